From an optimization exercise on the open Yosys and OpenROAD flow, aimed at a short achievable clock period and few clock cycles per item; shortcuts taken in it are not production practice. In this exercise RTL edits were held to simulation tests only and were not proved equivalent to the original. Order is by start time. A run may have started before the one above it ended, and the first run may already hold edits. Some runs may be left out. An edit can pass the tests and still lose a function that they never use.

### flow/config.mk
export PLATFORM = sky130hd
export DESIGN_NAME = pid_controller_clamped_integral_unit
export DESIGN_NICKNAME = pid_controller_clamped_integral_unit
export VERILOG_FILES = /design/flow/design.v
export SDC_FILE = /design/flow/constraint.sdc
export NUM_CORES = 4
export LEC_CHECK = 0
export ABC_CLOCK_PERIOD_IN_PS = 2000
export CAP_MARGIN = 20
export CORE_MARGIN = 2
export CORE_UTILIZATION = 50
export GPL_TIMING_DRIVEN = 1
export SETUP_SLACK_MARGIN = 5
export SLEW_MARGIN = 20
### flow/constraint.sdc
create_clock -name core_clock -period 9.0 [get_ports {clk}]
set_input_delay 1.8000 -clock core_clock [delete_from_list [all_inputs] [get_ports {clk}]]
set_output_delay 1.8000 -clock core_clock [all_outputs]
set_load 0.01 [all_outputs]
### flow/design.v
package pidc_pkg;
  localparam int MUL_STEPS = 32;
  localparam int DIV_STEPS = 64;
  localparam logic [2:0] REG_KP     = 3'd0;
  localparam logic [2:0] REG_KI     = 3'd1;
  localparam logic [2:0] REG_KD     = 3'd2;
  localparam logic [2:0] REG_TARGET = 3'd3;
  localparam logic [2:0] REG_OFFSET = 3'd4;
  localparam logic [2:0] REG_BOUND  = 3'd5;
  localparam logic [31:0] MS_PER_SECOND = 32'd1000;
  typedef struct packed {
    logic               start;
    logic signed [33:0] a;
    logic signed [32:0] b;
  } mul_req_t;
  typedef struct packed {
    logic               done;
    logic signed [65:0] p;
  } mul_rsp_t;
  typedef struct packed {
    logic        start;
    logic [63:0] num;
    logic [31:0] den;
  } div_req_t;
  typedef struct packed {
    logic        done;
    logic [63:0] quo;
  } div_rsp_t;
  function automatic logic signed [31:0] sat32(input logic signed [63:0] v);
    if (v > 64'sd2147483647) begin
      sat32 = 32'sh7fffffff;
    end else if (v < -64'sd2147483648) begin
      sat32 = 32'sh80000000;
    end else begin
      sat32 = v[31:0];
    end
  endfunction
endpackage
module pidc_mul (
  input  logic               clk,
  input  logic               rst,
  input  pidc_pkg::mul_req_t req,
  output pidc_pkg::mul_rsp_t rsp
);
  logic        busy;
  logic        done;
  logic [4:0]  cnt;
  logic [32:0] amag;
  logic [32:0] hi;
  logic [31:0] lo;
  logic        neg;
  logic [33:0] a_abs;
  logic [32:0] b_abs;
  logic [33:0] t;
  logic [65:0] mag;
  assign a_abs = req.a[33] ? 34'(-req.a) : req.a;
  assign b_abs = req.b[32] ? 33'(-req.b) : req.b;
  assign t = {1'b0, hi} + (lo[0] ? {1'b0, amag} : 34'd0);
  assign mag = {1'b0, hi, lo};
  always_ff @(posedge clk) begin
    if (rst) begin
      busy <= 1'b0;
      done <= 1'b0;
    end else begin
      done <= 1'b0;
      if (req.start) begin
        busy <= 1'b1;
        cnt  <= '0;
        amag <= a_abs[32:0];
        lo   <= b_abs[31:0];
        hi   <= '0;
        neg  <= req.a[33] ^ req.b[32];
      end else if (busy) begin
        hi  <= t[33:1];
        lo  <= {t[0], lo[31:1]};
        cnt <= cnt + 5'd1;
        if (cnt == 5'(pidc_pkg::MUL_STEPS - 1)) begin
          busy <= 1'b0;
          done <= 1'b1;
        end
      end
    end
  end
  assign rsp.done = done;
  assign rsp.p    = neg ? $signed(-mag) : $signed(mag);
endmodule
module pidc_div (
  input  logic               clk,
  input  logic               rst,
  input  pidc_pkg::div_req_t req,
  output pidc_pkg::div_rsp_t rsp
);
  logic        busy;
  logic        done;
  logic [5:0]  cnt;
  logic [31:0] rem;
  logic [63:0] quo;
  logic [31:0] den;
  logic [32:0] r;
  logic        fits;
  assign r    = {rem, quo[63]};
  assign fits = r >= {1'b0, den};
  always_ff @(posedge clk) begin
    if (rst) begin
      busy <= 1'b0;
      done <= 1'b0;
    end else begin
      done <= 1'b0;
      if (req.start) begin
        busy <= 1'b1;
        cnt  <= '0;
        rem  <= '0;
        quo  <= req.num;
        den  <= req.den;
      end else if (busy) begin
        rem <= fits ? 32'(r - {1'b0, den}) : r[31:0];
        quo <= {quo[62:0], fits};
        cnt <= cnt + 6'd1;
        if (cnt == 6'(pidc_pkg::DIV_STEPS - 1)) begin
          busy <= 1'b0;
          done <= 1'b1;
        end
      end
    end
  end
  assign rsp.done = done;
  assign rsp.quo  = quo;
endmodule
module pid_controller_clamped_integral_unit (
  input  logic        clk,
  input  logic        rst,
  input  logic        s_tvalid,
  output logic        s_tready,
  input  logic [63:0] s_tdata,
  output logic        m_tvalid,
  input  logic        m_tready,
  output logic [71:0] m_tdata,
  input  logic        psel,
  input  logic        penable,
  input  logic        pwrite,
  input  logic [4:0]  paddr,
  input  logic [31:0] pwdata,
  output logic [31:0] prdata,
  output logic        pready
);
  logic [31:0] kp, ki, kd, target, offset;
  logic [30:0] bound;
  logic [33:0] tgtoff;
  logic [31:0] bnd_neg;
  logic [33:0] kd_pos, kd_neg;
  logic [65:0] kd_max, kd_nmin;
  logic        primed;
  logic [31:0] last_err, t_last, integral;
  logic        s_rdy, o_v, acc_in;
  logic [64:0] o_d;
  logic [16:0][64:0] fifo;
  logic [4:0]  wp, rp;
  logic [5:0]  fcnt, cnt;
  logic        take, fempty, xfer;
  logic [4:0]  wp_inc, rp_inc, wp_t0, wp_t1;
  logic [5:0]  fc_t0, fc_t1, cnt_inc, cnt_dec;
  logic        lt_p1, lt_0, lt_m1;
  logic        wr;
  logic [31:0] rdmux;
  logic [33:0] errfull;
  logic [31:0] errsat;
  logic [0:0] v_q1;
  logic [0:0] prm_q1;
  logic [31:0] err_q1;
  logic [31:0] ep_q1;
  logic [31:0] el_q1;
  logic [32:0] dif1;
  logic [32:0] dif2;
  logic [0:0] dsign_q2;
  logic [31:0] adiff_q2;
  logic [0:0] esign_q2;
  logic [31:0] aerr_q2;
  logic [0:0] elz_q2;
  logic [33:0] el3_q2;
  logic [34:0] el5_q2;
  logic [34:0] el7_q2;
  logic [63:0] sa_1;
  logic [63:0] pp_2;
  logic [63:0] pp_3;
  logic [63:0] pp_4;
  logic [63:0] pp_5;
  logic [63:0] pp_6;
  logic [63:0] pp_7;
  logic [63:0] pp_8;
  logic [63:0] pp_9;
  logic [63:0] pp_10;
  logic [63:0] pp_11;
  logic [63:0] pp_12;
  logic [63:0] pp_13;
  logic [63:0] pp_14;
  logic [63:0] pp_15;
  logic [63:0] pp_16;
  logic [63:0] pp_17;
  logic [63:0] pp_18;
  logic [63:0] pp_19;
  logic [63:0] pp_20;
  logic [63:0] pp_21;
  logic [63:0] pp_22;
  logic [63:0] pp_23;
  logic [63:0] pp_24;
  logic [63:0] pp_25;
  logic [63:0] pp_26;
  logic [63:0] pp_27;
  logic [63:0] pp_28;
  logic [63:0] pp_29;
  logic [63:0] pp_30;
  logic [63:0] pp_31;
  logic [63:0] pp_32;
  logic [63:0] pp_33;
  logic [63:0] pp_34;
  logic [63:0] cs_s_35, cs_c_36, cs_m_37;
  logic [63:0] cs_s_38, cs_c_39, cs_m_40;
  logic [63:0] cs_s_41, cs_c_42, cs_m_43;
  logic [63:0] cs_s_44, cs_c_45, cs_m_46;
  logic [63:0] cs_s_47, cs_c_48, cs_m_49;
  logic [63:0] cs_s_50, cs_c_51, cs_m_52;
  logic [63:0] cs_s_53, cs_c_54, cs_m_55;
  logic [63:0] cs_s_56, cs_c_57, cs_m_58;
  logic [63:0] cs_s_59, cs_c_60, cs_m_61;
  logic [63:0] cs_s_62, cs_c_63, cs_m_64;
  logic [63:0] cs_s_65, cs_c_66, cs_m_67;
  logic [63:0] cs_s_68, cs_c_69, cs_m_70;
  logic [63:0] cs_s_71, cs_c_72, cs_m_73;
  logic [63:0] cs_s_74, cs_c_75, cs_m_76;
  logic [63:0] cs_s_77, cs_c_78, cs_m_79;
  logic [63:0] cs_s_80, cs_c_81, cs_m_82;
  logic [63:0] cs_s_83, cs_c_84, cs_m_85;
  logic [63:0] cs_s_86, cs_c_87, cs_m_88;
  logic [63:0] cs_s_89, cs_c_90, cs_m_91;
  logic [63:0] cs_s_92, cs_c_93, cs_m_94;
  logic [63:0] cs_s_95, cs_c_96, cs_m_97;
  logic [63:0] cs_s_98, cs_c_99, cs_m_100;
  logic [63:0] cs_s_101, cs_c_102, cs_m_103;
  logic [63:0] cs_s_104, cs_c_105, cs_m_106;
  logic [63:0] cs_s_107, cs_c_108, cs_m_109;
  logic [63:0] cs_s_110, cs_c_111, cs_m_112;
  logic [63:0] p1_0_0_q2;
  logic [63:0] p1_0_1_q2;
  logic [63:0] p1_0_2_q2;
  logic [63:0] p1_0_3_q2;
  logic [63:0] p1_0_4_q2;
  logic [63:0] p1_0_5_q2;
  logic [63:0] p1_0_6_q2;
  logic [63:0] cs_s_113, cs_c_114, cs_m_115;
  logic [63:0] cs_s_116, cs_c_117, cs_m_118;
  logic [63:0] cs_s_119, cs_c_120, cs_m_121;
  logic [63:0] cs_s_122, cs_c_123, cs_m_124;
  logic [63:0] cs_s_125, cs_c_126, cs_m_127;
  logic [63:0] p1_1_0_q3;
  logic [63:0] p1_1_1_q3;
  logic [63:0] p1_sum_128;
  logic [47:0] p1h_q4;
  logic [75:0] ysrc;
  logic [75:0] mg_129;
  logic [75:0] mg_130;
  logic [75:0] mg_131;
  logic [75:0] mg_132;
  logic [75:0] mg_133;
  logic [75:0] mg_134;
  logic [75:0] mg_135;
  logic [75:0] mg_136;
  logic [75:0] mg_137;
  logic [75:0] mg_138;
  logic [75:0] mg_139;
  logic [75:0] mg_140;
  logic [75:0] mg_141;
  logic [75:0] mg_142;
  logic [75:0] mg_143;
  logic [75:0] mg_144;
  logic [75:0] mg_145;
  logic [75:0] cs_s_146, cs_c_147, cs_m_148;
  logic [75:0] cs_s_149, cs_c_150, cs_m_151;
  logic [75:0] cs_s_152, cs_c_153, cs_m_154;
  logic [75:0] cs_s_155, cs_c_156, cs_m_157;
  logic [75:0] cs_s_158, cs_c_159, cs_m_160;
  logic [75:0] cs_s_161, cs_c_162, cs_m_163;
  logic [75:0] cs_s_164, cs_c_165, cs_m_166;
  logic [75:0] cs_s_167, cs_c_168, cs_m_169;
  logic [75:0] cs_s_170, cs_c_171, cs_m_172;
  logic [75:0] cs_s_173, cs_c_174, cs_m_175;
  logic [75:0] cs_s_176, cs_c_177, cs_m_178;
  logic [75:0] cs_s_179, cs_c_180, cs_m_181;
  logic [75:0] cs_s_182, cs_c_183, cs_m_184;
  logic [75:0] ym_0_0_q2;
  logic [75:0] ym_0_1_q2;
  logic [75:0] ym_0_2_q2;
  logic [75:0] ym_0_3_q2;
  logic [75:0] cs_s_185, cs_c_186, cs_m_187;
  logic [75:0] cs_s_188, cs_c_189, cs_m_190;
  logic [75:0] ym_1_0_q3;
  logic [75:0] ym_1_1_q3;
  logic [75:0] ym_sum_191;
  logic [74:0] ym_q4;
  logic [31:0] aerr_q3;
  logic [31:0] aerr_q4;
  logic [107:0] pz_192;
  logic [107:0] pz_193;
  logic [107:0] pz_194;
  logic [107:0] pz_195;
  logic [107:0] pz_196;
  logic [107:0] pz_197;
  logic [107:0] pz_198;
  logic [107:0] pz_199;
  logic [107:0] pz_200;
  logic [107:0] pz_201;
  logic [107:0] pz_202;
  logic [107:0] pz_203;
  logic [107:0] pz_204;
  logic [107:0] pz_205;
  logic [107:0] pz_206;
  logic [107:0] pz_207;
  logic [107:0] pz_208;
  logic [107:0] pz_209;
  logic [107:0] pz_210;
  logic [107:0] pz_211;
  logic [107:0] pz_212;
  logic [107:0] pz_213;
  logic [107:0] pz_214;
  logic [107:0] pz_215;
  logic [107:0] pz_216;
  logic [107:0] pz_217;
  logic [107:0] pz_218;
  logic [107:0] pz_219;
  logic [107:0] pz_220;
  logic [107:0] pz_221;
  logic [107:0] pz_222;
  logic [107:0] pz_223;
  logic [107:0] cs_s_224, cs_c_225, cs_m_226;
  logic [107:0] cs_s_227, cs_c_228, cs_m_229;
  logic [107:0] cs_s_230, cs_c_231, cs_m_232;
  logic [107:0] cs_s_233, cs_c_234, cs_m_235;
  logic [107:0] cs_s_236, cs_c_237, cs_m_238;
  logic [107:0] cs_s_239, cs_c_240, cs_m_241;
  logic [107:0] cs_s_242, cs_c_243, cs_m_244;
  logic [107:0] cs_s_245, cs_c_246, cs_m_247;
  logic [107:0] cs_s_248, cs_c_249, cs_m_250;
  logic [107:0] cs_s_251, cs_c_252, cs_m_253;
  logic [107:0] cs_s_254, cs_c_255, cs_m_256;
  logic [107:0] cs_s_257, cs_c_258, cs_m_259;
  logic [107:0] cs_s_260, cs_c_261, cs_m_262;
  logic [107:0] cs_s_263, cs_c_264, cs_m_265;
  logic [107:0] cs_s_266, cs_c_267, cs_m_268;
  logic [107:0] cs_s_269, cs_c_270, cs_m_271;
  logic [107:0] cs_s_272, cs_c_273, cs_m_274;
  logic [107:0] cs_s_275, cs_c_276, cs_m_277;
  logic [107:0] cs_s_278, cs_c_279, cs_m_280;
  logic [107:0] cs_s_281, cs_c_282, cs_m_283;
  logic [107:0] cs_s_284, cs_c_285, cs_m_286;
  logic [107:0] cs_s_287, cs_c_288, cs_m_289;
  logic [107:0] cs_s_290, cs_c_291, cs_m_292;
  logic [107:0] cs_s_293, cs_c_294, cs_m_295;
  logic [107:0] cs_s_296, cs_c_297, cs_m_298;
  logic [107:0] zm_0_0_q5;
  logic [107:0] zm_0_1_q5;
  logic [107:0] zm_0_2_q5;
  logic [107:0] zm_0_3_q5;
  logic [107:0] zm_0_4_q5;
  logic [107:0] zm_0_5_q5;
  logic [107:0] zm_0_6_q5;
  logic [107:0] cs_s_299, cs_c_300, cs_m_301;
  logic [107:0] cs_s_302, cs_c_303, cs_m_304;
  logic [107:0] cs_s_305, cs_c_306, cs_m_307;
  logic [107:0] cs_s_308, cs_c_309, cs_m_310;
  logic [107:0] cs_s_311, cs_c_312, cs_m_313;
  logic [107:0] zm_1_0_q6;
  logic [107:0] zm_1_1_q6;
  logic [107:0] zm_sum_314;
  logic [55:0] zh_q7;
  logic [0:0] zsat_q8;
  logic [31:0] stp_q8;
  logic [0:0] esign_q3;
  logic [0:0] esign_q4;
  logic [0:0] esign_q5;
  logic [0:0] esign_q6;
  logic [0:0] esign_q7;
  logic [34:0] ub_q8;
  logic [34:0] lb_q8;
  logic [34:0] ise;
  logic [0:0] clhi;
  logic [0:0] esign_q8;
  logic [0:0] cllo;
  logic [31:0] isum;
  logic [31:0] inew;
  logic [0:0] iupd;
  logic [0:0] v_q2;
  logic [0:0] v_q3;
  logic [0:0] v_q4;
  logic [0:0] v_q5;
  logic [0:0] v_q6;
  logic [0:0] v_q7;
  logic [0:0] v_q8;
  logic [0:0] prm_q2;
  logic [0:0] prm_q3;
  logic [0:0] prm_q4;
  logic [0:0] prm_q5;
  logic [0:0] prm_q6;
  logic [0:0] prm_q7;
  logic [0:0] prm_q8;
  logic [31:0] integ_q9;
  logic [0:0] clamp_q9;
  logic [63:0] sa_315;
  logic [63:0] pp_316;
  logic [63:0] pp_317;
  logic [63:0] pp_318;
  logic [63:0] pp_319;
  logic [63:0] pp_320;
  logic [63:0] pp_321;
  logic [63:0] pp_322;
  logic [63:0] pp_323;
  logic [63:0] pp_324;
  logic [63:0] pp_325;
  logic [63:0] pp_326;
  logic [63:0] pp_327;
  logic [63:0] pp_328;
  logic [63:0] pp_329;
  logic [63:0] pp_330;
  logic [63:0] pp_331;
  logic [63:0] pp_332;
  logic [63:0] pp_333;
  logic [63:0] pp_334;
  logic [63:0] pp_335;
  logic [63:0] pp_336;
  logic [63:0] pp_337;
  logic [63:0] pp_338;
  logic [63:0] pp_339;
  logic [63:0] pp_340;
  logic [63:0] pp_341;
  logic [63:0] pp_342;
  logic [63:0] pp_343;
  logic [63:0] pp_344;
  logic [63:0] pp_345;
  logic [63:0] pp_346;
  logic [63:0] pp_347;
  logic [63:0] pp_348;
  logic [63:0] cs_s_349, cs_c_350, cs_m_351;
  logic [63:0] cs_s_352, cs_c_353, cs_m_354;
  logic [63:0] cs_s_355, cs_c_356, cs_m_357;
  logic [63:0] cs_s_358, cs_c_359, cs_m_360;
  logic [63:0] cs_s_361, cs_c_362, cs_m_363;
  logic [63:0] cs_s_364, cs_c_365, cs_m_366;
  logic [63:0] cs_s_367, cs_c_368, cs_m_369;
  logic [63:0] cs_s_370, cs_c_371, cs_m_372;
  logic [63:0] cs_s_373, cs_c_374, cs_m_375;
  logic [63:0] cs_s_376, cs_c_377, cs_m_378;
  logic [63:0] cs_s_379, cs_c_380, cs_m_381;
  logic [63:0] cs_s_382, cs_c_383, cs_m_384;
  logic [63:0] cs_s_385, cs_c_386, cs_m_387;
  logic [63:0] cs_s_388, cs_c_389, cs_m_390;
  logic [63:0] cs_s_391, cs_c_392, cs_m_393;
  logic [63:0] cs_s_394, cs_c_395, cs_m_396;
  logic [63:0] cs_s_397, cs_c_398, cs_m_399;
  logic [63:0] cs_s_400, cs_c_401, cs_m_402;
  logic [63:0] cs_s_403, cs_c_404, cs_m_405;
  logic [63:0] cs_s_406, cs_c_407, cs_m_408;
  logic [63:0] cs_s_409, cs_c_410, cs_m_411;
  logic [63:0] cs_s_412, cs_c_413, cs_m_414;
  logic [63:0] cs_s_415, cs_c_416, cs_m_417;
  logic [63:0] cs_s_418, cs_c_419, cs_m_420;
  logic [63:0] cs_s_421, cs_c_422, cs_m_423;
  logic [63:0] cs_s_424, cs_c_425, cs_m_426;
  logic [63:0] p2_0_0_q10;
  logic [63:0] p2_0_1_q10;
  logic [63:0] p2_0_2_q10;
  logic [63:0] p2_0_3_q10;
  logic [63:0] p2_0_4_q10;
  logic [63:0] p2_0_5_q10;
  logic [63:0] p2_0_6_q10;
  logic [63:0] cs_s_427, cs_c_428, cs_m_429;
  logic [63:0] cs_s_430, cs_c_431, cs_m_432;
  logic [63:0] cs_s_433, cs_c_434, cs_m_435;
  logic [63:0] cs_s_436, cs_c_437, cs_m_438;
  logic [63:0] cs_s_439, cs_c_440, cs_m_441;
  logic [63:0] p2_1_0_q11;
  logic [63:0] p2_1_1_q11;
  logic [63:0] p2_sum_442;
  logic [47:0] p2h_q12;
  logic [49:0] ab_q13;
  logic [47:0] p1h_q5;
  logic [47:0] p1h_q6;
  logic [47:0] p1h_q7;
  logic [47:0] p1h_q8;
  logic [47:0] p1h_q9;
  logic [47:0] p1h_q10;
  logic [47:0] p1h_q11;
  logic [47:0] p1h_q12;
  logic [41:0] num_q3;
  logic [31:0] el1_q3;
  logic [31:0] el_q2;
  logic [0:0] elbig;
  logic [18:0] kel1;
  logic [15:0] ks1_q3;
  logic [18:0] kel2;
  logic [15:0] ks2_q3;
  logic [18:0] kel3;
  logic [15:0] ks3_q3;
  logic [18:0] kel4;
  logic [15:0] ks4_q3;
  logic [18:0] kel5;
  logic [15:0] ks5_q3;
  logic [18:0] kel6;
  logic [15:0] ks6_q3;
  logic [18:0] kel7;
  logic [15:0] ks7_q3;
  logic [18:0] kel8;
  logic [15:0] ks8_q3;
  logic [18:0] kel9;
  logic [15:0] ks9_q3;
  logic [18:0] kel10;
  logic [15:0] ks10_q3;
  logic [18:0] kel11;
  logic [15:0] ks11_q3;
  logic [18:0] kel12;
  logic [15:0] ks12_q3;
  logic [18:0] kel13;
  logic [15:0] ks13_q3;
  logic [18:0] kel14;
  logic [15:0] ks14_q3;
  logic [18:0] kel15;
  logic [15:0] ks15_q3;
  logic [15:0] rp0;
  logic [16:0] dd0_1;
  logic [0:0] ge0_1;
  logic [16:0] dd0_2;
  logic [0:0] ge0_2;
  logic [16:0] dd0_3;
  logic [0:0] ge0_3;
  logic [16:0] dd0_4;
  logic [0:0] ge0_4;
  logic [16:0] dd0_5;
  logic [0:0] ge0_5;
  logic [16:0] dd0_6;
  logic [0:0] ge0_6;
  logic [16:0] dd0_7;
  logic [0:0] ge0_7;
  logic [16:0] dd0_8;
  logic [0:0] ge0_8;
  logic [16:0] dd0_9;
  logic [0:0] ge0_9;
  logic [16:0] dd0_10;
  logic [0:0] ge0_10;
  logic [16:0] dd0_11;
  logic [0:0] ge0_11;
  logic [16:0] dd0_12;
  logic [0:0] ge0_12;
  logic [16:0] dd0_13;
  logic [0:0] ge0_13;
  logic [16:0] dd0_14;
  logic [0:0] ge0_14;
  logic [16:0] dd0_15;
  logic [0:0] ge0_15;
  logic [0:0] ge0_16;
  logic [0:0] oh0_1;
  logic [0:0] oh0_2;
  logic [0:0] oh0_3;
  logic [0:0] oh0_4;
  logic [0:0] oh0_5;
  logic [0:0] oh0_6;
  logic [0:0] oh0_7;
  logic [0:0] oh0_8;
  logic [0:0] oh0_9;
  logic [0:0] oh0_10;
  logic [0:0] oh0_11;
  logic [0:0] oh0_12;
  logic [0:0] oh0_13;
  logic [0:0] oh0_14;
  logic [0:0] oh0_15;
  logic [31:0] rem0_q4;
  logic [3:0] dig0_q4;
  logic [0:0] ovf;
  logic [0:0] mask_q4;
  logic [0:0] elz_q3;
  logic [33:0] kds_q4;
  logic [0:0] dsign_q3;
  logic [26:0] nlo_q4;
  logic [65:0] acs0_q4;
  logic [65:0] acc0_q4;
  logic [34:0] rp1;
  logic [35:0] dd1_1;
  logic [31:0] el1_q4;
  logic [0:0] ge1_1;
  logic [35:0] dd1_2;
  logic [0:0] ge1_2;
  logic [35:0] dd1_3;
  logic [33:0] el3_q3;
  logic [33:0] el3_q4;
  logic [0:0] ge1_3;
  logic [35:0] dd1_4;
  logic [0:0] ge1_4;
  logic [35:0] dd1_5;
  logic [34:0] el5_q3;
  logic [34:0] el5_q4;
  logic [0:0] ge1_5;
  logic [35:0] dd1_6;
  logic [0:0] ge1_6;
  logic [35:0] dd1_7;
  logic [34:0] el7_q3;
  logic [34:0] el7_q4;
  logic [0:0] ge1_7;
  logic [0:0] ge1_8;
  logic [0:0] oh1_1;
  logic [0:0] oh1_2;
  logic [0:0] oh1_3;
  logic [0:0] oh1_4;
  logic [0:0] oh1_5;
  logic [0:0] oh1_6;
  logic [0:0] oh1_7;
  logic [31:0] rem1_q5;
  logic [2:0] dig1_q5;
  logic [65:0] pp_443;
  logic [65:0] pp_444;
  logic [65:0] pp_445;
  logic [65:0] pp_446;
  logic [65:0] cs_s_447, cs_c_448, cs_m_449;
  logic [65:0] cs_s_450, cs_c_451, cs_m_452;
  logic [65:0] cs_s_453, cs_c_454, cs_m_455;
  logic [65:0] cs_s_456, cs_c_457, cs_m_458;
  logic [65:0] acs1_q5;
  logic [65:0] acc1_q5;
  logic [34:0] rp2;
  logic [26:0] nlo_q5;
  logic [35:0] dd2_1;
  logic [31:0] el1_q5;
  logic [0:0] ge2_1;
  logic [35:0] dd2_2;
  logic [0:0] ge2_2;
  logic [35:0] dd2_3;
  logic [33:0] el3_q5;
  logic [0:0] ge2_3;
  logic [35:0] dd2_4;
  logic [0:0] ge2_4;
  logic [35:0] dd2_5;
  logic [34:0] el5_q5;
  logic [0:0] ge2_5;
  logic [35:0] dd2_6;
  logic [0:0] ge2_6;
  logic [35:0] dd2_7;
  logic [34:0] el7_q5;
  logic [0:0] ge2_7;
  logic [0:0] ge2_8;
  logic [0:0] oh2_1;
  logic [0:0] oh2_2;
  logic [0:0] oh2_3;
  logic [0:0] oh2_4;
  logic [0:0] oh2_5;
  logic [0:0] oh2_6;
  logic [0:0] oh2_7;
  logic [31:0] rem2_q6;
  logic [2:0] dig2_q6;
  logic [33:0] kds_q5;
  logic [0:0] mask_q5;
  logic [65:0] pp_459;
  logic [65:0] pp_460;
  logic [65:0] pp_461;
  logic [65:0] cs_s_462, cs_c_463, cs_m_464;
  logic [65:0] cs_s_465, cs_c_466, cs_m_467;
  logic [65:0] cs_s_468, cs_c_469, cs_m_470;
  logic [65:0] acs2_q6;
  logic [65:0] acc2_q6;
  logic [34:0] rp3;
  logic [26:0] nlo_q6;
  logic [35:0] dd3_1;
  logic [31:0] el1_q6;
  logic [0:0] ge3_1;
  logic [35:0] dd3_2;
  logic [0:0] ge3_2;
  logic [35:0] dd3_3;
  logic [33:0] el3_q6;
  logic [0:0] ge3_3;
  logic [35:0] dd3_4;
  logic [0:0] ge3_4;
  logic [35:0] dd3_5;
  logic [34:0] el5_q6;
  logic [0:0] ge3_5;
  logic [35:0] dd3_6;
  logic [0:0] ge3_6;
  logic [35:0] dd3_7;
  logic [34:0] el7_q6;
  logic [0:0] ge3_7;
  logic [0:0] ge3_8;
  logic [0:0] oh3_1;
  logic [0:0] oh3_2;
  logic [0:0] oh3_3;
  logic [0:0] oh3_4;
  logic [0:0] oh3_5;
  logic [0:0] oh3_6;
  logic [0:0] oh3_7;
  logic [31:0] rem3_q7;
  logic [2:0] dig3_q7;
  logic [33:0] kds_q6;
  logic [0:0] mask_q6;
  logic [65:0] pp_471;
  logic [65:0] pp_472;
  logic [65:0] pp_473;
  logic [65:0] cs_s_474, cs_c_475, cs_m_476;
  logic [65:0] cs_s_477, cs_c_478, cs_m_479;
  logic [65:0] cs_s_480, cs_c_481, cs_m_482;
  logic [65:0] acs3_q7;
  logic [65:0] acc3_q7;
  logic [34:0] rp4;
  logic [26:0] nlo_q7;
  logic [35:0] dd4_1;
  logic [31:0] el1_q7;
  logic [0:0] ge4_1;
  logic [35:0] dd4_2;
  logic [0:0] ge4_2;
  logic [35:0] dd4_3;
  logic [33:0] el3_q7;
  logic [0:0] ge4_3;
  logic [35:0] dd4_4;
  logic [0:0] ge4_4;
  logic [35:0] dd4_5;
  logic [34:0] el5_q7;
  logic [0:0] ge4_5;
  logic [35:0] dd4_6;
  logic [0:0] ge4_6;
  logic [35:0] dd4_7;
  logic [34:0] el7_q7;
  logic [0:0] ge4_7;
  logic [0:0] ge4_8;
  logic [0:0] oh4_1;
  logic [0:0] oh4_2;
  logic [0:0] oh4_3;
  logic [0:0] oh4_4;
  logic [0:0] oh4_5;
  logic [0:0] oh4_6;
  logic [0:0] oh4_7;
  logic [31:0] rem4_q8;
  logic [2:0] dig4_q8;
  logic [33:0] kds_q7;
  logic [0:0] mask_q7;
  logic [65:0] pp_483;
  logic [65:0] pp_484;
  logic [65:0] pp_485;
  logic [65:0] cs_s_486, cs_c_487, cs_m_488;
  logic [65:0] cs_s_489, cs_c_490, cs_m_491;
  logic [65:0] cs_s_492, cs_c_493, cs_m_494;
  logic [65:0] acs4_q8;
  logic [65:0] acc4_q8;
  logic [34:0] rp5;
  logic [26:0] nlo_q8;
  logic [35:0] dd5_1;
  logic [31:0] el1_q8;
  logic [0:0] ge5_1;
  logic [35:0] dd5_2;
  logic [0:0] ge5_2;
  logic [35:0] dd5_3;
  logic [33:0] el3_q8;
  logic [0:0] ge5_3;
  logic [35:0] dd5_4;
  logic [0:0] ge5_4;
  logic [35:0] dd5_5;
  logic [34:0] el5_q8;
  logic [0:0] ge5_5;
  logic [35:0] dd5_6;
  logic [0:0] ge5_6;
  logic [35:0] dd5_7;
  logic [34:0] el7_q8;
  logic [0:0] ge5_7;
  logic [0:0] ge5_8;
  logic [0:0] oh5_1;
  logic [0:0] oh5_2;
  logic [0:0] oh5_3;
  logic [0:0] oh5_4;
  logic [0:0] oh5_5;
  logic [0:0] oh5_6;
  logic [0:0] oh5_7;
  logic [31:0] rem5_q9;
  logic [2:0] dig5_q9;
  logic [33:0] kds_q8;
  logic [0:0] mask_q8;
  logic [65:0] pp_495;
  logic [65:0] pp_496;
  logic [65:0] pp_497;
  logic [65:0] cs_s_498, cs_c_499, cs_m_500;
  logic [65:0] cs_s_501, cs_c_502, cs_m_503;
  logic [65:0] cs_s_504, cs_c_505, cs_m_506;
  logic [65:0] acs5_q9;
  logic [65:0] acc5_q9;
  logic [34:0] rp6;
  logic [26:0] nlo_q9;
  logic [35:0] dd6_1;
  logic [31:0] el1_q9;
  logic [0:0] ge6_1;
  logic [35:0] dd6_2;
  logic [0:0] ge6_2;
  logic [35:0] dd6_3;
  logic [33:0] el3_q9;
  logic [0:0] ge6_3;
  logic [35:0] dd6_4;
  logic [0:0] ge6_4;
  logic [35:0] dd6_5;
  logic [34:0] el5_q9;
  logic [0:0] ge6_5;
  logic [35:0] dd6_6;
  logic [0:0] ge6_6;
  logic [35:0] dd6_7;
  logic [34:0] el7_q9;
  logic [0:0] ge6_7;
  logic [0:0] ge6_8;
  logic [0:0] oh6_1;
  logic [0:0] oh6_2;
  logic [0:0] oh6_3;
  logic [0:0] oh6_4;
  logic [0:0] oh6_5;
  logic [0:0] oh6_6;
  logic [0:0] oh6_7;
  logic [31:0] rem6_q10;
  logic [2:0] dig6_q10;
  logic [33:0] kds_q9;
  logic [0:0] mask_q9;
  logic [65:0] pp_507;
  logic [65:0] pp_508;
  logic [65:0] pp_509;
  logic [65:0] cs_s_510, cs_c_511, cs_m_512;
  logic [65:0] cs_s_513, cs_c_514, cs_m_515;
  logic [65:0] cs_s_516, cs_c_517, cs_m_518;
  logic [65:0] acs6_q10;
  logic [65:0] acc6_q10;
  logic [34:0] rp7;
  logic [26:0] nlo_q10;
  logic [35:0] dd7_1;
  logic [31:0] el1_q10;
  logic [0:0] ge7_1;
  logic [35:0] dd7_2;
  logic [0:0] ge7_2;
  logic [35:0] dd7_3;
  logic [33:0] el3_q10;
  logic [0:0] ge7_3;
  logic [35:0] dd7_4;
  logic [0:0] ge7_4;
  logic [35:0] dd7_5;
  logic [34:0] el5_q10;
  logic [0:0] ge7_5;
  logic [35:0] dd7_6;
  logic [0:0] ge7_6;
  logic [35:0] dd7_7;
  logic [34:0] el7_q10;
  logic [0:0] ge7_7;
  logic [0:0] ge7_8;
  logic [0:0] oh7_1;
  logic [0:0] oh7_2;
  logic [0:0] oh7_3;
  logic [0:0] oh7_4;
  logic [0:0] oh7_5;
  logic [0:0] oh7_6;
  logic [0:0] oh7_7;
  logic [31:0] rem7_q11;
  logic [2:0] dig7_q11;
  logic [33:0] kds_q10;
  logic [0:0] mask_q10;
  logic [65:0] pp_519;
  logic [65:0] pp_520;
  logic [65:0] pp_521;
  logic [65:0] cs_s_522, cs_c_523, cs_m_524;
  logic [65:0] cs_s_525, cs_c_526, cs_m_527;
  logic [65:0] cs_s_528, cs_c_529, cs_m_530;
  logic [65:0] acs7_q11;
  logic [65:0] acc7_q11;
  logic [34:0] rp8;
  logic [26:0] nlo_q11;
  logic [35:0] dd8_1;
  logic [31:0] el1_q11;
  logic [0:0] ge8_1;
  logic [35:0] dd8_2;
  logic [0:0] ge8_2;
  logic [35:0] dd8_3;
  logic [33:0] el3_q11;
  logic [0:0] ge8_3;
  logic [35:0] dd8_4;
  logic [0:0] ge8_4;
  logic [35:0] dd8_5;
  logic [34:0] el5_q11;
  logic [0:0] ge8_5;
  logic [35:0] dd8_6;
  logic [0:0] ge8_6;
  logic [35:0] dd8_7;
  logic [34:0] el7_q11;
  logic [0:0] ge8_7;
  logic [0:0] ge8_8;
  logic [0:0] oh8_1;
  logic [0:0] oh8_2;
  logic [0:0] oh8_3;
  logic [0:0] oh8_4;
  logic [0:0] oh8_5;
  logic [0:0] oh8_6;
  logic [0:0] oh8_7;
  logic [31:0] rem8_q12;
  logic [2:0] dig8_q12;
  logic [33:0] kds_q11;
  logic [0:0] mask_q11;
  logic [65:0] pp_531;
  logic [65:0] pp_532;
  logic [65:0] pp_533;
  logic [65:0] cs_s_534, cs_c_535, cs_m_536;
  logic [65:0] cs_s_537, cs_c_538, cs_m_539;
  logic [65:0] cs_s_540, cs_c_541, cs_m_542;
  logic [65:0] acs8_q12;
  logic [65:0] acc8_q12;
  logic [34:0] rp9;
  logic [26:0] nlo_q12;
  logic [35:0] dd9_1;
  logic [31:0] el1_q12;
  logic [0:0] ge9_1;
  logic [35:0] dd9_2;
  logic [0:0] ge9_2;
  logic [35:0] dd9_3;
  logic [33:0] el3_q12;
  logic [0:0] ge9_3;
  logic [35:0] dd9_4;
  logic [0:0] ge9_4;
  logic [35:0] dd9_5;
  logic [34:0] el5_q12;
  logic [0:0] ge9_5;
  logic [35:0] dd9_6;
  logic [0:0] ge9_6;
  logic [35:0] dd9_7;
  logic [34:0] el7_q12;
  logic [0:0] ge9_7;
  logic [0:0] ge9_8;
  logic [0:0] oh9_1;
  logic [0:0] oh9_2;
  logic [0:0] oh9_3;
  logic [0:0] oh9_4;
  logic [0:0] oh9_5;
  logic [0:0] oh9_6;
  logic [0:0] oh9_7;
  logic [31:0] rem9_q13;
  logic [2:0] dig9_q13;
  logic [33:0] kds_q12;
  logic [0:0] mask_q12;
  logic [65:0] pp_543;
  logic [65:0] pp_544;
  logic [65:0] pp_545;
  logic [65:0] cs_s_546, cs_c_547, cs_m_548;
  logic [65:0] cs_s_549, cs_c_550, cs_m_551;
  logic [65:0] cs_s_552, cs_c_553, cs_m_554;
  logic [65:0] acs9_q13;
  logic [65:0] acc9_q13;
  logic [33:0] kds_q13;
  logic [0:0] mask_q13;
  logic [65:0] pp_555;
  logic [65:0] pp_556;
  logic [65:0] pp_557;
  logic [65:0] abrow;
  logic [65:0] cs_s_558, cs_c_559, cs_m_560;
  logic [65:0] cs_s_561, cs_c_562, cs_m_563;
  logic [65:0] cs_s_564, cs_c_565, cs_m_566;
  logic [65:0] cs_s_567, cs_c_568, cs_m_569;
  logic [65:0] fas_q14;
  logic [65:0] fac_q14;
  logic [65:0] tsum;
  logic [49:0] tot_q15;
  logic [31:0] drv;
  logic [64:0] res_w;
  logic [0:0] clamp_q10;
  logic [0:0] clamp_q11;
  logic [0:0] clamp_q12;
  logic [0:0] clamp_q13;
  logic [0:0] clamp_q14;
  logic [0:0] clamp_q15;
  logic [31:0] err_q2;
  logic [31:0] err_q3;
  logic [31:0] err_q4;
  logic [31:0] err_q5;
  logic [31:0] err_q6;
  logic [31:0] err_q7;
  logic [31:0] err_q8;
  logic [31:0] err_q9;
  logic [31:0] err_q10;
  logic [31:0] err_q11;
  logic [31:0] err_q12;
  logic [31:0] err_q13;
  logic [31:0] err_q14;
  logic [31:0] err_q15;
  logic [0:0] prm_q9;
  logic [0:0] prm_q10;
  logic [0:0] prm_q11;
  logic [0:0] prm_q12;
  logic [0:0] prm_q13;
  logic [0:0] prm_q14;
  logic [0:0] prm_q15;
  logic [0:0] v_q9;
  logic [0:0] v_q10;
  logic [0:0] v_q11;
  logic [0:0] v_q12;
  logic [0:0] v_q13;
  logic [0:0] v_q14;
  logic [0:0] v_q15;
  assign errfull = tgtoff - {{2{s_tdata[31]}}, s_tdata[31:0]};
  assign errsat = (errfull[33:31] == 3'b000 || errfull[33:31] == 3'b111) ? errfull[31:0] : (errfull[33] ? 32'h80000000 : 32'h7fffffff);
  assign dif1 = {err_q1[31], err_q1} - {ep_q1[31], ep_q1};
  assign dif2 = {ep_q1[31], ep_q1} - {err_q1[31], err_q1};
  assign sa_1 = {{32{kp[31]}}, kp};
  assign pp_2 = err_q1[0] ? (sa_1 << 0) : 64'd0;
  assign pp_3 = err_q1[1] ? (sa_1 << 1) : 64'd0;
  assign pp_4 = err_q1[2] ? (sa_1 << 2) : 64'd0;
  assign pp_5 = err_q1[3] ? (sa_1 << 3) : 64'd0;
  assign pp_6 = err_q1[4] ? (sa_1 << 4) : 64'd0;
  assign pp_7 = err_q1[5] ? (sa_1 << 5) : 64'd0;
  assign pp_8 = err_q1[6] ? (sa_1 << 6) : 64'd0;
  assign pp_9 = err_q1[7] ? (sa_1 << 7) : 64'd0;
  assign pp_10 = err_q1[8] ? (sa_1 << 8) : 64'd0;
  assign pp_11 = err_q1[9] ? (sa_1 << 9) : 64'd0;
  assign pp_12 = err_q1[10] ? (sa_1 << 10) : 64'd0;
  assign pp_13 = err_q1[11] ? (sa_1 << 11) : 64'd0;
  assign pp_14 = err_q1[12] ? (sa_1 << 12) : 64'd0;
  assign pp_15 = err_q1[13] ? (sa_1 << 13) : 64'd0;
  assign pp_16 = err_q1[14] ? (sa_1 << 14) : 64'd0;
  assign pp_17 = err_q1[15] ? (sa_1 << 15) : 64'd0;
  assign pp_18 = err_q1[16] ? (sa_1 << 16) : 64'd0;
  assign pp_19 = err_q1[17] ? (sa_1 << 17) : 64'd0;
  assign pp_20 = err_q1[18] ? (sa_1 << 18) : 64'd0;
  assign pp_21 = err_q1[19] ? (sa_1 << 19) : 64'd0;
  assign pp_22 = err_q1[20] ? (sa_1 << 20) : 64'd0;
  assign pp_23 = err_q1[21] ? (sa_1 << 21) : 64'd0;
  assign pp_24 = err_q1[22] ? (sa_1 << 22) : 64'd0;
  assign pp_25 = err_q1[23] ? (sa_1 << 23) : 64'd0;
  assign pp_26 = err_q1[24] ? (sa_1 << 24) : 64'd0;
  assign pp_27 = err_q1[25] ? (sa_1 << 25) : 64'd0;
  assign pp_28 = err_q1[26] ? (sa_1 << 26) : 64'd0;
  assign pp_29 = err_q1[27] ? (sa_1 << 27) : 64'd0;
  assign pp_30 = err_q1[28] ? (sa_1 << 28) : 64'd0;
  assign pp_31 = err_q1[29] ? (sa_1 << 29) : 64'd0;
  assign pp_32 = err_q1[30] ? (sa_1 << 30) : 64'd0;
  assign pp_33 = err_q1[31] ? ~(sa_1 << 31) : 64'd0;
  assign pp_34 = {63'd0, err_q1[31]};
  assign cs_s_35 = pp_2 ^ pp_3 ^ pp_4;
  assign cs_m_37 = (pp_2 & pp_3) | (pp_2 & pp_4) | (pp_3 & pp_4);
  assign cs_c_36 = {cs_m_37[62:0], 1'b0};
  assign cs_s_38 = pp_5 ^ pp_6 ^ pp_7;
  assign cs_m_40 = (pp_5 & pp_6) | (pp_5 & pp_7) | (pp_6 & pp_7);
  assign cs_c_39 = {cs_m_40[62:0], 1'b0};
  assign cs_s_41 = pp_8 ^ pp_9 ^ pp_10;
  assign cs_m_43 = (pp_8 & pp_9) | (pp_8 & pp_10) | (pp_9 & pp_10);
  assign cs_c_42 = {cs_m_43[62:0], 1'b0};
  assign cs_s_44 = pp_11 ^ pp_12 ^ pp_13;
  assign cs_m_46 = (pp_11 & pp_12) | (pp_11 & pp_13) | (pp_12 & pp_13);
  assign cs_c_45 = {cs_m_46[62:0], 1'b0};
  assign cs_s_47 = pp_14 ^ pp_15 ^ pp_16;
  assign cs_m_49 = (pp_14 & pp_15) | (pp_14 & pp_16) | (pp_15 & pp_16);
  assign cs_c_48 = {cs_m_49[62:0], 1'b0};
  assign cs_s_50 = pp_17 ^ pp_18 ^ pp_19;
  assign cs_m_52 = (pp_17 & pp_18) | (pp_17 & pp_19) | (pp_18 & pp_19);
  assign cs_c_51 = {cs_m_52[62:0], 1'b0};
  assign cs_s_53 = pp_20 ^ pp_21 ^ pp_22;
  assign cs_m_55 = (pp_20 & pp_21) | (pp_20 & pp_22) | (pp_21 & pp_22);
  assign cs_c_54 = {cs_m_55[62:0], 1'b0};
  assign cs_s_56 = pp_23 ^ pp_24 ^ pp_25;
  assign cs_m_58 = (pp_23 & pp_24) | (pp_23 & pp_25) | (pp_24 & pp_25);
  assign cs_c_57 = {cs_m_58[62:0], 1'b0};
  assign cs_s_59 = pp_26 ^ pp_27 ^ pp_28;
  assign cs_m_61 = (pp_26 & pp_27) | (pp_26 & pp_28) | (pp_27 & pp_28);
  assign cs_c_60 = {cs_m_61[62:0], 1'b0};
  assign cs_s_62 = pp_29 ^ pp_30 ^ pp_31;
  assign cs_m_64 = (pp_29 & pp_30) | (pp_29 & pp_31) | (pp_30 & pp_31);
  assign cs_c_63 = {cs_m_64[62:0], 1'b0};
  assign cs_s_65 = pp_32 ^ pp_33 ^ pp_34;
  assign cs_m_67 = (pp_32 & pp_33) | (pp_32 & pp_34) | (pp_33 & pp_34);
  assign cs_c_66 = {cs_m_67[62:0], 1'b0};
  assign cs_s_68 = cs_s_35 ^ cs_c_36 ^ cs_s_38;
  assign cs_m_70 = (cs_s_35 & cs_c_36) | (cs_s_35 & cs_s_38) | (cs_c_36 & cs_s_38);
  assign cs_c_69 = {cs_m_70[62:0], 1'b0};
  assign cs_s_71 = cs_c_39 ^ cs_s_41 ^ cs_c_42;
  assign cs_m_73 = (cs_c_39 & cs_s_41) | (cs_c_39 & cs_c_42) | (cs_s_41 & cs_c_42);
  assign cs_c_72 = {cs_m_73[62:0], 1'b0};
  assign cs_s_74 = cs_s_44 ^ cs_c_45 ^ cs_s_47;
  assign cs_m_76 = (cs_s_44 & cs_c_45) | (cs_s_44 & cs_s_47) | (cs_c_45 & cs_s_47);
  assign cs_c_75 = {cs_m_76[62:0], 1'b0};
  assign cs_s_77 = cs_c_48 ^ cs_s_50 ^ cs_c_51;
  assign cs_m_79 = (cs_c_48 & cs_s_50) | (cs_c_48 & cs_c_51) | (cs_s_50 & cs_c_51);
  assign cs_c_78 = {cs_m_79[62:0], 1'b0};
  assign cs_s_80 = cs_s_53 ^ cs_c_54 ^ cs_s_56;
  assign cs_m_82 = (cs_s_53 & cs_c_54) | (cs_s_53 & cs_s_56) | (cs_c_54 & cs_s_56);
  assign cs_c_81 = {cs_m_82[62:0], 1'b0};
  assign cs_s_83 = cs_c_57 ^ cs_s_59 ^ cs_c_60;
  assign cs_m_85 = (cs_c_57 & cs_s_59) | (cs_c_57 & cs_c_60) | (cs_s_59 & cs_c_60);
  assign cs_c_84 = {cs_m_85[62:0], 1'b0};
  assign cs_s_86 = cs_s_62 ^ cs_c_63 ^ cs_s_65;
  assign cs_m_88 = (cs_s_62 & cs_c_63) | (cs_s_62 & cs_s_65) | (cs_c_63 & cs_s_65);
  assign cs_c_87 = {cs_m_88[62:0], 1'b0};
  assign cs_s_89 = cs_s_68 ^ cs_c_69 ^ cs_s_71;
  assign cs_m_91 = (cs_s_68 & cs_c_69) | (cs_s_68 & cs_s_71) | (cs_c_69 & cs_s_71);
  assign cs_c_90 = {cs_m_91[62:0], 1'b0};
  assign cs_s_92 = cs_c_72 ^ cs_s_74 ^ cs_c_75;
  assign cs_m_94 = (cs_c_72 & cs_s_74) | (cs_c_72 & cs_c_75) | (cs_s_74 & cs_c_75);
  assign cs_c_93 = {cs_m_94[62:0], 1'b0};
  assign cs_s_95 = cs_s_77 ^ cs_c_78 ^ cs_s_80;
  assign cs_m_97 = (cs_s_77 & cs_c_78) | (cs_s_77 & cs_s_80) | (cs_c_78 & cs_s_80);
  assign cs_c_96 = {cs_m_97[62:0], 1'b0};
  assign cs_s_98 = cs_c_81 ^ cs_s_83 ^ cs_c_84;
  assign cs_m_100 = (cs_c_81 & cs_s_83) | (cs_c_81 & cs_c_84) | (cs_s_83 & cs_c_84);
  assign cs_c_99 = {cs_m_100[62:0], 1'b0};
  assign cs_s_101 = cs_s_86 ^ cs_c_87 ^ cs_c_66;
  assign cs_m_103 = (cs_s_86 & cs_c_87) | (cs_s_86 & cs_c_66) | (cs_c_87 & cs_c_66);
  assign cs_c_102 = {cs_m_103[62:0], 1'b0};
  assign cs_s_104 = cs_s_89 ^ cs_c_90 ^ cs_s_92;
  assign cs_m_106 = (cs_s_89 & cs_c_90) | (cs_s_89 & cs_s_92) | (cs_c_90 & cs_s_92);
  assign cs_c_105 = {cs_m_106[62:0], 1'b0};
  assign cs_s_107 = cs_c_93 ^ cs_s_95 ^ cs_c_96;
  assign cs_m_109 = (cs_c_93 & cs_s_95) | (cs_c_93 & cs_c_96) | (cs_s_95 & cs_c_96);
  assign cs_c_108 = {cs_m_109[62:0], 1'b0};
  assign cs_s_110 = cs_s_98 ^ cs_c_99 ^ cs_s_101;
  assign cs_m_112 = (cs_s_98 & cs_c_99) | (cs_s_98 & cs_s_101) | (cs_c_99 & cs_s_101);
  assign cs_c_111 = {cs_m_112[62:0], 1'b0};
  assign cs_s_113 = p1_0_0_q2 ^ p1_0_1_q2 ^ p1_0_2_q2;
  assign cs_m_115 = (p1_0_0_q2 & p1_0_1_q2) | (p1_0_0_q2 & p1_0_2_q2) | (p1_0_1_q2 & p1_0_2_q2);
  assign cs_c_114 = {cs_m_115[62:0], 1'b0};
  assign cs_s_116 = p1_0_3_q2 ^ p1_0_4_q2 ^ p1_0_5_q2;
  assign cs_m_118 = (p1_0_3_q2 & p1_0_4_q2) | (p1_0_3_q2 & p1_0_5_q2) | (p1_0_4_q2 & p1_0_5_q2);
  assign cs_c_117 = {cs_m_118[62:0], 1'b0};
  assign cs_s_119 = cs_s_113 ^ cs_c_114 ^ cs_s_116;
  assign cs_m_121 = (cs_s_113 & cs_c_114) | (cs_s_113 & cs_s_116) | (cs_c_114 & cs_s_116);
  assign cs_c_120 = {cs_m_121[62:0], 1'b0};
  assign cs_s_122 = cs_s_119 ^ cs_c_120 ^ cs_c_117;
  assign cs_m_124 = (cs_s_119 & cs_c_120) | (cs_s_119 & cs_c_117) | (cs_c_120 & cs_c_117);
  assign cs_c_123 = {cs_m_124[62:0], 1'b0};
  assign cs_s_125 = cs_s_122 ^ cs_c_123 ^ p1_0_6_q2;
  assign cs_m_127 = (cs_s_122 & cs_c_123) | (cs_s_122 & p1_0_6_q2) | (cs_c_123 & p1_0_6_q2);
  assign cs_c_126 = {cs_m_127[62:0], 1'b0};
  assign p1_sum_128 = p1_1_0_q3 + p1_1_1_q3;
  assign ysrc = {44'd0, el_q1};
  assign mg_129 = ~(ysrc << 0);
  assign mg_130 = ~(ysrc << 2);
  assign mg_131 = ~(ysrc << 4);
  assign mg_132 = ysrc << 7;
  assign mg_133 = ~(ysrc << 10);
  assign mg_134 = ~(ysrc << 14);
  assign mg_135 = ysrc << 16;
  assign mg_136 = ysrc << 18;
  assign mg_137 = ~(ysrc << 20);
  assign mg_138 = ~(ysrc << 23);
  assign mg_139 = ysrc << 26;
  assign mg_140 = ysrc << 28;
  assign mg_141 = ysrc << 31;
  assign mg_142 = ~(ysrc << 35);
  assign mg_143 = ysrc << 37;
  assign mg_144 = ysrc << 42;
  assign mg_145 = 76'd8;
  assign cs_s_146 = mg_129 ^ mg_130 ^ mg_131;
  assign cs_m_148 = (mg_129 & mg_130) | (mg_129 & mg_131) | (mg_130 & mg_131);
  assign cs_c_147 = {cs_m_148[74:0], 1'b0};
  assign cs_s_149 = mg_132 ^ mg_133 ^ mg_134;
  assign cs_m_151 = (mg_132 & mg_133) | (mg_132 & mg_134) | (mg_133 & mg_134);
  assign cs_c_150 = {cs_m_151[74:0], 1'b0};
  assign cs_s_152 = mg_135 ^ mg_136 ^ mg_137;
  assign cs_m_154 = (mg_135 & mg_136) | (mg_135 & mg_137) | (mg_136 & mg_137);
  assign cs_c_153 = {cs_m_154[74:0], 1'b0};
  assign cs_s_155 = mg_138 ^ mg_139 ^ mg_140;
  assign cs_m_157 = (mg_138 & mg_139) | (mg_138 & mg_140) | (mg_139 & mg_140);
  assign cs_c_156 = {cs_m_157[74:0], 1'b0};
  assign cs_s_158 = mg_141 ^ mg_142 ^ mg_143;
  assign cs_m_160 = (mg_141 & mg_142) | (mg_141 & mg_143) | (mg_142 & mg_143);
  assign cs_c_159 = {cs_m_160[74:0], 1'b0};
  assign cs_s_161 = cs_s_146 ^ cs_c_147 ^ cs_s_149;
  assign cs_m_163 = (cs_s_146 & cs_c_147) | (cs_s_146 & cs_s_149) | (cs_c_147 & cs_s_149);
  assign cs_c_162 = {cs_m_163[74:0], 1'b0};
  assign cs_s_164 = cs_c_150 ^ cs_s_152 ^ cs_c_153;
  assign cs_m_166 = (cs_c_150 & cs_s_152) | (cs_c_150 & cs_c_153) | (cs_s_152 & cs_c_153);
  assign cs_c_165 = {cs_m_166[74:0], 1'b0};
  assign cs_s_167 = cs_s_155 ^ cs_c_156 ^ cs_s_158;
  assign cs_m_169 = (cs_s_155 & cs_c_156) | (cs_s_155 & cs_s_158) | (cs_c_156 & cs_s_158);
  assign cs_c_168 = {cs_m_169[74:0], 1'b0};
  assign cs_s_170 = cs_c_159 ^ mg_144 ^ mg_145;
  assign cs_m_172 = (cs_c_159 & mg_144) | (cs_c_159 & mg_145) | (mg_144 & mg_145);
  assign cs_c_171 = {cs_m_172[74:0], 1'b0};
  assign cs_s_173 = cs_s_161 ^ cs_c_162 ^ cs_s_164;
  assign cs_m_175 = (cs_s_161 & cs_c_162) | (cs_s_161 & cs_s_164) | (cs_c_162 & cs_s_164);
  assign cs_c_174 = {cs_m_175[74:0], 1'b0};
  assign cs_s_176 = cs_c_165 ^ cs_s_167 ^ cs_c_168;
  assign cs_m_178 = (cs_c_165 & cs_s_167) | (cs_c_165 & cs_c_168) | (cs_s_167 & cs_c_168);
  assign cs_c_177 = {cs_m_178[74:0], 1'b0};
  assign cs_s_179 = cs_s_173 ^ cs_c_174 ^ cs_s_176;
  assign cs_m_181 = (cs_s_173 & cs_c_174) | (cs_s_173 & cs_s_176) | (cs_c_174 & cs_s_176);
  assign cs_c_180 = {cs_m_181[74:0], 1'b0};
  assign cs_s_182 = cs_c_177 ^ cs_s_170 ^ cs_c_171;
  assign cs_m_184 = (cs_c_177 & cs_s_170) | (cs_c_177 & cs_c_171) | (cs_s_170 & cs_c_171);
  assign cs_c_183 = {cs_m_184[74:0], 1'b0};
  assign cs_s_185 = ym_0_0_q2 ^ ym_0_1_q2 ^ ym_0_2_q2;
  assign cs_m_187 = (ym_0_0_q2 & ym_0_1_q2) | (ym_0_0_q2 & ym_0_2_q2) | (ym_0_1_q2 & ym_0_2_q2);
  assign cs_c_186 = {cs_m_187[74:0], 1'b0};
  assign cs_s_188 = cs_s_185 ^ cs_c_186 ^ ym_0_3_q2;
  assign cs_m_190 = (cs_s_185 & cs_c_186) | (cs_s_185 & ym_0_3_q2) | (cs_c_186 & ym_0_3_q2);
  assign cs_c_189 = {cs_m_190[74:0], 1'b0};
  assign ym_sum_191 = ym_1_0_q3 + ym_1_1_q3;
  assign pz_192 = aerr_q4[0] ? ({33'd0, ym_q4} << 0) : 108'd0;
  assign pz_193 = aerr_q4[1] ? ({33'd0, ym_q4} << 1) : 108'd0;
  assign pz_194 = aerr_q4[2] ? ({33'd0, ym_q4} << 2) : 108'd0;
  assign pz_195 = aerr_q4[3] ? ({33'd0, ym_q4} << 3) : 108'd0;
  assign pz_196 = aerr_q4[4] ? ({33'd0, ym_q4} << 4) : 108'd0;
  assign pz_197 = aerr_q4[5] ? ({33'd0, ym_q4} << 5) : 108'd0;
  assign pz_198 = aerr_q4[6] ? ({33'd0, ym_q4} << 6) : 108'd0;
  assign pz_199 = aerr_q4[7] ? ({33'd0, ym_q4} << 7) : 108'd0;
  assign pz_200 = aerr_q4[8] ? ({33'd0, ym_q4} << 8) : 108'd0;
  assign pz_201 = aerr_q4[9] ? ({33'd0, ym_q4} << 9) : 108'd0;
  assign pz_202 = aerr_q4[10] ? ({33'd0, ym_q4} << 10) : 108'd0;
  assign pz_203 = aerr_q4[11] ? ({33'd0, ym_q4} << 11) : 108'd0;
  assign pz_204 = aerr_q4[12] ? ({33'd0, ym_q4} << 12) : 108'd0;
  assign pz_205 = aerr_q4[13] ? ({33'd0, ym_q4} << 13) : 108'd0;
  assign pz_206 = aerr_q4[14] ? ({33'd0, ym_q4} << 14) : 108'd0;
  assign pz_207 = aerr_q4[15] ? ({33'd0, ym_q4} << 15) : 108'd0;
  assign pz_208 = aerr_q4[16] ? ({33'd0, ym_q4} << 16) : 108'd0;
  assign pz_209 = aerr_q4[17] ? ({33'd0, ym_q4} << 17) : 108'd0;
  assign pz_210 = aerr_q4[18] ? ({33'd0, ym_q4} << 18) : 108'd0;
  assign pz_211 = aerr_q4[19] ? ({33'd0, ym_q4} << 19) : 108'd0;
  assign pz_212 = aerr_q4[20] ? ({33'd0, ym_q4} << 20) : 108'd0;
  assign pz_213 = aerr_q4[21] ? ({33'd0, ym_q4} << 21) : 108'd0;
  assign pz_214 = aerr_q4[22] ? ({33'd0, ym_q4} << 22) : 108'd0;
  assign pz_215 = aerr_q4[23] ? ({33'd0, ym_q4} << 23) : 108'd0;
  assign pz_216 = aerr_q4[24] ? ({33'd0, ym_q4} << 24) : 108'd0;
  assign pz_217 = aerr_q4[25] ? ({33'd0, ym_q4} << 25) : 108'd0;
  assign pz_218 = aerr_q4[26] ? ({33'd0, ym_q4} << 26) : 108'd0;
  assign pz_219 = aerr_q4[27] ? ({33'd0, ym_q4} << 27) : 108'd0;
  assign pz_220 = aerr_q4[28] ? ({33'd0, ym_q4} << 28) : 108'd0;
  assign pz_221 = aerr_q4[29] ? ({33'd0, ym_q4} << 29) : 108'd0;
  assign pz_222 = aerr_q4[30] ? ({33'd0, ym_q4} << 30) : 108'd0;
  assign pz_223 = aerr_q4[31] ? ({33'd0, ym_q4} << 31) : 108'd0;
  assign cs_s_224 = pz_192 ^ pz_193 ^ pz_194;
  assign cs_m_226 = (pz_192 & pz_193) | (pz_192 & pz_194) | (pz_193 & pz_194);
  assign cs_c_225 = {cs_m_226[106:0], 1'b0};
  assign cs_s_227 = pz_195 ^ pz_196 ^ pz_197;
  assign cs_m_229 = (pz_195 & pz_196) | (pz_195 & pz_197) | (pz_196 & pz_197);
  assign cs_c_228 = {cs_m_229[106:0], 1'b0};
  assign cs_s_230 = pz_198 ^ pz_199 ^ pz_200;
  assign cs_m_232 = (pz_198 & pz_199) | (pz_198 & pz_200) | (pz_199 & pz_200);
  assign cs_c_231 = {cs_m_232[106:0], 1'b0};
  assign cs_s_233 = pz_201 ^ pz_202 ^ pz_203;
  assign cs_m_235 = (pz_201 & pz_202) | (pz_201 & pz_203) | (pz_202 & pz_203);
  assign cs_c_234 = {cs_m_235[106:0], 1'b0};
  assign cs_s_236 = pz_204 ^ pz_205 ^ pz_206;
  assign cs_m_238 = (pz_204 & pz_205) | (pz_204 & pz_206) | (pz_205 & pz_206);
  assign cs_c_237 = {cs_m_238[106:0], 1'b0};
  assign cs_s_239 = pz_207 ^ pz_208 ^ pz_209;
  assign cs_m_241 = (pz_207 & pz_208) | (pz_207 & pz_209) | (pz_208 & pz_209);
  assign cs_c_240 = {cs_m_241[106:0], 1'b0};
  assign cs_s_242 = pz_210 ^ pz_211 ^ pz_212;
  assign cs_m_244 = (pz_210 & pz_211) | (pz_210 & pz_212) | (pz_211 & pz_212);
  assign cs_c_243 = {cs_m_244[106:0], 1'b0};
  assign cs_s_245 = pz_213 ^ pz_214 ^ pz_215;
  assign cs_m_247 = (pz_213 & pz_214) | (pz_213 & pz_215) | (pz_214 & pz_215);
  assign cs_c_246 = {cs_m_247[106:0], 1'b0};
  assign cs_s_248 = pz_216 ^ pz_217 ^ pz_218;
  assign cs_m_250 = (pz_216 & pz_217) | (pz_216 & pz_218) | (pz_217 & pz_218);
  assign cs_c_249 = {cs_m_250[106:0], 1'b0};
  assign cs_s_251 = pz_219 ^ pz_220 ^ pz_221;
  assign cs_m_253 = (pz_219 & pz_220) | (pz_219 & pz_221) | (pz_220 & pz_221);
  assign cs_c_252 = {cs_m_253[106:0], 1'b0};
  assign cs_s_254 = cs_s_224 ^ cs_c_225 ^ cs_s_227;
  assign cs_m_256 = (cs_s_224 & cs_c_225) | (cs_s_224 & cs_s_227) | (cs_c_225 & cs_s_227);
  assign cs_c_255 = {cs_m_256[106:0], 1'b0};
  assign cs_s_257 = cs_c_228 ^ cs_s_230 ^ cs_c_231;
  assign cs_m_259 = (cs_c_228 & cs_s_230) | (cs_c_228 & cs_c_231) | (cs_s_230 & cs_c_231);
  assign cs_c_258 = {cs_m_259[106:0], 1'b0};
  assign cs_s_260 = cs_s_233 ^ cs_c_234 ^ cs_s_236;
  assign cs_m_262 = (cs_s_233 & cs_c_234) | (cs_s_233 & cs_s_236) | (cs_c_234 & cs_s_236);
  assign cs_c_261 = {cs_m_262[106:0], 1'b0};
  assign cs_s_263 = cs_c_237 ^ cs_s_239 ^ cs_c_240;
  assign cs_m_265 = (cs_c_237 & cs_s_239) | (cs_c_237 & cs_c_240) | (cs_s_239 & cs_c_240);
  assign cs_c_264 = {cs_m_265[106:0], 1'b0};
  assign cs_s_266 = cs_s_242 ^ cs_c_243 ^ cs_s_245;
  assign cs_m_268 = (cs_s_242 & cs_c_243) | (cs_s_242 & cs_s_245) | (cs_c_243 & cs_s_245);
  assign cs_c_267 = {cs_m_268[106:0], 1'b0};
  assign cs_s_269 = cs_c_246 ^ cs_s_248 ^ cs_c_249;
  assign cs_m_271 = (cs_c_246 & cs_s_248) | (cs_c_246 & cs_c_249) | (cs_s_248 & cs_c_249);
  assign cs_c_270 = {cs_m_271[106:0], 1'b0};
  assign cs_s_272 = cs_s_251 ^ cs_c_252 ^ pz_222;
  assign cs_m_274 = (cs_s_251 & cs_c_252) | (cs_s_251 & pz_222) | (cs_c_252 & pz_222);
  assign cs_c_273 = {cs_m_274[106:0], 1'b0};
  assign cs_s_275 = cs_s_254 ^ cs_c_255 ^ cs_s_257;
  assign cs_m_277 = (cs_s_254 & cs_c_255) | (cs_s_254 & cs_s_257) | (cs_c_255 & cs_s_257);
  assign cs_c_276 = {cs_m_277[106:0], 1'b0};
  assign cs_s_278 = cs_c_258 ^ cs_s_260 ^ cs_c_261;
  assign cs_m_280 = (cs_c_258 & cs_s_260) | (cs_c_258 & cs_c_261) | (cs_s_260 & cs_c_261);
  assign cs_c_279 = {cs_m_280[106:0], 1'b0};
  assign cs_s_281 = cs_s_263 ^ cs_c_264 ^ cs_s_266;
  assign cs_m_283 = (cs_s_263 & cs_c_264) | (cs_s_263 & cs_s_266) | (cs_c_264 & cs_s_266);
  assign cs_c_282 = {cs_m_283[106:0], 1'b0};
  assign cs_s_284 = cs_c_267 ^ cs_s_269 ^ cs_c_270;
  assign cs_m_286 = (cs_c_267 & cs_s_269) | (cs_c_267 & cs_c_270) | (cs_s_269 & cs_c_270);
  assign cs_c_285 = {cs_m_286[106:0], 1'b0};
  assign cs_s_287 = cs_s_272 ^ cs_c_273 ^ pz_223;
  assign cs_m_289 = (cs_s_272 & cs_c_273) | (cs_s_272 & pz_223) | (cs_c_273 & pz_223);
  assign cs_c_288 = {cs_m_289[106:0], 1'b0};
  assign cs_s_290 = cs_s_275 ^ cs_c_276 ^ cs_s_278;
  assign cs_m_292 = (cs_s_275 & cs_c_276) | (cs_s_275 & cs_s_278) | (cs_c_276 & cs_s_278);
  assign cs_c_291 = {cs_m_292[106:0], 1'b0};
  assign cs_s_293 = cs_c_279 ^ cs_s_281 ^ cs_c_282;
  assign cs_m_295 = (cs_c_279 & cs_s_281) | (cs_c_279 & cs_c_282) | (cs_s_281 & cs_c_282);
  assign cs_c_294 = {cs_m_295[106:0], 1'b0};
  assign cs_s_296 = cs_s_284 ^ cs_c_285 ^ cs_s_287;
  assign cs_m_298 = (cs_s_284 & cs_c_285) | (cs_s_284 & cs_s_287) | (cs_c_285 & cs_s_287);
  assign cs_c_297 = {cs_m_298[106:0], 1'b0};
  assign cs_s_299 = zm_0_0_q5 ^ zm_0_1_q5 ^ zm_0_2_q5;
  assign cs_m_301 = (zm_0_0_q5 & zm_0_1_q5) | (zm_0_0_q5 & zm_0_2_q5) | (zm_0_1_q5 & zm_0_2_q5);
  assign cs_c_300 = {cs_m_301[106:0], 1'b0};
  assign cs_s_302 = zm_0_3_q5 ^ zm_0_4_q5 ^ zm_0_5_q5;
  assign cs_m_304 = (zm_0_3_q5 & zm_0_4_q5) | (zm_0_3_q5 & zm_0_5_q5) | (zm_0_4_q5 & zm_0_5_q5);
  assign cs_c_303 = {cs_m_304[106:0], 1'b0};
  assign cs_s_305 = cs_s_299 ^ cs_c_300 ^ cs_s_302;
  assign cs_m_307 = (cs_s_299 & cs_c_300) | (cs_s_299 & cs_s_302) | (cs_c_300 & cs_s_302);
  assign cs_c_306 = {cs_m_307[106:0], 1'b0};
  assign cs_s_308 = cs_s_305 ^ cs_c_306 ^ cs_c_303;
  assign cs_m_310 = (cs_s_305 & cs_c_306) | (cs_s_305 & cs_c_303) | (cs_c_306 & cs_c_303);
  assign cs_c_309 = {cs_m_310[106:0], 1'b0};
  assign cs_s_311 = cs_s_308 ^ cs_c_309 ^ zm_0_6_q5;
  assign cs_m_313 = (cs_s_308 & cs_c_309) | (cs_s_308 & zm_0_6_q5) | (cs_c_309 & zm_0_6_q5);
  assign cs_c_312 = {cs_m_313[106:0], 1'b0};
  assign zm_sum_314 = zm_1_0_q6 + zm_1_1_q6;
  assign ise = {{3{integral[31]}}, integral};
  assign clhi = zsat_q8 ? !esign_q8 : ($signed(ub_q8) < $signed(ise));
  assign cllo = zsat_q8 ? esign_q8 : ($signed(ise) < $signed(lb_q8));
  assign isum = integral + stp_q8;
  assign inew = clhi ? {1'b0, bound} : (cllo ? bnd_neg : isum);
  assign iupd = v_q8 && prm_q8;
  assign sa_315 = {{32{ki[31]}}, ki};
  assign pp_316 = integ_q9[0] ? (sa_315 << 0) : 64'd0;
  assign pp_317 = integ_q9[1] ? (sa_315 << 1) : 64'd0;
  assign pp_318 = integ_q9[2] ? (sa_315 << 2) : 64'd0;
  assign pp_319 = integ_q9[3] ? (sa_315 << 3) : 64'd0;
  assign pp_320 = integ_q9[4] ? (sa_315 << 4) : 64'd0;
  assign pp_321 = integ_q9[5] ? (sa_315 << 5) : 64'd0;
  assign pp_322 = integ_q9[6] ? (sa_315 << 6) : 64'd0;
  assign pp_323 = integ_q9[7] ? (sa_315 << 7) : 64'd0;
  assign pp_324 = integ_q9[8] ? (sa_315 << 8) : 64'd0;
  assign pp_325 = integ_q9[9] ? (sa_315 << 9) : 64'd0;
  assign pp_326 = integ_q9[10] ? (sa_315 << 10) : 64'd0;
  assign pp_327 = integ_q9[11] ? (sa_315 << 11) : 64'd0;
  assign pp_328 = integ_q9[12] ? (sa_315 << 12) : 64'd0;
  assign pp_329 = integ_q9[13] ? (sa_315 << 13) : 64'd0;
  assign pp_330 = integ_q9[14] ? (sa_315 << 14) : 64'd0;
  assign pp_331 = integ_q9[15] ? (sa_315 << 15) : 64'd0;
  assign pp_332 = integ_q9[16] ? (sa_315 << 16) : 64'd0;
  assign pp_333 = integ_q9[17] ? (sa_315 << 17) : 64'd0;
  assign pp_334 = integ_q9[18] ? (sa_315 << 18) : 64'd0;
  assign pp_335 = integ_q9[19] ? (sa_315 << 19) : 64'd0;
  assign pp_336 = integ_q9[20] ? (sa_315 << 20) : 64'd0;
  assign pp_337 = integ_q9[21] ? (sa_315 << 21) : 64'd0;
  assign pp_338 = integ_q9[22] ? (sa_315 << 22) : 64'd0;
  assign pp_339 = integ_q9[23] ? (sa_315 << 23) : 64'd0;
  assign pp_340 = integ_q9[24] ? (sa_315 << 24) : 64'd0;
  assign pp_341 = integ_q9[25] ? (sa_315 << 25) : 64'd0;
  assign pp_342 = integ_q9[26] ? (sa_315 << 26) : 64'd0;
  assign pp_343 = integ_q9[27] ? (sa_315 << 27) : 64'd0;
  assign pp_344 = integ_q9[28] ? (sa_315 << 28) : 64'd0;
  assign pp_345 = integ_q9[29] ? (sa_315 << 29) : 64'd0;
  assign pp_346 = integ_q9[30] ? (sa_315 << 30) : 64'd0;
  assign pp_347 = integ_q9[31] ? ~(sa_315 << 31) : 64'd0;
  assign pp_348 = {63'd0, integ_q9[31]};
  assign cs_s_349 = pp_316 ^ pp_317 ^ pp_318;
  assign cs_m_351 = (pp_316 & pp_317) | (pp_316 & pp_318) | (pp_317 & pp_318);
  assign cs_c_350 = {cs_m_351[62:0], 1'b0};
  assign cs_s_352 = pp_319 ^ pp_320 ^ pp_321;
  assign cs_m_354 = (pp_319 & pp_320) | (pp_319 & pp_321) | (pp_320 & pp_321);
  assign cs_c_353 = {cs_m_354[62:0], 1'b0};
  assign cs_s_355 = pp_322 ^ pp_323 ^ pp_324;
  assign cs_m_357 = (pp_322 & pp_323) | (pp_322 & pp_324) | (pp_323 & pp_324);
  assign cs_c_356 = {cs_m_357[62:0], 1'b0};
  assign cs_s_358 = pp_325 ^ pp_326 ^ pp_327;
  assign cs_m_360 = (pp_325 & pp_326) | (pp_325 & pp_327) | (pp_326 & pp_327);
  assign cs_c_359 = {cs_m_360[62:0], 1'b0};
  assign cs_s_361 = pp_328 ^ pp_329 ^ pp_330;
  assign cs_m_363 = (pp_328 & pp_329) | (pp_328 & pp_330) | (pp_329 & pp_330);
  assign cs_c_362 = {cs_m_363[62:0], 1'b0};
  assign cs_s_364 = pp_331 ^ pp_332 ^ pp_333;
  assign cs_m_366 = (pp_331 & pp_332) | (pp_331 & pp_333) | (pp_332 & pp_333);
  assign cs_c_365 = {cs_m_366[62:0], 1'b0};
  assign cs_s_367 = pp_334 ^ pp_335 ^ pp_336;
  assign cs_m_369 = (pp_334 & pp_335) | (pp_334 & pp_336) | (pp_335 & pp_336);
  assign cs_c_368 = {cs_m_369[62:0], 1'b0};
  assign cs_s_370 = pp_337 ^ pp_338 ^ pp_339;
  assign cs_m_372 = (pp_337 & pp_338) | (pp_337 & pp_339) | (pp_338 & pp_339);
  assign cs_c_371 = {cs_m_372[62:0], 1'b0};
  assign cs_s_373 = pp_340 ^ pp_341 ^ pp_342;
  assign cs_m_375 = (pp_340 & pp_341) | (pp_340 & pp_342) | (pp_341 & pp_342);
  assign cs_c_374 = {cs_m_375[62:0], 1'b0};
  assign cs_s_376 = pp_343 ^ pp_344 ^ pp_345;
  assign cs_m_378 = (pp_343 & pp_344) | (pp_343 & pp_345) | (pp_344 & pp_345);
  assign cs_c_377 = {cs_m_378[62:0], 1'b0};
  assign cs_s_379 = pp_346 ^ pp_347 ^ pp_348;
  assign cs_m_381 = (pp_346 & pp_347) | (pp_346 & pp_348) | (pp_347 & pp_348);
  assign cs_c_380 = {cs_m_381[62:0], 1'b0};
  assign cs_s_382 = cs_s_349 ^ cs_c_350 ^ cs_s_352;
  assign cs_m_384 = (cs_s_349 & cs_c_350) | (cs_s_349 & cs_s_352) | (cs_c_350 & cs_s_352);
  assign cs_c_383 = {cs_m_384[62:0], 1'b0};
  assign cs_s_385 = cs_c_353 ^ cs_s_355 ^ cs_c_356;
  assign cs_m_387 = (cs_c_353 & cs_s_355) | (cs_c_353 & cs_c_356) | (cs_s_355 & cs_c_356);
  assign cs_c_386 = {cs_m_387[62:0], 1'b0};
  assign cs_s_388 = cs_s_358 ^ cs_c_359 ^ cs_s_361;
  assign cs_m_390 = (cs_s_358 & cs_c_359) | (cs_s_358 & cs_s_361) | (cs_c_359 & cs_s_361);
  assign cs_c_389 = {cs_m_390[62:0], 1'b0};
  assign cs_s_391 = cs_c_362 ^ cs_s_364 ^ cs_c_365;
  assign cs_m_393 = (cs_c_362 & cs_s_364) | (cs_c_362 & cs_c_365) | (cs_s_364 & cs_c_365);
  assign cs_c_392 = {cs_m_393[62:0], 1'b0};
  assign cs_s_394 = cs_s_367 ^ cs_c_368 ^ cs_s_370;
  assign cs_m_396 = (cs_s_367 & cs_c_368) | (cs_s_367 & cs_s_370) | (cs_c_368 & cs_s_370);
  assign cs_c_395 = {cs_m_396[62:0], 1'b0};
  assign cs_s_397 = cs_c_371 ^ cs_s_373 ^ cs_c_374;
  assign cs_m_399 = (cs_c_371 & cs_s_373) | (cs_c_371 & cs_c_374) | (cs_s_373 & cs_c_374);
  assign cs_c_398 = {cs_m_399[62:0], 1'b0};
  assign cs_s_400 = cs_s_376 ^ cs_c_377 ^ cs_s_379;
  assign cs_m_402 = (cs_s_376 & cs_c_377) | (cs_s_376 & cs_s_379) | (cs_c_377 & cs_s_379);
  assign cs_c_401 = {cs_m_402[62:0], 1'b0};
  assign cs_s_403 = cs_s_382 ^ cs_c_383 ^ cs_s_385;
  assign cs_m_405 = (cs_s_382 & cs_c_383) | (cs_s_382 & cs_s_385) | (cs_c_383 & cs_s_385);
  assign cs_c_404 = {cs_m_405[62:0], 1'b0};
  assign cs_s_406 = cs_c_386 ^ cs_s_388 ^ cs_c_389;
  assign cs_m_408 = (cs_c_386 & cs_s_388) | (cs_c_386 & cs_c_389) | (cs_s_388 & cs_c_389);
  assign cs_c_407 = {cs_m_408[62:0], 1'b0};
  assign cs_s_409 = cs_s_391 ^ cs_c_392 ^ cs_s_394;
  assign cs_m_411 = (cs_s_391 & cs_c_392) | (cs_s_391 & cs_s_394) | (cs_c_392 & cs_s_394);
  assign cs_c_410 = {cs_m_411[62:0], 1'b0};
  assign cs_s_412 = cs_c_395 ^ cs_s_397 ^ cs_c_398;
  assign cs_m_414 = (cs_c_395 & cs_s_397) | (cs_c_395 & cs_c_398) | (cs_s_397 & cs_c_398);
  assign cs_c_413 = {cs_m_414[62:0], 1'b0};
  assign cs_s_415 = cs_s_400 ^ cs_c_401 ^ cs_c_380;
  assign cs_m_417 = (cs_s_400 & cs_c_401) | (cs_s_400 & cs_c_380) | (cs_c_401 & cs_c_380);
  assign cs_c_416 = {cs_m_417[62:0], 1'b0};
  assign cs_s_418 = cs_s_403 ^ cs_c_404 ^ cs_s_406;
  assign cs_m_420 = (cs_s_403 & cs_c_404) | (cs_s_403 & cs_s_406) | (cs_c_404 & cs_s_406);
  assign cs_c_419 = {cs_m_420[62:0], 1'b0};
  assign cs_s_421 = cs_c_407 ^ cs_s_409 ^ cs_c_410;
  assign cs_m_423 = (cs_c_407 & cs_s_409) | (cs_c_407 & cs_c_410) | (cs_s_409 & cs_c_410);
  assign cs_c_422 = {cs_m_423[62:0], 1'b0};
  assign cs_s_424 = cs_s_412 ^ cs_c_413 ^ cs_s_415;
  assign cs_m_426 = (cs_s_412 & cs_c_413) | (cs_s_412 & cs_s_415) | (cs_c_413 & cs_s_415);
  assign cs_c_425 = {cs_m_426[62:0], 1'b0};
  assign cs_s_427 = p2_0_0_q10 ^ p2_0_1_q10 ^ p2_0_2_q10;
  assign cs_m_429 = (p2_0_0_q10 & p2_0_1_q10) | (p2_0_0_q10 & p2_0_2_q10) | (p2_0_1_q10 & p2_0_2_q10);
  assign cs_c_428 = {cs_m_429[62:0], 1'b0};
  assign cs_s_430 = p2_0_3_q10 ^ p2_0_4_q10 ^ p2_0_5_q10;
  assign cs_m_432 = (p2_0_3_q10 & p2_0_4_q10) | (p2_0_3_q10 & p2_0_5_q10) | (p2_0_4_q10 & p2_0_5_q10);
  assign cs_c_431 = {cs_m_432[62:0], 1'b0};
  assign cs_s_433 = cs_s_427 ^ cs_c_428 ^ cs_s_430;
  assign cs_m_435 = (cs_s_427 & cs_c_428) | (cs_s_427 & cs_s_430) | (cs_c_428 & cs_s_430);
  assign cs_c_434 = {cs_m_435[62:0], 1'b0};
  assign cs_s_436 = cs_s_433 ^ cs_c_434 ^ cs_c_431;
  assign cs_m_438 = (cs_s_433 & cs_c_434) | (cs_s_433 & cs_c_431) | (cs_c_434 & cs_c_431);
  assign cs_c_437 = {cs_m_438[62:0], 1'b0};
  assign cs_s_439 = cs_s_436 ^ cs_c_437 ^ p2_0_6_q10;
  assign cs_m_441 = (cs_s_436 & cs_c_437) | (cs_s_436 & p2_0_6_q10) | (cs_c_437 & p2_0_6_q10);
  assign cs_c_440 = {cs_m_441[62:0], 1'b0};
  assign p2_sum_442 = p2_1_0_q11 + p2_1_1_q11;
  assign elbig = el_q2[31:15] != 17'd0;
  assign kel1 = (el_q2[18:0] << 0);
  assign kel2 = (el_q2[18:0] << 1);
  assign kel3 = (el3_q2[18:0] << 0);
  assign kel4 = (el_q2[18:0] << 2);
  assign kel5 = (el5_q2[18:0] << 0);
  assign kel6 = (el3_q2[18:0] << 1);
  assign kel7 = (el7_q2[18:0] << 0);
  assign kel8 = (el_q2[18:0] << 3);
  assign kel9 = (el_q2[18:0] << 0) + (el_q2[18:0] << 3);
  assign kel10 = (el5_q2[18:0] << 1);
  assign kel11 = (el3_q2[18:0] << 0) + (el_q2[18:0] << 3);
  assign kel12 = (el3_q2[18:0] << 2);
  assign kel13 = (el5_q2[18:0] << 0) + (el_q2[18:0] << 3);
  assign kel14 = (el7_q2[18:0] << 1);
  assign kel15 = (el7_q2[18:0] << 0) + (el_q2[18:0] << 3);
  assign rp0 = {1'b0, num_q3[41:27]};
  assign dd0_1 = {1'b0, rp0} - {1'b0, ks1_q3};
  assign ge0_1 = !dd0_1[16];
  assign dd0_2 = {1'b0, rp0} - {1'b0, ks2_q3};
  assign ge0_2 = !dd0_2[16];
  assign dd0_3 = {1'b0, rp0} - {1'b0, ks3_q3};
  assign ge0_3 = !dd0_3[16];
  assign dd0_4 = {1'b0, rp0} - {1'b0, ks4_q3};
  assign ge0_4 = !dd0_4[16];
  assign dd0_5 = {1'b0, rp0} - {1'b0, ks5_q3};
  assign ge0_5 = !dd0_5[16];
  assign dd0_6 = {1'b0, rp0} - {1'b0, ks6_q3};
  assign ge0_6 = !dd0_6[16];
  assign dd0_7 = {1'b0, rp0} - {1'b0, ks7_q3};
  assign ge0_7 = !dd0_7[16];
  assign dd0_8 = {1'b0, rp0} - {1'b0, ks8_q3};
  assign ge0_8 = !dd0_8[16];
  assign dd0_9 = {1'b0, rp0} - {1'b0, ks9_q3};
  assign ge0_9 = !dd0_9[16];
  assign dd0_10 = {1'b0, rp0} - {1'b0, ks10_q3};
  assign ge0_10 = !dd0_10[16];
  assign dd0_11 = {1'b0, rp0} - {1'b0, ks11_q3};
  assign ge0_11 = !dd0_11[16];
  assign dd0_12 = {1'b0, rp0} - {1'b0, ks12_q3};
  assign ge0_12 = !dd0_12[16];
  assign dd0_13 = {1'b0, rp0} - {1'b0, ks13_q3};
  assign ge0_13 = !dd0_13[16];
  assign dd0_14 = {1'b0, rp0} - {1'b0, ks14_q3};
  assign ge0_14 = !dd0_14[16];
  assign dd0_15 = {1'b0, rp0} - {1'b0, ks15_q3};
  assign ge0_15 = !dd0_15[16];
  assign ge0_16 = 1'b0;
  assign oh0_1 = ge0_1 & !ge0_2;
  assign oh0_2 = ge0_2 & !ge0_3;
  assign oh0_3 = ge0_3 & !ge0_4;
  assign oh0_4 = ge0_4 & !ge0_5;
  assign oh0_5 = ge0_5 & !ge0_6;
  assign oh0_6 = ge0_6 & !ge0_7;
  assign oh0_7 = ge0_7 & !ge0_8;
  assign oh0_8 = ge0_8 & !ge0_9;
  assign oh0_9 = ge0_9 & !ge0_10;
  assign oh0_10 = ge0_10 & !ge0_11;
  assign oh0_11 = ge0_11 & !ge0_12;
  assign oh0_12 = ge0_12 & !ge0_13;
  assign oh0_13 = ge0_13 & !ge0_14;
  assign oh0_14 = ge0_14 & !ge0_15;
  assign oh0_15 = ge0_15 & !ge0_16;
  assign ovf = (el1_q3[31:11] == 21'd0) && (num_q3[41:31] >= el1_q3[10:0]);
  assign rp1 = {rem0_q4, nlo_q4[26:24]};
  assign dd1_1 = {1'b0, rp1} - ({4'd0, el1_q4} << 0);
  assign ge1_1 = !dd1_1[35];
  assign dd1_2 = {1'b0, rp1} - ({4'd0, el1_q4} << 1);
  assign ge1_2 = !dd1_2[35];
  assign dd1_3 = {1'b0, rp1} - ({2'd0, el3_q4} << 0);
  assign ge1_3 = !dd1_3[35];
  assign dd1_4 = {1'b0, rp1} - ({4'd0, el1_q4} << 2);
  assign ge1_4 = !dd1_4[35];
  assign dd1_5 = {1'b0, rp1} - ({1'd0, el5_q4} << 0);
  assign ge1_5 = !dd1_5[35];
  assign dd1_6 = {1'b0, rp1} - ({2'd0, el3_q4} << 1);
  assign ge1_6 = !dd1_6[35];
  assign dd1_7 = {1'b0, rp1} - ({1'd0, el7_q4} << 0);
  assign ge1_7 = !dd1_7[35];
  assign ge1_8 = 1'b0;
  assign oh1_1 = ge1_1 & !ge1_2;
  assign oh1_2 = ge1_2 & !ge1_3;
  assign oh1_3 = ge1_3 & !ge1_4;
  assign oh1_4 = ge1_4 & !ge1_5;
  assign oh1_5 = ge1_5 & !ge1_6;
  assign oh1_6 = ge1_6 & !ge1_7;
  assign oh1_7 = ge1_7 & !ge1_8;
  assign pp_443 = (mask_q4 & dig0_q4[0]) ? ({{32{kds_q4[33]}}, kds_q4} << 27) : 66'd0;
  assign pp_444 = (mask_q4 & dig0_q4[1]) ? ({{32{kds_q4[33]}}, kds_q4} << 28) : 66'd0;
  assign pp_445 = (mask_q4 & dig0_q4[2]) ? ({{32{kds_q4[33]}}, kds_q4} << 29) : 66'd0;
  assign pp_446 = (mask_q4 & dig0_q4[3]) ? ({{32{kds_q4[33]}}, kds_q4} << 30) : 66'd0;
  assign cs_s_447 = acs0_q4 ^ acc0_q4 ^ pp_443;
  assign cs_m_449 = (acs0_q4 & acc0_q4) | (acs0_q4 & pp_443) | (acc0_q4 & pp_443);
  assign cs_c_448 = {cs_m_449[64:0], 1'b0};
  assign cs_s_450 = pp_444 ^ pp_445 ^ pp_446;
  assign cs_m_452 = (pp_444 & pp_445) | (pp_444 & pp_446) | (pp_445 & pp_446);
  assign cs_c_451 = {cs_m_452[64:0], 1'b0};
  assign cs_s_453 = cs_s_447 ^ cs_c_448 ^ cs_s_450;
  assign cs_m_455 = (cs_s_447 & cs_c_448) | (cs_s_447 & cs_s_450) | (cs_c_448 & cs_s_450);
  assign cs_c_454 = {cs_m_455[64:0], 1'b0};
  assign cs_s_456 = cs_s_453 ^ cs_c_454 ^ cs_c_451;
  assign cs_m_458 = (cs_s_453 & cs_c_454) | (cs_s_453 & cs_c_451) | (cs_c_454 & cs_c_451);
  assign cs_c_457 = {cs_m_458[64:0], 1'b0};
  assign rp2 = {rem1_q5, nlo_q5[23:21]};
  assign dd2_1 = {1'b0, rp2} - ({4'd0, el1_q5} << 0);
  assign ge2_1 = !dd2_1[35];
  assign dd2_2 = {1'b0, rp2} - ({4'd0, el1_q5} << 1);
  assign ge2_2 = !dd2_2[35];
  assign dd2_3 = {1'b0, rp2} - ({2'd0, el3_q5} << 0);
  assign ge2_3 = !dd2_3[35];
  assign dd2_4 = {1'b0, rp2} - ({4'd0, el1_q5} << 2);
  assign ge2_4 = !dd2_4[35];
  assign dd2_5 = {1'b0, rp2} - ({1'd0, el5_q5} << 0);
  assign ge2_5 = !dd2_5[35];
  assign dd2_6 = {1'b0, rp2} - ({2'd0, el3_q5} << 1);
  assign ge2_6 = !dd2_6[35];
  assign dd2_7 = {1'b0, rp2} - ({1'd0, el7_q5} << 0);
  assign ge2_7 = !dd2_7[35];
  assign ge2_8 = 1'b0;
  assign oh2_1 = ge2_1 & !ge2_2;
  assign oh2_2 = ge2_2 & !ge2_3;
  assign oh2_3 = ge2_3 & !ge2_4;
  assign oh2_4 = ge2_4 & !ge2_5;
  assign oh2_5 = ge2_5 & !ge2_6;
  assign oh2_6 = ge2_6 & !ge2_7;
  assign oh2_7 = ge2_7 & !ge2_8;
  assign pp_459 = (mask_q5 & dig1_q5[0]) ? ({{32{kds_q5[33]}}, kds_q5} << 24) : 66'd0;
  assign pp_460 = (mask_q5 & dig1_q5[1]) ? ({{32{kds_q5[33]}}, kds_q5} << 25) : 66'd0;
  assign pp_461 = (mask_q5 & dig1_q5[2]) ? ({{32{kds_q5[33]}}, kds_q5} << 26) : 66'd0;
  assign cs_s_462 = acs1_q5 ^ acc1_q5 ^ pp_459;
  assign cs_m_464 = (acs1_q5 & acc1_q5) | (acs1_q5 & pp_459) | (acc1_q5 & pp_459);
  assign cs_c_463 = {cs_m_464[64:0], 1'b0};
  assign cs_s_465 = cs_s_462 ^ cs_c_463 ^ pp_460;
  assign cs_m_467 = (cs_s_462 & cs_c_463) | (cs_s_462 & pp_460) | (cs_c_463 & pp_460);
  assign cs_c_466 = {cs_m_467[64:0], 1'b0};
  assign cs_s_468 = cs_s_465 ^ cs_c_466 ^ pp_461;
  assign cs_m_470 = (cs_s_465 & cs_c_466) | (cs_s_465 & pp_461) | (cs_c_466 & pp_461);
  assign cs_c_469 = {cs_m_470[64:0], 1'b0};
  assign rp3 = {rem2_q6, nlo_q6[20:18]};
  assign dd3_1 = {1'b0, rp3} - ({4'd0, el1_q6} << 0);
  assign ge3_1 = !dd3_1[35];
  assign dd3_2 = {1'b0, rp3} - ({4'd0, el1_q6} << 1);
  assign ge3_2 = !dd3_2[35];
  assign dd3_3 = {1'b0, rp3} - ({2'd0, el3_q6} << 0);
  assign ge3_3 = !dd3_3[35];
  assign dd3_4 = {1'b0, rp3} - ({4'd0, el1_q6} << 2);
  assign ge3_4 = !dd3_4[35];
  assign dd3_5 = {1'b0, rp3} - ({1'd0, el5_q6} << 0);
  assign ge3_5 = !dd3_5[35];
  assign dd3_6 = {1'b0, rp3} - ({2'd0, el3_q6} << 1);
  assign ge3_6 = !dd3_6[35];
  assign dd3_7 = {1'b0, rp3} - ({1'd0, el7_q6} << 0);
  assign ge3_7 = !dd3_7[35];
  assign ge3_8 = 1'b0;
  assign oh3_1 = ge3_1 & !ge3_2;
  assign oh3_2 = ge3_2 & !ge3_3;
  assign oh3_3 = ge3_3 & !ge3_4;
  assign oh3_4 = ge3_4 & !ge3_5;
  assign oh3_5 = ge3_5 & !ge3_6;
  assign oh3_6 = ge3_6 & !ge3_7;
  assign oh3_7 = ge3_7 & !ge3_8;
  assign pp_471 = (mask_q6 & dig2_q6[0]) ? ({{32{kds_q6[33]}}, kds_q6} << 21) : 66'd0;
  assign pp_472 = (mask_q6 & dig2_q6[1]) ? ({{32{kds_q6[33]}}, kds_q6} << 22) : 66'd0;
  assign pp_473 = (mask_q6 & dig2_q6[2]) ? ({{32{kds_q6[33]}}, kds_q6} << 23) : 66'd0;
  assign cs_s_474 = acs2_q6 ^ acc2_q6 ^ pp_471;
  assign cs_m_476 = (acs2_q6 & acc2_q6) | (acs2_q6 & pp_471) | (acc2_q6 & pp_471);
  assign cs_c_475 = {cs_m_476[64:0], 1'b0};
  assign cs_s_477 = cs_s_474 ^ cs_c_475 ^ pp_472;
  assign cs_m_479 = (cs_s_474 & cs_c_475) | (cs_s_474 & pp_472) | (cs_c_475 & pp_472);
  assign cs_c_478 = {cs_m_479[64:0], 1'b0};
  assign cs_s_480 = cs_s_477 ^ cs_c_478 ^ pp_473;
  assign cs_m_482 = (cs_s_477 & cs_c_478) | (cs_s_477 & pp_473) | (cs_c_478 & pp_473);
  assign cs_c_481 = {cs_m_482[64:0], 1'b0};
  assign rp4 = {rem3_q7, nlo_q7[17:15]};
  assign dd4_1 = {1'b0, rp4} - ({4'd0, el1_q7} << 0);
  assign ge4_1 = !dd4_1[35];
  assign dd4_2 = {1'b0, rp4} - ({4'd0, el1_q7} << 1);
  assign ge4_2 = !dd4_2[35];
  assign dd4_3 = {1'b0, rp4} - ({2'd0, el3_q7} << 0);
  assign ge4_3 = !dd4_3[35];
  assign dd4_4 = {1'b0, rp4} - ({4'd0, el1_q7} << 2);
  assign ge4_4 = !dd4_4[35];
  assign dd4_5 = {1'b0, rp4} - ({1'd0, el5_q7} << 0);
  assign ge4_5 = !dd4_5[35];
  assign dd4_6 = {1'b0, rp4} - ({2'd0, el3_q7} << 1);
  assign ge4_6 = !dd4_6[35];
  assign dd4_7 = {1'b0, rp4} - ({1'd0, el7_q7} << 0);
  assign ge4_7 = !dd4_7[35];
  assign ge4_8 = 1'b0;
  assign oh4_1 = ge4_1 & !ge4_2;
  assign oh4_2 = ge4_2 & !ge4_3;
  assign oh4_3 = ge4_3 & !ge4_4;
  assign oh4_4 = ge4_4 & !ge4_5;
  assign oh4_5 = ge4_5 & !ge4_6;
  assign oh4_6 = ge4_6 & !ge4_7;
  assign oh4_7 = ge4_7 & !ge4_8;
  assign pp_483 = (mask_q7 & dig3_q7[0]) ? ({{32{kds_q7[33]}}, kds_q7} << 18) : 66'd0;
  assign pp_484 = (mask_q7 & dig3_q7[1]) ? ({{32{kds_q7[33]}}, kds_q7} << 19) : 66'd0;
  assign pp_485 = (mask_q7 & dig3_q7[2]) ? ({{32{kds_q7[33]}}, kds_q7} << 20) : 66'd0;
  assign cs_s_486 = acs3_q7 ^ acc3_q7 ^ pp_483;
  assign cs_m_488 = (acs3_q7 & acc3_q7) | (acs3_q7 & pp_483) | (acc3_q7 & pp_483);
  assign cs_c_487 = {cs_m_488[64:0], 1'b0};
  assign cs_s_489 = cs_s_486 ^ cs_c_487 ^ pp_484;
  assign cs_m_491 = (cs_s_486 & cs_c_487) | (cs_s_486 & pp_484) | (cs_c_487 & pp_484);
  assign cs_c_490 = {cs_m_491[64:0], 1'b0};
  assign cs_s_492 = cs_s_489 ^ cs_c_490 ^ pp_485;
  assign cs_m_494 = (cs_s_489 & cs_c_490) | (cs_s_489 & pp_485) | (cs_c_490 & pp_485);
  assign cs_c_493 = {cs_m_494[64:0], 1'b0};
  assign rp5 = {rem4_q8, nlo_q8[14:12]};
  assign dd5_1 = {1'b0, rp5} - ({4'd0, el1_q8} << 0);
  assign ge5_1 = !dd5_1[35];
  assign dd5_2 = {1'b0, rp5} - ({4'd0, el1_q8} << 1);
  assign ge5_2 = !dd5_2[35];
  assign dd5_3 = {1'b0, rp5} - ({2'd0, el3_q8} << 0);
  assign ge5_3 = !dd5_3[35];
  assign dd5_4 = {1'b0, rp5} - ({4'd0, el1_q8} << 2);
  assign ge5_4 = !dd5_4[35];
  assign dd5_5 = {1'b0, rp5} - ({1'd0, el5_q8} << 0);
  assign ge5_5 = !dd5_5[35];
  assign dd5_6 = {1'b0, rp5} - ({2'd0, el3_q8} << 1);
  assign ge5_6 = !dd5_6[35];
  assign dd5_7 = {1'b0, rp5} - ({1'd0, el7_q8} << 0);
  assign ge5_7 = !dd5_7[35];
  assign ge5_8 = 1'b0;
  assign oh5_1 = ge5_1 & !ge5_2;
  assign oh5_2 = ge5_2 & !ge5_3;
  assign oh5_3 = ge5_3 & !ge5_4;
  assign oh5_4 = ge5_4 & !ge5_5;
  assign oh5_5 = ge5_5 & !ge5_6;
  assign oh5_6 = ge5_6 & !ge5_7;
  assign oh5_7 = ge5_7 & !ge5_8;
  assign pp_495 = (mask_q8 & dig4_q8[0]) ? ({{32{kds_q8[33]}}, kds_q8} << 15) : 66'd0;
  assign pp_496 = (mask_q8 & dig4_q8[1]) ? ({{32{kds_q8[33]}}, kds_q8} << 16) : 66'd0;
  assign pp_497 = (mask_q8 & dig4_q8[2]) ? ({{32{kds_q8[33]}}, kds_q8} << 17) : 66'd0;
  assign cs_s_498 = acs4_q8 ^ acc4_q8 ^ pp_495;
  assign cs_m_500 = (acs4_q8 & acc4_q8) | (acs4_q8 & pp_495) | (acc4_q8 & pp_495);
  assign cs_c_499 = {cs_m_500[64:0], 1'b0};
  assign cs_s_501 = cs_s_498 ^ cs_c_499 ^ pp_496;
  assign cs_m_503 = (cs_s_498 & cs_c_499) | (cs_s_498 & pp_496) | (cs_c_499 & pp_496);
  assign cs_c_502 = {cs_m_503[64:0], 1'b0};
  assign cs_s_504 = cs_s_501 ^ cs_c_502 ^ pp_497;
  assign cs_m_506 = (cs_s_501 & cs_c_502) | (cs_s_501 & pp_497) | (cs_c_502 & pp_497);
  assign cs_c_505 = {cs_m_506[64:0], 1'b0};
  assign rp6 = {rem5_q9, nlo_q9[11:9]};
  assign dd6_1 = {1'b0, rp6} - ({4'd0, el1_q9} << 0);
  assign ge6_1 = !dd6_1[35];
  assign dd6_2 = {1'b0, rp6} - ({4'd0, el1_q9} << 1);
  assign ge6_2 = !dd6_2[35];
  assign dd6_3 = {1'b0, rp6} - ({2'd0, el3_q9} << 0);
  assign ge6_3 = !dd6_3[35];
  assign dd6_4 = {1'b0, rp6} - ({4'd0, el1_q9} << 2);
  assign ge6_4 = !dd6_4[35];
  assign dd6_5 = {1'b0, rp6} - ({1'd0, el5_q9} << 0);
  assign ge6_5 = !dd6_5[35];
  assign dd6_6 = {1'b0, rp6} - ({2'd0, el3_q9} << 1);
  assign ge6_6 = !dd6_6[35];
  assign dd6_7 = {1'b0, rp6} - ({1'd0, el7_q9} << 0);
  assign ge6_7 = !dd6_7[35];
  assign ge6_8 = 1'b0;
  assign oh6_1 = ge6_1 & !ge6_2;
  assign oh6_2 = ge6_2 & !ge6_3;
  assign oh6_3 = ge6_3 & !ge6_4;
  assign oh6_4 = ge6_4 & !ge6_5;
  assign oh6_5 = ge6_5 & !ge6_6;
  assign oh6_6 = ge6_6 & !ge6_7;
  assign oh6_7 = ge6_7 & !ge6_8;
  assign pp_507 = (mask_q9 & dig5_q9[0]) ? ({{32{kds_q9[33]}}, kds_q9} << 12) : 66'd0;
  assign pp_508 = (mask_q9 & dig5_q9[1]) ? ({{32{kds_q9[33]}}, kds_q9} << 13) : 66'd0;
  assign pp_509 = (mask_q9 & dig5_q9[2]) ? ({{32{kds_q9[33]}}, kds_q9} << 14) : 66'd0;
  assign cs_s_510 = acs5_q9 ^ acc5_q9 ^ pp_507;
  assign cs_m_512 = (acs5_q9 & acc5_q9) | (acs5_q9 & pp_507) | (acc5_q9 & pp_507);
  assign cs_c_511 = {cs_m_512[64:0], 1'b0};
  assign cs_s_513 = cs_s_510 ^ cs_c_511 ^ pp_508;
  assign cs_m_515 = (cs_s_510 & cs_c_511) | (cs_s_510 & pp_508) | (cs_c_511 & pp_508);
  assign cs_c_514 = {cs_m_515[64:0], 1'b0};
  assign cs_s_516 = cs_s_513 ^ cs_c_514 ^ pp_509;
  assign cs_m_518 = (cs_s_513 & cs_c_514) | (cs_s_513 & pp_509) | (cs_c_514 & pp_509);
  assign cs_c_517 = {cs_m_518[64:0], 1'b0};
  assign rp7 = {rem6_q10, nlo_q10[8:6]};
  assign dd7_1 = {1'b0, rp7} - ({4'd0, el1_q10} << 0);
  assign ge7_1 = !dd7_1[35];
  assign dd7_2 = {1'b0, rp7} - ({4'd0, el1_q10} << 1);
  assign ge7_2 = !dd7_2[35];
  assign dd7_3 = {1'b0, rp7} - ({2'd0, el3_q10} << 0);
  assign ge7_3 = !dd7_3[35];
  assign dd7_4 = {1'b0, rp7} - ({4'd0, el1_q10} << 2);
  assign ge7_4 = !dd7_4[35];
  assign dd7_5 = {1'b0, rp7} - ({1'd0, el5_q10} << 0);
  assign ge7_5 = !dd7_5[35];
  assign dd7_6 = {1'b0, rp7} - ({2'd0, el3_q10} << 1);
  assign ge7_6 = !dd7_6[35];
  assign dd7_7 = {1'b0, rp7} - ({1'd0, el7_q10} << 0);
  assign ge7_7 = !dd7_7[35];
  assign ge7_8 = 1'b0;
  assign oh7_1 = ge7_1 & !ge7_2;
  assign oh7_2 = ge7_2 & !ge7_3;
  assign oh7_3 = ge7_3 & !ge7_4;
  assign oh7_4 = ge7_4 & !ge7_5;
  assign oh7_5 = ge7_5 & !ge7_6;
  assign oh7_6 = ge7_6 & !ge7_7;
  assign oh7_7 = ge7_7 & !ge7_8;
  assign pp_519 = (mask_q10 & dig6_q10[0]) ? ({{32{kds_q10[33]}}, kds_q10} << 9) : 66'd0;
  assign pp_520 = (mask_q10 & dig6_q10[1]) ? ({{32{kds_q10[33]}}, kds_q10} << 10) : 66'd0;
  assign pp_521 = (mask_q10 & dig6_q10[2]) ? ({{32{kds_q10[33]}}, kds_q10} << 11) : 66'd0;
  assign cs_s_522 = acs6_q10 ^ acc6_q10 ^ pp_519;
  assign cs_m_524 = (acs6_q10 & acc6_q10) | (acs6_q10 & pp_519) | (acc6_q10 & pp_519);
  assign cs_c_523 = {cs_m_524[64:0], 1'b0};
  assign cs_s_525 = cs_s_522 ^ cs_c_523 ^ pp_520;
  assign cs_m_527 = (cs_s_522 & cs_c_523) | (cs_s_522 & pp_520) | (cs_c_523 & pp_520);
  assign cs_c_526 = {cs_m_527[64:0], 1'b0};
  assign cs_s_528 = cs_s_525 ^ cs_c_526 ^ pp_521;
  assign cs_m_530 = (cs_s_525 & cs_c_526) | (cs_s_525 & pp_521) | (cs_c_526 & pp_521);
  assign cs_c_529 = {cs_m_530[64:0], 1'b0};
  assign rp8 = {rem7_q11, nlo_q11[5:3]};
  assign dd8_1 = {1'b0, rp8} - ({4'd0, el1_q11} << 0);
  assign ge8_1 = !dd8_1[35];
  assign dd8_2 = {1'b0, rp8} - ({4'd0, el1_q11} << 1);
  assign ge8_2 = !dd8_2[35];
  assign dd8_3 = {1'b0, rp8} - ({2'd0, el3_q11} << 0);
  assign ge8_3 = !dd8_3[35];
  assign dd8_4 = {1'b0, rp8} - ({4'd0, el1_q11} << 2);
  assign ge8_4 = !dd8_4[35];
  assign dd8_5 = {1'b0, rp8} - ({1'd0, el5_q11} << 0);
  assign ge8_5 = !dd8_5[35];
  assign dd8_6 = {1'b0, rp8} - ({2'd0, el3_q11} << 1);
  assign ge8_6 = !dd8_6[35];
  assign dd8_7 = {1'b0, rp8} - ({1'd0, el7_q11} << 0);
  assign ge8_7 = !dd8_7[35];
  assign ge8_8 = 1'b0;
  assign oh8_1 = ge8_1 & !ge8_2;
  assign oh8_2 = ge8_2 & !ge8_3;
  assign oh8_3 = ge8_3 & !ge8_4;
  assign oh8_4 = ge8_4 & !ge8_5;
  assign oh8_5 = ge8_5 & !ge8_6;
  assign oh8_6 = ge8_6 & !ge8_7;
  assign oh8_7 = ge8_7 & !ge8_8;
  assign pp_531 = (mask_q11 & dig7_q11[0]) ? ({{32{kds_q11[33]}}, kds_q11} << 6) : 66'd0;
  assign pp_532 = (mask_q11 & dig7_q11[1]) ? ({{32{kds_q11[33]}}, kds_q11} << 7) : 66'd0;
  assign pp_533 = (mask_q11 & dig7_q11[2]) ? ({{32{kds_q11[33]}}, kds_q11} << 8) : 66'd0;
  assign cs_s_534 = acs7_q11 ^ acc7_q11 ^ pp_531;
  assign cs_m_536 = (acs7_q11 & acc7_q11) | (acs7_q11 & pp_531) | (acc7_q11 & pp_531);
  assign cs_c_535 = {cs_m_536[64:0], 1'b0};
  assign cs_s_537 = cs_s_534 ^ cs_c_535 ^ pp_532;
  assign cs_m_539 = (cs_s_534 & cs_c_535) | (cs_s_534 & pp_532) | (cs_c_535 & pp_532);
  assign cs_c_538 = {cs_m_539[64:0], 1'b0};
  assign cs_s_540 = cs_s_537 ^ cs_c_538 ^ pp_533;
  assign cs_m_542 = (cs_s_537 & cs_c_538) | (cs_s_537 & pp_533) | (cs_c_538 & pp_533);
  assign cs_c_541 = {cs_m_542[64:0], 1'b0};
  assign rp9 = {rem8_q12, nlo_q12[2:0]};
  assign dd9_1 = {1'b0, rp9} - ({4'd0, el1_q12} << 0);
  assign ge9_1 = !dd9_1[35];
  assign dd9_2 = {1'b0, rp9} - ({4'd0, el1_q12} << 1);
  assign ge9_2 = !dd9_2[35];
  assign dd9_3 = {1'b0, rp9} - ({2'd0, el3_q12} << 0);
  assign ge9_3 = !dd9_3[35];
  assign dd9_4 = {1'b0, rp9} - ({4'd0, el1_q12} << 2);
  assign ge9_4 = !dd9_4[35];
  assign dd9_5 = {1'b0, rp9} - ({1'd0, el5_q12} << 0);
  assign ge9_5 = !dd9_5[35];
  assign dd9_6 = {1'b0, rp9} - ({2'd0, el3_q12} << 1);
  assign ge9_6 = !dd9_6[35];
  assign dd9_7 = {1'b0, rp9} - ({1'd0, el7_q12} << 0);
  assign ge9_7 = !dd9_7[35];
  assign ge9_8 = 1'b0;
  assign oh9_1 = ge9_1 & !ge9_2;
  assign oh9_2 = ge9_2 & !ge9_3;
  assign oh9_3 = ge9_3 & !ge9_4;
  assign oh9_4 = ge9_4 & !ge9_5;
  assign oh9_5 = ge9_5 & !ge9_6;
  assign oh9_6 = ge9_6 & !ge9_7;
  assign oh9_7 = ge9_7 & !ge9_8;
  assign pp_543 = (mask_q12 & dig8_q12[0]) ? ({{32{kds_q12[33]}}, kds_q12} << 3) : 66'd0;
  assign pp_544 = (mask_q12 & dig8_q12[1]) ? ({{32{kds_q12[33]}}, kds_q12} << 4) : 66'd0;
  assign pp_545 = (mask_q12 & dig8_q12[2]) ? ({{32{kds_q12[33]}}, kds_q12} << 5) : 66'd0;
  assign cs_s_546 = acs8_q12 ^ acc8_q12 ^ pp_543;
  assign cs_m_548 = (acs8_q12 & acc8_q12) | (acs8_q12 & pp_543) | (acc8_q12 & pp_543);
  assign cs_c_547 = {cs_m_548[64:0], 1'b0};
  assign cs_s_549 = cs_s_546 ^ cs_c_547 ^ pp_544;
  assign cs_m_551 = (cs_s_546 & cs_c_547) | (cs_s_546 & pp_544) | (cs_c_547 & pp_544);
  assign cs_c_550 = {cs_m_551[64:0], 1'b0};
  assign cs_s_552 = cs_s_549 ^ cs_c_550 ^ pp_545;
  assign cs_m_554 = (cs_s_549 & cs_c_550) | (cs_s_549 & pp_545) | (cs_c_550 & pp_545);
  assign cs_c_553 = {cs_m_554[64:0], 1'b0};
  assign pp_555 = (mask_q13 & dig9_q13[0]) ? ({{32{kds_q13[33]}}, kds_q13} << 0) : 66'd0;
  assign pp_556 = (mask_q13 & dig9_q13[1]) ? ({{32{kds_q13[33]}}, kds_q13} << 1) : 66'd0;
  assign pp_557 = (mask_q13 & dig9_q13[2]) ? ({{32{kds_q13[33]}}, kds_q13} << 2) : 66'd0;
  assign abrow = {ab_q13, 16'd0};
  assign cs_s_558 = acs9_q13 ^ acc9_q13 ^ pp_555;
  assign cs_m_560 = (acs9_q13 & acc9_q13) | (acs9_q13 & pp_555) | (acc9_q13 & pp_555);
  assign cs_c_559 = {cs_m_560[64:0], 1'b0};
  assign cs_s_561 = pp_556 ^ pp_557 ^ abrow;
  assign cs_m_563 = (pp_556 & pp_557) | (pp_556 & abrow) | (pp_557 & abrow);
  assign cs_c_562 = {cs_m_563[64:0], 1'b0};
  assign cs_s_564 = cs_s_558 ^ cs_c_559 ^ cs_s_561;
  assign cs_m_566 = (cs_s_558 & cs_c_559) | (cs_s_558 & cs_s_561) | (cs_c_559 & cs_s_561);
  assign cs_c_565 = {cs_m_566[64:0], 1'b0};
  assign cs_s_567 = cs_s_564 ^ cs_c_565 ^ cs_c_562;
  assign cs_m_569 = (cs_s_564 & cs_c_565) | (cs_s_564 & cs_c_562) | (cs_c_565 & cs_c_562);
  assign cs_c_568 = {cs_m_569[64:0], 1'b0};
  assign tsum = fas_q14 + fac_q14;
  assign drv = (tot_q15[49:31] == 19'd0 || tot_q15[49:31] == 19'h7ffff) ? tot_q15[31:0] : (tot_q15[49] ? 32'h80000000 : 32'h7fffffff);
  assign res_w = {clamp_q15, err_q15, prm_q15 ? drv : 32'd0};
  always_ff @(posedge clk) begin
    prm_q1 <= primed;
    err_q1 <= primed ? errsat : last_err;
    ep_q1 <= last_err;
    el_q1 <= s_tdata[63:32] - t_last;
    dsign_q2 <= dif1[32];
    adiff_q2 <= dif1[32] ? dif2[31:0] : dif1[31:0];
    esign_q2 <= err_q1[31];
    aerr_q2 <= err_q1[31] ? (32'd0 - err_q1) : err_q1;
    elz_q2 <= el_q1 == 32'd0;
    el3_q2 <= {2'b0, el_q1} + {1'b0, el_q1, 1'b0};
    el5_q2 <= {3'b0, el_q1} + {1'b0, el_q1, 2'b0};
    el7_q2 <= {el_q1, 3'b0} - {3'b0, el_q1};
    p1_0_0_q2 <= cs_s_104;
    p1_0_1_q2 <= cs_c_105;
    p1_0_2_q2 <= cs_s_107;
    p1_0_3_q2 <= cs_c_108;
    p1_0_4_q2 <= cs_s_110;
    p1_0_5_q2 <= cs_c_111;
    p1_0_6_q2 <= cs_c_102;
    p1_1_0_q3 <= cs_s_125;
    p1_1_1_q3 <= cs_c_126;
    p1h_q4 <= p1_sum_128[63:16];
    ym_0_0_q2 <= cs_s_179;
    ym_0_1_q2 <= cs_c_180;
    ym_0_2_q2 <= cs_s_182;
    ym_0_3_q2 <= cs_c_183;
    ym_1_0_q3 <= cs_s_188;
    ym_1_1_q3 <= cs_c_189;
    ym_q4 <= ym_sum_191[74:0];
    aerr_q3 <= aerr_q2;
    aerr_q4 <= aerr_q3;
    zm_0_0_q5 <= cs_s_290;
    zm_0_1_q5 <= cs_c_291;
    zm_0_2_q5 <= cs_s_293;
    zm_0_3_q5 <= cs_c_294;
    zm_0_4_q5 <= cs_s_296;
    zm_0_5_q5 <= cs_c_297;
    zm_0_6_q5 <= cs_c_288;
    zm_1_0_q6 <= cs_s_311;
    zm_1_1_q6 <= cs_c_312;
    zh_q7 <= zm_sum_314[107:52];
    zsat_q8 <= zh_q7[55:32] != 24'd0;
    esign_q3 <= esign_q2;
    esign_q4 <= esign_q3;
    esign_q5 <= esign_q4;
    esign_q6 <= esign_q5;
    esign_q7 <= esign_q6;
    stp_q8 <= esign_q7 ? (32'd0 - zh_q7[31:0]) : zh_q7[31:0];
    ub_q8 <= esign_q7 ? ({3'd0, bound} + {3'd0, zh_q7[31:0]}) : ({4'd0, bound} - {3'd0, zh_q7[31:0]});
    lb_q8 <= esign_q7 ? ({3'd0, zh_q7[31:0]} - {4'd0, bound}) : (35'd0 - {4'd0, bound} - {3'd0, zh_q7[31:0]});
    esign_q8 <= esign_q7;
    prm_q2 <= prm_q1;
    prm_q3 <= prm_q2;
    prm_q4 <= prm_q3;
    prm_q5 <= prm_q4;
    prm_q6 <= prm_q5;
    prm_q7 <= prm_q6;
    prm_q8 <= prm_q7;
    integ_q9 <= inew;
    clamp_q9 <= prm_q8 & (clhi | cllo);
    p2_0_0_q10 <= cs_s_418;
    p2_0_1_q10 <= cs_c_419;
    p2_0_2_q10 <= cs_s_421;
    p2_0_3_q10 <= cs_c_422;
    p2_0_4_q10 <= cs_s_424;
    p2_0_5_q10 <= cs_c_425;
    p2_0_6_q10 <= cs_c_416;
    p2_1_0_q11 <= cs_s_439;
    p2_1_1_q11 <= cs_c_440;
    p2h_q12 <= p2_sum_442[63:16];
    p1h_q5 <= p1h_q4;
    p1h_q6 <= p1h_q5;
    p1h_q7 <= p1h_q6;
    p1h_q8 <= p1h_q7;
    p1h_q9 <= p1h_q8;
    p1h_q10 <= p1h_q9;
    p1h_q11 <= p1h_q10;
    p1h_q12 <= p1h_q11;
    ab_q13 <= {{2{p1h_q12[47]}}, p1h_q12} + {{2{p2h_q12[47]}}, p2h_q12};
    num_q3 <= ({10'd0, adiff_q2} << 10) - ({10'd0, adiff_q2} << 5) + ({10'd0, adiff_q2} << 3);
    el_q2 <= el_q1;
    el1_q3 <= el_q2;
    ks1_q3 <= (elbig || kel1[18:15] != 4'd0) ? 16'h8000 : {1'b0, kel1[14:0]};
    ks2_q3 <= (elbig || kel2[18:15] != 4'd0) ? 16'h8000 : {1'b0, kel2[14:0]};
    ks3_q3 <= (elbig || kel3[18:15] != 4'd0) ? 16'h8000 : {1'b0, kel3[14:0]};
    ks4_q3 <= (elbig || kel4[18:15] != 4'd0) ? 16'h8000 : {1'b0, kel4[14:0]};
    ks5_q3 <= (elbig || kel5[18:15] != 4'd0) ? 16'h8000 : {1'b0, kel5[14:0]};
    ks6_q3 <= (elbig || kel6[18:15] != 4'd0) ? 16'h8000 : {1'b0, kel6[14:0]};
    ks7_q3 <= (elbig || kel7[18:15] != 4'd0) ? 16'h8000 : {1'b0, kel7[14:0]};
    ks8_q3 <= (elbig || kel8[18:15] != 4'd0) ? 16'h8000 : {1'b0, kel8[14:0]};
    ks9_q3 <= (elbig || kel9[18:15] != 4'd0) ? 16'h8000 : {1'b0, kel9[14:0]};
    ks10_q3 <= (elbig || kel10[18:15] != 4'd0) ? 16'h8000 : {1'b0, kel10[14:0]};
    ks11_q3 <= (elbig || kel11[18:15] != 4'd0) ? 16'h8000 : {1'b0, kel11[14:0]};
    ks12_q3 <= (elbig || kel12[18:15] != 4'd0) ? 16'h8000 : {1'b0, kel12[14:0]};
    ks13_q3 <= (elbig || kel13[18:15] != 4'd0) ? 16'h8000 : {1'b0, kel13[14:0]};
    ks14_q3 <= (elbig || kel14[18:15] != 4'd0) ? 16'h8000 : {1'b0, kel14[14:0]};
    ks15_q3 <= (elbig || kel15[18:15] != 4'd0) ? 16'h8000 : {1'b0, kel15[14:0]};
    rem0_q4 <= {17'd0, ({15{!ge0_1}} & rp0[14:0]) | ({15{oh0_1}} & dd0_1[14:0]) | ({15{oh0_2}} & dd0_2[14:0]) | ({15{oh0_3}} & dd0_3[14:0]) | ({15{oh0_4}} & dd0_4[14:0]) | ({15{oh0_5}} & dd0_5[14:0]) | ({15{oh0_6}} & dd0_6[14:0]) | ({15{oh0_7}} & dd0_7[14:0]) | ({15{oh0_8}} & dd0_8[14:0]) | ({15{oh0_9}} & dd0_9[14:0]) | ({15{oh0_10}} & dd0_10[14:0]) | ({15{oh0_11}} & dd0_11[14:0]) | ({15{oh0_12}} & dd0_12[14:0]) | ({15{oh0_13}} & dd0_13[14:0]) | ({15{oh0_14}} & dd0_14[14:0]) | ({15{oh0_15}} & dd0_15[14:0])};
    dig0_q4 <= {(oh0_8 | oh0_9 | oh0_10 | oh0_11 | oh0_12 | oh0_13 | oh0_14 | oh0_15), (oh0_4 | oh0_5 | oh0_6 | oh0_7 | oh0_12 | oh0_13 | oh0_14 | oh0_15), (oh0_2 | oh0_3 | oh0_6 | oh0_7 | oh0_10 | oh0_11 | oh0_14 | oh0_15), (oh0_1 | oh0_3 | oh0_5 | oh0_7 | oh0_9 | oh0_11 | oh0_13 | oh0_15)};
    elz_q3 <= elz_q2;
    mask_q4 <= !(ovf || elz_q3);
    dsign_q3 <= dsign_q2;
    kds_q4 <= dsign_q3 ? kd_neg : kd_pos;
    nlo_q4 <= num_q3[26:0];
    acs0_q4 <= elz_q3 ? 66'd0 : (ovf ? (dsign_q3 ? kd_nmin : kd_max) : 66'd0);
    acc0_q4 <= 66'd0;
    el1_q4 <= el1_q3;
    el3_q3 <= el3_q2;
    el3_q4 <= el3_q3;
    el5_q3 <= el5_q2;
    el5_q4 <= el5_q3;
    el7_q3 <= el7_q2;
    el7_q4 <= el7_q3;
    rem1_q5 <= ({32{!ge1_1}} & rp1[31:0]) | ({32{oh1_1}} & dd1_1[31:0]) | ({32{oh1_2}} & dd1_2[31:0]) | ({32{oh1_3}} & dd1_3[31:0]) | ({32{oh1_4}} & dd1_4[31:0]) | ({32{oh1_5}} & dd1_5[31:0]) | ({32{oh1_6}} & dd1_6[31:0]) | ({32{oh1_7}} & dd1_7[31:0]);
    dig1_q5 <= {(oh1_4 | oh1_5 | oh1_6 | oh1_7), (oh1_2 | oh1_3 | oh1_6 | oh1_7), (oh1_1 | oh1_3 | oh1_5 | oh1_7)};
    acs1_q5 <= cs_s_456;
    acc1_q5 <= cs_c_457;
    nlo_q5 <= nlo_q4;
    el1_q5 <= el1_q4;
    el3_q5 <= el3_q4;
    el5_q5 <= el5_q4;
    el7_q5 <= el7_q4;
    rem2_q6 <= ({32{!ge2_1}} & rp2[31:0]) | ({32{oh2_1}} & dd2_1[31:0]) | ({32{oh2_2}} & dd2_2[31:0]) | ({32{oh2_3}} & dd2_3[31:0]) | ({32{oh2_4}} & dd2_4[31:0]) | ({32{oh2_5}} & dd2_5[31:0]) | ({32{oh2_6}} & dd2_6[31:0]) | ({32{oh2_7}} & dd2_7[31:0]);
    dig2_q6 <= {(oh2_4 | oh2_5 | oh2_6 | oh2_7), (oh2_2 | oh2_3 | oh2_6 | oh2_7), (oh2_1 | oh2_3 | oh2_5 | oh2_7)};
    kds_q5 <= kds_q4;
    mask_q5 <= mask_q4;
    acs2_q6 <= cs_s_468;
    acc2_q6 <= cs_c_469;
    nlo_q6 <= nlo_q5;
    el1_q6 <= el1_q5;
    el3_q6 <= el3_q5;
    el5_q6 <= el5_q5;
    el7_q6 <= el7_q5;
    rem3_q7 <= ({32{!ge3_1}} & rp3[31:0]) | ({32{oh3_1}} & dd3_1[31:0]) | ({32{oh3_2}} & dd3_2[31:0]) | ({32{oh3_3}} & dd3_3[31:0]) | ({32{oh3_4}} & dd3_4[31:0]) | ({32{oh3_5}} & dd3_5[31:0]) | ({32{oh3_6}} & dd3_6[31:0]) | ({32{oh3_7}} & dd3_7[31:0]);
    dig3_q7 <= {(oh3_4 | oh3_5 | oh3_6 | oh3_7), (oh3_2 | oh3_3 | oh3_6 | oh3_7), (oh3_1 | oh3_3 | oh3_5 | oh3_7)};
    kds_q6 <= kds_q5;
    mask_q6 <= mask_q5;
    acs3_q7 <= cs_s_480;
    acc3_q7 <= cs_c_481;
    nlo_q7 <= nlo_q6;
    el1_q7 <= el1_q6;
    el3_q7 <= el3_q6;
    el5_q7 <= el5_q6;
    el7_q7 <= el7_q6;
    rem4_q8 <= ({32{!ge4_1}} & rp4[31:0]) | ({32{oh4_1}} & dd4_1[31:0]) | ({32{oh4_2}} & dd4_2[31:0]) | ({32{oh4_3}} & dd4_3[31:0]) | ({32{oh4_4}} & dd4_4[31:0]) | ({32{oh4_5}} & dd4_5[31:0]) | ({32{oh4_6}} & dd4_6[31:0]) | ({32{oh4_7}} & dd4_7[31:0]);
    dig4_q8 <= {(oh4_4 | oh4_5 | oh4_6 | oh4_7), (oh4_2 | oh4_3 | oh4_6 | oh4_7), (oh4_1 | oh4_3 | oh4_5 | oh4_7)};
    kds_q7 <= kds_q6;
    mask_q7 <= mask_q6;
    acs4_q8 <= cs_s_492;
    acc4_q8 <= cs_c_493;
    nlo_q8 <= nlo_q7;
    el1_q8 <= el1_q7;
    el3_q8 <= el3_q7;
    el5_q8 <= el5_q7;
    el7_q8 <= el7_q7;
    rem5_q9 <= ({32{!ge5_1}} & rp5[31:0]) | ({32{oh5_1}} & dd5_1[31:0]) | ({32{oh5_2}} & dd5_2[31:0]) | ({32{oh5_3}} & dd5_3[31:0]) | ({32{oh5_4}} & dd5_4[31:0]) | ({32{oh5_5}} & dd5_5[31:0]) | ({32{oh5_6}} & dd5_6[31:0]) | ({32{oh5_7}} & dd5_7[31:0]);
    dig5_q9 <= {(oh5_4 | oh5_5 | oh5_6 | oh5_7), (oh5_2 | oh5_3 | oh5_6 | oh5_7), (oh5_1 | oh5_3 | oh5_5 | oh5_7)};
    kds_q8 <= kds_q7;
    mask_q8 <= mask_q7;
    acs5_q9 <= cs_s_504;
    acc5_q9 <= cs_c_505;
    nlo_q9 <= nlo_q8;
    el1_q9 <= el1_q8;
    el3_q9 <= el3_q8;
    el5_q9 <= el5_q8;
    el7_q9 <= el7_q8;
    rem6_q10 <= ({32{!ge6_1}} & rp6[31:0]) | ({32{oh6_1}} & dd6_1[31:0]) | ({32{oh6_2}} & dd6_2[31:0]) | ({32{oh6_3}} & dd6_3[31:0]) | ({32{oh6_4}} & dd6_4[31:0]) | ({32{oh6_5}} & dd6_5[31:0]) | ({32{oh6_6}} & dd6_6[31:0]) | ({32{oh6_7}} & dd6_7[31:0]);
    dig6_q10 <= {(oh6_4 | oh6_5 | oh6_6 | oh6_7), (oh6_2 | oh6_3 | oh6_6 | oh6_7), (oh6_1 | oh6_3 | oh6_5 | oh6_7)};
    kds_q9 <= kds_q8;
    mask_q9 <= mask_q8;
    acs6_q10 <= cs_s_516;
    acc6_q10 <= cs_c_517;
    nlo_q10 <= nlo_q9;
    el1_q10 <= el1_q9;
    el3_q10 <= el3_q9;
    el5_q10 <= el5_q9;
    el7_q10 <= el7_q9;
    rem7_q11 <= ({32{!ge7_1}} & rp7[31:0]) | ({32{oh7_1}} & dd7_1[31:0]) | ({32{oh7_2}} & dd7_2[31:0]) | ({32{oh7_3}} & dd7_3[31:0]) | ({32{oh7_4}} & dd7_4[31:0]) | ({32{oh7_5}} & dd7_5[31:0]) | ({32{oh7_6}} & dd7_6[31:0]) | ({32{oh7_7}} & dd7_7[31:0]);
    dig7_q11 <= {(oh7_4 | oh7_5 | oh7_6 | oh7_7), (oh7_2 | oh7_3 | oh7_6 | oh7_7), (oh7_1 | oh7_3 | oh7_5 | oh7_7)};
    kds_q10 <= kds_q9;
    mask_q10 <= mask_q9;
    acs7_q11 <= cs_s_528;
    acc7_q11 <= cs_c_529;
    nlo_q11 <= nlo_q10;
    el1_q11 <= el1_q10;
    el3_q11 <= el3_q10;
    el5_q11 <= el5_q10;
    el7_q11 <= el7_q10;
    rem8_q12 <= ({32{!ge8_1}} & rp8[31:0]) | ({32{oh8_1}} & dd8_1[31:0]) | ({32{oh8_2}} & dd8_2[31:0]) | ({32{oh8_3}} & dd8_3[31:0]) | ({32{oh8_4}} & dd8_4[31:0]) | ({32{oh8_5}} & dd8_5[31:0]) | ({32{oh8_6}} & dd8_6[31:0]) | ({32{oh8_7}} & dd8_7[31:0]);
    dig8_q12 <= {(oh8_4 | oh8_5 | oh8_6 | oh8_7), (oh8_2 | oh8_3 | oh8_6 | oh8_7), (oh8_1 | oh8_3 | oh8_5 | oh8_7)};
    kds_q11 <= kds_q10;
    mask_q11 <= mask_q10;
    acs8_q12 <= cs_s_540;
    acc8_q12 <= cs_c_541;
    nlo_q12 <= nlo_q11;
    el1_q12 <= el1_q11;
    el3_q12 <= el3_q11;
    el5_q12 <= el5_q11;
    el7_q12 <= el7_q11;
    rem9_q13 <= ({32{!ge9_1}} & rp9[31:0]) | ({32{oh9_1}} & dd9_1[31:0]) | ({32{oh9_2}} & dd9_2[31:0]) | ({32{oh9_3}} & dd9_3[31:0]) | ({32{oh9_4}} & dd9_4[31:0]) | ({32{oh9_5}} & dd9_5[31:0]) | ({32{oh9_6}} & dd9_6[31:0]) | ({32{oh9_7}} & dd9_7[31:0]);
    dig9_q13 <= {(oh9_4 | oh9_5 | oh9_6 | oh9_7), (oh9_2 | oh9_3 | oh9_6 | oh9_7), (oh9_1 | oh9_3 | oh9_5 | oh9_7)};
    kds_q12 <= kds_q11;
    mask_q12 <= mask_q11;
    acs9_q13 <= cs_s_552;
    acc9_q13 <= cs_c_553;
    kds_q13 <= kds_q12;
    mask_q13 <= mask_q12;
    fas_q14 <= cs_s_567;
    fac_q14 <= cs_c_568;
    tot_q15 <= tsum[65:16];
    clamp_q10 <= clamp_q9;
    clamp_q11 <= clamp_q10;
    clamp_q12 <= clamp_q11;
    clamp_q13 <= clamp_q12;
    clamp_q14 <= clamp_q13;
    clamp_q15 <= clamp_q14;
    err_q2 <= err_q1;
    err_q3 <= err_q2;
    err_q4 <= err_q3;
    err_q5 <= err_q4;
    err_q6 <= err_q5;
    err_q7 <= err_q6;
    err_q8 <= err_q7;
    err_q9 <= err_q8;
    err_q10 <= err_q9;
    err_q11 <= err_q10;
    err_q12 <= err_q11;
    err_q13 <= err_q12;
    err_q14 <= err_q13;
    err_q15 <= err_q14;
    prm_q9 <= prm_q8;
    prm_q10 <= prm_q9;
    prm_q11 <= prm_q10;
    prm_q12 <= prm_q11;
    prm_q13 <= prm_q12;
    prm_q14 <= prm_q13;
    prm_q15 <= prm_q14;
  end
  always_ff @(posedge clk) begin
    if (rst) begin
    v_q1 <= '0;
    v_q2 <= '0;
    v_q3 <= '0;
    v_q4 <= '0;
    v_q5 <= '0;
    v_q6 <= '0;
    v_q7 <= '0;
    v_q8 <= '0;
    v_q9 <= '0;
    v_q10 <= '0;
    v_q11 <= '0;
    v_q12 <= '0;
    v_q13 <= '0;
    v_q14 <= '0;
    v_q15 <= '0;
    end else begin
    v_q1 <= acc_in;
    v_q2 <= v_q1;
    v_q3 <= v_q2;
    v_q4 <= v_q3;
    v_q5 <= v_q4;
    v_q6 <= v_q5;
    v_q7 <= v_q6;
    v_q8 <= v_q7;
    v_q9 <= v_q8;
    v_q10 <= v_q9;
    v_q11 <= v_q10;
    v_q12 <= v_q11;
    v_q13 <= v_q12;
    v_q14 <= v_q13;
    v_q15 <= v_q14;
    end
  end
  assign s_tready = s_rdy;
  assign acc_in   = s_tvalid && s_rdy && !rst;
  always_ff @(posedge clk) begin
    if (rst) begin
      primed   <= 1'b0;
      last_err <= '0;
      t_last   <= '0;
      integral <= '0;
    end else begin
      if (acc_in) begin
        primed <= 1'b1;
        t_last <= s_tdata[63:32];
        if (primed) last_err <= errsat;
      end
      if (iupd) integral <= inew;
    end
  end
  assign pready = 1'b1;
  assign wr = psel && penable && pwrite;
  always_ff @(posedge clk) begin
    if (rst) begin
      kp     <= '0;
      ki     <= '0;
      kd     <= '0;
      target <= '0;
      offset <= '0;
      bound  <= '0;
    end else if (wr) begin
      case (paddr[4:2])
        3'd0: kp     <= pwdata;
        3'd1: ki     <= pwdata;
        3'd2: kd     <= pwdata;
        3'd3: target <= pwdata;
        3'd4: offset <= pwdata;
        3'd5: bound  <= pwdata[30:0];
        default: ;
      endcase
    end
  end
  always_comb begin
    case (paddr[4:2])
      3'd0:    rdmux = kp;
      3'd1:    rdmux = ki;
      3'd2:    rdmux = kd;
      3'd3:    rdmux = target;
      3'd4:    rdmux = offset;
      3'd5:    rdmux = {1'b0, bound};
      default: rdmux = '0;
    endcase
  end
  logic [31:0] prdata_r;
  always_ff @(posedge clk) prdata_r <= rdmux;
  assign prdata = prdata_r;
  always_ff @(posedge clk) begin
    tgtoff  <= {{2{target[31]}}, target} + {{2{offset[31]}}, offset};
    bnd_neg <= 32'd0 - {1'b0, bound};
    kd_max  <= ({{34{kd[31]}}, kd} << 31) - {{34{kd[31]}}, kd};
    kd_nmin <= 66'd0 - ({{34{kd[31]}}, kd} << 31);
    kd_pos  <= {{2{kd[31]}}, kd};
    kd_neg  <= 34'd0 - {{2{kd[31]}}, kd};
  end
  assign take   = !o_v || m_tready;
  assign fempty = (fcnt == 6'd0);
  assign xfer   = o_v && m_tready;
  assign lt_p1  = (cnt < 6'd16);
  assign lt_0   = (cnt < 6'd17);
  assign lt_m1  = (cnt < 6'd18);
  assign wp_inc = (wp == 5'd16) ? 5'd0 : wp + 5'd1;
  assign rp_inc = (rp == 5'd16) ? 5'd0 : rp + 5'd1;
  assign wp_t0  = v_q15 ? wp_inc : wp;
  assign wp_t1  = (v_q15 && !fempty) ? wp_inc : wp;
  assign fc_t0  = v_q15 ? fcnt + 6'd1 : fcnt;
  assign fc_t1  = (fempty || v_q15) ? fcnt : fcnt - 6'd1;
  assign cnt_inc = cnt + 6'd1;
  assign cnt_dec = cnt - 6'd1;
  always_ff @(posedge clk) begin
    if (take) o_d <= fempty ? res_w : fifo[rp];
    if (v_q15) fifo[wp] <= res_w;
  end
  always_ff @(posedge clk) begin
    if (rst) begin
      o_v   <= 1'b0;
      wp    <= '0;
      rp    <= '0;
      fcnt  <= '0;
      cnt   <= '0;
      s_rdy <= 1'b1;
    end else begin
      if (take) o_v <= !fempty || v_q15;
      wp   <= take ? wp_t1 : wp_t0;
      rp   <= (take && !fempty) ? rp_inc : rp;
      fcnt <= take ? fc_t1 : fc_t0;
      if (acc_in && !xfer)      cnt <= cnt_inc;
      else if (!acc_in && xfer) cnt <= cnt_dec;
      if (wr)                   s_rdy <= 1'b0;
      else if (acc_in && !xfer) s_rdy <= lt_p1;
      else if (!acc_in && xfer) s_rdy <= lt_m1;
      else                      s_rdy <= lt_0;
    end
  end
  assign m_tvalid = o_v;
  assign m_tdata  = {7'd0, o_d};
endmodule
### flow/run.sh
#!/bin/bash
# synth_recipe.tcl (not shown) runs the flow's synth.tcl, then flattens the netlist and writes it again
# the make line also repeats each setting of config.mk as NAME=value (left out here)
make -C /OpenROAD-flow-scripts/flow DESIGN_CONFIG=/design/flow/config.mk WORK_HOME=/design/flow/orfs CLKGATE_MAP_FILE= SYNTH_SCRIPT=/design/flow/synth_recipe.tcl finish
==> notes.md, run 1 <==
- The run finished with no timing, DRC or antenna violations.
- The flip-flop and latch count after synthesis is 8878.
- After detailed routing, the average wire length per cell comes to 25.6 um.
- The total routing usage reported by global routing is 0.320.
- Dividing the final minimum period by the clock period gives 0.490.
- The maximum cell stage delay along the critical path is 460 ps.
- Relative to the synthesized area, the layout overhead comes to 15.5%.
- Setup repair after global routing could not meet its margin everywhere.
- Traced cell by cell, the critical path runs through ha_4 > a211oi_4 > o21ai_2 > a211oi_2 > a21oi_4 > a31oi_4 > o221ai_4 > nor3_4 > o41ai_4 > or3b_4 > a31o_1 > a311o_1 > a221o_2 > a31oi_4 > xnor2_4 > buf_8.
- In the final timing run, aggregate negative setup slack is 0 ps.
- The library cells used most frequently in the layout, excluding fill and tap cells, are sky130_fd_sc_hd__inv_1 (9319), sky130_fd_sc_hd__dfxtp_1 (7143), sky130_fd_sc_hd__fa_1 (6334), sky130_fd_sc_hd__and2_1 (3750), sky130_fd_sc_hd__ha_1 (3662).
- The number of instances in the synthesized netlist is 55700.
- Across the run, the number of max-cap violations was 0.
- In this run, the number of DRC markers left after iteration 0 of detailed routing was 32700.
- The total stage count of the critical path is 16.
- STA puts the critical path data required time at 10120 ps.
- The count of flip-flops with a built-in enable after synthesis is 1170.
- The count of input and output buffers is 204.
- The kind of critical path is flop to flop.
- Summing all flip-flop and latch instances after layout gives 0.191 sq mm.
- The maximum clock path buffer count is 5.
- The fill cell total of the finished layout is 96100.
- The synthesized netlist occupies a cell area of 0.568 sq mm.
- The critical-path cell with the highest stage delay is sky130_fd_sc_hd__a221o_2.
- Setup violations remaining at the end of the flow were counted as 0.
- The share of async-settable or async-resettable flops after synthesis is 0.
- Yosys attributes the largest share of cell area to sky130_fd_sc_hd__dfxtp_1 (27%), sky130_fd_sc_hd__fa_1 (23%), sky130_fd_sc_hd__ha_1 (8.6%).
- In this run the core area contains 391 standard-cell rows.
- Among cell families on the critical path, the largest total delay comes from compound AO/OA/AOI/OAI gates.
- Final hold analysis gives a worst-case slack of 241 ps.
- The cell repeated most along the worst path is sky130_fd_sc_hd__a31oi_4.
- The instance count along the most critical hold path is 0.
- In the final layout, the share of cells above drive strength 1 is 0.132.
- Leaving out fill and tap cells, the most frequent cell in the layout is sky130_fd_sc_hd__inv_1.
- The number of buffers and inverters on the critical path is 1.
- The routed layout has 410000 vias.
- The clock buffer count from CTS is 967.
- The maximum clock rate is 0.227 GHz.
- The first-pass GRT wire length is 2760000 um.
- After clock tree synthesis, the clock-pin slew on the worst setup and hold paths is 60 ps.
- The routed design could run at a clock period as short as 4410 ps.
- For this run, the number of Yosys warnings is 1.
- Measured in cells, the most critical reg-to-reg path has a length of 16.
- The estimated wirelength of the detail-placed design is 1350000 um.
- Entering global routing, the biggest net connects 165 pins.
- The peak fanout along the critical path is 4.
- For this design the top-level I/O count stands at 215.
- The register area share after synthesis is 0.334.
- The net count of the finished layout is 67400.
- The die extent in y is 1070 um.
- In the final layout, the multi-input gates occupy 0.352 sq mm.
- The routability congestion estimate from global placement is 0.960.
- The number of global-route vias before repair is 430000.
- The arrival time at the worst endpoint is 5520 ps.
- The tightest min-delay check is of the flop to flop type.
- The instance count after placement with tap cells included is 69600.
- The worst setup path is launched from a flop.
- The master cell of the clock root buffer is sky130_fd_sc_hd__clkbuf_16.
- The proportion of netlist area held by the largest area contributor is 0.272.
- For this run, the leading register cell type out of synthesis is sky130_fd_sc_hd__dfxtp_1.
- TritonCTS built the clock tree.
- The pre-antenna-repair detailed-routing pass consisted of 7 iterations.
- The ratio of routed vias to standard cells is 5.60.
- Summed over all layers, the routed wires come to 1880000 um.
- In this run the tightest slew margin relative to its limit is 0.172.
- The number of non-filler instances in the completed layout is 73200.
- Averaged over all synthesized cells, the footprint is 10.2 sq um.
- The worst setup skew after layout is 125 ps.
- The area of the core region is 1.13 sq mm.
- The final-report hold violation count is 0.
- The number of pins exceeding their max-slew limit in the final report is 0.
- The number of H-tree branching levels is 6.
- The number of antenna violations at the first check in global routing was 206.
- After synthesis, the netlist uses 114 different library cells.
- Clock tree synthesis found a total of 8878 sinks.
- The die covers 1.14 sq mm.
- The number of routed nets with antenna violations is 0.
- After global routing the overflow that remains totals 0.
- The clock latency on the worst-skew pair is 1300 ps.
- The biggest area contributor in the post-synthesis netlist is sky130_fd_sc_hd__dfxtp_1.
- The critical path capture point type is a flop.
- After detailed routing, the number of remaining DRC violations is 0.
- The die extent in x is 1070 um.
- For this configuration, the core starts out at a cell density of 0.501.
- The slew at the pin closest to its max-slew limit is 1240 ps.
## layer usage
layer,vias to the layer above,global-route usage,part of all wire
met5,-,0,0.000086
met4,24,0.156,0.062
met3,4075,0.0424,0.065
met2,15000,0.517,0.46
met1,208000,0.428,0.42
li1,183000,-,-
## path summary, 6_finish.rpt
path | start | endpoint | slack, ps
min | p1h_q11[18] | p1h_q12[18] | 240
max reg2reg | ym_1_0_q3[10] | ym_q4[69] | 4590
min reg2reg | p1h_q11[18] | p1h_q12[18] | 240
max | ym_1_0_q3[10] | ym_q4[69] | 4590
## sequential cells by signal, indices dropped and copies added, names as in the netlist, 79 cells and up
register and flops:
fifo 1105, zm_1_1_q6 98, zm_1_0_q6 97, zm_0_2_q5 88, zm_0_4_q5 85, zm_0_0_q5 84, zm_0_3_q5 80, zm_0_1_q5 79
## synth_stat cells (all sizes together) (61+ instances only)
| cell | number |
|---|---|
| inv | 9463 |
| o22ai | 75 |
| mux4 | 325 |
| nand4 | 289 |
| xnor2 | 1628 |
| a221oi | 214 |
| nand3 | 544 |
| o21bai | 335 |
| nor3 | 444 |
| a22o | 290 |
| and3 | 962 |
| a31oi | 197 |
| ha | 3919 |
| nor4 | 121 |
| nor2 | 1692 |
| o31ai | 142 |
| a21boi | 120 |
| mux2 | 298 |
| a211oi | 227 |
| xor2 | 745 |
| nand2b | 421 |
| a211o | 91 |
| nor2b | 413 |
| or3 | 139 |
| a31o | 62 |
| a222oi | 61 |
| clkbuf | 1886 |
| or2 | 136 |
| a21o | 1237 |
| o211ai | 174 |
| and2 | 3778 |
| o2111ai | 68 |
| a22oi | 376 |
| buf | 146 |
| o221ai | 63 |
| o21a | 430 |
| o21ai | 1982 |
| dfxtp | 7708 |
| edfxtp | 1170 |
| nand2 | 3429 |
| a21oi | 2581 |
| fa | 6386 |
| a221o | 110 |
## cell type report
class / count / share of cell area
diodes: 241 / 0.000920
repair buffers: 2340 / 0.0350
well taps: 15100 / 0.0289
flip-flops and latches: 8878 / 0.291
inverters: 9467 / 0.0546
clock buffers: 1300 / 0.0419
multi-input cells: 35300 / 0.537
clock inverters: 515 / 0.0109
## kinds of logic (layout without fill, tap and decap cells)
group / after synthesis / count (layout) / synth area share
and+or+nand+nor: 12600 / 12600 / 0.115
buffers and inverters: 11500 / 13600 / 0.0762
xor gates and xnor gates: 2373 / 2373 / 0.0366
AOI/OAI and AO/OA: 9350 / 9355 / 0.107
adders and majority gates: 10300 / 10300 / 0.312
DFF: 8878 / 8878 / 0.334
other: 2 / 249 / 0.0000132
muxes: 676 / 676 / 0.0197
## metrics by stage
step | instance area [sq um] | util | setup slack, ps
after floorplan | 568000 | - | -1400
after global placement | 587000 | 0.518 | 1680
after detailed placement | 587000 | 0.518 | 1850
after CTS | 642000 | 0.567 | 4510
after global routing | 656000 | 0.579 | 4520
final | 656000 | 0.579 | 4590
## timing repair
action                     in CTS  in global routing
gates resized for setup      3187               1637
setup endpoints to repair    2168                988
hold endpoints to repair        0                  0
hold buffers                    0                  0
setup buffers                 861                593
cloned                         69                 25
pin swaps                     951               1177
Testbench counts, summed over its fixed seeds: cycles 1,856, items 1,600.
Power of run 1 is not shown: the default activity estimate is doubtful for this run.
==> run 2: changes to the inputs <==
--- a/flow/design.v
+++ b/flow/design.v
@@ -2171,7 +2171,5 @@
     endcase
   end
-  logic [31:0] prdata_r;
-  always_ff @(posedge clk) prdata_r <= rdmux;
-  assign prdata = prdata_r;
+  assign prdata = rdmux;
   always_ff @(posedge clk) begin
     tgtoff  <= {{2{target[31]}}, target} + {{2{offset[31]}}, offset};
--- a/flow/config.mk
+++ b/flow/config.mk
@@ -6,9 +6,8 @@
 export NUM_CORES = 4
 export LEC_CHECK = 0
-export ABC_CLOCK_PERIOD_IN_PS = 2000
 export CAP_MARGIN = 20
 export CORE_MARGIN = 2
-export CORE_UTILIZATION = 50
-export GPL_TIMING_DRIVEN = 1
+export CORE_UTILIZATION = 30
+export PLACE_DENSITY = 0.45
 export SETUP_SLACK_MARGIN = 5
 export SLEW_MARGIN = 20
==> notes.md, run 2 <==
- The register clock-pin slew on the reported worst setup and hold paths came to 60 ps (about the same).
- The area of the core region came to 1.89 sq mm (+67%).
- The clock buffer count from CTS is 1147 (+19%).
- The count of input and output buffers is 204 (unchanged).
- The total I/O pin count came to 215 (unchanged).
- The clock latency on the worst-skew pair is 1340 ps (+40 ps).
- The die extent in y is 1380 um (+29%).
- The share of async-settable or async-resettable flops after synthesis is 0 (unchanged).
- The dominant cell by count in the synthesized netlist is sky130_fd_sc_hd__inv_1.
- The post-synthesis cell type with the largest combined area is sky130_fd_sc_hd__dfxtp_1.
- The arrival time at the worst endpoint came to 2990 ps (-2530 ps).
- The mux share of post-synthesis cell area was 0.0203 (+0.000521).
- The critical path data required time came to 7200 ps (-2920 ps).
- The final-stage net count came to 67800 (+0.63%).
- The number of distinct library cells after synthesis came to 95 (-17%).
- The total routing usage reported by global routing came to 0.200 (-0.120).
- The count of routing violations after the opening detailed-route iteration came to 27300 (-16%).
- Sorting the synthesized cells by how often they occur yields sky130_fd_sc_hd__inv_1 (9448), sky130_fd_sc_hd__dfxtp_1 (7676), sky130_fd_sc_hd__fa_1 (6386).
- CTS placed an instance of sky130_fd_sc_hd__clkbuf_16 at the clock tree root.
- After synthesis, the largest family of logic cells by area is adder cells.
- The maximum clock path buffer count is 6 (+1).
- The final-report hold violation count is 0 (unchanged).
- The worst setup path is captured at an output pin.
- The routability congestion estimate from global placement came to 0.892 (-7.1%).
- The number of non-filler instances in the completed layout was 83600 (+14%).
- The number of H-tree branching levels is 7 (+1).
- The effective utilization at floorplan came to 0.300 (-0.201).
- The proportion of netlist area held by the largest area contributor came to 0.270 (-0.00176).
- The flip-flop and latch count after synthesis is 8846 (-0.36%).
- The instance count after placement with tap cells included was 80100 (+15%).
- The number of routed nets with antenna violations is 0 (unchanged).
- The worst setup skew after layout came to 166 ps (+41.4 ps).
- The area of the die was 1.91 sq mm (+67%).
- The share of the clock period used by the worst path after layout is 0.532 (+0.0427).
- The number of antenna violations at the first check in global routing is 190 (-7.8%).
- Counting flops per register, the top entry is fifo.
- The first-pass GRT wire length was 2850000 um (+3.2%).
- The yosys synthesis warning count came to 1 (unchanged).
- The utilization after layout is 0.355 (-0.224).
- The hold buffer count at CTS is 0 (unchanged).
- The total of endpoints with negative setup slack in the final report is 0 (unchanged).
- The total number of vias is 402000 (-2.0%).
- Among all flip-flop cells after synthesis, the most frequent one is sky130_fd_sc_hd__dfxtp_1.
- In the final layout, the registers with the most flip-flops are fifo (1105), zm_1_1_q6 (98), zm_1_0_q6 (97).
- The estimated wirelength of the detail-placed design is 1430000 um (+5.6%).
- The peak fanout along the critical path is 8 (+4).
- By area the synthesized netlist is led by sky130_fd_sc_hd__dfxtp_1 (27%), sky130_fd_sc_hd__fa_1 (22%), sky130_fd_sc_hd__ha_1 (8.6%).
- The number of rows in the core area is 506 (+29%).
- The number of pins exceeding their max-slew limit in the final report is 0 (unchanged).
- The number of instances in the synthesized netlist was 56000 (+0.52%).
- The pin count of the biggest net entering global routing is 153 (-7.3%).
- Setup repair after global routing could not meet its margin everywhere.
- The total wire length after detailed routing came to 1960000 um (+4.6%).
- The count of TritonRoute iterations in the first routing pass was 6 (-1).
- The average wire per standard cell came to 23.5 um (-8.4%).
- The die extent in x was 1380 um (+29%).
- The run finished with no timing, DRC or antenna violations.
- The total clock sinks is 8846 (-0.36%).
- The CTS tree is built.
- The simple-gate portion of the synthesized area is 0.116 (+0.00123).
- The slew at the pin closest to its max-slew limit is 1390 ps (+157 ps).
- The post-synthesis share of cell area spent on full adders, half adders and majority gates is 0.311 (-0.000730).
- The flip-flop count of the largest register, all copies and words added is 1105 (unchanged).
- The minimum clock period is 4790 ps (+385 ps).
- The fraction of the mapped netlist area in compound gates was 0.109 (+0.00150).
- The remaining design rule violation count is 0 (unchanged).
- STA classifies the critical path startpoint as an input port.
- The post-synthesis xor/xnor area fraction is 0.0364 (-0.000224).
- The area growth from synthesis to final layout is 18.2%.
- The number of global-route vias before repair came to 418000 (-2.9%).
- The cell area after synthesis is 0.569 sq mm (+0.23%).
- The max-cap check violation count is 0 (unchanged).
- In this run the worst hold path is classified as flop to flop.
- The post-synthesis average cell area came to 10.2 sq um (-0.29%).
- The maximum clock rate is 0.209 GHz (-8.0%).
- The headroom to the max-slew limit is 0.0644 (-0.108).
- The register area share after synthesis came to 0.332 (-0.00191).
- The count of flip-flops with a built-in enable after synthesis is 1170 (unchanged).
- The kind of critical path is input port to output pin.
- The ratio of routed vias to standard cells is 4.81 (-14%).
- The library cell used most frequently in the layout, excluding fill and tap cells, is sky130_fd_sc_hd__inv_1.
- The total grt overflow came to 0 (unchanged).
- The proportion of layout cells with a drive suffix above 1 is 0.133 (+0.000521).
- In the layout the commonest cells are sky130_fd_sc_hd__inv_1 (9344), sky130_fd_sc_hd__dfxtp_1 (7128), sky130_fd_sc_hd__fa_1 (6329), sky130_fd_sc_hd__and2_1 (3797), sky130_fd_sc_hd__ha_1 (3683).
-- run 2: cell count changes in the layout (fill, tap and decap cells not counted), moves of 56 or more --
| cell | change |
|---|---|
| sky130_fd_sc_hd__a21oi_1 | +91 |
| sky130_fd_sc_hd__a21oi_2 | -77 |
| sky130_fd_sc_hd__a22oi_1 | -95 |
| sky130_fd_sc_hd__a22oi_2 | +56 |
| sky130_fd_sc_hd__buf_4 | -97 |
| sky130_fd_sc_hd__buf_6 | +69 |
| sky130_fd_sc_hd__clkbuf_1 | +65 |
| sky130_fd_sc_hd__clkbuf_16 | +192 |
| sky130_fd_sc_hd__nand2_1 | +120 |
| sky130_fd_sc_hd__nor2_1 | -56 |
-- run 2: repair_timing --
item                       in CTS  in global routing
pin swaps                     859               1077
setup buffers                 730                520
setup endpoints to repair    2163               1283
gates resized for setup      3445               1623
hold endpoints to repair        0                  0
gates cloned                   71                 28
-- run 2: logic make-up (layout without fill, tap and decap cells) --
family | count (synthesis) | count (layout)
other | 2 | 229
DFF | 8846 | 8846
buffers and inverters | 11500 | 13700
and+or+nand+nor | 12700 | 12800
AOI/OAI and AO/OA | 9525 | 9526
xor gates and xnor gates | 2364 | 2364
muxes | 707 | 707
adders and majority gates | 10300 | 10300
-- run 2: routing by layer --
layer | vias up | global-route usage | routed length [um] | share of wire
met5 | - | 0 | 131 | 0.000067
met4 | 20 | 0.0738 | 90000 | 0.046
met3 | 3026 | 0.0250 | 96400 | 0.049
met2 | 9840 | 0.330 | 908000 | 0.46
met1 | 204000 | 0.269 | 868000 | 0.44
li1 | 185000 | - | - | -
-- run 2: final cells by class --
cell class                  count  area, sq um
inverter                     9453        35700
antenna                       221          553
tap                         25100        31500
timing repair buffer         2295        23000
fill                       191000      1220000
clock inverter                391         4550
multi-input combinational   35700       355000
sequential                   8846       190000
clock buffer                 1560        32600
-- run 2: worst paths after layout --
check,cells after the start,startpoint,endpoint,slack (ps)
setup reg to reg,24,err_q1[0],adiff_q2[27],4520
hold reg to reg,0,p1h_q10[47],p1h_q11[47],250
hold / removal,0,p1h_q10[47],p1h_q11[47],250
setup / recovery,8,paddr[2],prdata[5],4210
-- run 2: through the flow --
stage / worst slack [ps] / setup TNS [ps] / hold WS, ps / cell area (sq um)
after detailed placement: 2480 / 0 / 312 / 602000
after CTS: 4230 / 0 / 247 / 660000
after global placement: 1070 / 0 / 310 / 602000
after floorplan: -1400 / -7420 / 310 / 569000
final: 4210 / 0 / 252 / 673000
after global routing: 4190 / 0 / 240 / 672000
-- run 2: critical path, stage by stage --
cell                        delay, ps
sky130_fd_sc_hd__buf_12           120
sky130_fd_sc_hd__buf_4            130
sky130_fd_sc_hd__nor3_4           210
sky130_fd_sc_hd__buf_4            210
sky130_fd_sc_hd__clkbuf_16        180
sky130_fd_sc_hd__a22oi_2           70
sky130_fd_sc_hd__nand3_2          150
sky130_fd_sc_hd__buf_6            120
Testbench counts for the RTL of run 2, summed over its fixed seeds: cycles 1,856, items 1,600.
Power of run 2 is not shown: the default activity estimate is doubtful for this run.

## port drivers added, routing unchanged
How much do the figures lean on ideal ports? The routed layouts below were timed once more, with nothing changed but the port constraints.
Step 1, drivers: a clkbuf_16 drives clk and a buf_2 each remaining input, both assumed.
Step 2, shift: input delay + t, output delay - t, t = (earliest + latest rising clock arrival at the registers) / 2. This alone moves slack from input paths to output paths.
Three values: no drivers, after step 1, after step 2; two values: the first two.
run	t, ns	setup slack, ns	pins driven straight from the clock port
run 1	1.379	4.593 / 4.593 / 3.363	1
run 2	1.438	4.208 / 4.160 / 3.713	1
After both steps setup and hold are still met in every run listed. For run 1, which loses most, drivers alone change the setup slack by 0.000 ns; drivers and shift together by -1.230 ns.
